What follows belongs to an exercise in optimizing a design on an open flow for small area, a short achievable clock period and few clock cycles; a production flow would make more cautious choices.
At most, simulation tests tie the RTL to the original design; equivalence was not proved.
Order is by start time. A run may have started before the one above it ended, and the first run may already hold edits.
The series may have gaps, and a smaller design here may also do less where the tests do not look.
The RTL of runs 5 to 7, 10, 13 and 18 was laid out without a check of its function.

### flow/config.mk
export PLATFORM = sky130hd
export DESIGN_NAME = sorted_list_store_unit
export DESIGN_NICKNAME = sorted_list_store_unit
export VERILOG_FILES = /design/flow/design.v
export SDC_FILE = /design/flow/constraint.sdc
export NUM_CORES = 4
export LEC_CHECK = 0
export CAP_MARGIN = 20
export CORE_MARGIN = 2
export CORE_UTILIZATION = 40
export SLEW_MARGIN = 20
### flow/constraint.sdc
create_clock -name core_clock -period 7.0 [get_ports {clk}]
set_input_delay 1.4000 -clock core_clock [delete_from_list [all_inputs] [get_ports {clk}]]
set_output_delay 1.4000 -clock core_clock [all_outputs]
set_load 0.01 [all_outputs]
### flow/design.v
package sls_pkg;
  localparam int unsigned DEF_CAPACITY = 16;
  localparam int unsigned VAL_W        = 32;
  localparam logic signed [VAL_W-1:0] MISS_VALUE = -32'sd99999;
  typedef enum logic [1:0] {
    CMD_INSERT     = 2'd0,
    CMD_REMOVE_AT  = 2'd1,
    CMD_REMOVE_VAL = 2'd2,
    CMD_GET        = 2'd3
  } cmd_t;
  typedef enum logic [1:0] {
    ST_DONE = 2'd0,
    ST_FULL = 2'd1,
    ST_MISS = 2'd2
  } status_t;
  typedef struct packed {
    cmd_t                    cmd;
    logic signed [VAL_W-1:0] value;
    logic                    go;
  } req_t;
endpackage
import sls_pkg::*;
module sls_cell
(
  input  logic                    clk,
  input  sls_pkg::req_t           req,
  input  logic                    valid,         
  input  logic                    at_pos,        
  input  logic                    left_mark,
  input  logic signed [VAL_W-1:0] left_entry,
  input  logic signed [VAL_W-1:0] right_entry,
  output logic signed [VAL_W-1:0] entry,
  output logic                    mark,          
  output logic                    ge,
  output logic                    eq
);
  logic signed [VAL_W-1:0] entry_next;
  assign mark = !valid || (entry > req.value);
  assign ge   = valid && (entry >= req.value);
  assign eq   = valid && (entry == req.value);
  always_comb begin
    entry_next = entry;
    if (req.go) begin
      case (req.cmd)
        CMD_INSERT: begin
          if (left_mark) begin
            entry_next = left_entry;
          end else if (mark) begin
            entry_next = req.value;
          end
        end
        CMD_REMOVE_AT: begin
          if (at_pos) entry_next = right_entry;
        end
        CMD_REMOVE_VAL: begin
          if (ge) entry_next = right_entry;
        end
        default: entry_next = entry;
      endcase
    end
  end
  always_ff @(posedge clk) begin
    entry <= entry_next;
  end
endmodule
import sls_pkg::*;
module sorted_list_store_unit
#(
  parameter int unsigned CAPACITY = DEF_CAPACITY
) (
  input  logic                    clk,
  input  logic                    rst,
  input  logic                    in_valid,
  output logic                    in_ready,
  input  logic [1:0]              command,
  input  logic signed [VAL_W-1:0] value,
  input  logic [3:0]              position,
  output logic                    out_valid,
  input  logic                    out_ready,
  output logic [1:0]              status,
  output logic signed [VAL_W-1:0] data_out,
  output logic [3:0]              found_index,
  output logic [4:0]              count
);
  localparam int unsigned IDX_W = $clog2(CAPACITY);
  localparam int unsigned CNT_W = $clog2(CAPACITY + 1);
  localparam int unsigned CMP_W = CNT_W + 4;
  logic [CNT_W-1:0]        fill, fill_next;
  sls_pkg::req_t                    req;
  sls_pkg::cmd_t                    cmd;
  logic                    accept, full, pos_ok, found;
  logic signed [VAL_W-1:0] entry   [CAPACITY];
  logic [CAPACITY-1:0]     mark, ge, eq, at_pos, cvalid, sel;
  logic [IDX_W-1:0]        ins_idx, val_idx;
  logic signed [VAL_W-1:0] pos_data;
  sls_pkg::status_t                 status_next;
  logic signed [VAL_W-1:0] data_next;
  logic [IDX_W-1:0]        idx_next;
  assign cmd      = sls_pkg::cmd_t'(command);
  assign in_ready = !out_valid || out_ready;
  assign accept   = in_valid && in_ready;
  assign full     = (fill == CNT_W'(CAPACITY));
  assign pos_ok   = (CMP_W'(position) < CMP_W'(fill));
  assign found    = |eq;
  always_comb begin
    req.cmd   = cmd;
    req.value = value;
    case (cmd)
      CMD_INSERT:     req.go = accept && !full;
      CMD_REMOVE_AT:  req.go = accept && pos_ok;
      CMD_REMOVE_VAL: req.go = accept && found;
      default:        req.go = 1'b0;
    endcase
  end
  for (genvar i = 0; i < CAPACITY; i++) begin : g_cell
    assign cvalid[i] = (CNT_W'(i) < fill);
    assign at_pos[i] = (CMP_W'(i) >= CMP_W'(position));
    assign sel[i]    = (CMP_W'(i) == CMP_W'(position));
    sls_cell u_cell (
      .clk         (clk),
      .req         (req),
      .valid       (cvalid[i]),
      .at_pos      (at_pos[i]),
      .left_mark   ((i == 0) ? 1'b0 : mark[(i == 0) ? 0 : i-1]),
      .left_entry  (entry[(i == 0) ? 0 : i-1]),
      .right_entry (entry[(i == CAPACITY-1) ? i : i+1]),
      .entry       (entry[i]),
      .mark        (mark[i]),
      .ge          (ge[i]),
      .eq          (eq[i])
    );
  end
  always_comb begin
    ins_idx  = '0;
    val_idx  = '0;
    pos_data = '0;
    for (int i = 0; i < CAPACITY; i++) begin
      if (mark[i] && (i == 0 || !mark[(i == 0) ? 0 : i-1])) ins_idx |= IDX_W'(i);
      if (ge[i] && (i == 0 || !ge[(i == 0) ? 0 : i-1]))     val_idx |= IDX_W'(i);
      if (sel[i]) pos_data |= entry[i];
    end
  end
  always_comb begin
    status_next = ST_MISS;
    data_next   = MISS_VALUE;
    idx_next    = '0;
    fill_next   = fill;
    case (cmd)
      CMD_INSERT: begin
        if (full) begin
          status_next = ST_FULL;
        end else begin
          status_next = ST_DONE;
          data_next   = value;
          idx_next    = ins_idx;
          fill_next   = fill + 1'b1;
        end
      end
      CMD_REMOVE_AT, CMD_GET: begin
        if (pos_ok) begin
          status_next = ST_DONE;
          data_next   = pos_data;
          idx_next    = IDX_W'(position);
          if (cmd == CMD_REMOVE_AT) fill_next = fill - 1'b1;
        end
      end
      CMD_REMOVE_VAL: begin
        if (found) begin
          status_next = ST_DONE;
          data_next   = value;
          idx_next    = val_idx;
          fill_next   = fill - 1'b1;
        end
      end
      default: status_next = ST_MISS;
    endcase
  end
  always_ff @(posedge clk) begin
    if (rst) begin
      fill      <= '0;
      out_valid <= 1'b0;
    end else begin
      if (accept) fill <= fill_next;
      if (accept) begin
        out_valid <= 1'b1;
      end else if (out_ready) begin
        out_valid <= 1'b0;
      end
    end
  end
  always_ff @(posedge clk) begin
    if (accept) begin
      status      <= status_next;
      data_out    <= data_next;
      found_index <= 4'(idx_next);
      count       <= 5'(fill_next);
    end
  end
endmodule
### flow/run.sh
#!/bin/bash
# synth_recipe.tcl (not shown) runs the flow's synth.tcl, then flattens the netlist and writes it again
# the make line also repeats each setting of config.mk as NAME=value (left out here)
make -C /OpenROAD-flow-scripts/flow DESIGN_CONFIG=/design/flow/config.mk WORK_HOME=/design/flow/orfs CLKGATE_MAP_FILE= SYNTH_SCRIPT=/design/flow/synth_recipe.tcl finish
==> flow_metrics.tcl, run 1 <==
set metrics [dict create \
    finalMaxSlewViolations 0 \
    synth_area_um2 43300 \
    synth.most_common_cell "nand2_1" \
    dp.cells 6045 \
    tritoncts "done" \
    status "timing/DRC/antenna clean" \
    grtUsageMet3 0.118 \
    synth_area_leaders "edfxtp_1 (38%), ha_1 (15%), mux2i_1 (7.7%), o21ai_0 (7.1%), nand2_1 (5.7%)" \
    slew_headroom 0.231 \
    synth_edf_count 555 \
    dp_hpwl_um 149000 \
    cts_setup_buffers 0 \
    cp_max_fo 32 \
    period_share 0.909 \
    use_met2 0.496 \
    clk_latency_ps 670 \
    nets 5279 \
    rows 120 \
    worstPathBufferInverterCount 5 \
    postCtsHoldBufs 0 \
    drc 0 \
    htreeDepth 3 \
    fin_cells 6174 \
    gp_congestion 1.01 \
    ys_ff_latch 561 \
    dieArea_um2 111000 \
    dr.pass1.iters 6 \
    hp-class "flop to flop" \
    utilization 0.464 \
    finalWirelength_um 203000 \
    first_iter_violations 6583 \
    numCtsBuffers 70 \
    antenna_left 0 \
    path_cells "clkdlybuf4s50_1 > clkinv_1 > ha_1 > nand4_1 > nor4_1 > buf_4 > nand4_1 > o2111ai_1 > nor4_4 > nor2_4 > nor2_2 > a2111o_1 > buf_12 > a2111oi_4 > buf_12" \
    grt_max_degree 202 \
    rsz0062_at_grt "false" \
    critPathKind "input port to flop" \
    crit_path_max_incr_delay_ps 850 \
    drive_gt1_frac 0.0915 \
    coreArea_um2 107000 \
    syn_area_per_cell_um2 9.43 \
    worst_setup_path_end_kind "flop" \
    seq_area_frac_synth 0.388 \
    antenna_found_initial 8 \
    fmax_mhz 157 \
    post_cts_resized 0 \
    vias 41200 \
    cp_top_family "buffers and inverters" \
    cts_sinks 561 \
    dieHeight_um 333 \
    ys_types 83 \
    crit_path_start_kind "input port" \
    yosysWarnings 3 \
    met1_usage 0.508 \
    areaGrowthSynthToFinish_pct 14.8 \
    gr-total-overflow 0 \
    hold_violations 0 \
    cts_max_path_buffers 3 \
    syn_inst 4592 \
    synth_top_area_cell "edfxtp_1" \
    dpl_worst_slack_ps 165 \
    finClkSkew_ps 36.1 \
    wl_per_cell_um 32.9 \
    root_buffer "clkbuf_16" \
    synth_common_cells "nand2_1 (652), o21ai_0 (618), edfxtp_1 (555)" \
    crit_required_ps 7320 \
    viasPerCell 6.67 \
    tightest_slew_ps 1150 \
    syn_nets 5157 \
    start_util 0.404 \
    arrival_ps 6680 \
    final.setup.tns_ps 0 \
    grt_busiest_layer "met1" \
    async_reset_ff_frac 0 \
    grt_pass1_wl_um 284000 \
    first_global_vias 37300 \
    die_w_um 333 \
    worst_slack_ps 639 \
    fin_crit_ps 6360 \
    ios 87 \
    track_usage 0.358 \
    setup_violations 0 \
    worst_path_max_delay_cell "nor4_1" \
    synth-main-ff-cell "edfxtp_1" \
    cap_viol_max_count 0 \
    synth_top_area_share 0.385 \
    numPortBuffers 86 \
    clkSlewWorstSetupHoldPaths_ps 60 \
]
## stage by stage
step	hold WS [ps]	area [um^2]
6_report	528	49700
5_1_grt	564	49700
4_1_cts	539	49700
3_5_place_dp	528	47400
3_3_place_gp	510	47400
2_1_floorplan	546	43300
## worst register-to-register path: stages, from the launching register on
cell       delay, ps
dfxtp_1          960
inv_1            550
o21ai_1          610
nand4_1          340
o2111ai_1        280
nor4_4           150
nor2_4           130
nor2_2            80
a2111o_1         470
buf_12           180
a2111oi_4        380
buf_12           350
## flip-flops by register name (all words and copies together), names as in the netlist
signal / count
count: 5
status: 2
out_valid: 1
g_cell.u_cell.entry: 512
fill: 5
found_index: 4
data_out: 32
## final timing paths
kind	start	endpoint	slack [ps]	cells past startpoint
setup / recovery	value[17]	g_cell[9].u_cell.entry[19]	640	15
hold / removal	out_valid	out_valid	530	2
setup reg to reg	fill[4]	g_cell[9].u_cell.entry[19]	2160	11
hold reg to reg	out_valid	out_valid	530	2
## logic make-up after synthesis
kind of cell / Yosys count / share of synthesized area
AOI/OAI and AO/OA: 1510 / 0.214
and+or+nand+nor: 1266 / 0.132
DFF: 561 / 0.388
adders and majority gates: 523 / 0.151
buffers and inverters: 393 / 0.0363
muxes: 335 / 0.0776
xor gates and xnor gates: 4 / 0.000809
## layout make-up
type                            instances  area [um^2]
Antenna cell                            4         10.0
Multi-Input combinational cell       3638        25300
Clock inverter                         39          348
Timing Repair Buffer                  341         3240
Clock buffer                           86         1920
Inverter                              102          383
Tap cell                             1403         1760
Sequential cell                       561        16800
Fill cell                           10200        57500
## routing by layer
layer / vias to the layer above / routed length, um
li1: 17900 / -
met1: 19900 / 83800
met2: 2980 / 81300
met3: 447 / 29300
met4: 4 / 8840
met5: - / 25
## placed cells by master, fill, tap and decap left out, types with 34 or more instances in the layout
master | Yosys | final
nand3_1 | 69 | 68
ha_1 | 523 | 521
a221oi_1 | 121 | 121
nor2_1 | 201 | 188
edfxtp_1 | 555 | 555
buf_4 | 5 | 218
a21o_1 | 35 | 35
clkdlybuf4s50_1 | 0 | 86
a22o_1 | 110 | 110
clkbuf_16 | 0 | 74
clkinv_1 | 24 | 34
and3_1 | 36 | 34
nor3_1 | 77 | 65
o21ai_0 | 618 | 616
mux2i_1 | 331 | 331
nand4_1 | 127 | 127
buf_12 | 0 | 37
a21oi_1 | 393 | 388
nand2_1 | 652 | 652
inv_1 | 78 | 77
a22oi_1 | 55 | 55
Testbench counts, summed over its fixed seeds: cycles 24,008.
Power of run 1 is not shown: the default activity estimate is doubtful for this run.
==> run 2: changes to the inputs <==
==> flow/design.v (replaced) <==
package sls_pkg;
  localparam int unsigned DEF_CAPACITY = 16;
  localparam int unsigned VAL_W        = 32;
  localparam logic signed [VAL_W-1:0] MISS_VALUE = -32'sd99999;
  typedef enum logic [1:0] {
    CMD_INSERT     = 2'd0,
    CMD_REMOVE_AT  = 2'd1,
    CMD_REMOVE_VAL = 2'd2,
    CMD_GET        = 2'd3
  } cmd_t;
  typedef enum logic [1:0] {
    ST_DONE = 2'd0,
    ST_FULL = 2'd1,
    ST_MISS = 2'd2
  } status_t;
endpackage
import sls_pkg::*;
module sls_cell
(
  input  logic                    clk,
  input  logic                    we,            
  input  logic signed [VAL_W-1:0] wr_value,
  input  logic signed [VAL_W-1:0] cmp_value,
  output logic signed [VAL_W-1:0] entry,
  output logic                    lt,            
  output logic                    eq             
);
  assign lt = (entry < cmp_value);
  assign eq = (entry == cmp_value);
  always_ff @(posedge clk) begin
    if (we) entry <= wr_value;
  end
endmodule
import sls_pkg::*;
module sorted_list_store_unit
#(
  parameter int unsigned CAPACITY = DEF_CAPACITY
) (
  input  logic                    clk,
  input  logic                    rst,
  input  logic                    in_valid,
  output logic                    in_ready,
  input  logic [1:0]              command,
  input  logic signed [VAL_W-1:0] value,
  input  logic [3:0]              position,
  output logic                    out_valid,
  input  logic                    out_ready,
  output logic [1:0]              status,
  output logic signed [VAL_W-1:0] data_out,
  output logic [3:0]              found_index,
  output logic [4:0]              count
);
  localparam int unsigned IDX_W = $clog2(CAPACITY);
  localparam int unsigned CNT_W = $clog2(CAPACITY + 1);
  logic                    i_v;
  logic [1:0]              i_cmd;
  logic signed [VAL_W-1:0] i_val;
  logic [IDX_W-1:0]        i_pos;
  logic                    e_v;
  logic [1:0]              e_cmd;
  logic signed [VAL_W-1:0] e_val;
  logic [IDX_W-1:0]        e_pos;
  logic [CAPACITY-1:0]     e_lt, e_eq, e_wr;
  logic                    e_xlt, e_xeq;
  logic                    s_v;
  logic [1:0]              s_status;
  logic signed [VAL_W-1:0] s_data;
  logic [IDX_W-1:0]        s_idx;
  logic [CNT_W-1:0]        s_count;
  logic signed [VAL_W-1:0] entry [CAPACITY];
  logic [CAPACITY-1:0]     vld;
  logic [IDX_W-1:0]        rank [CAPACITY];
  logic [CNT_W-1:0]        fill;
  logic                    accept, exec, adv;
  logic [CAPACITY-1:0]     c_lt, c_eq;
  logic                    c_xlt, c_xeq;
  assign in_ready = !(i_v && e_v && s_v);
  assign accept   = in_valid && in_ready;
  assign exec     = e_v && (!s_v || out_ready);
  assign adv      = i_v && (!e_v || exec);
  logic [CAPACITY-1:0] we;
  for (genvar s = 0; s < CAPACITY; s++) begin : g_slot
    sls_cell u_cell (
      .clk       (clk),
      .we        (we[s]),
      .wr_value  (e_val),
      .cmp_value (i_val),
      .entry     (entry[s]),
      .lt        (c_lt[s]),
      .eq        (c_eq[s])
    );
  end
  assign c_xlt = (e_val < i_val);
  assign c_xeq = (e_val == i_val);
  logic [CAPACITY-1:0] lt, eq, gt, cnt_vec, free, sel, pick, dec;
  logic                full, pos_ok, found, ins_ok;
  logic [IDX_W-1:0]    pc;
  logic signed [VAL_W-1:0] rdata;
  logic [1:0]              r_status;
  logic signed [VAL_W-1:0] r_data;
  logic [IDX_W-1:0]        r_idx;
  logic [CNT_W-1:0]        r_count, fill_next;
  always_comb begin
    for (int s = 0; s < CAPACITY; s++) begin
      lt[s] = e_wr[s] ? e_xlt : e_lt[s];
      eq[s] = e_wr[s] ? e_xeq : e_eq[s];
    end
  end
  assign gt = ~(lt | eq);
  assign full   = (fill == CNT_W'(CAPACITY));
  assign pos_ok = ({1'b0, e_pos} < fill);
  assign found  = |(eq & vld);
  assign ins_ok = (e_cmd == CMD_INSERT) && !full;
  assign cnt_vec = vld & ((e_cmd == CMD_INSERT) ? (lt | eq) : lt);
  always_comb begin
    pc = '0;
    for (int s = 0; s < CAPACITY; s++) pc = pc + IDX_W'(cnt_vec[s]);
  end
  always_comb begin
    free = '0;
    for (int s = CAPACITY - 1; s >= 0; s--) begin
      if (!vld[s]) free = CAPACITY'(1) << s;
    end
  end
  always_comb begin
    rdata = '0;
    for (int s = 0; s < CAPACITY; s++) begin
      sel[s]  = vld[s] && (rank[s] == e_pos);
      pick[s] = vld[s] && eq[s] && (rank[s] == pc);
      if (sel[s]) rdata = rdata | entry[s];
    end
  end
  always_comb begin
    for (int s = 0; s < CAPACITY; s++) begin
      case (e_cmd)
        CMD_REMOVE_AT:  dec[s] = (rank[s] > e_pos);
        CMD_REMOVE_VAL: dec[s] = !lt[s] && !pick[s];
        default:        dec[s] = 1'b0;
      endcase
    end
  end
  assign we = (exec && ins_ok) ? free : '0;
  always_comb begin
    r_status  = ST_MISS;
    r_data    = MISS_VALUE;
    r_idx     = '0;
    fill_next = fill;
    case (e_cmd)
      CMD_INSERT: begin
        if (full) begin
          r_status = ST_FULL;
        end else begin
          r_status  = ST_DONE;
          r_data    = e_val;
          r_idx     = pc;
          fill_next = fill + 1'b1;
        end
      end
      CMD_REMOVE_AT, CMD_GET: begin
        if (pos_ok) begin
          r_status = ST_DONE;
          r_data   = rdata;
          r_idx    = e_pos;
          if (e_cmd == CMD_REMOVE_AT) fill_next = fill - 1'b1;
        end
      end
      default: begin
        if (found) begin
          r_status  = ST_DONE;
          r_data    = e_val;
          r_idx     = pc;
          fill_next = fill - 1'b1;
        end
      end
    endcase
  end
  assign r_count = fill_next;
  always_ff @(posedge clk) begin
    if (rst) begin
      vld  <= '0;
      fill <= '0;
    end else if (exec) begin
      fill <= fill_next;
      case (e_cmd)
        CMD_INSERT:     if (!full) vld <= vld | free;
        CMD_REMOVE_AT:  if (pos_ok) vld <= vld & ~sel;
        CMD_REMOVE_VAL: vld <= vld & ~pick;
        default:        vld <= vld;
      endcase
    end
  end
  for (genvar s = 0; s < CAPACITY; s++) begin : g_rank
    always_ff @(posedge clk) begin
      if (exec) begin
        if (ins_ok) begin
          if (free[s])    rank[s] <= pc;
          else if (gt[s]) rank[s] <= rank[s] + 1'b1;
        end else if ((e_cmd == CMD_REMOVE_AT && pos_ok) ||
                     (e_cmd == CMD_REMOVE_VAL && found)) begin
          if (dec[s]) rank[s] <= rank[s] - 1'b1;
        end
      end
    end
  end
  always_ff @(posedge clk) begin
    if (rst) begin
      i_v <= 1'b0;
      e_v <= 1'b0;
    end else begin
      if (accept)    i_v <= 1'b1;
      else if (adv)  i_v <= 1'b0;
      if (adv)       e_v <= 1'b1;
      else if (exec) e_v <= 1'b0;
    end
  end
  always_ff @(posedge clk) begin
    if (accept) begin
      i_cmd <= command;
      i_val <= value;
      i_pos <= position;
    end
    if (adv) begin
      e_cmd <= i_cmd;
      e_val <= i_val;
      e_pos <= i_pos;
      e_lt  <= c_lt;
      e_eq  <= c_eq;
      e_xlt <= c_xlt;
      e_xeq <= c_xeq;
      e_wr  <= we;
    end
  end
  always_ff @(posedge clk) begin
    if (rst) begin
      out_valid <= 1'b0;
      s_v       <= 1'b0;
    end else begin
      if (s_v) begin
        if (out_ready) s_v <= exec;
      end else if (out_valid && !out_ready) begin
        s_v <= exec;
      end else begin
        out_valid <= exec;
      end
    end
  end
  always_ff @(posedge clk) begin
    if (s_v) begin
      if (out_ready) begin
        status      <= s_status;
        data_out    <= s_data;
        found_index <= s_idx;
        count       <= s_count;
      end
    end else if (!out_valid || out_ready) begin
      if (exec) begin
        status      <= r_status;
        data_out    <= r_data;
        found_index <= r_idx;
        count       <= r_count;
      end
    end
    if (exec && (s_v || (out_valid && !out_ready))) begin
      s_status <= r_status;
      s_data   <= r_data;
      s_idx    <= r_idx;
      s_count  <= r_count;
    end
  end
endmodule
==> flow_metrics.tcl, run 2 <==
set metrics [dict create \
    status "timing/DRC/antenna clean" \
    hp-class "flop to flop" \
    largestRegisters "g_slot.u_cell.entry: 512 flops, rank: 64 flops" \
    slew_headroom 0.214 \
    htreeDepth 3 \
    synth_common_cells "edfxtp_1 (788), ha_1 (656), nand2_1 (391)" \
    clk_latency_ps 700 \
    first_global_vias 37300 \
    syn_inst 4301 \
    async_reset_ff_frac 0 \
    drc 0 \
    ys_ff_latch 813 \
    vias 40100 \
    holdPathEnd "e_pos[0]" \
    dr.pass1.iters 6 \
    arrival_ps 6890 \
    worstPathBufferInverterCount 5 \
    synth.most_common_cell "edfxtp_1" \
    cpMostUsedCell "fa_1" \
    antenna_found_initial 7 \
    post_cts_resized 0 \
    reg2regPathDepth 20 \
    start_util 0.403 \
    first_iter_violations 5584 \
    ys_types 93 \
    cp_top_family "adder cells" \
    drive_gt1_frac 0.0946 \
    seq_area_frac_synth 0.492 \
    worst_setup_path_end_kind "flop" \
    synth_top_area_share 0.482 \
    numCtsBuffers 94 \
    synth_top_area_cell "edfxtp_1" \
    worstReg2RegStart "e_cmd[0]" \
    mostFrequentLayoutCell "edfxtp_1" \
    r2r_slack_ps 440 \
    fin_crit_ps 6560 \
    hold_violations 0 \
    critPathKind "flop to flop" \
    grt_max_degree 85 \
    finalWirelength_um 200000 \
    die_w_um 354 \
    viasPerCell 6.49 \
    cp_max_fo 17 \
    gp_congestion 1.02 \
    clkSlewWorstSetupHoldPaths_ps 70 \
    largest_reg_flops 512 \
    ios 87 \
    root_buffer "clkbuf_16" \
    finalMaxSlewViolations 0 \
    synth_edf_count 788 \
    track_usage 0.311 \
    dp_hpwl_um 145000 \
    gr-total-overflow 0 \
    grt_pass1_wl_um 280000 \
    rsz0062_at_grt "false" \
    synth-main-ff-cell "edfxtp_1" \
    tightest_slew_ps 1170 \
    syn_area_per_cell_um2 11.4 \
    crit_required_ps 7340 \
    fin_hold_ws_ps 424 \
    synth_area_leaders "edfxtp_1 (48%), ha_1 (17%), nand2_1 (3.0%), a21oi_1 (2.8%), a22oi_1 (2.5%)" \
    dieArea_um2 126000 \
    path_cells "inv_1 > ha_1 > inv_1 > nor2_1 > o21a_1 > fa_1 > inv_1 > fa_1 > fa_1 > fa_1 > inv_1 > ha_1 > fa_1 > xnor2_4 > buf_4 > xnor2_1 > nor4_1 > a211oi_1 > o21ai_0 > a21oi_1" \
    syn_nets 5009 \
    crit_path_max_incr_delay_ps 550 \
    period_share 0.937 \
    cap_viol_max_count 0 \
    tritoncts "done" \
    final.setup.tns_ps 0 \
    hold_path_depth 0 \
    worst_path_max_delay_cell "fa_1" \
    numPortBuffers 86 \
    nets 5186 \
    crit_path_start_kind "flop" \
    synth_area_um2 49100 \
    postCtsHoldBufs 0 \
    dieHeight_um 354 \
    areaGrowthSynthToFinish_pct 13.7 \
    cts_max_path_buffers 3 \
    yosysWarnings 5 \
    setup_violations 0 \
    antenna_left 0 \
    final_cell_mix "edfxtp_1 (788), ha_1 (656), nand2_1 (390)" \
    wl_per_cell_um 32.4 \
    rows 128 \
    fmax_mhz 152 \
    cts_sinks 813 \
    cts_setup_buffers 0 \
    coreArea_um2 122000 \
    finClkSkew_ps 34.9 \
    largest_register "g_slot.u_cell.entry" \
    worstHoldStart "i_pos[0]" \
    r2r-end "rank[15][3]" \
]
[run 2: cell count changes in the layout (fill, tap and decap cells not counted), moves of 80 or more]
cell,delta
inv_1,+90
o21ai_0,-433
edfxtp_1,+233
a221oi_1,-80
mux2i_1,-318
a21oi_1,-118
nand2_1,-262
a22o_1,-102
ha_1,+135
a22oi_1,+107
[run 2: kinds of logic after synthesis]
kind of cell,share of synthesized area
flops,0.492
buf+inv,0.0265
compound gates,0.164
xor+xnor,0.0181
mux,0.0124
fa+ha+maj,0.171
simple gates,0.117
[run 2: worst max-delay path by stage]
stage          startpoint     endpoint  cells past startpoint
2_1_floorplan   out_ready     e_cmd[0]                      2
3_5_place_dp     e_cmd[0]  rank[15][1]                     20
4_1_cts          e_cmd[0]  rank[15][3]                     20
6_report         e_cmd[0]  rank[15][3]                     20
3_3_place_gp        e_xeq  rank[15][1]                     19
5_1_grt          e_cmd[0]  rank[15][2]                     20
[run 2: per-stage QoR]
| step | area [um^2] | worst slack [ps] | std cells | utilization |
|---|---|---|---|---|
| 2_1_floorplan | 49100 | 520 | 4301 | - |
| 3_3_place_gp | 52800 | 552 | 6005 | 0.433 |
| 3_5_place_dp | 52800 | 518 | 6006 | 0.433 |
| 4_1_cts | 55800 | 499 | 6182 | 0.458 |
| 5_1_grt | 55900 | 196 | 6183 | 0.458 |
| 6_report | 55900 | 442 | 6185 | 0.458 |
[run 2: layer usage]
layer	track usage	share of wire	vias up
li1	-	-	17300
met1	0.425	0.40	19500
met2	0.445	0.41	2724
met3	0.0674	0.12	523
met4	0.199	0.073	2
met5	0	0.000065	-
[run 2: layout make-up]
class | count | area (um^2)
multi-input cells | 3155 | 23900
clock buffers | 116 | 2510
repair buffers | 245 | 2060
well taps | 1625 | 2030
diodes | 2 | 5.00
inverters | 169 | 634
fillers | 11100 | 66000
clock inverters | 60 | 536
flip-flops and latches | 813 | 24200
[run 2: worst register-to-register path: stages (launching register included)]
cell	delay [ps]
edfxtp_1	410
inv_1	100
ha_1	250
inv_1	440
nor2_1	110
o21a_1	230
fa_1	530
inv_1	50
fa_1	510
fa_1	520
fa_1	550
inv_1	40
ha_1	220
fa_1	480
xnor2_4	190
buf_4	360
xnor2_1	170
nor4_1	80
a211oi_1	420
o21ai_0	130
a21oi_1	390
Testbench counts for the RTL of run 2, summed over its fixed seeds: cycles 24,024.
Power of run 2 is not shown: the default activity estimate is doubtful for this run.
==> run 3: changes to the inputs <==
==> flow/design.v: back to that of run 1 <==
--- a/flow/config.mk
+++ b/flow/config.mk
@@ -8,4 +8,5 @@
 export CAP_MARGIN = 20
 export CORE_MARGIN = 2
 export CORE_UTILIZATION = 40
+export SETUP_SLACK_MARGIN = 3.0
 export SLEW_MARGIN = 20
==> flow_metrics.tcl, run 3 <==
set metrics [dict create \
    status "timing/DRC/antenna clean" \
    cap_viol_max_count 0 \
    finClkSkew_ps 33.7 \
    seq_area_frac_synth 0.388 \
    largest_reg_flops 512 \
    path_cells "buf_8 > clkinv_8 > ha_1 > nand4_1 > and4bb_4 > nand3_2 > o2111ai_2 > nor4_4 > buf_6 > nor2_4 > nor2_4 > a2111o_1 > buf_12 > buf_8 > a2111oi_4 > buf_4 > buf_8 > buf_12" \
    gp_congestion 1.07 \
    finalWirelength_um 239000 \
    dr.pass1.iters 7 \
    cts_max_path_buffers 3 \
    critPathKind "input port to flop" \
    fin_area_um2 58600 \
    dieHeight_um 333 \
    finalMaxSlewViolations 0 \
    arrival_ps 5210 \
    cp_max_fo 8 \
    synth_top_area_share 0.385 \
    synth_area_leaders "edfxtp_1 (38%), ha_1 (15%), mux2i_1 (7.7%), o21ai_0 (7.1%), nand2_1 (5.7%)" \
    crit_path_start_kind "input port" \
    synth_area_um2 43300 \
    vias 45600 \
    numPortBuffers 86 \
    dieArea_um2 111000 \
    worstPathBufferInverterCount 8 \
    viasPerCell 6.96 \
    period_share 0.696 \
    cts_sinks 561 \
    start_util 0.404 \
    cp_top_family "buffers and inverters" \
    crit_path_max_incr_delay_ps 530 \
    cpMostUsedCell "buf_8" \
    drc 0 \
    ios 87 \
    utilization 0.546 \
    largest_register "g_cell.u_cell.entry" \
    async_reset_ff_frac 0 \
    tightest_slew_ps 1380 \
    setup_violations 0 \
    worst_setup_path_end_kind "flop" \
    crit_required_ps 7340 \
    synth-main-ff-cell "edfxtp_1" \
    syn_nets 5157 \
    antenna_left 0 \
    hold_violations 0 \
    fmax_mhz 205 \
    largestRegisters "g_cell.u_cell.entry: 512 flops, data_out: 32 flops" \
    grt_pass1_wl_um 320000 \
    rsz0062_at_grt "true" \
    first_iter_violations 8673 \
    clk_latency_ps 670 \
    synth_top_area_cell "edfxtp_1" \
    clkSlewWorstSetupHoldPaths_ps 60 \
    placed_area_um2 47200 \
    htreeDepth 3 \
    gr-total-overflow 0 \
    syn_inst 4592 \
    ys_ff_latch 561 \
    coreArea_um2 107000 \
    die_w_um 333 \
    nets 5672 \
    synth_common_cells "nand2_1 (652), o21ai_0 (618), edfxtp_1 (555)" \
    synth_edf_count 555 \
    areaGrowthSynthToFinish_pct 35.3 \
    root_buffer "clkbuf_16" \
    ys_types 83 \
    synth.most_common_cell "nand2_1" \
    dp_hpwl_um 146000 \
    fin_crit_ps 4870 \
    syn_area_per_cell_um2 9.43 \
    antenna_found_initial 11 \
    hp-class "flop to flop" \
    drive_gt1_frac 0.230 \
    slew_headroom 0.0816 \
    grt_max_degree 269 \
    mostFrequentLayoutCell "nand2_1" \
    final_cell_mix "nand2_1 (641), edfxtp_1 (555), ha_1 (468)" \
    rows 120 \
    first_global_vias 40800 \
    wl_per_cell_um 36.4 \
    numCtsBuffers 70 \
    final.setup.tns_ps 0 \
    track_usage 0.408 \
    worst_path_max_delay_cell "and4bb_4" \
    tritoncts "done" \
    yosysWarnings 3 \
]
run 3: cell types whose count changed after synthesis, sizes merged, moves of 68 or more:
cell    before  now
a21oi      274  395
a221oi      41  122
a22o         8  110
a22oi      162   55
clkbuf     124  233
edfxtp     788  555
ha         656  523
inv        169   78
mux2i       13  331
nand2      396  652
nand3      144   70
o21ai      184  620
o22ai       76    8
run 3: repair_timing:
action | CTS | global route
setup buffers | 271 | 84
endpoints found under the setup margin | 1039 | 991
pin swaps | 158 | 112
gates cloned | 82 | 16
hold buffers | 0 | 0
gates resized for setup | 804 | 446
run 3: layout make-up:
cell class                 instances  area, um^2
timing repair buffer             713        9300
sequential                       561       16800
clock buffer                      80        1820
fill                            9230       48700
antenna                            5        12.5
multi-input combinational       3641       27800
inverter                         102         656
tap                             1403        1760
timing repair inverter            18         136
clock inverter                    37         309
run 3: tightest hold or removal path, delay by kind of cell, from the launching register on:
kind	cells	cell delay [ps]
and+or+nand+nor	1	100
DFF	1	310
AOI/OAI and AO/OA	1	80
run 3: kinds of logic after synthesis:
family                   count (synthesis)  synth area share
buffers and inverters                  393            0.0363
multiplexers                           335            0.0776
XOR/XNOR                                 4          0.000809
AO/OA/AOI/OAI                         1510             0.214
AND/OR/NAND/NOR                       1266             0.132
flip-flops                             561             0.388
adder cells (fa/ha/maj)                523             0.151
run 3: worst paths after layout:
kind,end,startpoint,slack [ps],cells past startpoint
setup / recovery,g_cell[9].u_cell.entry[20],value[31],2130,18
hold / removal,out_valid,out_valid,540,2
setup reg to reg,g_cell[9].u_cell.entry[20],fill[3],2430,15
hold reg to reg,out_valid,out_valid,540,2
run 3: routing by layer:
| metal | track usage | share of wire | routed length, um | vias to the layer above |
|---|---|---|---|---|
| met3 | 0.185 | 0.18 | 42400 | 1166 |
| met5 | 0.0165 | 0.0018 | 419 | - |
| met4 | 0.279 | 0.091 | 21800 | 12 |
| met1 | 0.531 | 0.36 | 85200 | 21500 |
| met2 | 0.530 | 0.37 | 89200 | 4219 |
| li1 | - | - | - | 18700 |
run 3: metrics by stage:
stage          std cells  worst slack [ps]  hold WS, ps
4_1_cts             6455              2380          544
6_report            6560              2130          538
3_3_place_gp        5985               274          518
3_5_place_dp        5985               164          536
2_1_floorplan       4592              1690          546
5_1_grt             6555              2170          598
Testbench counts for the RTL of run 3, summed over its fixed seeds: cycles 24,008.
Power of run 3 is not shown: the default activity estimate is doubtful for this run.
==> run 4: changes to the inputs <==
==> flow/design.v: back to that of run 2 <==
--- a/flow/config.mk
+++ b/flow/config.mk
@@ -8,5 +8,5 @@
 export CAP_MARGIN = 20
 export CORE_MARGIN = 2
 export CORE_UTILIZATION = 40
-export SETUP_SLACK_MARGIN = 3.0
+export SETUP_SLACK_MARGIN = 4.0
 export SLEW_MARGIN = 20
==> flow_metrics.tcl, run 4 <==
set metrics [dict create \
    track_usage 0.339 \
    slew_headroom 0.206 \
    yosysWarnings 5 \
    clkSlewWorstSetupHoldPaths_ps 60 \
    tightest_slew_ps 1180 \
    syn_nets 5009 \
    worst_setup_path_end_kind "flop" \
    ys_ff_latch 813 \
    synth_top_area_share 0.482 \
    crit_required_ps 7450 \
    htreeDepth 3 \
    critPathKind "flop to flop" \
    largest_register "g_slot.u_cell.entry" \
    die_w_um 354 \
    fin_crit_ps 5550 \
    postCtsHoldBufs 0 \
    ios 87 \
    synth-main-ff-cell "edfxtp_1" \
    hp-class "flop to flop" \
    synth_area_um2 49100 \
    finalWirelength_um 219000 \
    cts_sinks 813 \
    first_global_vias 39200 \
    rsz0062_at_grt "true" \
    synth_common_cells "edfxtp_1 (788), ha_1 (656), nand2_1 (391)" \
    synth.most_common_cell "edfxtp_1" \
    grt_pass1_wl_um 302000 \
    antenna_found_initial 10 \
    dieArea_um2 126000 \
    vias 42300 \
    gp_congestion 1.00 \
    final_cell_mix "edfxtp_1 (788), ha_1 (624), nand2_1 (365)" \
    hold_violations 0 \
    final.setup.tns_ps 0 \
    tritoncts "done" \
    wl_per_cell_um 34.0 \
    clk_latency_ps 700 \
    async_reset_ff_frac 0 \
    status "timing/DRC/antenna clean" \
    seq_area_frac_synth 0.492 \
    dpl_worst_slack_ps 768 \
    start_util 0.403 \
    coreArea_um2 122000 \
    worst_slack_ps 1450 \
    crit_path_start_kind "flop" \
    finalMaxSlewViolations 0 \
    numCtsBuffers 94 \
    first_iter_violations 6448 \
    areaGrowthSynthToFinish_pct 25.6 \
    ys_types 93 \
    dp_hpwl_um 146000 \
    antenna_left 0 \
    largestRegisters "g_slot.u_cell.entry: 512 flops, rank: 64 flops" \
    period_share 0.793 \
    cp_max_fo 13 \
    nets 5435 \
    cap_viol_max_count 0 \
    numPortBuffers 86 \
    root_buffer "clkbuf_16" \
    arrival_ps 6000 \
    drc 0 \
    fmax_mhz 180 \
    synth_edf_count 788 \
    finClkSkew_ps 43.0 \
    dieHeight_um 354 \
    rows 128 \
    synth_area_leaders "edfxtp_1 (48%), ha_1 (17%), nand2_1 (3.0%), a21oi_1 (2.8%), a22oi_1 (2.5%)" \
    synth_top_area_cell "edfxtp_1" \
    setup_violations 0 \
    cts_max_path_buffers 3 \
    syn_area_per_cell_um2 11.4 \
    grt_max_degree 60 \
    mostFrequentLayoutCell "edfxtp_1" \
    syn_inst 4301 \
    dr.pass1.iters 5 \
    drive_gt1_frac 0.217 \
    largest_reg_flops 512 \
    gr-total-overflow 0 \
    viasPerCell 6.58 \
]
[run 4: cell types whose count changed after synthesis, moves of 40 or more]
cell      previous run  this run
o21ai_0            618       183
mux2i_1            331        13
nand2_1            652       391
edfxtp_1           555       788
ha_1               523       656
a21oi_1            393       271
clkbuf_1           232       119
a22oi_1             55       162
a22o_1             110         8
inv_1               78       169
a221oi_1           121        41
nand3_1             69       143
o22ai_1              8        76
a211oi_1            17        57
[run 4: through the flow]
step / instances / util / instance area (um^2) / hold WS, ps
after detailed placement: 5990 / 0.435 / 53100 / 410
after floorplan: 4301 / - / 49700 / 400
after CTS: 6374 / 0.495 / 60400 / 419
final: 6430 / 0.506 / 61700 / 416
after global routing: 6426 / 0.506 / 61700 / 426
after global placement: 5990 / 0.435 / 53000 / 404
[run 4: kinds of logic after synthesis]
kind of cell / after synthesis / synth area share
xor gates and xnor gates: 79 / 0.0181
DFF: 813 / 0.492
adders and majority gates: 666 / 0.171
AOI/OAI and AO/OA: 1193 / 0.164
and+or+nand+nor: 1163 / 0.117
buffers and inverters: 333 / 0.0265
muxes: 54 / 0.0124
[run 4: layout make-up]
class / count / area (um^2)
Tap cell: 1625 / 2030
Clock buffer: 117 / 2490
Timing Repair Buffer: 493 / 5230
Antenna cell: 6 / 15.0
Clock inverter: 51 / 407
Fill cell: 10600 / 60200
Multi-Input combinational cell: 3156 / 26700
Inverter: 169 / 706
Sequential cell: 813 / 24200
[run 4: routing by layer]
| metal | GRT usage | share of wire |
|---|---|---|
| met5 | 0 | 0.00036 |
| met4 | 0.227 | 0.080 |
| met3 | 0.0805 | 0.12 |
| met2 | 0.490 | 0.42 |
| met1 | 0.451 | 0.38 |
[run 4: repair_timing]
action	CTS	global route
endpoints found under the setup margin	666	364
resized for setup	450	177
pin swaps	117	74
setup buffers	203	48
gates cloned	13	2
[run 4: path summary, 6_finish.rpt]
check / startpoint / to / slack (ps) / cells past startpoint
worst max-delay path: e_xeq / rank[8][0] / 1450 / 21
worst min-delay path: i_pos[3] / e_pos[3] / 420 / 0
worst max register to register: e_xeq / rank[8][0] / 1450 / 21
worst min register to register: i_pos[3] / e_pos[3] / 420 / 0
[run 4: critical path: stages (launching register included)]
cell and delay (ps):
edfxtp_1 420, buf_12 180, mux2_4 270, nand2_2 90, nor2_1 40, o21a_1 220
fa_1 490, inv_1 50, fa_1 500, fa_1 430, fa_1 500, inv_2 40
ha_4 150, fa_2 430, xnor2_4 160, buf_12 140, xnor2_1 110, or4_1 520
nor2_2 120, o31a_1 180, a2111oi_4 60, buf_4 180
Testbench counts for the RTL of run 4, summed over its fixed seeds: cycles 24,024.
Power of run 4 is not shown: the default activity estimate is doubtful for this run.
==> run 5: changes to the inputs <==
==> flow/design.v (replaced) <==
package sls_pkg;
  localparam int unsigned DEF_CAPACITY = 16;
  localparam int unsigned VAL_W        = 32;
  localparam logic signed [VAL_W-1:0] MISS_VALUE = -32'sd99999;
  typedef enum logic [1:0] {
    CMD_INSERT     = 2'd0,
    CMD_REMOVE_AT  = 2'd1,
    CMD_REMOVE_VAL = 2'd2,
    CMD_GET        = 2'd3
  } cmd_t;
  typedef enum logic [1:0] {
    ST_DONE = 2'd0,
    ST_FULL = 2'd1,
    ST_MISS = 2'd2
  } status_t;
endpackage
import sls_pkg::*;
module sls_cell
(
  input  logic                    clk,
  input  logic                    load,          
  input  logic                    take_left,     
  input  logic                    is_insert,     
  input  logic signed [VAL_W-1:0] left_entry,
  input  logic signed [VAL_W-1:0] right_entry,
  input  logic signed [VAL_W-1:0] ins_value,
  input  logic signed [VAL_W-1:0] cmp_value,
  output logic signed [VAL_W-1:0] entry,
  output logic                    gt,            
  output logic                    eq             
);
  assign gt = (entry > cmp_value);
  assign eq = (entry == cmp_value);
  always_ff @(posedge clk) begin
    if (load) begin
      if (take_left)      entry <= left_entry;
      else if (is_insert) entry <= ins_value;
      else                entry <= right_entry;
    end
  end
endmodule
import sls_pkg::*;
module sorted_list_store_unit
#(
  parameter int unsigned CAPACITY = DEF_CAPACITY
) (
  input  logic                    clk,
  input  logic                    rst,
  input  logic                    in_valid,
  output logic                    in_ready,
  input  logic [1:0]              command,
  input  logic signed [VAL_W-1:0] value,
  input  logic [3:0]              position,
  output logic                    out_valid,
  input  logic                    out_ready,
  output logic [1:0]              status,
  output logic signed [VAL_W-1:0] data_out,
  output logic [3:0]              found_index,
  output logic [4:0]              count
);
  localparam int unsigned IDX_W = $clog2(CAPACITY);
  localparam int unsigned CNT_W = $clog2(CAPACITY + 1);
  logic                    i_v;
  logic [1:0]              i_cmd;
  logic signed [VAL_W-1:0] i_val;
  logic [IDX_W-1:0]        i_pos;
  logic                    e_v;
  logic [1:0]              e_cmd;
  logic signed [VAL_W-1:0] e_val;
  logic [IDX_W-1:0]        e_pos;
  logic [CAPACITY-1:0]     e_gt, e_eq;      
  logic                    e_xgt, e_xeq;    
  logic                    e_fins, e_frem;  
  logic [CAPACITY-1:0]     e_ft;            
  logic                    s_v;
  logic [1:0]              s_status;
  logic signed [VAL_W-1:0] s_data;
  logic [IDX_W-1:0]        s_idx;
  logic [CNT_W-1:0]        s_count;
  logic signed [VAL_W-1:0] entry [CAPACITY];
  logic [CNT_W-1:0]        fill;
  logic                    accept, exec, adv;
  logic [CAPACITY-1:0]     c_gt, c_eq;
  logic                    c_xgt, c_xeq;
  assign in_ready = !(i_v && e_v && s_v);
  assign accept   = in_valid && in_ready;
  assign exec     = e_v && (!s_v || out_ready);
  assign adv      = i_v && (!e_v || exec);
  logic [CAPACITY-1:0] load, take_left;
  logic                is_ins;
  for (genvar i = 0; i < CAPACITY; i++) begin : g_cell
    sls_cell u_cell (
      .clk         (clk),
      .load        (load[i]),
      .take_left   (take_left[i]),
      .is_insert   (is_ins),
      .left_entry  (entry[(i == 0) ? 0 : i-1]),
      .right_entry (entry[(i == CAPACITY-1) ? i : i+1]),
      .ins_value   (e_val),
      .cmp_value   (i_val),
      .entry       (entry[i]),
      .gt          (c_gt[i]),
      .eq          (c_eq[i])
    );
  end
  assign c_xgt = (e_val > i_val);
  assign c_xeq = (e_val == i_val);
  logic [CAPACITY-1:0] gt, eq, valid, mark, ge, eqv, here, first_ge, at_pos, psel;
  logic                full, pos_ok, found, ins_ok, rat_ok, rval_ok;
  logic [IDX_W-1:0]    ins_idx, val_idx;
  logic signed [VAL_W-1:0] pos_data;
  logic [1:0]              r_status;
  logic signed [VAL_W-1:0] r_data;
  logic [IDX_W-1:0]        r_idx;
  logic [CNT_W-1:0]        r_count;
  always_comb begin
    for (int i = 0; i < CAPACITY; i++) begin
      gt[i] = e_gt[i];
      eq[i] = e_eq[i];
      if (e_fins && e_ft[i]) begin
        if (i > 0 && e_ft[(i == 0) ? 0 : i-1]) begin
          gt[i] = e_gt[(i == 0) ? 0 : i-1];
          eq[i] = e_eq[(i == 0) ? 0 : i-1];
        end else begin
          gt[i] = e_xgt;
          eq[i] = e_xeq;
        end
      end else if (e_frem && e_ft[i]) begin
        gt[i] = e_gt[(i == CAPACITY-1) ? i : i+1];
        eq[i] = e_eq[(i == CAPACITY-1) ? i : i+1];
      end
    end
  end
  always_comb begin
    for (int i = 0; i < CAPACITY; i++) begin
      valid[i]  = (CNT_W'(i) < fill);
      at_pos[i] = (IDX_W'(i) >= e_pos);
      psel[i]   = (IDX_W'(i) == e_pos);
    end
  end
  assign mark = ~valid | gt;
  assign ge   = valid & (gt | eq);
  assign eqv  = valid & eq;
  assign full    = (fill == CNT_W'(CAPACITY));
  assign pos_ok  = ({1'b0, e_pos} < fill);
  assign found   = |eqv;
  assign is_ins  = (e_cmd == CMD_INSERT);
  assign ins_ok  = is_ins && !full;
  assign rat_ok  = (e_cmd == CMD_REMOVE_AT) && pos_ok;
  assign rval_ok = (e_cmd == CMD_REMOVE_VAL) && found;
  always_comb begin
    ins_idx  = '0;
    val_idx  = '0;
    pos_data = '0;
    for (int i = 0; i < CAPACITY; i++) begin
      here[i]     = mark[i] && (i == 0 || !mark[(i == 0) ? 0 : i-1]);
      first_ge[i] = ge[i] && (i == 0 || !ge[(i == 0) ? 0 : i-1]);
      take_left[i] = (i > 0) && is_ins && mark[(i == 0) ? 0 : i-1];
      if (here[i])     ins_idx |= IDX_W'(i);
      if (first_ge[i]) val_idx |= IDX_W'(i);
      if (psel[i])     pos_data |= entry[i];
    end
  end
  assign load = exec ? ((ins_ok  ? mark   : '0) |
                        (rat_ok  ? at_pos : '0) |
                        (rval_ok ? ge     : '0)) : '0;
  always_comb begin
    r_status = ST_MISS;
    r_data   = MISS_VALUE;
    r_idx    = '0;
    r_count  = fill;
    case (e_cmd)
      CMD_INSERT: begin
        if (full) begin
          r_status = ST_FULL;
        end else begin
          r_status = ST_DONE;
          r_data   = e_val;
          r_idx    = ins_idx;
          r_count  = fill + 1'b1;
        end
      end
      CMD_REMOVE_AT, CMD_GET: begin
        if (pos_ok) begin
          r_status = ST_DONE;
          r_data   = pos_data;
          r_idx    = e_pos;
          if (e_cmd == CMD_REMOVE_AT) r_count = fill - 1'b1;
        end
      end
      default: begin
        if (found) begin
          r_status = ST_DONE;
          r_data   = e_val;
          r_idx    = val_idx;
          r_count  = fill - 1'b1;
        end
      end
    endcase
  end
  always_ff @(posedge clk) begin
    if (rst) begin
      fill <= '0;
    end else if (exec) begin
      fill <= r_count;
    end
  end
  always_ff @(posedge clk) begin
    if (rst) begin
      i_v <= 1'b0;
      e_v <= 1'b0;
    end else begin
      if (accept)    i_v <= 1'b1;
      else if (adv)  i_v <= 1'b0;
      if (adv)       e_v <= 1'b1;
      else if (exec) e_v <= 1'b0;
    end
  end
  always_ff @(posedge clk) begin
    if (accept) begin
      i_cmd <= command;
      i_val <= value;
      i_pos <= position;
    end
    if (adv) begin
      e_cmd  <= i_cmd;
      e_val  <= i_val;
      e_pos  <= i_pos;
      e_gt   <= c_gt;
      e_eq   <= c_eq;
      e_xgt  <= c_xgt;
      e_xeq  <= c_xeq;
      e_fins <= exec && ins_ok;
      e_frem <= exec && (rat_ok || rval_ok);
      e_ft   <= is_ins ? mark : (e_cmd == CMD_REMOVE_AT) ? at_pos : ge;
    end
  end
  always_ff @(posedge clk) begin
    if (rst) begin
      out_valid <= 1'b0;
      s_v       <= 1'b0;
    end else begin
      if (s_v) begin
        if (out_ready) s_v <= exec;
      end else if (out_valid && !out_ready) begin
        s_v <= exec;
      end else begin
        out_valid <= exec;
      end
    end
  end
  always_ff @(posedge clk) begin
    if (s_v) begin
      if (out_ready) begin
        status      <= s_status;
        data_out    <= s_data;
        found_index <= s_idx;
        count       <= s_count;
      end
    end else if (!out_valid || out_ready) begin
      if (exec) begin
        status      <= r_status;
        data_out    <= r_data;
        found_index <= r_idx;
        count       <= r_count;
      end
    end
    if (exec && (s_v || (out_valid && !out_ready))) begin
      s_status <= r_status;
      s_data   <= r_data;
      s_idx    <= r_idx;
      s_count  <= r_count;
    end
  end
endmodule
--- a/flow/config.mk
+++ b/flow/config.mk
@@ -8,5 +8,4 @@
 export CAP_MARGIN = 20
 export CORE_MARGIN = 2
 export CORE_UTILIZATION = 40
-export SETUP_SLACK_MARGIN = 4.0
 export SLEW_MARGIN = 20
==> flow_metrics.tcl, run 5 <==
set metrics [dict create \
    status "timing/DRC/antenna clean" \
    synth-main-ff-cell "edfxtp_1" \
    tightest_slew_ps 1270 \
    crit_path_start_kind "flop" \
    finClkSkew_ps 70.7 \
    numCtsBuffers 91 \
    wl_per_cell_um 33.2 \
    root_buffer "clkbuf_16" \
    cap_viol_max_count 0 \
    ios 87 \
    post_cts_resized 0 \
    fmax_mhz 204 \
    worst_setup_path_end_kind "flop" \
    first_iter_violations 6836 \
    clk_latency_ps 740 \
    critPathKind "flop to flop" \
    path_cells "a21oi_1 > or4_1 > o2111a_1 > and3_1 > a21oi_2 > a222oi_1 > nor2_4 > buf_4" \
    antenna_found_initial 13 \
    worst_slack_ps 2090 \
    tritoncts "done" \
    rsz0062_at_grt "false" \
    r2r_slack_ps 2090 \
    gp_congestion 1.09 \
    cp_max_fo 28 \
    synth_edf_count 726 \
    nets 5769 \
    drive_gt1_frac 0.0782 \
    mostFrequentLayoutCell "nand2_1" \
    crit_path_max_incr_delay_ps 1020 \
    start_util 0.402 \
    vias 46200 \
    dieHeight_um 364 \
    first_global_vias 43600 \
    setup_violations 0 \
    synth_top_area_cell "edfxtp_1" \
    slew_headroom 0.132 \
    gr-total-overflow 0 \
    dp_hpwl_um 161000 \
    dr.pass1.iters 7 \
    dieArea_um2 133000 \
    areaGrowthSynthToFinish_pct 11.4 \
    nFillCells 12300 \
    cp_top_family "simple AND/OR/NAND/NOR gates" \
    worst_path_max_delay_cell "edfxtp_1" \
    seq_area_frac_synth 0.423 \
    worstPathBufferInverterCount 1 \
    synth.most_common_cell "nand2_1" \
    final.setup.tns_ps 0 \
    final_cell_mix "nand2_1 (788), edfxtp_1 (726), o21ai_0 (565)" \
    coreArea_um2 129000 \
    period_share 0.701 \
    largest_reg_flops 512 \
    postCtsHoldBufs 0 \
    arrival_ps 5310 \
    clkSlewWorstSetupHoldPaths_ps 60 \
    synth_area_um2 51900 \
    viasPerCell 6.60 \
    rows 132 \
    antenna_left 0 \
    htreeDepth 3 \
    async_reset_ff_frac 0 \
    fin_crit_ps 4910 \
    multi_input_area_um2 28400 \
    ys_types 86 \
    synth_common_cells "nand2_1 (793), edfxtp_1 (726), o21ai_0 (569)" \
    ys_ff_latch 735 \
    cts_setup_buffers 0 \
    finalMaxSlewViolations 0 \
    hold_violations 0 \
    dpl_worst_slack_ps 1840 \
    cts_max_path_buffers 3 \
    grt_pass1_wl_um 326000 \
    synth_area_leaders "edfxtp_1 (42%), ha_1 (13%), mux2i_1 (8.8%), nand2_1 (5.7%), o21ai_0 (5.5%)" \
    cts_sinks 735 \
    syn_nets 5820 \
    grt_max_degree 164 \
    crit_required_ps 7400 \
    numPortBuffers 86 \
    yosysWarnings 3 \
    synth_top_area_share 0.420 \
    finalWirelength_um 232000 \
    seq_area_um2 22000 \
    drc 0 \
    hp-class "flop to flop" \
    die_w_um 364 \
    syn_area_per_cell_um2 9.93 \
    syn_inst 5228 \
    track_usage 0.344 \
    largest_register "g_cell.u_cell.entry" \
]
-- run 5: routing by layer --
metal | up-vias | global-route usage | share of wire
met5 | - | 0.0120 | 0.0012
met4 | 12 | 0.224 | 0.076
met3 | 761 | 0.107 | 0.12
met2 | 3314 | 0.492 | 0.41
met1 | 22300 | 0.445 | 0.39
li1 | 19800 | - | -
-- run 5: cell type report --
| class | count | area share |
|---|---|---|
| tap | 1742 | 0.0377 |
| clock buffer | 114 | 0.0414 |
| timing repair buffer | 219 | 0.0335 |
| antenna | 6 | 0.000259 |
| multi-input combinational | 4030 | 0.491 |
| inverter | 100 | 0.00651 |
| clock inverter | 46 | 0.00966 |
| sequential | 735 | 0.380 |
-- run 5: through the flow --
stage / utilization / hold slack [ps] / instance area [um^2] / instances
4_1_cts: 0.448 / 436 / 57800 / 6985
5_1_grt: 0.448 / 448 / 57900 / 6989
3_5_place_dp: 0.425 / 410 / 54900 / 6825
3_3_place_gp: 0.425 / 428 / 54900 / 6824
6_report: 0.448 / 424 / 57900 / 6992
2_1_floorplan: - / 400 / 51900 / 5228
-- run 5: final timing paths --
path	startpoint	to	depth (start not counted)
worst max register to register	e_fins	g_cell[13].u_cell.entry[31]	8
worst min-delay path	i_val[22]	e_val[22]	0
worst max-delay path	e_fins	g_cell[13].u_cell.entry[31]	8
worst min register to register	i_val[22]	e_val[22]	0
-- run 5: cells by family after synthesis --
| logic type | Yosys count | share of synthesized area |
|---|---|---|
| AO/OA/AOI/OAI | 1498 | 0.181 |
| buffers and inverters | 463 | 0.0361 |
| flip-flops | 735 | 0.423 |
| adder cells (fa/ha/maj) | 551 | 0.133 |
| multiplexers | 513 | 0.100 |
| AND/OR/NAND/NOR | 1468 | 0.127 |
Power of run 5 is not shown: the default activity estimate is doubtful for this run.
==> run 6: changes to the inputs <==
--- a/flow/config.mk
+++ b/flow/config.mk
@@ -8,4 +8,5 @@
 export CAP_MARGIN = 20
 export CORE_MARGIN = 2
 export CORE_UTILIZATION = 40
+export SETUP_SLACK_MARGIN = 4.2
 export SLEW_MARGIN = 20
==> flow_metrics.tcl, run 6 <==
set metrics [dict create \
    period_share 0.474 \
    synth.most_common_cell "nand2_1" \
    vias 50100 \
    cts_max_path_buffers 3 \
    drc 0 \
    clkSlewWorstSetupHoldPaths_ps 60 \
    syn_area_per_cell_um2 9.93 \
    crit_path_start_kind "flop" \
    worst_setup_path_end_kind "flop" \
    dieHeight_um 364 \
    worst_path_max_delay_cell "or4_4" \
    grt_pass1_wl_um 358000 \
    syn_inst 5228 \
    syn_nets 5820 \
    numPortBuffers 86 \
    seq_area_frac_synth 0.423 \
    hold_path_depth 0 \
    largest_reg_flops 512 \
    cap_viol_max_count 0 \
    path_cells "buf_6 > buf_6 > buf_6 > mux2i_1 > nand3_1 > o221ai_4 > nor2_4 > or4_4 > o21ai_4 > buf_6 > buf_6 > buf_6 > o221a_4 > nor2_4 > buf_12 > buf_16" \
    fin_crit_ps 3320 \
    die_w_um 364 \
    final.setup.tns_ps 0 \
    cp_max_fo 5 \
    antenna_found_initial 15 \
    numCtsBuffers 89 \
    crit_path_max_incr_delay_ps 570 \
    holdPathEnd "e_pos[3]" \
    finClkSkew_ps 61.2 \
    final_cell_mix "nand2_1 (771), edfxtp_1 (726), o21ai_0 (509)" \
    rsz0062_at_grt "true" \
    dr.pass1.iters 9 \
    gr-total-overflow 0 \
    worstHoldStart "i_pos[3]" \
    wl_per_cell_um 35.3 \
    async_reset_ff_frac 0 \
    areaGrowthSynthToFinish_pct 28.0 \
    gp_congestion 1.08 \
    synth_area_um2 51900 \
    start_util 0.402 \
    dp_hpwl_um 161000 \
    tightest_slew_ps 1270 \
    grt_max_degree 169 \
    antenna_left 0 \
    arrival_ps 3850 \
    cts_sinks 735 \
    ys_ff_latch 735 \
    status "timing/DRC/antenna clean" \
    hp-class "flop to flop" \
    synth_edf_count 726 \
    crit_required_ps 7530 \
    synth-main-ff-cell "edfxtp_1" \
    ys_types 86 \
    yosysWarnings 3 \
    r2r_slack_ps 3680 \
    first_global_vias 46300 \
    dieArea_um2 133000 \
    root_buffer "clkbuf_16" \
    mostFrequentLayoutCell "nand2_1" \
    track_usage 0.382 \
    tritoncts "done" \
    cpMostUsedCell "buf_6" \
    clk_latency_ps 790 \
    finalWirelength_um 262000 \
    first_iter_violations 8568 \
    ios 87 \
    coreArea_um2 129000 \
    worstReg2RegStart "e_xeq" \
    finalMaxSlewViolations 0 \
    synth_common_cells "nand2_1 (793), edfxtp_1 (726), o21ai_0 (569)" \
    nets 6194 \
    viasPerCell 6.75 \
    slew_headroom 0.154 \
    reg2regPathDepth 16 \
    critPathKind "flop to flop" \
    largest_register "g_cell.u_cell.entry" \
    rows 132 \
    fmax_mhz 301 \
    r2r-end "g_cell[9].u_cell.entry[31]" \
    htreeDepth 3 \
    drive_gt1_frac 0.217 \
    synth_top_area_share 0.420 \
    setup_violations 0 \
    hold_violations 0 \
    synth_top_area_cell "edfxtp_1" \
    synth_area_leaders "edfxtp_1 (42%), ha_1 (13%), mux2i_1 (8.8%), nand2_1 (5.7%), o21ai_0 (5.5%)" \
]
-- run 6: repair_timing --
action                                   CTS  global route
cloned                                    44             6
pin swaps                                149           157
gates resized for setup                  791           229
hold buffers                               0             0
setup buffers                            275           111
endpoints found under the setup margin  1316           851
-- run 6: worst max path at each step --
stage | startpoint | slack [ps] | end
after floorplan | out_ready | 3510 | e_cmd[0]
after global placement | e_fins | 2220 | g_cell[13].u_cell.entry[31]
after detailed placement | e_cmd[1] | 2170 | g_cell[9].u_cell.entry[4]
after CTS | e_xeq | 3710 | g_cell[0].u_cell.entry[0]
after global routing | e_xeq | 3600 | g_cell[6].u_cell.entry[29]
final | e_xeq | 3680 | g_cell[9].u_cell.entry[31]
-- run 6: kinds of logic (layout without fill, tap and decap cells) --
family,Yosys count,in the layout,synth area share
compound gates,1498,1499,0.181
fa+ha+maj,551,551,0.133
buf+inv,463,902,0.0361
flops,735,735,0.423
mux,513,513,0.100
other cells,0,7,0
simple gates,1468,1471,0.127
-- run 6: critical path, delay by kind of cell (launching register included) --
kind / cells / cell delay (ps)
buffers and inverters: 8 / 1090
and+or+nand+nor: 4 / 890
AOI/OAI and AO/OA: 3 / 520
DFF: 1 / 450
muxes: 1 / 140
-- run 6: layout make-up --
| class | count | area, um^2 |
|---|---|---|
| fillers | 11500 | 62700 |
| multi-input cells | 4034 | 31300 |
| flip-flops and latches | 735 | 22000 |
| repair buffers | 642 | 7730 |
| clock buffers | 114 | 2370 |
| well taps | 1742 | 2180 |
| inverters | 100 | 448 |
| clock inverters | 46 | 435 |
| diodes | 7 | 17.5 |
-- run 6: routing by layer --
metal	part of all wire	track usage	wire [um]
met1	0.36	0.480	94400
met2	0.39	0.531	103000
met3	0.15	0.157	40000
met4	0.090	0.263	23600
met5	0.0019	0.000363	505
-- run 6: stage by stage --
step                utilization  area, um^2  hold slack [ps]  setup slack (ps)  instances
floorplan                     -       52300              400              3510       5228
global placement          0.425       55000              409              2220       6815
detailed placement        0.426       55000              405              2170       6817
CTS                       0.499       64400              423              3710       7296
global route              0.515       66500              443              3600       7415
finish                    0.515       66500              424              3680       7420
Power of run 6 is not shown: the default activity estimate is doubtful for this run.
==> run 7: changes to the inputs <==
==> flow/design.v (replaced) <==
package sls_pkg;
  localparam int unsigned DEF_CAPACITY = 16;
  localparam int unsigned VAL_W        = 32;
  localparam logic signed [VAL_W-1:0] MISS_VALUE = -32'sd99999;
  typedef enum logic [1:0] {
    CMD_INSERT     = 2'd0,
    CMD_REMOVE_AT  = 2'd1,
    CMD_REMOVE_VAL = 2'd2,
    CMD_GET        = 2'd3
  } cmd_t;
  typedef enum logic [1:0] {
    ST_DONE = 2'd0,
    ST_FULL = 2'd1,
    ST_MISS = 2'd2
  } status_t;
endpackage
import sls_pkg::*;
module sls_cell
(
  input  logic                    clk,
  input  logic                    sel_hold,
  input  logic                    sel_left,      
  input  logic                    sel_value,     
  input  logic                    sel_right,     
  input  logic signed [VAL_W-1:0] left_entry,
  input  logic signed [VAL_W-1:0] right_entry,
  input  logic signed [VAL_W-1:0] ins_value,
  input  logic signed [VAL_W-1:0] cmp_value_n,   
  output logic signed [VAL_W-1:0] entry,
  input  logic                    cmp_load,      
  input  logic                    left_gt,
  input  logic                    left_eq,
  input  logic                    right_gt,
  input  logic                    right_eq,
  input  logic                    value_gt,      
  input  logic                    value_eq,
  output logic                    gt,            
  output logic                    eq,            
  output logic                    x_gt,          
  output logic                    x_eq
);
  logic signed [VAL_W-1:0] cmp_value;
  assign cmp_value = ~cmp_value_n;
  assign gt = (entry > cmp_value);
  assign eq = (entry == cmp_value);
  always_ff @(posedge clk) begin
    entry <= ({VAL_W{sel_hold}}  & entry)      | ({VAL_W{sel_left}}  & left_entry) |
             ({VAL_W{sel_value}} & ins_value)  | ({VAL_W{sel_right}} & right_entry);
  end
  always_ff @(posedge clk) begin
    if (cmp_load) begin
      x_gt <= (sel_hold & gt) | (sel_left & left_gt) | (sel_value & value_gt) |
              (sel_right & right_gt);
      x_eq <= (sel_hold & eq) | (sel_left & left_eq) | (sel_value & value_eq) |
              (sel_right & right_eq);
    end
  end
endmodule
import sls_pkg::*;
module sorted_list_store_unit
#(
  parameter int unsigned CAPACITY = DEF_CAPACITY
) (
  input  logic                    clk,
  input  logic                    rst,
  input  logic                    in_valid,
  output logic                    in_ready,
  input  logic [1:0]              command,
  input  logic signed [VAL_W-1:0] value,
  input  logic [3:0]              position,
  output logic                    out_valid,
  input  logic                    out_ready,
  output logic [1:0]              status,
  output logic signed [VAL_W-1:0] data_out,
  output logic [3:0]              found_index,
  output logic [4:0]              count
);
  localparam int unsigned IDX_W = $clog2(CAPACITY);
  localparam int unsigned CNT_W = $clog2(CAPACITY + 1);
  logic                    i_v;
  logic [1:0]              i_cmd;
  logic signed [VAL_W-1:0] i_val;
  logic [IDX_W-1:0]        i_pos;
  logic                    e_v;
  logic [1:0]              e_cmd;
  logic signed [VAL_W-1:0] e_val;
  logic [IDX_W-1:0]        e_pos;
  logic                    s_v;
  logic [1:0]              s_status;
  logic signed [VAL_W-1:0] s_data;
  logic [IDX_W-1:0]        s_idx;
  logic [CNT_W-1:0]        s_count;
  logic signed [VAL_W-1:0] entry [CAPACITY];
  logic [CAPACITY-1:0]     vld;             
  logic [CNT_W-1:0]        fill;
  logic                    accept, exec, adv;
  assign in_ready = !(i_v && e_v && s_v);
  assign accept   = in_valid && in_ready;
  assign exec     = e_v && !s_v;
  assign adv      = i_v && (!e_v || exec);
  logic [CAPACITY-1:0]     c_gt, c_eq, x_gt, x_eq;
  logic [CAPACITY-1:0]     sel_hold, sel_left, sel_value, sel_right;
  logic                    v_gt, v_eq;
  logic signed [VAL_W-1:0] i_val_n;
  assign i_val_n = ~i_val;
  assign v_gt    = (e_val > i_val);
  assign v_eq    = (e_val == i_val);
  for (genvar i = 0; i < CAPACITY; i++) begin : g_cell
    localparam int L = (i == 0) ? 0 : i - 1;
    localparam int R = (i == CAPACITY - 1) ? i : i + 1;
    sls_cell u_cell (
      .clk         (clk),
      .sel_hold    (sel_hold[i]),
      .sel_left    (sel_left[i]),
      .sel_value   (sel_value[i]),
      .sel_right   (sel_right[i]),
      .left_entry  (entry[L]),
      .right_entry (entry[R]),
      .ins_value   (e_val),
      .cmp_value_n (i_val_n),
      .entry       (entry[i]),
      .cmp_load    (adv),
      .left_gt     (c_gt[L]),
      .left_eq     (c_eq[L]),
      .right_gt    (c_gt[R]),
      .right_eq    (c_eq[R]),
      .value_gt    (v_gt),
      .value_eq    (v_eq),
      .gt          (c_gt[i]),
      .eq          (c_eq[i]),
      .x_gt        (x_gt[i]),
      .x_eq        (x_eq[i])
    );
  end
  logic [CAPACITY-1:0] mark, eqv, from_eq, here, first_eq, at_pos, psel, shift_up;
  logic                full, pos_ok, found, is_ins, ins_ok, rat_ok;
  logic [IDX_W-1:0]    ins_idx, val_idx;
  logic signed [VAL_W-1:0] pos_data;
  logic [1:0]              r_status;
  logic signed [VAL_W-1:0] r_data;
  logic [IDX_W-1:0]        r_idx;
  logic [CNT_W-1:0]        r_count;
  assign mark = ~vld | x_gt;      
  assign eqv  = vld & x_eq;
  always_comb begin
    for (int i = 0; i < CAPACITY; i++) begin
      at_pos[i] = (IDX_W'(i) >= e_pos);
      psel[i]   = (IDX_W'(i) == e_pos);
    end
  end
  always_comb begin
    from_eq[0] = eqv[0];
    for (int i = 1; i < CAPACITY; i++) from_eq[i] = from_eq[i-1] | eqv[i];
  end
  assign full   = vld[CAPACITY-1];
  assign pos_ok = |(psel & vld);
  assign found  = from_eq[CAPACITY-1];
  assign is_ins = (e_cmd == CMD_INSERT);
  assign ins_ok = is_ins && !full;
  assign rat_ok = (e_cmd == CMD_REMOVE_AT) && pos_ok;
  always_comb begin
    ins_idx  = '0;
    val_idx  = '0;
    pos_data = '0;
    for (int i = 0; i < CAPACITY; i++) begin
      here[i]     = mark[i] && (i == 0 || !mark[(i == 0) ? 0 : i-1]);
      first_eq[i] = eqv[i] && (i == 0 || !from_eq[(i == 0) ? 0 : i-1]);
      shift_up[i] = (i > 0) && mark[(i == 0) ? 0 : i-1];
      if (here[i])     ins_idx |= IDX_W'(i);
      if (first_eq[i]) val_idx |= IDX_W'(i);
      if (psel[i])     pos_data |= entry[i];
    end
  end
  always_comb begin
    for (int i = 0; i < CAPACITY; i++) begin
      sel_left[i]  = exec && ins_ok && shift_up[i];
      sel_value[i] = exec && ins_ok && here[i];
      sel_right[i] = exec && ((rat_ok && at_pos[i]) ||
                              (e_cmd == CMD_REMOVE_VAL && from_eq[i]));
      sel_hold[i]  = !(sel_left[i] || sel_value[i] || sel_right[i]);
    end
  end
  always_comb begin
    r_status = ST_MISS;
    r_data   = MISS_VALUE;
    r_idx    = '0;
    r_count  = fill;
    case (e_cmd)
      CMD_INSERT: begin
        if (full) begin
          r_status = ST_FULL;
        end else begin
          r_status = ST_DONE;
          r_data   = e_val;
          r_idx    = ins_idx;
          r_count  = fill + 1'b1;
        end
      end
      CMD_REMOVE_AT, CMD_GET: begin
        if (pos_ok) begin
          r_status = ST_DONE;
          r_data   = pos_data;
          r_idx    = e_pos;
          if (e_cmd == CMD_REMOVE_AT) r_count = fill - 1'b1;
        end
      end
      default: begin
        if (found) begin
          r_status = ST_DONE;
          r_data   = e_val;
          r_idx    = val_idx;
          r_count  = fill - 1'b1;
        end
      end
    endcase
  end
  always_ff @(posedge clk) begin
    if (rst) begin
      fill <= '0;
      vld  <= '0;
    end else if (exec) begin
      fill <= r_count;
      if (ins_ok) vld <= {vld[CAPACITY-2:0], 1'b1};
      else if (rat_ok || (e_cmd == CMD_REMOVE_VAL && found)) vld <= {1'b0, vld[CAPACITY-1:1]};
    end
  end
  always_ff @(posedge clk) begin
    if (rst) begin
      i_v <= 1'b0;
      e_v <= 1'b0;
    end else begin
      if (accept)    i_v <= 1'b1;
      else if (adv)  i_v <= 1'b0;
      if (adv)       e_v <= 1'b1;
      else if (exec) e_v <= 1'b0;
    end
  end
  always_ff @(posedge clk) begin
    if (accept) begin
      i_cmd <= command;
      i_val <= value;
      i_pos <= position;
    end
    if (adv) begin
      e_cmd <= i_cmd;
      e_val <= i_val;
      e_pos <= i_pos;
    end
  end
  always_ff @(posedge clk) begin
    if (rst) begin
      out_valid <= 1'b0;
      s_v       <= 1'b0;
    end else begin
      if (s_v) begin
        if (out_ready) s_v <= 1'b0;
      end else if (out_valid && !out_ready) begin
        s_v <= exec;
      end else begin
        out_valid <= exec;
      end
    end
  end
  always_ff @(posedge clk) begin
    if (s_v) begin
      if (out_ready) begin
        status      <= s_status;
        data_out    <= s_data;
        found_index <= s_idx;
        count       <= s_count;
      end
    end else if (!out_valid || out_ready) begin
      if (exec) begin
        status      <= r_status;
        data_out    <= r_data;
        found_index <= r_idx;
        count       <= r_count;
      end
    end
    if (exec && out_valid && !out_ready) begin
      s_status <= r_status;
      s_data   <= r_data;
      s_idx    <= r_idx;
      s_count  <= r_count;
    end
  end
endmodule
--- a/flow/config.mk
+++ b/flow/config.mk
@@ -10,3 +10,4 @@
 export CORE_UTILIZATION = 40
 export SETUP_SLACK_MARGIN = 4.2
 export SLEW_MARGIN = 20
+export SYNTH_HIERARCHICAL = 1
==> flow_metrics.tcl, run 7 <==
set metrics [dict create \
    synth_area_leaders "dfxtp_1 (23%), a22oi_1 (19%), ha_1 (15%), edfxtp_1 (13%), nand2_1 (5.7%)" \
    gp_congestion 1.07 \
    ys_types 79 \
    postCtsHoldBufs 0 \
    areaGrowthSynthToFinish_pct 42.9 \
    gr-total-overflow 0 \
    htreeDepth 3 \
    wl_per_cell_um 40.6 \
    critPathKind "flop to flop" \
    crit_path_max_incr_delay_ps 800 \
    drive_gt1_frac 0.338 \
    finClkSkew_ps 34.1 \
    fin_hold_ws_ps 440 \
    ys_ff_latch 731 \
    cpMostUsedCell "inv_1" \
    dieArea_um2 118000 \
    setup_violations 0 \
    worst_setup_path_end_kind "flop" \
    crit_path_start_kind "flop" \
    syn_inst 4999 \
    cp_max_fo 16 \
    synth_top_area_share 0.234 \
    wl_met2_um 106000 \
    drc 0 \
    cts_sinks 731 \
    largest_register "g_cell.u_cell.entry" \
    tightest_slew_ps 1270 \
    final.setup.tns_ps 0 \
    path_cells "inv_1 > buf_6 > inv_1 > ha_1 > nor2b_4 > o211ai_1 > a21boi_1 > buf_4 > o31a_1 > nor4_4 > xnor2_2 > nor2_2 > a222oi_1 > o21ai_1" \
    worst_slack_ps 3160 \
    synth.most_common_cell "a22oi_1" \
    fin_crit_ps 3840 \
    finalMaxSlewViolations 0 \
    rsz0062_at_grt "true" \
    grt_pass1_wl_um 382000 \
    clk_latency_ps 720 \
    ios 87 \
    hp-class "flop to flop" \
    status "timing/DRC/antenna clean" \
    vias 53900 \
    dr.pass1.iters 14 \
    m1WireLength_um 97500 \
    syn_nets 5587 \
    syn_area_per_cell_um2 9.18 \
    clkSlewWorstSetupHoldPaths_ps 60 \
    cts_max_path_buffers 3 \
    numCtsBuffers 86 \
    seq_area_frac_synth 0.361 \
    synth_area_um2 45900 \
    root_buffer "clkbuf_16" \
    nets 6062 \
    dieHeight_um 343 \
    dpl_worst_slack_ps 2130 \
    track_usage 0.458 \
    mostFrequentLayoutCell "nand2_1" \
    finalWirelength_um 287000 \
    arrival_ps 4290 \
    top_layer "met5" \
    worst_path_max_delay_cell "o211ai_1" \
    fin_area_um2 65600 \
    grt_max_degree 61 \
    antenna_left 0 \
    antenna_found_initial 16 \
    synth_edf_count 194 \
    synth_top_area_cell "dfxtp_1" \
    period_share 0.548 \
    die_w_um 343 \
    first_global_vias 49100 \
    largest_reg_flops 512 \
    crit_required_ps 7450 \
    yosysWarnings 9 \
    coreArea_um2 114000 \
    synth_common_cells "a22oi_1 (1,189), nand2_1 (692), ha_1 (546)" \
    synth-main-ff-cell "dfxtp_1" \
    fmax_mhz 261 \
    slew_headroom 0.148 \
    viasPerCell 7.62 \
    async_reset_ff_frac 0 \
    final_cell_mix "nand2_1 (666), a22oi_2 (614), a22oi_1 (575)" \
    cap_viol_max_count 0 \
    placed_area_um2 49100 \
    first_iter_violations 9789 \
    rows 124 \
    dp_hpwl_um 165000 \
    start_util 0.403 \
    wl_met3_um 53600 \
    tritoncts "done" \
    hold_violations 0 \
    numPortBuffers 86 \
]
[run 7: final cells by class]
class,count,area [um^2]
Clock inverter,41,551
Antenna cell,13,32.5
Sequential cell,731,16600
Tap cell,1512,1890
Fill cell,9411,48400
Timing Repair Buffer,732,9570
Multi-Input combinational cell,3840,34100
Clock buffer,120,2530
Timing Repair inverter,1,7.51
Inverter,82,387
[run 7: worst paths after layout]
check,from,end,slack (ps),cells after the start
worst min register to register,i_pos[2],e_pos[2],440,0
worst min-delay path,i_pos[2],e_pos[2],440,0
worst max register to register,i_val[0],g_cell[1].u_cell.x_gt,3160,14
worst max-delay path,i_val[0],g_cell[1].u_cell.x_gt,3160,14
[run 7: repair_timing]
| item | 4_1_cts | 5_1_grt |
|---|---|---|
| gates resized for setup | 1187 | 458 |
| pin swaps | 326 | 358 |
| endpoints found under the setup margin | 694 | 666 |
| setup buffers | 317 | 103 |
| gates cloned | 70 | 11 |
[run 7: metal layers]
metal,track usage,up-vias
li1,-,20800
met4,0.331,35
met1,0.550,25700
met2,0.600,5544
met3,0.260,1758
met5,0.0204,-
[run 7: modules after synthesis (local to each module, per instance)]
module                  flops+latches  cell area, um^2  cells inside
sorted_list_store_unit            187            12200          1271
sls_cell                           34             2110           233
[run 7: cells by family after synthesis]
group | after synthesis | synth area share
flip-flops | 731 | 0.361
AO/OA/AOI/OAI | 1876 | 0.302
XOR/XNOR | 20 | 0.00382
AND/OR/NAND/NOR | 1347 | 0.138
buffers and inverters | 440 | 0.0367
multiplexers | 38 | 0.00927
other | 1 | 0.0000817
adder cells (fa/ha/maj) | 546 | 0.149
[run 7: through the flow]
| stage | util | std cells |
|---|---|---|
| floorplan | - | 4999 |
| global placement | 0.429 | 6390 |
| detailed placement | 0.431 | 6396 |
| CTS | 0.546 | 6944 |
| global route | 0.575 | 7060 |
| finish | 0.575 | 7072 |
[run 7: worst max-delay path: cells and delay by family, from the launching register on]
kind / cells / cell delay [ps]
AOI/OAI and AO/OA: 5 / 1750
buffers and inverters: 4 / 510
and+or+nand+nor: 3 / 490
DFF: 1 / 410
xor gates and xnor gates: 1 / 210
adders and majority gates: 1 / 200
Power of run 7 is not shown: the default activity estimate is doubtful for this run.
==> run 8: changes to the inputs <==
--- a/flow/design.v
+++ b/flow/design.v
@@ -22,11 +22,11 @@
   input  logic                    sel_left,      
   input  logic                    sel_value,     
   input  logic                    sel_right,     
-  input  logic signed [VAL_W-1:0] left_entry,
-  input  logic signed [VAL_W-1:0] right_entry,
-  input  logic signed [VAL_W-1:0] ins_value,
-  input  logic signed [VAL_W-1:0] cmp_value_n,   
-  output logic signed [VAL_W-1:0] entry,
+  input  logic [VAL_W-1:0]        left_entry,
+  input  logic [VAL_W-1:0]        right_entry,
+  input  logic [VAL_W-1:0]        ins_value,
+  input  logic [VAL_W-1:0]        cmp_value_n,   
+  output logic [VAL_W-1:0]        entry,
   input  logic                    cmp_load,      
   input  logic                    left_gt,
   input  logic                    left_eq,
@@ -39,7 +39,7 @@
   output logic                    x_gt,          
   output logic                    x_eq
 );
-  logic signed [VAL_W-1:0] cmp_value;
+  logic [VAL_W-1:0] cmp_value;
   assign cmp_value = ~cmp_value_n;
   assign gt = (entry > cmp_value);
   assign eq = (entry == cmp_value);
@@ -79,10 +79,11 @@
   localparam int unsigned CNT_W = $clog2(CAPACITY + 1);
   logic                    i_v;
   logic [1:0]              i_cmd;
-  logic signed [VAL_W-1:0] i_val;
+  logic [VAL_W-1:0]        i_nu;      
   logic [IDX_W-1:0]        i_pos;
   logic                    e_v;
   logic [1:0]              e_cmd;
+  logic [VAL_W-1:0]        e_u;       
   logic signed [VAL_W-1:0] e_val;
   logic [IDX_W-1:0]        e_pos;
   logic                    s_v;
@@ -90,7 +91,7 @@
   logic signed [VAL_W-1:0] s_data;
   logic [IDX_W-1:0]        s_idx;
   logic [CNT_W-1:0]        s_count;
-  logic signed [VAL_W-1:0] entry [CAPACITY];
+  logic [VAL_W-1:0]        entry [CAPACITY];
   logic [CAPACITY-1:0]     vld;             
   logic [CNT_W-1:0]        fill;
   logic                    accept, exec, adv;
@@ -101,10 +102,9 @@
   logic [CAPACITY-1:0]     c_gt, c_eq, x_gt, x_eq;
   logic [CAPACITY-1:0]     sel_hold, sel_left, sel_value, sel_right;
   logic                    v_gt, v_eq;
-  logic signed [VAL_W-1:0] i_val_n;
-  assign i_val_n = ~i_val;
-  assign v_gt    = (e_val > i_val);
-  assign v_eq    = (e_val == i_val);
+  assign v_gt    = (e_u > ~i_nu);
+  assign v_eq    = (e_u == ~i_nu);
+  assign e_val   = e_u ^ {1'b1, {(VAL_W-1){1'b0}}};
   for (genvar i = 0; i < CAPACITY; i++) begin : g_cell
     localparam int L = (i == 0) ? 0 : i - 1;
     localparam int R = (i == CAPACITY - 1) ? i : i + 1;
@@ -116,8 +116,8 @@
       .sel_right   (sel_right[i]),
       .left_entry  (entry[L]),
       .right_entry (entry[R]),
-      .ins_value   (e_val),
-      .cmp_value_n (i_val_n),
+      .ins_value   (e_u),
+      .cmp_value_n (i_nu),
       .entry       (entry[i]),
       .cmp_load    (adv),
       .left_gt     (c_gt[L]),
@@ -168,14 +168,14 @@
       shift_up[i] = (i > 0) && mark[(i == 0) ? 0 : i-1];
       if (here[i])     ins_idx |= IDX_W'(i);
       if (first_eq[i]) val_idx |= IDX_W'(i);
-      if (psel[i])     pos_data |= entry[i];
+      if (psel[i])     pos_data |= entry[i] ^ {1'b1, {(VAL_W-1){1'b0}}};
     end
   end
   always_comb begin
     for (int i = 0; i < CAPACITY; i++) begin
       sel_left[i]  = exec && ins_ok && shift_up[i];
       sel_value[i] = exec && ins_ok && here[i];
-      sel_right[i] = exec && ((rat_ok && at_pos[i]) ||
+      sel_right[i] = exec && (((e_cmd == CMD_REMOVE_AT) && at_pos[i]) ||
                               (e_cmd == CMD_REMOVE_VAL && from_eq[i]));
       sel_hold[i]  = !(sel_left[i] || sel_value[i] || sel_right[i]);
     end
@@ -238,12 +238,12 @@
   always_ff @(posedge clk) begin
     if (accept) begin
       i_cmd <= command;
-      i_val <= value;
+      i_nu  <= {value[VAL_W-1], ~value[VAL_W-2:0]};
       i_pos <= position;
     end
     if (adv) begin
       e_cmd <= i_cmd;
-      e_val <= i_val;
+      e_u   <= ~i_nu;
       e_pos <= i_pos;
     end
   end
--- a/flow/config.mk
+++ b/flow/config.mk
@@ -7,7 +7,8 @@
 export LEC_CHECK = 0
 export CAP_MARGIN = 20
 export CORE_MARGIN = 2
-export CORE_UTILIZATION = 40
-export SETUP_SLACK_MARGIN = 4.2
+export CORE_UTILIZATION = 55
+export PLACE_DENSITY = 0.7
+export SETUP_SLACK_MARGIN = 3.5
 export SLEW_MARGIN = 20
 export SYNTH_HIERARCHICAL = 1
==> flow_metrics.tcl, run 8 <==
set metrics [dict create \
    final_cell_mix "a22oi_1 (1,141), nand2_1 (778), ha_1 (545)" \
    final.setup.tns_ps 0 \
    cap_viol_max_count 0 \
    hp-class "flop to flop" \
    start_util 0.554 \
    critPathKind "flop to flop" \
    ys_ff_latch 731 \
    rsz0062_at_grt "true" \
    finalMaxSlewViolations 0 \
    synth_top_area_share 0.228 \
    rows 107 \
    worst_setup_path_end_kind "flop" \
    coreArea_um2 85000 \
    viasPerCell 7.52 \
    worst_path_max_delay_cell "nor3_1" \
    placed_area_um2 49600 \
    arrival_ps 4090 \
    antenna_found_initial 10 \
    cpMostUsedCell "nand4_1" \
    period_share 0.515 \
    grt_max_degree 52 \
    tightest_slew_ps 1200 \
    cts_sinks 731 \
    numPortBuffers 86 \
    first_global_vias 43500 \
    die_w_um 297 \
    syn_inst 5202 \
    mostFrequentLayoutCell "a22oi_1" \
    synth.most_common_cell "a22oi_1" \
    synth_area_leaders "dfxtp_1 (23%), a22oi_1 (18%), ha_1 (15%), edfxtp_1 (12%), nand2_1 (6.2%)" \
    tritoncts "done" \
    gp_congestion 1.05 \
    vias 48600 \
    crit_path_max_incr_delay_ps 800 \
    seq_area_frac_synth 0.352 \
    antenna_left 0 \
    crit_path_start_kind "flop" \
    dieHeight_um 297 \
    cp_max_fo 12 \
    fmax_mhz 278 \
    syn_nets 5790 \
    largest_register "g_cell.u_cell.entry" \
    dp_hpwl_um 157000 \
    hold_violations 0 \
    yosysWarnings 9 \
    path_cells "buf_12 > ha_1 > nand4_1 > nor4_2 > nand4_1 > nor3_1 > a222oi_1 > nand2_1" \
    first_iter_violations 8147 \
    largest_reg_flops 512 \
    track_usage 0.473 \
    ys_types 73 \
    setup_violations 0 \
    ios 87 \
    synth-main-ff-cell "dfxtp_1" \
    drc 0 \
    fin_area_um2 53700 \
    numCtsBuffers 85 \
    drive_gt1_frac 0.124 \
    synth_edf_count 194 \
    cts_max_path_buffers 3 \
    areaGrowthSynthToFinish_pct 14.1 \
    syn_area_per_cell_um2 9.06 \
    synth_area_um2 47100 \
    grt_pass1_wl_um 305000 \
    clkSlewWorstSetupHoldPaths_ps 60 \
    dr.pass1.iters 14 \
    finalWirelength_um 215000 \
    status "timing/DRC/antenna clean" \
    postCtsHoldBufs 0 \
    nets 5837 \
    gr-total-overflow 0 \
    finClkSkew_ps 25.7 \
    wl_per_cell_um 33.3 \
    async_reset_ff_frac 0 \
    synth_top_area_cell "dfxtp_1" \
    dieArea_um2 88000 \
    clk_latency_ps 680 \
    htreeDepth 3 \
    root_buffer "clkbuf_16" \
    synth_common_cells "a22oi_1 (1,145), nand2_1 (782), ha_1 (546)" \
    fin_crit_ps 3600 \
    slew_headroom 0.199 \
    crit_required_ps 7490 \
]
[run 8: cell types whose count changed in the layout (fill, tap and decap cells not counted), sizes merged, moves of 38 or more]
| cell | previous run | this run |
|---|---|---|
| a21oi | 194 | 276 |
| a22o | 61 | 23 |
| a22oi | 1189 | 1145 |
| buf | 634 | 226 |
| clkdlybuf4s50 | 40 | 86 |
| dlygate4sd2 | 40 | 0 |
| inv | 60 | 161 |
| mux2i | 2 | 62 |
| nand2 | 700 | 783 |
| nand3 | 124 | 71 |
[run 8: per-layer routing]
| layer | up-vias | GRT usage | share of wire |
|---|---|---|---|
| li1 | 20500 | - | - |
| met1 | 23200 | 0.650 | 0.39 |
| met2 | 4158 | 0.647 | 0.39 |
| met3 | 733 | 0.194 | 0.17 |
| met4 | 22 | 0.198 | 0.053 |
| met5 | - | 0.00388 | 0.0012 |
[run 8: final timing paths]
kind,from,to,slack [ps],cells after the start
worst max register to register,i_nu[29],g_cell[11].u_cell.x_eq,3400,8
worst min register to register,i_cmd[1],e_cmd[1],460,0
worst max-delay path,i_nu[29],g_cell[11].u_cell.x_eq,3400,8
worst min-delay path,i_cmd[1],e_cmd[1],460,0
[run 8: per-stage QoR]
stage	hold WS (ps)	setup WS, ps	cells	util
finish	458	3400	6465	0.632
global route	451	3410	6462	0.632
CTS	451	3490	6425	0.626
detailed placement	425	2030	6232	0.584
global placement	417	2150	6231	0.583
floorplan	400	3720	5202	-
[run 8: critical path: cells and delay by family (launching register included)]
kind	cells	cell delay [ps]
compound gates	1	190
flops	1	500
simple gates	5	2190
fa+ha+maj	1	320
buf+inv	1	210
[run 8: area by class of cell]
cell class	instances	area [um^2]
sequential	731	16600
multi-input combinational	3961	29400
clock buffer	112	2430
fill	7254	31300
antenna	3	7.51
inverter	156	586
timing repair buffer	314	2780
clock inverter	44	493
tap	1144	1430
[run 8: logic make-up after synthesis]
group,after synthesis,synth area share
adder cells (fa/ha/maj),546,0.145
buffers and inverters,519,0.0418
AO/OA/AOI/OAI,1926,0.302
XOR/XNOR,5,0.000929
multiplexers,114,0.0258
flip-flops,731,0.352
AND/OR/NAND/NOR,1360,0.132
other,1,0.0000796
[run 8: modules after synthesis, one instance, submodules excluded]
module / times used / cells inside / flip-flops and latches / area (um^2)
sls_cell: 16 / 236 / 34 / 2120
sorted_list_store_unit: 1 / 1426 / 187 / 13200
[run 8: timing repair]
item / 4_1_cts / 5_1_grt
resized for setup: 55 / 47
setup endpoints to repair: 319 / 179
gates cloned: 5 / 4
setup buffers: 32 / 33
pin swaps: 10 / 17
Testbench counts for the RTL of run 8, summed over its fixed seeds: cycles 24,024.
Power of run 8 is not shown: the default activity estimate is doubtful for this run.
==> run 9: changes to the inputs <==
--- a/flow/config.mk
+++ b/flow/config.mk
@@ -9,6 +9,6 @@
 export CORE_MARGIN = 2
 export CORE_UTILIZATION = 55
 export PLACE_DENSITY = 0.7
-export SETUP_SLACK_MARGIN = 3.5
+export SETUP_SLACK_MARGIN = 4.2
 export SLEW_MARGIN = 20
 export SYNTH_HIERARCHICAL = 1
==> flow_metrics.tcl, run 9 <==
set metrics [dict create \
    final.setup.tns_ps 0 \
    cp.depth 11 \
    hp-class "flop to flop" \
    path_cells "buf_12 > buf_12 > ha_4 > nand4_1 > nor4_4 > nand4_1 > buf_6 > nor2_4 > nor2_2 > a222oi_1 > o31ai_2" \
    viasPerCell 7.66 \
    antenna_found_initial 9 \
    fmax_mhz 316 \
    cap_viol_max_count 0 \
    dpl_worst_slack_ps 1840 \
    cts_max_path_buffers 3 \
    async_reset_ff_frac 0 \
    ys_types 73 \
    fin_cells 6690 \
    syn_inst 5202 \
    nets 6065 \
    gp_congestion 1.14 \
    finalMaxSlewViolations 0 \
    hold_path_depth 0 \
    root_buffer "clkbuf_16" \
    numPortBuffers 86 \
    seq_area_frac_synth 0.352 \
    dieArea_um2 88000 \
    crit_path_max_incr_delay_ps 550 \
    finalWirelength_um 233000 \
    syn_nets 5790 \
    fin_crit_ps 3170 \
    htreeDepth 3 \
    gr-total-overflow 0 \
    clk_latency_ps 680 \
    worst_path_max_delay_cell "nor4_4" \
    rows 107 \
    synth_edf_count 194 \
    grt_pass1_wl_um 318000 \
    setup_violations 0 \
    first_iter_violations 9906 \
    syn_area_per_cell_um2 9.06 \
    synth-main-ff-cell "dfxtp_1" \
    start_util 0.554 \
    antenna_left 0 \
    worstPathBufferInverterCount 3 \
    cp_max_fo 9 \
    hold_violations 0 \
    synth.most_common_cell "a22oi_1" \
    wl_per_cell_um 34.8 \
    synth_area_um2 47100 \
    crit_path_start_kind "flop" \
    drc 0 \
    synth_top_area_share 0.228 \
    tightest_slew_ps 1260 \
    arrival_ps 3580 \
    finClkSkew_ps 31.7 \
    dp_hpwl_um 158000 \
    worst_setup_path_end_kind "flop" \
    mostFrequentLayoutCell "a22oi_1" \
    rsz0062_at_grt "true" \
    final_cell_mix "a22oi_1 (1,100), nand2_1 (761), dfxtp_1 (532)" \
    status "timing/DRC/antenna clean" \
    largest_reg_flops 512 \
    clkSlewWorstSetupHoldPaths_ps 60 \
    grt_max_degree 48 \
    synth_area_leaders "dfxtp_1 (23%), a22oi_1 (18%), ha_1 (15%), edfxtp_1 (12%), nand2_1 (6.2%)" \
    track_usage 0.496 \
    ios 87 \
    cts_sinks 731 \
    critPathKind "flop to flop" \
    slew_headroom 0.157 \
    numCtsBuffers 83 \
    tritoncts "done" \
    die_w_um 297 \
    largest_register "g_cell.u_cell.entry" \
    vias 51200 \
    synth_top_area_cell "dfxtp_1" \
    fin_hold_ws_ps 443 \
    first_global_vias 45300 \
    coreArea_um2 85000 \
    worst_slack_ps 3830 \
    cp_top_family "simple AND/OR/NAND/NOR gates" \
    dieHeight_um 297 \
    period_share 0.453 \
    ys_ff_latch 731 \
    areaGrowthSynthToFinish_pct 25.1 \
    dp.cells 6233 \
    nFillCells 6581 \
    drive_gt1_frac 0.216 \
    reg2regPathDepth 11 \
    dr.pass1.iters 13 \
    yosysWarnings 9 \
    synth_common_cells "a22oi_1 (1,145), nand2_1 (782), ha_1 (546)" \
    crit_required_ps 7410 \
]
==> run 9: cell counts after synthesis <==
No cell type changed its count.
==> run 9: per-module statistics from Yosys, one instance, submodules excluded <==
module | flip-flops and latches | area, um^2 | cells inside
sls_cell | 34 | 2120 | 236
sorted_list_store_unit | 187 | 13200 | 1426
==> run 9: cells by family after synthesis <==
kind of cell,count (synthesis),share of synthesized area
AO/OA/AOI/OAI,1926,0.302
adder cells (fa/ha/maj),546,0.145
buffers and inverters,519,0.0418
other,1,0.0000796
multiplexers,114,0.0258
XOR/XNOR,5,0.000929
flip-flops,731,0.352
AND/OR/NAND/NOR,1360,0.132
==> run 9: layer usage <==
| metal | global-route usage | wire, um |
|---|---|---|
| met1 | 0.660 | 84500 |
| met2 | 0.675 | 89100 |
| met3 | 0.220 | 41700 |
| met4 | 0.244 | 16900 |
| met5 | 0.0161 | 473 |
==> run 9: repair_timing <==
action                     4_1_cts  5_1_grt
pin swaps                       85      159
setup endpoints to repair      694      477
gates cloned                    24       11
resized for setup              412      376
setup buffers                  117      151
hold buffers                     0        0
==> run 9: layout make-up <==
cell class | instances | area, um^2 | area share
tap | 1144 | 1430 | 0.0243
clock buffer | 124 | 2420 | 0.0411
clock inverter | 25 | 265 | 0.00450
sequential | 731 | 16600 | 0.281
antenna | 5 | 12.5 | 0.000212
inverter | 156 | 593 | 0.0101
timing repair buffer | 537 | 5380 | 0.0912
multi-input combinational | 3968 | 32200 | 0.547
==> run 9: metrics by stage <==
stage	util	cell area (um^2)
after floorplan	-	47200
after global placement	0.584	49600
after detailed placement	0.584	49600
after CTS	0.653	55500
after global routing	0.693	58900
final	0.693	58900
==> run 9: path summary, 6_finish.rpt <==
kind	start	to	slack [ps]
max	i_nu[29]	g_cell[9].u_cell.x_gt	3830
min	i_cmd[0]	e_cmd[0]	440
max reg2reg	i_nu[29]	g_cell[9].u_cell.x_gt	3830
min reg2reg	i_cmd[0]	e_cmd[0]	440
Power of run 9 is not shown: the default activity estimate is doubtful for this run.
==> run 10: changes to the inputs <==
--- a/flow/design.v
+++ b/flow/design.v
@@ -47,13 +47,16 @@
     entry <= ({VAL_W{sel_hold}}  & entry)      | ({VAL_W{sel_left}}  & left_entry) |
              ({VAL_W{sel_value}} & ins_value)  | ({VAL_W{sel_right}} & right_entry);
   end
-  always_ff @(posedge clk) begin
-    if (cmp_load) begin
-      x_gt <= (sel_hold & gt) | (sel_left & left_gt) | (sel_value & value_gt) |
-              (sel_right & right_gt);
-      x_eq <= (sel_hold & eq) | (sel_left & left_eq) | (sel_value & value_eq) |
-              (sel_right & right_eq);
-    end
+  logic ld_hold, ld_left, ld_value, ld_right;
+  assign ld_hold  = cmp_load & sel_hold;
+  assign ld_left  = cmp_load & sel_left;
+  assign ld_value = cmp_load & sel_value;
+  assign ld_right = cmp_load & sel_right;
+  always_ff @(posedge clk) begin
+    x_gt <= (~cmp_load & x_gt) | (ld_hold & gt) | (ld_left & left_gt) |
+            (ld_value & value_gt) | (ld_right & right_gt);
+    x_eq <= (~cmp_load & x_eq) | (ld_hold & eq) | (ld_left & left_eq) |
+            (ld_value & value_eq) | (ld_right & right_eq);
   end
 endmodule
 import sls_pkg::*;
@@ -86,6 +89,7 @@
   logic [VAL_W-1:0]        e_u;       
   logic signed [VAL_W-1:0] e_val;
   logic [IDX_W-1:0]        e_pos;
+  logic [CAPACITY-1:0]     e_psel;    
   logic                    s_v;
   logic [1:0]              s_status;
   logic signed [VAL_W-1:0] s_data;
@@ -140,12 +144,12 @@
   logic signed [VAL_W-1:0] r_data;
   logic [IDX_W-1:0]        r_idx;
   logic [CNT_W-1:0]        r_count;
+  assign psel = e_psel;
   assign mark = ~vld | x_gt;      
   assign eqv  = vld & x_eq;
   always_comb begin
     for (int i = 0; i < CAPACITY; i++) begin
       at_pos[i] = (IDX_W'(i) >= e_pos);
-      psel[i]   = (IDX_W'(i) == e_pos);
     end
   end
   always_comb begin
@@ -245,6 +249,7 @@
       e_cmd <= i_cmd;
       e_u   <= ~i_nu;
       e_pos <= i_pos;
+      for (int i = 0; i < CAPACITY; i++) e_psel[i] <= (IDX_W'(i) == i_pos);
     end
   end
   always_ff @(posedge clk) begin
--- a/flow/config.mk
+++ b/flow/config.mk
@@ -8,7 +8,10 @@
 export CAP_MARGIN = 20
 export CORE_MARGIN = 2
 export CORE_UTILIZATION = 55
+export CTS_CLUSTER_DIAMETER = 60
+export CTS_CLUSTER_SIZE = 20
 export PLACE_DENSITY = 0.7
 export SETUP_SLACK_MARGIN = 4.2
 export SLEW_MARGIN = 20
 export SYNTH_HIERARCHICAL = 1
+export TNS_END_PERCENT = 30
==> flow_metrics.tcl, run 10 <==
set metrics [dict create \
    final_cell_mix "a22oi_1 (1,224), nand2_1 (750), dfxtp_1 (563)" \
    track_usage 0.529 \
    fmax_mhz 309 \
    clkSlewWorstSetupHoldPaths_ps 80 \
    dp_hpwl_um 154000 \
    first_iter_violations 10200 \
    reg2regPathDepth 13 \
    crit_path_start_kind "flop" \
    period_share 0.462 \
    synth-xor-area-share 0.000751 \
    synthAdderAreaFrac 0.147 \
    ios 87 \
    arrival_ps 3790 \
    syn_nets 5764 \
    yosysWarnings 9 \
    ys_types 76 \
    postCtsHoldBufs 0 \
    grt_pass1_wl_um 332000 \
    fin_cells 6608 \
    viasPerCell 7.78 \
    dpl_worst_slack_ps 3180 \
    finClkSkew_ps 31.3 \
    antenna_found_initial 8 \
    dr.pass1.iters 15 \
    r2r_slack_ps 3760 \
    cap_viol_max_count 0 \
    synth_common_cells "a22oi_1 (1,226), nand2_1 (792), dfxtp_1 (569)" \
    dieArea_um2 87200 \
    htreeDepth 3 \
    worst_setup_path_end_kind "flop" \
    start_util 0.557 \
    numPortBuffers 86 \
    grt_max_degree 135 \
    worstPathBufferInverterCount 2 \
    hold_path_depth 0 \
    coreArea_um2 83800 \
    antenna_left 0 \
    numCtsBuffers 77 \
    mostFrequentLayoutCell "a22oi_1" \
    dieHeight_um 295 \
    synth_comb_area_leader "compound AO/OA/AOI/OAI gates" \
    final.setup.tns_ps 0 \
    worst_slack_ps 3760 \
    worst_path_max_delay_cell "edfxtp_1" \
    seq_area_frac_synth 0.359 \
    synth_area_leaders "dfxtp_1 (24%), a22oi_1 (20%), ha_1 (15%), edfxtp_1 (11%), nand2_1 (6.4%)" \
    holdPathEnd "e_cmd[1]" \
    synth.most_common_cell "a22oi_1" \
    rsz0062_at_grt "true" \
    largest_reg_flops 512 \
    wl_per_cell_um 36.6 \
    hp-class "flop to flop" \
    vias 51400 \
    fin_hold_ws_ps 453 \
    syn_inst 5176 \
    first_global_vias 46200 \
    synth_top_area_share 0.244 \
    setup_violations 0 \
    r2r-end "g_cell[5].u_cell.x_gt" \
    synth_top_area_cell "dfxtp_1" \
    areaGrowthSynthToFinish_pct 22.0 \
    hold_violations 0 \
    worstHoldStart "i_cmd[1]" \
    crit_required_ps 7550 \
    critPathKind "flop to flop" \
    gp_congestion 1.11 \
    drive_gt1_frac 0.188 \
    yosys.area_share.simple 0.139 \
    rows 106 \
    ys_ff_latch 747 \
    cts_max_path_buffers 3 \
    tightest_slew_ps 1360 \
    dp.cells 6167 \
    tritoncts "done" \
    synth_edf_count 178 \
    cp_top_family "compound AO/OA/AOI/OAI gates" \
    status "timing/DRC/antenna clean" \
    synth_area_um2 46700 \
    fin_crit_ps 3240 \
    cp_max_fo 5 \
    clk_latency_ps 670 \
    path_cells "buf_6 > clkbuf_16 > ha_1 > and3_1 > a221o_1 > nand2_1 > o211ai_1 > a21oi_2 > nor2_1 > a222oi_1 > nand2_1 > o21ai_0 > o31ai_1" \
    cpMostUsedCell "nand2_1" \
    drc 0 \
    worstReg2RegStart "i_nu[18]" \
    slew_headroom 0.0942 \
    crit_path_max_incr_delay_ps 440 \
    root_buffer "clkbuf_16" \
    finalMaxSlewViolations 0 \
    cts_sinks 747 \
    cp-startpoint "i_nu[18]" \
    synth_compound_area_frac 0.300 \
    die_w_um 295 \
    async_reset_ff_frac 0 \
    gr-total-overflow 0 \
    largest_register "g_cell.u_cell.entry" \
    synth-main-ff-cell "dfxtp_1" \
    nets 5991 \
    syn_area_per_cell_um2 9.01 \
    synth.area.mux_share 0.0110 \
    finalWirelength_um 242000 \
]
## run 10: changes by cell type after synthesis, sizes merged, moves of 21 or more
cell and delta:
o22ai -23, clkbuf -25, nor2 +53, and3 +49, dfxtp +32, nand3 +21, o21ai +41, nor2b -27
a21oi -29, o32ai -28, mux2i -57, a22oi +84
## run 10: logic make-up after synthesis
logic type / Yosys count
AND/OR/NAND/NOR: 1402
adder cells (fa/ha/maj): 547
XOR/XNOR: 4
flip-flops: 747
other: 1
multiplexers: 46
AO/OA/AOI/OAI: 1931
buffers and inverters: 498
## run 10: worst max path at each step
| stage | end | slack [ps] | cells after the start |
|---|---|---|---|
| after CTS | g_cell[4].u_cell.x_gt | 3960 | 12 |
| final | g_cell[5].u_cell.x_gt | 3760 | 13 |
| after global routing | g_cell[8].u_cell.x_gt | 3780 | 13 |
| after global placement | g_cell[15].u_cell.x_gt | 3220 | 11 |
| after detailed placement | g_cell[13].u_cell.x_gt | 3180 | 10 |
| after floorplan | g_cell[10].u_cell.x_gt | 4130 | 5 |
## run 10: final cells by class
class	instances	area, um^2
timing repair buffer	503	5130
clock inverter	55	667
clock buffer	88	2030
inverter	140	526
multi-input combinational	3934	30400
tap	1134	1420
sequential	747	16700
fill	6748	26900
antenna	7	17.5
## run 10: per-stage QoR
stage / util / area (um^2)
after floorplan: - / 46700
after global placement: 0.583 / 48900
after global routing: 0.679 / 56900
after detailed placement: 0.584 / 48900
after CTS: 0.649 / 54400
final: 0.679 / 56900
## run 10: routing by layer
layer,wire length [um],track usage,vias to the layer above
li1,-,-,20700
met3,45000,0.286,1582
met5,398,0.0172,-
met4,24000,0.386,20
met1,82500,0.643,24000
met2,90200,0.695,5156
## run 10: repair_timing
| action | CTS | global route |
|---|---|---|
| pin swaps | 90 | 150 |
| setup buffers | 175 | 103 |
| gates cloned | 5 | 8 |
| resized for setup | 262 | 276 |
| setup endpoints to repair | 678 | 641 |
## run 10: Yosys stat by module, one instance, submodules excluded
module	flip-flops and latches	area, um^2	cells inside
sorted_list_store_unit	203	12900	1336
sls_cell	34	2110	240
## run 10: worst register-to-register path, stage by stage (launching register included)
cell	delay [ps]
edfxtp_1	440
buf_6	180
clkbuf_16	170
ha_1	310
and3_1	210
a221o_1	350
nand2_1	160
o211ai_1	390
a21oi_2	280
nor2_1	90
a222oi_1	280
nand2_1	90
o21ai_0	110
o31ai_1	100
Power of run 10 is not shown: the default activity estimate is doubtful for this run.
==> run 11: changes to the inputs <==
--- a/flow/design.v
+++ b/flow/design.v
@@ -47,16 +47,13 @@
     entry <= ({VAL_W{sel_hold}}  & entry)      | ({VAL_W{sel_left}}  & left_entry) |
              ({VAL_W{sel_value}} & ins_value)  | ({VAL_W{sel_right}} & right_entry);
   end
-  logic ld_hold, ld_left, ld_value, ld_right;
-  assign ld_hold  = cmp_load & sel_hold;
-  assign ld_left  = cmp_load & sel_left;
-  assign ld_value = cmp_load & sel_value;
-  assign ld_right = cmp_load & sel_right;
-  always_ff @(posedge clk) begin
-    x_gt <= (~cmp_load & x_gt) | (ld_hold & gt) | (ld_left & left_gt) |
-            (ld_value & value_gt) | (ld_right & right_gt);
-    x_eq <= (~cmp_load & x_eq) | (ld_hold & eq) | (ld_left & left_eq) |
-            (ld_value & value_eq) | (ld_right & right_eq);
+  always_ff @(posedge clk) begin
+    if (cmp_load) begin
+      x_gt <= (sel_hold & gt) | (sel_left & left_gt) | (sel_value & value_gt) |
+              (sel_right & right_gt);
+      x_eq <= (sel_hold & eq) | (sel_left & left_eq) | (sel_value & value_eq) |
+              (sel_right & right_eq);
+    end
   end
 endmodule
 import sls_pkg::*;
@@ -89,7 +86,6 @@
   logic [VAL_W-1:0]        e_u;       
   logic signed [VAL_W-1:0] e_val;
   logic [IDX_W-1:0]        e_pos;
-  logic [CAPACITY-1:0]     e_psel;    
   logic                    s_v;
   logic [1:0]              s_status;
   logic signed [VAL_W-1:0] s_data;
@@ -144,12 +140,12 @@
   logic signed [VAL_W-1:0] r_data;
   logic [IDX_W-1:0]        r_idx;
   logic [CNT_W-1:0]        r_count;
-  assign psel = e_psel;
   assign mark = ~vld | x_gt;      
   assign eqv  = vld & x_eq;
   always_comb begin
     for (int i = 0; i < CAPACITY; i++) begin
       at_pos[i] = (IDX_W'(i) >= e_pos);
+      psel[i]   = (IDX_W'(i) == e_pos);
     end
   end
   always_comb begin
@@ -249,7 +245,6 @@
       e_cmd <= i_cmd;
       e_u   <= ~i_nu;
       e_pos <= i_pos;
-      for (int i = 0; i < CAPACITY; i++) e_psel[i] <= (IDX_W'(i) == i_pos);
     end
   end
   always_ff @(posedge clk) begin
==> flow_metrics.tcl, run 11 <==
set metrics [dict create \
    cts_max_path_buffers 3 \
    grt_pass1_wl_um 325000 \
    ys_types 73 \
    ys_ff_latch 731 \
    finalMaxSlewViolations 0 \
    antenna_left 0 \
    root_buffer "clkbuf_16" \
    hold_violations 0 \
    dp.cells 6235 \
    seq_area_frac_synth 0.352 \
    viasPerCell 7.66 \
    first_global_vias 45500 \
    reg2regPathDepth 7 \
    async_reset_ff_frac 0 \
    cap_viol_max_count 0 \
    worst_setup_path_end_kind "flop" \
    finClkSkew_ps 42.9 \
    htreeDepth 3 \
    nets 5955 \
    synth_edf_count 194 \
    drive_gt1_frac 0.196 \
    syn_nets 5790 \
    fin_crit_ps 3090 \
    cts_sinks 731 \
    gp_congestion 1.10 \
    tightest_slew_ps 1160 \
    syn_inst 5202 \
    finalWirelength_um 233000 \
    dieHeight_um 297 \
    grt_max_degree 53 \
    synth_area_leaders "dfxtp_1 (23%), a22oi_1 (18%), ha_1 (15%), edfxtp_1 (12%), nand2_1 (6.2%)" \
    final_cell_mix "a22oi_1 (1,123), nand2_1 (754), ha_1 (531)" \
    rows 107 \
    gr-total-overflow 0 \
    cp_max_fo 9 \
    rsz0062_at_grt "true" \
    areaGrowthSynthToFinish_pct 21.6 \
    crit_path_start_kind "flop" \
    ios 87 \
    hp-class "flop to flop" \
    synth_area_um2 47100 \
    start_util 0.554 \
    vias 50400 \
    dp_hpwl_um 161000 \
    tritoncts "done" \
    numPortBuffers 86 \
    synth-main-ff-cell "dfxtp_1" \
    synth.most_common_cell "a22oi_1" \
    fin_cells 6581 \
    arrival_ps 3500 \
    syn_area_per_cell_um2 9.06 \
    final.setup.tns_ps 0 \
    status "timing/DRC/antenna clean" \
    critPathKind "flop to flop" \
    setup_violations 0 \
    synth_top_area_share 0.228 \
    drc 0 \
    die_w_um 297 \
    worstReg2RegStart "vld[5]" \
    crit_required_ps 7410 \
    dieArea_um2 88000 \
    holdPathEnd "e_cmd[0]" \
    synth_common_cells "a22oi_1 (1,145), nand2_1 (782), ha_1 (546)" \
    track_usage 0.509 \
    yosysWarnings 9 \
    hold_path_depth 0 \
    wl_per_cell_um 35.4 \
    numCtsBuffers 73 \
    largest_reg_flops 512 \
    fmax_mhz 324 \
    postCtsHoldBufs 0 \
    period_share 0.441 \
    worstHoldStart "i_cmd[0]" \
    clk_latency_ps 680 \
    largest_register "g_cell.u_cell.entry" \
    coreArea_um2 85000 \
    r2r_slack_ps 3910 \
    r2r-end "found_index[0]" \
    clkSlewWorstSetupHoldPaths_ps 80 \
    first_iter_violations 9766 \
    dr.pass1.iters 13 \
    antenna_found_initial 9 \
    synth_top_area_cell "dfxtp_1" \
    mostFrequentLayoutCell "a22oi_1" \
    slew_headroom 0.222 \
]
## run 11: changes by cell type after synthesis, sizes merged, moves of 21 or more
cell	before	now
a22oi	1229	1145
mux2i	5	62
nor2	221	168
and3	59	10
o21ai	117	76
dfxtp	569	537
a21oi	246	275
o32ai	1	29
nor2b	20	47
clkbuf	307	332
o22ai	6	29
nand3	91	70
## run 11: cell families after synthesis
family	after synthesis	synth area share
xor gates and xnor gates	5	0.000929
AOI/OAI and AO/OA	1926	0.302
muxes	114	0.0258
other	1	0.0000796
buffers and inverters	519	0.0418
and+or+nand+nor	1360	0.132
DFF	731	0.352
adders and majority gates	546	0.145
## run 11: metal layers
layer / global-route usage / vias up / routed length, um
met5: 0 / - / 353
met2: 0.687 / 4770 / 88500
li1: - / 20800 / -
met4: 0.243 / 14 / 16200
met3: 0.224 / 1053 / 41300
met1: 0.688 / 23800 / 86400
## run 11: modules after synthesis (local to each module, per instance)
module,cells,copies in the design,flip-flops and latches
sls_cell,236,16,34
sorted_list_store_unit,1426,1,187
## run 11: layout make-up
class	count	area, um^2
well taps	1144	1430
fillers	6720	27700
inverters	156	597
repair buffers	442	4480
multi-input cells	3963	31600
clock buffers	87	2040
flip-flops and latches	731	16600
diodes	11	27.5
clock inverters	47	520
## run 11: critical path: stages (launching register included)
cell,delay (ps)
dfxtp_2,510
nor2b_1,560
nor2_1,150
a21oi_1,580
o211ai_1,180
o21ai_0,290
o221ai_1,250
mux2_2,310
## run 11: worst max-delay path by stage
stage | startpoint | end | slack (ps) | depth (start not counted)
floorplan | out_ready | s_count[0] | 4030 | 2
global placement | e_pos[2] | data_out[27] | 2220 | 8
detailed placement | e_pos[2] | data_out[12] | 2110 | 8
CTS | data_out[14] | data_out[14] | 4010 | 1
global route | i_nu[17] | g_cell[1].u_cell.x_gt | 3870 | 11
finish | vld[5] | found_index[0] | 3910 | 7
## run 11: per-stage QoR
| stage | area (um^2) | utilization | hold slack [ps] | worst slack [ps] |
|---|---|---|---|---|
| 4_1_cts | 55600 | 0.654 | 439 | 4010 |
| 3_3_place_gp | 49600 | 0.584 | 422 | 2220 |
| 3_5_place_dp | 49600 | 0.584 | 406 | 2110 |
| 6_report | 57300 | 0.674 | 441 | 3910 |
| 5_1_grt | 57300 | 0.674 | 448 | 3870 |
| 2_1_floorplan | 47100 | - | 400 | 4030 |
## run 11: timing repair
action                     CTS  global route
setup buffers              133            45
gates resized for setup    419           251
pin swaps                   93            99
gates cloned                17             5
setup endpoints to repair  738           505
Testbench counts for the RTL of run 11, summed over its fixed seeds: cycles 24,024.
Power of run 11 is not shown: the default activity estimate is doubtful for this run.
==> run 12: changes to the inputs <==
--- a/flow/config.mk
+++ b/flow/config.mk
@@ -5,6 +5,7 @@
 export SDC_FILE = /design/flow/constraint.sdc
 export NUM_CORES = 4
 export LEC_CHECK = 0
+export ABC_AREA = 1
 export CAP_MARGIN = 20
 export CORE_MARGIN = 2
 export CORE_UTILIZATION = 55
@@ -14,4 +15,4 @@
 export SETUP_SLACK_MARGIN = 4.2
 export SLEW_MARGIN = 20
 export SYNTH_HIERARCHICAL = 1
-export TNS_END_PERCENT = 30
+export TNS_END_PERCENT = 10
==> flow_metrics.tcl, run 12 <==
set metrics [dict create \
    coreArea_um2 89700 \
    synth_common_cells "nand2_1 (3,346), nand4_1 (587), ha_1 (546)" \
    ys_types 47 \
    crit_required_ps 7570 \
    dr.pass1.iters 7 \
    cts_max_path_buffers 3 \
    grt_max_degree 48 \
    dp_hpwl_um 159000 \
    rows 110 \
    worst_path_max_delay_cell "o21ai_0" \
    synth.most_common_cell "nand2_1" \
    clkSlewWorstSetupHoldPaths_ps 80 \
    antenna_found_initial 3 \
    finalWirelength_um 230000 \
    nFillCells 8059 \
    hp-class "flop to flop" \
    numPortBuffers 86 \
    yosysWarnings 9 \
    largest_register "g_cell.u_cell.entry" \
    crit_path_start_kind "flop" \
    synth-main-ff-cell "dfxtp_1" \
    status "timing/DRC/antenna clean" \
    start_util 0.553 \
    finClkSkew_ps 40.3 \
    ys_ff_latch 731 \
    slew_headroom 0.0520 \
    first_global_vias 50800 \
    drc 0 \
    postCtsHoldBufs 0 \
    vias 54900 \
    worst_setup_path_end_kind "flop" \
    fmax_mhz 297 \
    final_cell_mix "nand2_1 (3,307), nand4_1 (587), ha_1 (546)" \
    nets 7883 \
    arrival_ps 3940 \
    gr-total-overflow 0 \
    htreeDepth 3 \
    cap_viol_max_count 0 \
    finalMaxSlewViolations 0 \
    antenna_left 0 \
    async_reset_ff_frac 0 \
    largest_reg_flops 512 \
    synth_edf_count 194 \
    die_w_um 304 \
    areaGrowthSynthToFinish_pct 16.6 \
    synth_top_area_share 0.253 \
    cp_max_fo 5 \
    root_buffer "clkbuf_16" \
    gp_congestion 1.02 \
    mostFrequentLayoutCell "nand2_1" \
    dieArea_um2 92700 \
    syn_nets 7752 \
    hold_violations 0 \
    wl_per_cell_um 27.0 \
    clk_latency_ps 700 \
    tightest_slew_ps 1410 \
    path_cells "inv_1 > nor2_1 > o21ai_1 > o21ai_0 > nor3_1 > o22ai_1 > o21bai_1 > nand2_1 > nand2_1" \
    seq_area_frac_synth 0.334 \
    grt_pass1_wl_um 331000 \
    dieHeight_um 304 \
    syn_inst 7164 \
    setup_violations 0 \
    first_iter_violations 7675 \
    ios 87 \
    cts_sinks 731 \
    tritoncts "done" \
    syn_area_per_cell_um2 6.93 \
    crit_path_max_incr_delay_ps 690 \
    drive_gt1_frac 0.117 \
    critPathKind "flop to flop" \
    fin_crit_ps 3370 \
    numCtsBuffers 82 \
    period_share 0.482 \
    synth_top_area_cell "nand2_1" \
    final.setup.tns_ps 0 \
    synth_area_leaders "nand2_1 (25%), dfxtp_1 (22%), ha_1 (14%), edfxtp_1 (12%), nand4_1 (7.4%)" \
    fin_hold_ws_ps 516 \
    viasPerCell 6.43 \
    synth_area_um2 49600 \
    rsz0062_at_grt "true" \
    cpMostUsedCell "nand2_1" \
    track_usage 0.476 \
]
[run 12: cell families (layout without fill, tap and decap cells)]
| group | after synthesis | in the layout | share of synthesized area |
|---|---|---|---|
| AO/OA/AOI/OAI | 606 | 608 | 0.0737 |
| buffers and inverters | 711 | 898 | 0.0598 |
| adder cells (fa/ha/maj) | 546 | 546 | 0.138 |
| flip-flops | 731 | 731 | 0.334 |
| other | 1 | 2 | 0.0000755 |
| XOR/XNOR | 3 | 3 | 0.000529 |
| AND/OR/NAND/NOR | 4563 | 4575 | 0.394 |
| multiplexers | 3 | 3 | 0.000605 |
[run 12: worst max-delay path: cells and delay by family (launching register included)]
kind	cells	cell delay (ps)
simple gates	4	950
buf+inv	1	150
flops	1	490
compound gates	4	1650
[run 12: layer usage]
metal / vias up / track usage / routed length, um / share of wire
li1: 24300 / - / - / -
met1: 25500 / 0.585 / 82400 / 0.36
met2: 4101 / 0.706 / 95200 / 0.41
met3: 1033 / 0.120 / 30900 / 0.13
met4: 2 / 0.385 / 21800 / 0.095
met5: - / 0 / 12 / 0.000052
[run 12: cell type report]
cell class / instances / area, um^2 / share of cell area
repair buffers: 374 / 3720 / 0.0643
clock buffers: 96 / 2220 / 0.0383
clock inverters: 58 / 718 / 0.0124
flip-flops and latches: 731 / 16600 / 0.286
multi-input cells: 5736 / 31700 / 0.548
inverters: 369 / 1460 / 0.0252
well taps: 1176 / 1470 / 0.0254
repair inverters: 1 / 8.76 / 0.000151
diodes: 1 / 2.50 / 0.0000432
[run 12: through the flow]
step	instance area (um^2)	setup WS, ps	cells	util
detailed placement	52100	1670	8235	0.581
CTS	56100	3870	8457	0.625
floorplan	49700	3220	7164	-
global route	57900	3730	8541	0.645
global placement	52100	1900	8235	0.580
finish	57900	3630	8542	0.645
[run 12: per-module statistics from Yosys (local to each module, per instance)]
| module | cell area (um^2) | cells | flip-flops and latches |
|---|---|---|---|
| sorted_list_store_unit | 13000 | 1836 | 187 |
| sls_cell | 2290 | 333 | 34 |
[run 12: what timing repair did]
| action | in CTS | in global routing |
|---|---|---|
| setup endpoints to repair | 740 | 693 |
| setup buffers | 52 | 70 |
| pin swaps | 33 | 64 |
| resized for setup | 122 | 228 |
| cloned | 16 | 12 |
[run 12: path summary, 6_finish.rpt]
path,start,end,slack (ps),depth (start not counted)
worst max register to register,vld[4],found_index[2],3630,9
worst min register to register,vld[13],vld[13],520,2
worst max-delay path,vld[4],found_index[2],3630,9
worst min-delay path,vld[13],vld[13],520,2
Power of run 12 is not shown: the default activity estimate is doubtful for this run.
==> run 13: changes to the inputs <==
--- a/flow/design.v
+++ b/flow/design.v
@@ -94,8 +94,9 @@
   logic [VAL_W-1:0]        entry [CAPACITY];
   logic [CAPACITY-1:0]     vld;             
   logic [CNT_W-1:0]        fill;
-  logic                    accept, exec, adv;
-  assign in_ready = !(i_v && e_v && s_v);
+  logic                    accept, exec, adv, in_ready_q;
+  logic i_v_next, e_v_next, s_v_next;
+  assign in_ready = in_ready_q;
   assign accept   = in_valid && in_ready;
   assign exec     = e_v && !s_v;
   assign adv      = i_v && (!e_v || exec);
@@ -148,13 +149,10 @@
       psel[i]   = (IDX_W'(i) == e_pos);
     end
   end
-  always_comb begin
-    from_eq[0] = eqv[0];
-    for (int i = 1; i < CAPACITY; i++) from_eq[i] = from_eq[i-1] | eqv[i];
-  end
+  assign from_eq = eqv | ((vld & x_gt) & {CAPACITY{|eqv}});
   assign full   = vld[CAPACITY-1];
   assign pos_ok = |(psel & vld);
-  assign found  = from_eq[CAPACITY-1];
+  assign found  = |eqv;
   assign is_ins = (e_cmd == CMD_INSERT);
   assign ins_ok = is_ins && !full;
   assign rat_ok = (e_cmd == CMD_REMOVE_AT) && pos_ok;
@@ -224,15 +222,22 @@
       else if (rat_ok || (e_cmd == CMD_REMOVE_VAL && found)) vld <= {1'b0, vld[CAPACITY-1:1]};
     end
   end
+  always_comb begin
+    i_v_next = accept ? 1'b1 : adv ? 1'b0 : i_v;
+    e_v_next = adv ? 1'b1 : exec ? 1'b0 : e_v;
+    if (s_v)                          s_v_next = !out_ready;
+    else if (out_valid && !out_ready) s_v_next = exec;
+    else                              s_v_next = 1'b0;
+  end
   always_ff @(posedge clk) begin
     if (rst) begin
-      i_v <= 1'b0;
-      e_v <= 1'b0;
+      i_v        <= 1'b0;
+      e_v        <= 1'b0;
+      in_ready_q <= 1'b1;
     end else begin
-      if (accept)    i_v <= 1'b1;
-      else if (adv)  i_v <= 1'b0;
-      if (adv)       e_v <= 1'b1;
-      else if (exec) e_v <= 1'b0;
+      i_v        <= i_v_next;
+      e_v        <= e_v_next;
+      in_ready_q <= !(i_v_next && e_v_next && s_v_next);
     end
   end
   always_ff @(posedge clk) begin
@@ -252,13 +257,8 @@
       out_valid <= 1'b0;
       s_v       <= 1'b0;
     end else begin
-      if (s_v) begin
-        if (out_ready) s_v <= 1'b0;
-      end else if (out_valid && !out_ready) begin
-        s_v <= exec;
-      end else begin
-        out_valid <= exec;
-      end
+      s_v <= s_v_next;
+      if (!s_v && !(out_valid && !out_ready)) out_valid <= exec;
     end
   end
   always_ff @(posedge clk) begin
--- a/flow/config.mk
+++ b/flow/config.mk
@@ -15,4 +15,4 @@
 export SETUP_SLACK_MARGIN = 4.2
 export SLEW_MARGIN = 20
 export SYNTH_HIERARCHICAL = 1
-export TNS_END_PERCENT = 10
+export TNS_END_PERCENT = 30
==> flow_metrics.tcl, run 13 <==
set metrics [dict create \
    start_util 0.557 \
    nFillCells 7980 \
    syn_nets 7975 \
    clk_latency_ps 710 \
    vias 57500 \
    dr.pass1.iters 9 \
    dieHeight_um 307 \
    cp-startpoint "i_nu[25]" \
    clkSlewWorstSetupHoldPaths_ps 80 \
    synth_edf_count 194 \
    gr-total-overflow 0 \
    critPathKind "flop to flop" \
    drc 0 \
    die_w_um 307 \
    seq_area_frac_synth 0.330 \
    grt_pass1_wl_um 361000 \
    path_cells "buf_4 > ha_1 > nand2_1 > nor2_1 > nand2_1 > a21oi_2 > nor2_2 > a21oi_1 > a22o_1 > a21oi_1 > nand2_1" \
    synth_top_area_cell "nand2_1" \
    nets 8194 \
    final_cell_mix "nand2_1 (3,514), nand4_1 (570), ha_1 (541)" \
    rows 110 \
    coreArea_um2 90300 \
    hold_violations 0 \
    drive_gt1_frac 0.130 \
    largest_register "g_cell.u_cell.entry" \
    finalMaxSlewViolations 0 \
    largest_reg_flops 512 \
    synth_area_leaders "nand2_1 (27%), dfxtp_1 (21%), ha_1 (14%), edfxtp_1 (12%), nand4_1 (7.1%)" \
    cp_top_family "simple AND/OR/NAND/NOR gates" \
    cts_sinks 732 \
    cap_viol_max_count 0 \
    ys_ff_latch 732 \
    crit_path_start_kind "flop" \
    root_buffer "clkbuf_16" \
    antenna_found_initial 19 \
    syn_area_per_cell_um2 6.81 \
    arrival_ps 3390 \
    worstHoldStart "i_cmd[1]" \
    synth.most_common_cell "nand2_1" \
    hp-class "flop to flop" \
    period_share 0.423 \
    cp_max_fo 18 \
    ios 87 \
    synth_common_cells "nand2_1 (3,575), nand4_1 (570), ha_1 (546)" \
    synth-main-ff-cell "dfxtp_1" \
    fin_crit_ps 2960 \
    synth_top_area_share 0.267 \
    gp_congestion 1.07 \
    antenna_left 0 \
    ys_types 45 \
    finClkSkew_ps 32.9 \
    yosysWarnings 9 \
    numCtsBuffers 83 \
    tritoncts "done" \
    htreeDepth 3 \
    dieArea_um2 93900 \
    worstPathBufferInverterCount 1 \
    crit_required_ps 7430 \
    cpMostUsedCell "nand2_1" \
    status "timing/DRC/antenna clean" \
    worstReg2RegStart "i_nu[25]" \
    wl_per_cell_um 29.3 \
    track_usage 0.530 \
    syn_inst 7387 \
    setup_violations 0 \
    mostFrequentLayoutCell "nand2_1" \
    areaGrowthSynthToFinish_pct 19.8 \
    worst_path_max_delay_cell "nor2_2" \
    first_iter_violations 9452 \
    synth_area_um2 50300 \
    fin_hold_ws_ps 436 \
    rsz0062_at_grt "true" \
    tightest_slew_ps 1130 \
    grt_max_degree 55 \
    slew_headroom 0.246 \
    viasPerCell 6.48 \
    cts_max_path_buffers 3 \
    final.setup.tns_ps 0 \
    worst_setup_path_end_kind "flop" \
    numPortBuffers 86 \
    first_global_vias 52300 \
    fmax_mhz 338 \
    finalWirelength_um 260000 \
    crit_path_max_incr_delay_ps 390 \
    dp_hpwl_um 167000 \
    async_reset_ff_frac 0 \
]
## run 13: cell count changes after synthesis, sizes merged, moves of 11 or more
cell | before | now
nand2 | 3383 | 3609
nor2 | 333 | 374
nor3 | 57 | 42
inv | 367 | 416
a221oi | 15 | 1
nand3 | 177 | 154
o2111ai | 40 | 51
a21oi | 326 | 301
nand4 | 587 | 570
## run 13: final timing paths
kind,to,slack (ps),cells after the start
max reg2reg,g_cell[9].u_cell.x_gt,4040,11
min reg2reg,e_cmd[1],440,0
min,e_cmd[1],440,0
max,g_cell[9].u_cell.x_gt,4040,11
## run 13: final cells by class
class                           count  area, um^2  share of cell area
Timing Repair inverter              1        5.00           0.0000830
Clock buffer                       95        2220              0.0368
Clock inverter                     61         648              0.0107
Timing Repair Buffer              467        5380              0.0891
Inverter                          417        1580              0.0263
Multi-Input combinational cell   5904       32400               0.537
Sequential cell                   732       16600               0.275
Tap cell                         1176        1470              0.0244
Antenna cell                       16        40.0            0.000664
## run 13: through the flow
stage	utilization	cells	cell area, um^2	setup slack [ps]
detailed placement	0.586	8464	52900	2800
finish	0.668	8869	60300	4040
global route	0.668	8858	60300	4000
CTS	0.646	8761	58300	4000
floorplan	-	7387	50400	3940
global placement	0.585	8461	52800	2890
## run 13: modules after synthesis (local to each module, per instance)
module                  flip-flops and latches  times used  area [um^2]
sorted_list_store_unit                     188           1        13700
sls_cell                                    34          16         2290
## run 13: logic make-up after synthesis
| logic type | count (synthesis) | synth area share |
|---|---|---|
| and+or+nand+nor | 4776 | 0.403 |
| buffers and inverters | 758 | 0.0624 |
| DFF | 732 | 0.330 |
| AOI/OAI and AO/OA | 569 | 0.0685 |
| adders and majority gates | 546 | 0.136 |
| xor gates and xnor gates | 5 | 0.000870 |
| other | 1 | 0.0000745 |
## run 13: metal layers
| metal | GRT usage | wire length, um |
|---|---|---|
| met4 | 0.429 | 26300 |
| met2 | 0.722 | 98900 |
| met5 | 0.0165 | 197 |
| met1 | 0.644 | 89800 |
| met3 | 0.227 | 44300 |
## run 13: worst register-to-register path: stages (launching register included)
cell and delay, ps:
edfxtp_1 320, buf_4 380, ha_1 360, nand2_1 70
nor2_1 40, nand2_1 300, a21oi_2 150, nor2_2 400
a21oi_1 230, a22o_1 230, a21oi_1 140, nand2_1 80
## run 13: timing repair
| action | 4_1_cts | 5_1_grt |
|---|---|---|
| gates cloned | 22 | 7 |
| pin swaps | 42 | 64 |
| hold buffers | 0 | 0 |
| setup buffers | 119 | 84 |
| setup endpoints to repair | 738 | 508 |
| gates resized for setup | 262 | 256 |
Power of run 13 is not shown: the default activity estimate is doubtful for this run.
==> run 14: changes to the inputs <==
--- a/flow/design.v
+++ b/flow/design.v
@@ -94,9 +94,8 @@
   logic [VAL_W-1:0]        entry [CAPACITY];
   logic [CAPACITY-1:0]     vld;             
   logic [CNT_W-1:0]        fill;
-  logic                    accept, exec, adv, in_ready_q;
-  logic i_v_next, e_v_next, s_v_next;
-  assign in_ready = in_ready_q;
+  logic                    accept, exec, adv;
+  assign in_ready = !(i_v && e_v && s_v);
   assign accept   = in_valid && in_ready;
   assign exec     = e_v && !s_v;
   assign adv      = i_v && (!e_v || exec);
@@ -149,10 +148,13 @@
       psel[i]   = (IDX_W'(i) == e_pos);
     end
   end
-  assign from_eq = eqv | ((vld & x_gt) & {CAPACITY{|eqv}});
+  always_comb begin
+    from_eq[0] = eqv[0];
+    for (int i = 1; i < CAPACITY; i++) from_eq[i] = from_eq[i-1] | eqv[i];
+  end
   assign full   = vld[CAPACITY-1];
   assign pos_ok = |(psel & vld);
-  assign found  = |eqv;
+  assign found  = from_eq[CAPACITY-1];
   assign is_ins = (e_cmd == CMD_INSERT);
   assign ins_ok = is_ins && !full;
   assign rat_ok = (e_cmd == CMD_REMOVE_AT) && pos_ok;
@@ -222,22 +224,15 @@
       else if (rat_ok || (e_cmd == CMD_REMOVE_VAL && found)) vld <= {1'b0, vld[CAPACITY-1:1]};
     end
   end
-  always_comb begin
-    i_v_next = accept ? 1'b1 : adv ? 1'b0 : i_v;
-    e_v_next = adv ? 1'b1 : exec ? 1'b0 : e_v;
-    if (s_v)                          s_v_next = !out_ready;
-    else if (out_valid && !out_ready) s_v_next = exec;
-    else                              s_v_next = 1'b0;
-  end
   always_ff @(posedge clk) begin
     if (rst) begin
-      i_v        <= 1'b0;
-      e_v        <= 1'b0;
-      in_ready_q <= 1'b1;
+      i_v <= 1'b0;
+      e_v <= 1'b0;
     end else begin
-      i_v        <= i_v_next;
-      e_v        <= e_v_next;
-      in_ready_q <= !(i_v_next && e_v_next && s_v_next);
+      if (accept)    i_v <= 1'b1;
+      else if (adv)  i_v <= 1'b0;
+      if (adv)       e_v <= 1'b1;
+      else if (exec) e_v <= 1'b0;
     end
   end
   always_ff @(posedge clk) begin
@@ -257,8 +252,13 @@
       out_valid <= 1'b0;
       s_v       <= 1'b0;
     end else begin
-      s_v <= s_v_next;
-      if (!s_v && !(out_valid && !out_ready)) out_valid <= exec;
+      if (s_v) begin
+        if (out_ready) s_v <= 1'b0;
+      end else if (out_valid && !out_ready) begin
+        s_v <= exec;
+      end else begin
+        out_valid <= exec;
+      end
     end
   end
   always_ff @(posedge clk) begin
==> flow_metrics.tcl, run 14 <==
set metrics [dict create \
    status "timing/DRC/antenna clean" \
    worstPathBufferInverterCount 3 \
    synth_comb_area_leader "simple AND/OR/NAND/NOR gates" \
    dieHeight_um 304 \
    drive_gt1_frac 0.120 \
    numCtsBuffers 76 \
    dieArea_um2 92700 \
    seq_area_frac_synth 0.334 \
    crit_path_max_incr_delay_ps 630 \
    fin_crit_ps 3070 \
    worst_setup_path_end_kind "flop" \
    ys_types 47 \
    cp_top_family "simple AND/OR/NAND/NOR gates" \
    antenna_found_initial 6 \
    synth_top_area_share 0.253 \
    crit_required_ps 7430 \
    grt_max_degree 50 \
    largest_reg_flops 512 \
    synth.area.mux_share 0.000605 \
    tritoncts "done" \
    track_usage 0.450 \
    syn_nets 7752 \
    gp_congestion 1.07 \
    drc 0 \
    rsz0062_at_grt "true" \
    viasPerCell 6.39 \
    cts_sinks 731 \
    setup_violations 0 \
    first_iter_violations 7748 \
    rows 110 \
    numPortBuffers 86 \
    yosysWarnings 9 \
    wl_per_cell_um 25.4 \
    nets 7912 \
    final.setup.tns_ps 0 \
    ios 87 \
    hp-class "flop to flop" \
    finClkSkew_ps 40.8 \
    vias 54700 \
    synth_compound_area_frac 0.0737 \
    tightest_slew_ps 1120 \
    async_reset_ff_frac 0 \
    yosys.area_share.simple 0.394 \
    synth_area_leaders "nand2_1 (25%), dfxtp_1 (22%), ha_1 (14%), edfxtp_1 (12%), nand4_1 (7.4%)" \
    hold_violations 0 \
    synth-main-ff-cell "dfxtp_1" \
    synth_edf_count 194 \
    synthAdderAreaFrac 0.138 \
    ys_ff_latch 731 \
    root_buffer "clkbuf_16" \
    htreeDepth 3 \
    gr-total-overflow 0 \
    first_global_vias 50000 \
    mostFrequentLayoutCell "nand2_1" \
    arrival_ps 3500 \
    slew_headroom 0.252 \
    dr.pass1.iters 9 \
    final_cell_mix "nand2_1 (3,310), nand4_1 (587), ha_1 (545)" \
    fmax_mhz 326 \
    largest_register "g_cell.u_cell.entry" \
    syn_area_per_cell_um2 6.93 \
    cap_viol_max_count 0 \
    crit_path_start_kind "flop" \
    finalMaxSlewViolations 0 \
    dp_hpwl_um 151000 \
    syn_inst 7164 \
    finalWirelength_um 218000 \
    start_util 0.553 \
    die_w_um 304 \
    areaGrowthSynthToFinish_pct 17.1 \
    synth_common_cells "nand2_1 (3,346), nand4_1 (587), ha_1 (546)" \
    clkSlewWorstSetupHoldPaths_ps 90 \
    cts_max_path_buffers 3 \
    synth.most_common_cell "nand2_1" \
    grt_pass1_wl_um 318000 \
    coreArea_um2 89700 \
    period_share 0.439 \
    synth_area_um2 49600 \
    nFillCells 8056 \
    path_cells "buf_4 > nor2_4 > nand2_4 > inv_4 > buf_6 > nand2_1 > nand4_1 > nand3b_1 > o21ai_4 > nand2_2 > nand2_1 > nand2_1" \
    critPathKind "flop to flop" \
    cpMostUsedCell "nand2_1" \
    clk_latency_ps 680 \
    postCtsHoldBufs 0 \
    cp_max_fo 17 \
    worst_path_max_delay_cell "nand4_1" \
    antenna_left 0 \
    synth-xor-area-share 0.000529 \
    synth_top_area_cell "nand2_1" \
]
==> run 14: what timing repair did <==
action | 4_1_cts | 5_1_grt
setup buffers | 87 | 67
pin swaps | 38 | 65
setup endpoints to repair | 729 | 649
cloned | 22 | 9
gates resized for setup | 169 | 201
==> run 14: layout make-up <==
type	instances	area [um^2]	share of cell area
antenna	1	2.50	0.0000431
clock buffer	96	2180	0.0374
timing repair buffer	407	4150	0.0714
multi-input combinational	5738	31700	0.546
timing repair inverter	1	8.76	0.000151
tap	1176	1470	0.0253
sequential	731	16600	0.285
clock inverter	44	569	0.00980
inverter	369	1450	0.0249
==> run 14: cells by family after synthesis <==
| group | Yosys count |
|---|---|
| flops | 731 |
| simple gates | 4563 |
| other cells | 1 |
| compound gates | 606 |
| fa+ha+maj | 546 |
| xor+xnor | 3 |
| mux | 3 |
| buf+inv | 711 |
==> run 14: path summary, 6_finish.rpt <==
path,from,endpoint,slack [ps],depth (start not counted)
worst min-delay path,i_cmd[0],e_cmd[0],430,0
worst min register to register,i_cmd[0],e_cmd[0],430,0
worst max register to register,e_pos[0],data_out[17],3930,12
worst max-delay path,e_pos[0],data_out[17],3930,12
==> run 14: per-layer routing <==
layer	wire (um)	track usage	share of wire
met3	28300	0.102	0.13
met5	81	0	0.00037
met2	89500	0.658	0.41
met1	79400	0.572	0.36
met4	20600	0.357	0.094
==> run 14: Yosys stat by module, one instance, submodules excluded <==
module                  flops+latches  cells inside
sorted_list_store_unit            187          1836
sls_cell                           34           333
==> run 14: metrics by stage <==
| stage | hold WS (ps) | utilization | setup slack [ps] | std cells | area [um^2] |
|---|---|---|---|---|---|
| floorplan | 400 | - | 3220 | 7164 | 49700 |
| global placement | 432 | 0.580 | 2300 | 8236 | 52100 |
| detailed placement | 410 | 0.580 | 2180 | 8236 | 52100 |
| CTS | 424 | 0.630 | 3980 | 8485 | 56600 |
| global route | 441 | 0.648 | 3930 | 8562 | 58100 |
| finish | 429 | 0.648 | 3930 | 8563 | 58100 |
Testbench counts for the RTL of run 14, summed over its fixed seeds: cycles 24,024.
Power of run 14 is not shown: the default activity estimate is doubtful for this run.
==> run 15: changes to the inputs <==
--- a/flow/config.mk
+++ b/flow/config.mk
@@ -12,7 +12,7 @@
 export CTS_CLUSTER_DIAMETER = 60
 export CTS_CLUSTER_SIZE = 20
 export PLACE_DENSITY = 0.7
-export SETUP_SLACK_MARGIN = 4.2
+export SETUP_SLACK_MARGIN = 4.0
 export SLEW_MARGIN = 20
 export SYNTH_HIERARCHICAL = 1
 export TNS_END_PERCENT = 30
==> flow_metrics.tcl, run 15 <==
set metrics [dict create \
    status "timing/DRC/antenna clean" \
    dieArea_um2 92700 \
    htreeDepth 3 \
    antenna_left 0 \
    fin_crit_ps 3110 \
    synth_area_um2 49600 \
    grt_max_degree 50 \
    fmax_mhz 321 \
    antenna_found_initial 6 \
    cpMostUsedCell "buf_12" \
    final_cell_mix "nand2_1 (3,325), nand4_1 (587), ha_1 (546)" \
    synth-main-ff-cell "dfxtp_1" \
    worst_setup_path_end_kind "flop" \
    synth_edf_count 194 \
    r2r_slack_ps 3890 \
    clk_latency_ps 680 \
    synth_common_cells "nand2_1 (3,346), nand4_1 (587), ha_1 (546)" \
    nFillCells 8182 \
    drc 0 \
    worst_slack_ps 3890 \
    drive_gt1_frac 0.109 \
    gr-total-overflow 0 \
    finClkSkew_ps 43.0 \
    multi_input_area_um2 31400 \
    yosysWarnings 9 \
    crit_path_max_incr_delay_ps 930 \
    die_w_um 304 \
    hp-class "flop to flop" \
    async_reset_ff_frac 0 \
    syn_area_per_cell_um2 6.93 \
    cp_max_fo 24 \
    numPortBuffers 86 \
    finalMaxSlewViolations 0 \
    synth.most_common_cell "nand2_1" \
    ys_types 47 \
    crit_required_ps 7590 \
    final.setup.tns_ps 0 \
    root_buffer "clkbuf_16" \
    dieHeight_um 304 \
    gp_congestion 1.07 \
    grt_pass1_wl_um 316000 \
    syn_inst 7164 \
    start_util 0.553 \
    first_iter_violations 7754 \
    cts_max_path_buffers 3 \
    worst_path_max_delay_cell "nor2_2" \
    crit_path_start_kind "flop" \
    numCtsBuffers 76 \
    dp_hpwl_um 151000 \
    synth_top_area_cell "nand2_1" \
    syn_nets 7752 \
    critPathKind "flop to flop" \
    path_cells "buf_12 > inv_1 > buf_12 > nand2_2 > buf_12 > nor2_4 > buf_4 > inv_6 > nor2_2 > nand2_1 > nand4_1" \
    slew_headroom 0.189 \
    rsz0062_at_grt "true" \
    rows 110 \
    largest_register "g_cell.u_cell.entry" \
    arrival_ps 3710 \
    coreArea_um2 89700 \
    finalWirelength_um 214000 \
    viasPerCell 6.35 \
    dp.cells 8236 \
    tritoncts "done" \
    dr.pass1.iters 7 \
    seq_area_frac_synth 0.334 \
    wl_per_cell_um 25.1 \
    mostFrequentLayoutCell "nand2_1" \
    hold_violations 0 \
    fin_cells 8523 \
    ys_ff_latch 731 \
    cp_top_family "simple AND/OR/NAND/NOR gates" \
    seq_area_um2 16600 \
    placed_area_um2 52100 \
    largest_reg_flops 512 \
    nets 7872 \
    track_usage 0.448 \
    first_global_vias 49800 \
    ios 87 \
    fin_area_um2 57200 \
    cap_viol_max_count 0 \
    synth_area_leaders "nand2_1 (25%), dfxtp_1 (22%), ha_1 (14%), edfxtp_1 (12%), nand4_1 (7.4%)" \
    period_share 0.445 \
    setup_violations 0 \
    postCtsHoldBufs 0 \
    tightest_slew_ps 1220 \
    areaGrowthSynthToFinish_pct 15.2 \
    clkSlewWorstSetupHoldPaths_ps 90 \
    cts_sinks 731 \
    dpl_worst_slack_ps 2180 \
    vias 54100 \
    synth_top_area_share 0.253 \
    worstPathBufferInverterCount 6 \
]
==> run 15: cell counts after synthesis <==
Identical to the previous run, type by type.
==> run 15: cell type report <==
| type | count | area share |
|---|---|---|
| clock inverters | 44 | 0.00996 |
| repair inverters | 1 | 0.000153 |
| multi-input cells | 5737 | 0.549 |
| well taps | 1176 | 0.0257 |
| diodes | 1 | 0.0000438 |
| repair buffers | 368 | 0.0618 |
| inverters | 369 | 0.0252 |
| clock buffers | 96 | 0.0381 |
| flip-flops and latches | 731 | 0.290 |
==> run 15: cell families (layout without fill, tap and decap cells) <==
family,after synthesis,after routing,share of synthesized area
fa+ha+maj,546,546,0.138
compound gates,606,608,0.0737
mux,3,3,0.000605
other cells,1,2,0.0000755
xor+xnor,3,3,0.000529
simple gates,4563,4576,0.394
flops,731,731,0.334
buf+inv,711,878,0.0598
==> run 15: path summary, 6_finish.rpt <==
path              startpoint                         end  depth (start not counted)
setup reg to reg         s_v  g_cell[9].u_cell.entry[31]                         11
hold reg to reg     i_cmd[0]                    e_cmd[0]                          0
setup / recovery         s_v  g_cell[9].u_cell.entry[31]                         11
hold / removal      i_cmd[0]                    e_cmd[0]                          0
==> run 15: Yosys stat by module (local to each module, per instance) <==
module,cell area (um^2),times used,cells inside
sorted_list_store_unit,13000,1,1836
sls_cell,2290,16,333
==> run 15: stage by stage <==
stage,hold slack [ps],util
6_report,425,0.637
3_5_place_dp,410,0.580
3_3_place_gp,432,0.580
4_1_cts,424,0.625
2_1_floorplan,400,-
5_1_grt,441,0.637
==> run 15: worst reg2reg max path: cells and delay by family (launching register included) <==
family	cells	cell delay, ps
AND/OR/NAND/NOR	5	1540
flip-flops	1	360
buffers and inverters	6	1130
==> run 15: timing repair <==
item	CTS	global route
resized for setup	103	134
gates cloned	21	4
pin swaps	28	33
setup buffers	65	56
endpoints found under the setup margin	678	532
==> run 15: metal layers <==
layer,vias to the layer above,routed length [um],global-route usage
li1,24300,-,-
met1,25000,78700,0.573
met2,3800,88400,0.657
met3,962,26900,0.0934
met4,6,19600,0.350
met5,-,40,0
Power of run 15 is not shown: the default activity estimate is doubtful for this run.
==> run 16: changes to the inputs <==
--- a/flow/config.mk
+++ b/flow/config.mk
@@ -8,11 +8,11 @@
 export ABC_AREA = 1
 export CAP_MARGIN = 20
 export CORE_MARGIN = 2
-export CORE_UTILIZATION = 55
+export CORE_UTILIZATION = 62
 export CTS_CLUSTER_DIAMETER = 60
 export CTS_CLUSTER_SIZE = 20
-export PLACE_DENSITY = 0.7
-export SETUP_SLACK_MARGIN = 4.0
+export PLACE_DENSITY = 0.75
+export SETUP_SLACK_MARGIN = 4.2
 export SLEW_MARGIN = 20
 export SYNTH_HIERARCHICAL = 1
 export TNS_END_PERCENT = 30
==> flow_metrics.tcl, run 16 <==
set metrics [dict create \
    syn_nets 7752 \
    ys_ff_latch 731 \
    multi_input_area_um2 31800 \
    start_util 0.627 \
    status "timing/DRC/antenna clean" \
    vias 57500 \
    async_reset_ff_frac 0 \
    numCtsBuffers 71 \
    worst_setup_path_end_kind "flop" \
    hp-class "flop to flop" \
    seq_area_frac_synth 0.334 \
    cts_sinks 731 \
    synth_edf_count 194 \
    synth-main-ff-cell "dfxtp_1" \
    dr.pass1.iters 18 \
    seq_area_um2 16600 \
    arrival_ps 3430 \
    crit_required_ps 7390 \
    postCtsHoldBufs 0 \
    setup_violations 0 \
    syn_inst 7164 \
    fmax_mhz 329 \
    synth.most_common_cell "nand2_1" \
    largest_reg_flops 512 \
    viasPerCell 6.72 \
    coreArea_um2 79100 \
    grt_pass1_wl_um 320000 \
    largest_register "g_cell.u_cell.entry" \
    rsz0062_at_grt "true" \
    slew_headroom 0.225 \
    ys_types 47 \
    path_cells "buf_6 > buf_4 > nor2_4 > nand2_4 > buf_4 > inv_4 > a221oi_2 > nand4_1 > nand2_2 > nand3_2 > nand2_1 > nand2_1" \
    nets 8027 \
    synth_common_cells "nand2_1 (3,346), nand4_1 (587), ha_1 (546)" \
    nFillCells 5910 \
    track_usage 0.515 \
    mostFrequentLayoutCell "nand2_1" \
    finalMaxSlewViolations 0 \
    worst_path_max_delay_cell "a221oi_2" \
    synth_area_um2 49600 \
    dp_hpwl_um 152000 \
    cap_viol_max_count 0 \
    clk_latency_ps 670 \
    ios 87 \
    clkSlewWorstSetupHoldPaths_ps 90 \
    hold_violations 0 \
    synth_top_area_cell "nand2_1" \
    fin_crit_ps 3040 \
    period_share 0.435 \
    synth_area_leaders "nand2_1 (25%), dfxtp_1 (22%), ha_1 (14%), edfxtp_1 (12%), nand4_1 (7.4%)" \
    final.setup.tns_ps 0 \
    cts_max_path_buffers 3 \
    gr-total-overflow 0 \
    areaGrowthSynthToFinish_pct 20.9 \
    antenna_found_initial 15 \
    htreeDepth 3 \
    first_iter_violations 10100 \
    rows 103 \
    drc 0 \
    dieHeight_um 287 \
    die_w_um 287 \
    tritoncts "done" \
    syn_area_per_cell_um2 6.93 \
    critPathKind "flop to flop" \
    root_buffer "clkbuf_16" \
    drive_gt1_frac 0.143 \
    crit_path_start_kind "flop" \
    finClkSkew_ps 41.8 \
    synth_top_area_share 0.253 \
    wl_per_cell_um 27.1 \
    first_global_vias 50200 \
    finalWirelength_um 231000 \
    dieArea_um2 82300 \
    tightest_slew_ps 1150 \
    cp_max_fo 16 \
    antenna_left 0 \
    final_cell_mix "nand2_1 (3,257), nand4_1 (587), ha_1 (546)" \
    numPortBuffers 86 \
    yosysWarnings 9 \
    gp_congestion 1.09 \
    grt_max_degree 40 \
    crit_path_max_incr_delay_ps 590 \
]
==> run 16: kinds of logic (layout without fill, tap and decap cells) <==
kind of cell | Yosys count | after routing | synth area share
multiplexers | 3 | 3 | 0.000605
flip-flops | 731 | 731 | 0.334
adder cells (fa/ha/maj) | 546 | 546 | 0.138
other | 1 | 9 | 0.0000755
AND/OR/NAND/NOR | 4563 | 4565 | 0.394
XOR/XNOR | 3 | 3 | 0.000529
AO/OA/AOI/OAI | 606 | 606 | 0.0737
buffers and inverters | 711 | 1042 | 0.0598
==> run 16: metrics by stage <==
stage | instances | util | cell area [um^2] | hold slack [ps] | setup WS (ps)
2_1_floorplan | 7164 | - | 49700 | 400 | 3220
3_3_place_gp | 8099 | 0.653 | 51700 | 405 | 2460
3_5_place_dp | 8099 | 0.653 | 51700 | 425 | 2350
4_1_cts | 8373 | 0.719 | 56900 | 452 | 4000
5_1_grt | 8548 | 0.758 | 60000 | 457 | 3980
6_report | 8555 | 0.759 | 60000 | 450 | 3960
==> run 16: repair_timing <==
item | CTS | global route
setup buffers | 114 | 149
pin swaps | 39 | 116
gates cloned | 29 | 25
gates resized for setup | 270 | 318
setup endpoints to repair | 694 | 624
==> run 16: final timing paths <==
kind | endpoint | from | cells after the start | slack [ps]
min reg2reg | e_pos[1] | i_pos[1] | 0 | 450
max | data_out[15] | e_pos[1] | 12 | 3960
min | e_pos[1] | i_pos[1] | 0 | 450
max reg2reg | data_out[15] | e_pos[1] | 12 | 3960
==> run 16: layer usage <==
metal,track usage,share of wire
met4,0.337,0.099
met2,0.710,0.38
met3,0.203,0.17
met5,0,0.0013
met1,0.665,0.34
==> run 16: worst max-delay path: cells and delay by family (launching register included) <==
| family | cells | cell delay (ps) |
|---|---|---|
| simple gates | 7 | 1010 |
| buf+inv | 4 | 590 |
| compound gates | 1 | 590 |
| flops | 1 | 540 |
==> run 16: layout make-up <==
| class | instances | share of cell area |
|---|---|---|
| antenna | 8 | 0.000334 |
| clock buffer | 85 | 0.0328 |
| clock inverter | 46 | 0.00794 |
| inverter | 369 | 0.0246 |
| multi-input combinational | 5724 | 0.530 |
| sequential | 731 | 0.276 |
| tap | 1050 | 0.0219 |
| timing repair buffer | 539 | 0.106 |
| timing repair inverter | 3 | 0.000354 |
==> run 16: modules after synthesis (local to each module, per instance) <==
| module | flops+latches | cells |
|---|---|---|
| sorted_list_store_unit | 187 | 1836 |
| sls_cell | 34 | 333 |
Power of run 16 is not shown: the default activity estimate is doubtful for this run.
==> run 17: changes to the inputs <==
--- a/flow/config.mk
+++ b/flow/config.mk
@@ -8,11 +8,11 @@
 export ABC_AREA = 1
 export CAP_MARGIN = 20
 export CORE_MARGIN = 2
-export CORE_UTILIZATION = 62
+export CORE_UTILIZATION = 55
 export CTS_CLUSTER_DIAMETER = 60
 export CTS_CLUSTER_SIZE = 20
-export PLACE_DENSITY = 0.75
+export PLACE_DENSITY = 0.7
 export SETUP_SLACK_MARGIN = 4.2
 export SLEW_MARGIN = 20
 export SYNTH_HIERARCHICAL = 1
-export TNS_END_PERCENT = 30
+export TNS_END_PERCENT = 50
==> flow_metrics.tcl, run 17 <==
set metrics [dict create \
    hp-class "flop to flop" \
    worstPathBufferInverterCount 4 \
    seq_area_frac_synth 0.334 \
    finalMaxSlewViolations 0 \
    setup_violations 0 \
    crit_required_ps 7430 \
    clkSlewWorstSetupHoldPaths_ps 90 \
    htreeDepth 3 \
    worstReg2RegStart "e_pos[2]" \
    ys_types 47 \
    dieArea_um2 92700 \
    grt_max_degree 50 \
    track_usage 0.451 \
    cp_max_fo 6 \
    die_w_um 304 \
    async_reset_ff_frac 0 \
    cp-startpoint "e_pos[2]" \
    largest_register "g_cell.u_cell.entry" \
    fmax_mhz 329 \
    synth_top_area_share 0.253 \
    drive_gt1_frac 0.132 \
    crit_path_start_kind "flop" \
    start_util 0.553 \
    utilization 0.658 \
    seq_area_um2 16600 \
    clk_latency_ps 680 \
    arrival_ps 3460 \
    dieHeight_um 304 \
    critPathKind "flop to flop" \
    worst_path_max_delay_cell "edfxtp_1" \
    finClkSkew_ps 44.4 \
    cts_max_path_buffers 3 \
    final_cell_mix "nand2_1 (3,298), nand4_1 (587), ha_1 (538)" \
    postCtsHoldBufs 0 \
    crit_path_max_incr_delay_ps 400 \
    cpMostUsedCell "nand2_2" \
    synth_edf_count 194 \
    fin_hold_ws_ps 427 \
    synth-main-ff-cell "dfxtp_1" \
    fin_crit_ps 3040 \
    drc 0 \
    yosysWarnings 9 \
    syn_nets 7752 \
    ys_ff_latch 731 \
    cp.depth 14 \
    hold_path_depth 0 \
    cts_sinks 731 \
    rows 110 \
    cap_viol_max_count 0 \
    status "timing/DRC/antenna clean" \
    synth_top_area_cell "nand2_1" \
    antenna_left 0 \
    gr-total-overflow 0 \
    finalWirelength_um 220000 \
    synth_common_cells "nand2_1 (3,346), nand4_1 (587), ha_1 (546)" \
    reg2regPathDepth 14 \
    rsz0062_at_grt "true" \
    ios 87 \
    root_buffer "clkbuf_16" \
    tritoncts "done" \
    antenna_found_initial 8 \
    viasPerCell 6.37 \
    worst_setup_path_end_kind "flop" \
    dp_hpwl_um 151000 \
    gp_congestion 1.07 \
    wl_per_cell_um 25.5 \
    synth_area_um2 49600 \
    largest_reg_flops 512 \
    cp_top_family "compound AO/OA/AOI/OAI gates" \
    mostFrequentLayoutCell "nand2_1" \
    synth_area_leaders "nand2_1 (25%), dfxtp_1 (22%), ha_1 (14%), edfxtp_1 (12%), nand4_1 (7.4%)" \
    final.setup.tns_ps 0 \
    slew_headroom 0.277 \
    period_share 0.434 \
    worstHoldStart "i_cmd[0]" \
    areaGrowthSynthToFinish_pct 18.9 \
    numCtsBuffers 76 \
    dr.pass1.iters 8 \
    vias 54800 \
    hold_violations 0 \
    nets 7952 \
    first_iter_violations 7994 \
    syn_inst 7164 \
    synth.most_common_cell "nand2_1" \
    tightest_slew_ps 1080 \
    first_global_vias 50000 \
    numPortBuffers 86 \
    coreArea_um2 89700 \
    multi_input_area_um2 32000 \
    syn_area_per_cell_um2 6.93 \
    nFillCells 7952 \
    path_cells "buf_6 > buf_4 > nand2_2 > inv_1 > nand2_2 > o21ai_0 > nor2_1 > nand2_2 > o21ai_4 > buf_4 > o21ai_1 > o21bai_1 > nand2_1 > nand2_1" \
    grt_pass1_wl_um 318000 \
]
==> run 17: cell counts after synthesis <==
No cell type changed its count.
==> run 17: per-layer routing <==
metal	vias to the layer above	GRT usage	wire (um)
met2	3997	0.660	89800
met1	25300	0.576	79300
met5	-	0	88
met4	14	0.355	21000
met3	1053	0.101	29500
li1	24500	-	-
==> run 17: worst paths after layout <==
check	to	slack, ps
setup / recovery	found_index[0]	3960
hold / removal	e_cmd[0]	430
setup reg to reg	found_index[0]	3960
hold reg to reg	e_cmd[0]	430
==> run 17: stage by stage <==
step / setup WS (ps) / cells / cell area, um^2
after detailed placement: 2180 / 8236 / 52100
after CTS: 3980 / 8488 / 56600
after floorplan: 3220 / 7164 / 49700
after global placement: 2300 / 8236 / 52100
final: 3960 / 8604 / 59000
after global routing: 4020 / 8602 / 59000
==> run 17: kinds of logic (layout without fill, tap and decap cells) <==
logic type / count (synthesis) / count (layout) / synth area share
simple gates: 4563 / 4577 / 0.394
flops: 731 / 731 / 0.334
buf+inv: 711 / 957 / 0.0598
compound gates: 606 / 608 / 0.0737
fa+ha+maj: 546 / 546 / 0.138
xor+xnor: 3 / 3 / 0.000529
mux: 3 / 3 / 0.000605
other cells: 1 / 3 / 0.0000755
==> run 17: worst reg2reg max path, cell delays in order, from the launching register on <==
cell and delay, ps:
edfxtp_1 400, buf_6 170, buf_4 140, nand2_2 200
inv_1 120, nand2_2 170, o21ai_0 160, nor2_1 190
nand2_2 170, o21ai_4 270, buf_4 190, o21ai_1 190
o21bai_1 290, nand2_1 90, nand2_1 40
==> run 17: cell type report <==
cell class,count,area share
multi-input combinational,5738,0.543
timing repair inverter,1,0.000148
sequential,731,0.281
clock inverter,44,0.00965
antenna,2,0.0000848
clock buffer,96,0.0369
inverter,369,0.0246
timing repair buffer,447,0.0801
tap,1176,0.0249
==> run 17: repair_timing <==
item                                    in CTS  in global routing
endpoints found under the setup margin     729                667
setup buffers                               90                100
resized for setup                          174                331
gates cloned                                22                 13
endpoints found under the hold margin        0                  0
pin swaps                                   38                105
==> run 17: per-module statistics from Yosys, one instance, submodules excluded <==
module	flops+latches	times used	area, um^2
sls_cell	34	16	2290
sorted_list_store_unit	187	1	13000
Power of run 17 is not shown: the default activity estimate is doubtful for this run.
==> run 18: changes to the inputs <==
--- a/flow/design.v
+++ b/flow/design.v
@@ -94,8 +94,9 @@
   logic [VAL_W-1:0]        entry [CAPACITY];
   logic [CAPACITY-1:0]     vld;             
   logic [CNT_W-1:0]        fill;
-  logic                    accept, exec, adv;
-  assign in_ready = !(i_v && e_v && s_v);
+  logic                    accept, exec, adv, in_ready_q;
+  logic i_v_next, e_v_next, s_v_next;
+  assign in_ready = in_ready_q;
   assign accept   = in_valid && in_ready;
   assign exec     = e_v && !s_v;
   assign adv      = i_v && (!e_v || exec);
@@ -148,13 +149,10 @@
       psel[i]   = (IDX_W'(i) == e_pos);
     end
   end
-  always_comb begin
-    from_eq[0] = eqv[0];
-    for (int i = 1; i < CAPACITY; i++) from_eq[i] = from_eq[i-1] | eqv[i];
-  end
+  assign from_eq = eqv | ((vld & x_gt) & {CAPACITY{|eqv}});
   assign full   = vld[CAPACITY-1];
   assign pos_ok = |(psel & vld);
-  assign found  = from_eq[CAPACITY-1];
+  assign found  = |eqv;
   assign is_ins = (e_cmd == CMD_INSERT);
   assign ins_ok = is_ins && !full;
   assign rat_ok = (e_cmd == CMD_REMOVE_AT) && pos_ok;
@@ -224,15 +222,22 @@
       else if (rat_ok || (e_cmd == CMD_REMOVE_VAL && found)) vld <= {1'b0, vld[CAPACITY-1:1]};
     end
   end
+  always_comb begin
+    i_v_next = accept ? 1'b1 : adv ? 1'b0 : i_v;
+    e_v_next = adv ? 1'b1 : exec ? 1'b0 : e_v;
+    if (s_v)                          s_v_next = !out_ready;
+    else if (out_valid && !out_ready) s_v_next = exec;
+    else                              s_v_next = 1'b0;
+  end
   always_ff @(posedge clk) begin
     if (rst) begin
-      i_v <= 1'b0;
-      e_v <= 1'b0;
+      i_v        <= 1'b0;
+      e_v        <= 1'b0;
+      in_ready_q <= 1'b1;
     end else begin
-      if (accept)    i_v <= 1'b1;
-      else if (adv)  i_v <= 1'b0;
-      if (adv)       e_v <= 1'b1;
-      else if (exec) e_v <= 1'b0;
+      i_v        <= i_v_next;
+      e_v        <= e_v_next;
+      in_ready_q <= !(i_v_next && e_v_next && s_v_next);
     end
   end
   always_ff @(posedge clk) begin
@@ -252,13 +257,8 @@
       out_valid <= 1'b0;
       s_v       <= 1'b0;
     end else begin
-      if (s_v) begin
-        if (out_ready) s_v <= 1'b0;
-      end else if (out_valid && !out_ready) begin
-        s_v <= exec;
-      end else begin
-        out_valid <= exec;
-      end
+      s_v <= s_v_next;
+      if (!s_v && !(out_valid && !out_ready)) out_valid <= exec;
     end
   end
   always_ff @(posedge clk) begin
--- a/flow/config.mk
+++ b/flow/config.mk
@@ -12,7 +12,7 @@
 export CTS_CLUSTER_DIAMETER = 60
 export CTS_CLUSTER_SIZE = 20
 export PLACE_DENSITY = 0.7
-export SETUP_SLACK_MARGIN = 4.2
+export SETUP_SLACK_MARGIN = 4.0
 export SLEW_MARGIN = 20
 export SYNTH_HIERARCHICAL = 1
-export TNS_END_PERCENT = 50
+export TNS_END_PERCENT = 30
==> flow_metrics.tcl, run 18 <==
set metrics [dict create \
    hp-class "flop to flop" \
    finalWirelength_um 252000 \
    cp.depth 12 \
    critPathKind "flop to flop" \
    ys_types 45 \
    synth.most_common_cell "nand2_1" \
    numPortBuffers 86 \
    slew_headroom 0.0969 \
    root_buffer "clkbuf_16" \
    syn_inst 7387 \
    nFillCells 8180 \
    finalMaxSlewViolations 0 \
    cts_max_path_buffers 3 \
    async_reset_ff_frac 0 \
    final_cell_mix "nand2_1 (3,556), nand4_1 (570), ha_1 (544)" \
    tightest_slew_ps 1350 \
    numCtsBuffers 83 \
    synth_top_area_share 0.267 \
    grt_pass1_wl_um 352000 \
    first_iter_violations 9077 \
    path_cells "buf_4 > nand2_1 > nor2_4 > buf_6 > nand2_1 > o21ai_1 > a211oi_1 > nand3_1 > nand2_2 > nand3_1 > nand2_1 > nand2_1" \
    synth_edf_count 194 \
    synth_area_um2 50300 \
    syn_nets 7975 \
    synth_top_area_cell "nand2_1" \
    mostFrequentLayoutCell "nand2_1" \
    cts_sinks 732 \
    rsz0062_at_grt "true" \
    setup_violations 0 \
    dp_hpwl_um 167000 \
    fmax_mhz 321 \
    gr-total-overflow 0 \
    drc 0 \
    antenna_found_initial 12 \
    dieArea_um2 93900 \
    cpMostUsedCell "nand2_1" \
    areaGrowthSynthToFinish_pct 16.8 \
    nets 8119 \
    worstPathBufferInverterCount 2 \
    coreArea_um2 90300 \
    largest_reg_flops 512 \
    worst_setup_path_end_kind "flop" \
    cap_viol_max_count 0 \
    cp_top_family "simple AND/OR/NAND/NOR gates" \
    synth_common_cells "nand2_1 (3,575), nand4_1 (570), ha_1 (546)" \
    reg2regPathDepth 12 \
    crit_path_max_incr_delay_ps 530 \
    cp_max_fo 31 \
    viasPerCell 6.43 \
    syn_area_per_cell_um2 6.81 \
    arrival_ps 3680 \
    ios 87 \
    worst_slack_ps 3880 \
    start_util 0.557 \
    clk_latency_ps 700 \
    cp-startpoint "e_pos[1]" \
    vias 56500 \
    wl_per_cell_um 28.7 \
    synth_area_leaders "nand2_1 (27%), dfxtp_1 (21%), ha_1 (14%), edfxtp_1 (12%), nand4_1 (7.1%)" \
    worstHoldStart "i_cmd[1]" \
    hold_violations 0 \
    die_w_um 307 \
    htreeDepth 3 \
    first_global_vias 51400 \
    cp-endpoint "data_out[8]" \
    seq_area_frac_synth 0.330 \
    dr.pass1.iters 12 \
    drive_gt1_frac 0.112 \
    dpl_worst_slack_ps 2800 \
    grt_max_degree 55 \
    synth-main-ff-cell "dfxtp_1" \
    rows 110 \
    tritoncts "done" \
    worstReg2RegStart "e_pos[1]" \
    worst_path_max_delay_cell "edfxtp_1" \
    crit_path_start_kind "flop" \
    yosysWarnings 9 \
    finClkSkew_ps 33.6 \
    fin_crit_ps 3120 \
    period_share 0.446 \
    clkSlewWorstSetupHoldPaths_ps 80 \
    gp_congestion 1.07 \
    track_usage 0.515 \
    largest_register "g_cell.u_cell.entry" \
    final.setup.tns_ps 0 \
    r2r_slack_ps 3880 \
    dieHeight_um 307 \
    antenna_left 0 \
    r2r-end "data_out[8]" \
    ys_ff_latch 732 \
    crit_required_ps 7560 \
    status "timing/DRC/antenna clean" \
]
==> run 18: cell families after synthesis <==
kind of cell               count (synthesis)  share of synthesized area
DFF                                      732                      0.330
buffers and inverters                    758                     0.0624
AOI/OAI and AO/OA                        569                     0.0685
xor gates and xnor gates                   5                   0.000870
adders and majority gates                546                      0.136
other                                      1                  0.0000745
and+or+nand+nor                         4776                      0.403
==> run 18: how the worst min path moves through the flow <==
| stage | depth (start not counted) | to | slack [ps] |
|---|---|---|---|
| after floorplan | 0 | e_cmd[0] | 400 |
| after global placement | 0 | e_cmd[1] | 420 |
| after detailed placement | 0 | e_cmd[1] | 410 |
| after CTS | 0 | e_cmd[1] | 440 |
| after global routing | 0 | e_cmd[1] | 460 |
| final | 0 | e_cmd[1] | 430 |
==> run 18: modules after synthesis (local to each module, per instance) <==
module                  area [um^2]  flops+latches
sorted_list_store_unit        13700            188
sls_cell                       2290             34
==> run 18: repair_timing <==
item / 4_1_cts / 5_1_grt
cloned: 13 / 7
resized for setup: 145 / 186
hold buffers: 0 / 0
setup buffers: 66 / 72
hold endpoints to repair: 0 / 0
pin swaps: 23 / 47
endpoints found under the setup margin: 638 / 467
==> run 18: stage by stage <==
| step | util | hold slack (ps) | area, um^2 | cells |
|---|---|---|---|---|
| finish | 0.651 | 435 | 58800 | 8784 |
| global route | 0.651 | 457 | 58800 | 8779 |
| CTS | 0.634 | 440 | 57200 | 8699 |
| detailed placement | 0.586 | 408 | 52900 | 8464 |
| global placement | 0.585 | 419 | 52800 | 8461 |
| floorplan | - | 400 | 50400 | 7387 |
==> run 18: final cells by class <==
| cell class | instances | area, um^2 | area share |
|---|---|---|---|
| diodes | 6 | 15.0 | 0.000255 |
| clock buffers | 95 | 2220 | 0.0377 |
| clock inverters | 61 | 648 | 0.0110 |
| inverters | 417 | 1590 | 0.0270 |
| multi-input cells | 5904 | 31900 | 0.544 |
| flip-flops and latches | 732 | 16600 | 0.283 |
| well taps | 1176 | 1470 | 0.0250 |
| repair buffers | 392 | 4280 | 0.0728 |
| repair inverters | 1 | 5.00 | 0.0000852 |
==> run 18: routing by layer <==
layer,wire length [um],global-route usage,up-vias
li1,-,-,24800
met1,88900,0.643,25900
met5,249,0,-
met4,25600,0.402,16
met2,95600,0.711,4555
met3,41500,0.195,1179
Power of run 18 is not shown: the default activity estimate is doubtful for this run.

==> re-timing with driven ports <==
Ports are ideal in the flow. The routed layouts listed here were re-timed in OpenROAD. Step 1, drivers: a clkbuf_16 drives clk and a buf_2 each remaining input, both assumed. Step 2 adds t to the input delays and takes it off the output delays; t is the mean of the earliest and latest rising clock arrival at the registers after step 1. Input paths then give back, and output paths get back, about the clock's delay inside the block. Slacks: no drivers / after step 1 / after step 2; pairs: no drivers / after step 1.
run | t (ns) | slack for setup (ns) | slew at the worst register clock pin (ns) | worst slew at a driven data input, ns | cell pins on the clock port's net
run 1 | 0.727 | 0.639 / 0.685 / -0.042 | 0.07 / 0.07 | 0.11 | 1
run 2 | 0.754 | 0.442 / 0.442 / 0.442 | 0.07 / 0.07 | 0.04 | 1
run 3 | 0.737 | 2.127 / 2.109 / 1.372 | 0.07 / 0.07 | 0.18 | 1
run 4 | 0.760 | 1.449 / 1.449 / 1.449 | 0.07 / 0.07 | 0.04 | 1
run 5 | 0.791 | 2.093 / 2.093 / 2.093 | 0.07 / 0.07 | 0.05 | 1
run 6 | 0.845 | 3.681 / 3.681 / 3.283 | 0.07 / 0.07 | 0.05 | 1
run 7 | 0.785 | 3.162 / 3.162 / 3.162 | 0.07 / 0.07 | 0.07 | 1
run 8 | 0.742 | 3.398 / 3.398 / 3.398 | 0.07 / 0.07 | 0.08 | 1
run 9 | 0.738 | 3.831 / 3.831 / 3.759 | 0.07 / 0.07 | 0.05 | 1
run 10 | 0.734 | 3.764 / 3.764 / 3.764 | 0.09 / 0.09 | 0.05 | 1
run 11 | 0.731 | 3.910 / 3.910 / 3.910 | 0.09 / 0.09 | 0.08 | 1
run 12 | 0.752 | 3.629 / 3.629 / 3.549 | 0.08 / 0.08 | 0.06 | 1
run 13 | 0.766 | 4.039 / 3.981 / 3.606 | 0.08 / 0.08 | 0.09 | 1
run 14 | 0.730 | 3.930 / 3.930 / 3.591 | 0.09 / 0.09 | 0.04 | 1
run 15 | 0.732 | 3.888 / 3.888 / 3.566 | 0.09 / 0.09 | 0.04 | 1
run 16 | 0.722 | 3.958 / 3.920 / 3.554 | 0.09 / 0.09 | 0.06 | 1
run 17 | 0.733 | 3.963 / 3.963 / 3.584 | 0.09 / 0.09 | 0.04 | 1
run 18 | 0.762 | 3.881 / 3.848 / 3.607 | 0.08 / 0.08 | 0.11 | 1
Met with ideal ports but missed after step 2: setup timing in run 1. For run 3, which loses most, drivers alone change the setup slack by -0.018 ns; drivers and shift together by -0.755 ns.
